This is an optimization exercise on Yosys and OpenROAD, whose aim is small area and a short achievable clock period, not a production implementation.
Only simulation tests tie the RTL to the original design; equivalence was not proved.
Order is by start time. A run may have started before the one above it ended, and the first run may already hold edits.
Some runs may be left out. An edit can pass the tests and still lose a function that they never use.
No activity file was given, so power comes from the tool's default toggle rates.

--- design/flow/design.v ---
module rslt_writer #(
  parameter int DATA_WIDTH      = 16,
  parameter int COL_WIDTH       = 8,
  parameter int ROW_WIDTH       = 8,
  parameter int RSLT_ADDR_WIDTH = 12,
  parameter int POOL_BUF_DEPTH  = 128
) (
  input  logic                       clk,
  input  logic                       reset,
  input  logic                       start,
  input  logic                       pool_en,
  input  logic                       relu_en,
  input  logic [COL_WIDTH-1:0]       result_cols,
  input  logic [ROW_WIDTH-1:0]       result_rows,
  input  logic [RSLT_ADDR_WIDTH-1:0] base_addr,
  input  logic                       pix_valid,
  input  logic [DATA_WIDTH-1:0]      pix_data,
  output logic                       rslt_we,
  output logic [RSLT_ADDR_WIDTH-1:0] rslt_addr,
  output logic [DATA_WIDTH-1:0]      rslt_wdata,
  output logic                       busy,
  output logic                       done,
  output logic                       err_extra
);
  localparam int DW = DATA_WIDTH;
  logic                       start_d;
  logic                       pool_q;
  logic                       relu_q;
  logic [COL_WIDTH-1:0]       cols_q;
  logic [COL_WIDTH-1:0]       col_left;    
  logic [ROW_WIDTH-1:0]       row_left;    
  logic                       rpar;        
  logic signed [DW-1:0]       h_q;         
  logic signed [DW-1:0]       s_q;         
  logic                       shift_q;
  logic                       idle;
  logic                       arm;
  logic                       accept;
  logic                       e_pool;
  logic                       e_relu;
  logic [COL_WIDTH-1:0]       e_cols;
  logic [COL_WIDTH-1:0]       e_cl;
  logic [ROW_WIDTH-1:0]       e_rl;
  logic                       cpar;
  logic                       e_rpar;
  logic                       last_col;
  logic                       last_px;
  logic                       do_wr;
  logic signed [DW-1:0]       x;
  logic signed [DW-1:0]       xr;
  logic signed [DW-1:0]       lb;
  logic signed [DW-1:0]       a;
  logic signed [DW-1:0]       pw;
  always_comb begin
    idle     = ~busy & ~done;
    arm      = idle & start & ~start_d;
    accept   = pix_valid & (arm | (busy & start));
    e_pool   = arm ? pool_en     : pool_q;
    e_relu   = arm ? relu_en     : relu_q;
    e_cols   = arm ? result_cols : cols_q;
    e_cl     = arm ? result_cols : col_left;
    e_rl     = arm ? result_rows : row_left;
    cpar     = ~arm & (cols_q[0] ^ col_left[0]);
    e_rpar   = ~arm & rpar;
    last_col = (e_cl == '0);
    last_px  = last_col & (e_rl == '0);
    do_wr    = accept & (~e_pool | (cpar & e_rpar));
  end
  logic [6:0] g;
  assign g = 7'((cols_q - 1'b1) >> 1);
  logic [64*DW-1:0] seg6;
  logic [32*DW-1:0] seg5;
  logic [16*DW-1:0] seg4;
  logic [8*DW-1:0]  seg3;
  logic [4*DW-1:0]  seg2;
  logic [2*DW-1:0]  seg1;
  logic [DW-1:0]    seg0;
  logic [DW-1:0]    in6, in5, in4, in3, in2, in1, in0, inf;
  always_comb begin
    in6 = s_q;
    in5 = g[6] ? seg6[64*DW-1 -: DW] : in6;
    in4 = g[5] ? seg5[32*DW-1 -: DW] : in5;
    in3 = g[4] ? seg4[16*DW-1 -: DW] : in4;
    in2 = g[3] ? seg3[8*DW-1  -: DW] : in3;
    in1 = g[2] ? seg2[4*DW-1  -: DW] : in2;
    in0 = g[1] ? seg1[2*DW-1  -: DW] : in1;
    inf = g[0] ? seg0                : in0;
  end
  always_ff @(posedge clk) begin
    if (shift_q) begin
      seg6 <= {seg6[63*DW-1:0], in6};
      seg5 <= {seg5[31*DW-1:0], in5};
      seg4 <= {seg4[15*DW-1:0], in4};
      seg3 <= {seg3[7*DW-1:0],  in3};
      seg2 <= {seg2[3*DW-1:0],  in2};
      seg1 <= {seg1[DW-1:0],    in1};
      seg0 <= in0;
      lb   <= inf;
    end
  end
  always_comb begin
    x  = $signed(pix_data);
    xr = (e_relu & x[DW-1]) ? '0 : x;
    a  = (lb > h_q) ? lb : h_q;
    pw = (x > a) ? x : a;
  end
  always_ff @(posedge clk) begin
    s_q <= (x > h_q) ? x : h_q;
    if (pix_valid)
      h_q <= xr;
  end
  always_ff @(posedge clk or negedge reset) begin
    if (!reset) begin
      start_d    <= 1'b0;
      pool_q     <= 1'b0;
      relu_q     <= 1'b0;
      cols_q     <= '0;
      col_left   <= '0;
      row_left   <= '0;
      rpar       <= 1'b0;
      shift_q    <= 1'b0;
      rslt_we    <= 1'b0;
      rslt_addr  <= '0;
      rslt_wdata <= '0;
      busy       <= 1'b0;
      done       <= 1'b0;
      err_extra  <= 1'b0;
    end else begin
      start_d <= start;
      busy    <= (arm | (busy & start)) & ~(accept & last_px);
      done    <= (accept & last_px) | (done & start);
      if (arm)
        err_extra <= 1'b0;
      else if (pix_valid & (idle | done))
        err_extra <= 1'b1;
      if (arm) begin
        pool_q <= pool_en;
        relu_q <= relu_en;
        cols_q <= result_cols;
      end
      if (accept) begin
        col_left <= last_col ? e_cols : e_cl - 1'b1;
        row_left <= last_col ? e_rl - 1'b1 : e_rl;
        rpar     <= e_rpar ^ last_col;
      end else begin
        col_left <= e_cl;
        row_left <= e_rl;
        rpar     <= e_rpar;
      end
      shift_q    <= accept & e_pool & cpar;
      rslt_we    <= do_wr;
      rslt_addr  <= (arm ? base_addr - 1'b1 : rslt_addr) + do_wr;
      rslt_wdata <= e_pool ? pw : xr;
    end
  end
endmodule
--- design/flow/run.sh ---
#!/bin/bash
# synth_recipe.tcl (not shown) runs the flow's synth.tcl, then flattens the netlist and writes it again
# the make line also repeats each setting of config.mk as NAME=value (left out here)
make -C /OpenROAD-flow-scripts/flow DESIGN_CONFIG=/design/flow/config.mk WORK_HOME=/design/flow/orfs CLKGATE_MAP_FILE= SYNTH_SCRIPT=/design/flow/synth_recipe.tcl finish
--- design/flow/constraint.sdc ---
create_clock -name core_clock -period 8.0 [get_ports {clk}]
set_input_delay 1.6000 -clock core_clock [delete_from_list [all_inputs] [get_ports {clk}]]
set_output_delay 1.6000 -clock core_clock [all_outputs]
set_load 0.01 [all_outputs]
--- design/flow/config.mk ---
export PLATFORM = sky130hd
export DESIGN_NAME = rslt_writer
export DESIGN_NICKNAME = rslt_writer
export VERILOG_FILES = /design/flow/design.v
export SDC_FILE = /design/flow/constraint.sdc
export NUM_CORES = 4
export LEC_CHECK = 0
export CAP_MARGIN = 20
export CORE_MARGIN = 2
export CORE_UTILIZATION = 35
export SETUP_SLACK_MARGIN = 3.5
export SLEW_MARGIN = 20
export TNS_END_PERCENT = 20
==> results of run 1 <==
metal layers:
metal / vias up / wire length [µm] / GRT usage [%]
met2: 486 / 46000 / 14.6
li1: 12100 / - / -
met5: - / 0 / 0
met4: 0 / 3000 / 4.07
met3: 213 / 4950 / 2.29
met1: 13600 / 50800 / 15.0
kinds of logic (layout without fill, tap and decap cells):
| family | after synthesis | count (layout) |
|---|---|---|
| XOR/XNOR | 34 | 34 |
| AND/OR/NAND/NOR | 286 | 286 |
| flip-flops | 2141 | 2141 |
| multiplexers | 63 | 63 |
| other | 0 | 2 |
| adder cells (fa/ha/maj) | 55 | 55 |
| AO/OA/AOI/OAI | 196 | 196 |
| buffers and inverters | 120 | 569 |
power by group through the flow:
stage | registers (W) | logic [W] | clock network [W]
after global routing | 0.0128 | 0.00135 | 0.0104
final | 0.0128 | 0.00123 | 0.00966
after global placement | 0.0130 | 0.00120 | 0
after detailed placement | 0.0130 | 0.00122 | 0
after CTS | 0.0128 | 0.00123 | 0.0100
after floorplan | 0.0132 | 0.000614 | 0
how the worst max path moves through the flow:
stage | to | slack [ps] | cells past startpoint
2_1_floorplan | lb[0]$_DFFE_PP_ | -6520 | 0
3_3_place_gp | rslt_addr[6]$_DFF_PN0_ | 2840 | 13
3_5_place_dp | rslt_addr[4]$_DFF_PN0_ | 2820 | 13
4_1_cts | rslt_wdata[12]$_DFF_PN0_ | 3500 | 18
5_1_grt | lb[15]$_DFFE_PP_ | 3370 | 8
6_report | lb[15]$_DFFE_PP_ | 3580 | 8
timing repair:
item | 4_1_cts | 5_1_grt
pin swaps | 1 | 4
hold endpoints to repair | 0 | 0
gates resized for setup | 2 | 12
setup buffers | 1 | 7
endpoints found under the setup margin | 16 | 19
cloned | 0 | 1
through the flow:
step / power [W] / setup slack (ps)
2_1_floorplan: 0.0138 / -6520
3_3_place_gp: 0.0142 / 2840
3_5_place_dp: 0.0142 / 2820
4_1_cts: 0.0240 / 3500
5_1_grt: 0.0246 / 3370
6_report: 0.0237 / 3580
sequential cells by signal, indices dropped and copies added, names as in the netlist, 12 cells and up:
name and count:
seg3 128, seg5 512, seg2 64, seg1 32
seg6 1024, lb 16, h_q 16, rslt_wdata 16
seg0 16, seg4 256, rslt_addr 12, s_q 16
area by class of cell:
| cell class | instances | area (µm²) |
|---|---|---|
| timing repair buffer | 124 | 1270 |
| multi-input combinational | 634 | 4700 |
| antenna | 2 | 5.00 |
| clock inverter | 141 | 1720 |
| sequential | 2141 | 63800 |
| inverter | 78 | 293 |
| clock buffer | 226 | 5100 |
| tap | 2624 | 3280 |
| fill | 16700 | 115000 |
worst max-delay path, cell delays in order, from the launching register on:
cell	delay [ps]
dfrtp_1	450
or4_4	600
nor4_4	270
xnor2_4	150
buf_4	550
mux2i_1	870
a221oi_1	330
a222oi_1	530
o221ai_1	300
layout by cell type (no fill, tap or decap), types with 11 or more instances in the layout:
cell / n
a21o_1: 14
a21oi_1: 44
a222oi_1: 16
and2_1: 20
buf_4: 28
bufinv_16: 29
clkbuf_1: 26
clkbuf_16: 200
clkdlybuf4s50_1: 80
clkinv_1: 43
clkinv_2: 31
clkinvlp_4: 11
dfrtp_1: 60
dfxtp_1: 16
edfxtp_1: 2064
ha_1: 54
inv_1: 78
mux2_2: 18
mux2i_1: 33
nand2_1: 115
nand3_1: 28
nor2_1: 54
nor3_1: 13
o21ai_0: 28
o221ai_1: 17
o2bb2ai_1: 15
xnor2_1: 19
xor2_1: 11
==> reports/metrics.yaml, run 1 <==
detailed_routing:
  drt-total-wl_mm: 105
  drt_pass1_iterations: 7
  drt.antenna.violating_nets: 0
  route.detailed.wl_per_inst_um: 17.5
  detailedRoute.firstIterationViolations: 2656
  average_vias_per_placed_instance: 4.42
  via_count: 26400
  route.detailed.drc: 0
pwr:
  p_seq_share_pct: 54.0
  part_of_the_total_power_dissipated_in_the_clock_network_pct: 40.8
  fraction_of_power_consumed_by_combinational_cells_pct: 5.2
  p_sw_share_pct: 21.5
  leakagePower_nw: 24.8
  intPower_w: 0.0186
  p_sw_w: 0.00509
  powerDensity_nw_per_um2: 295
  max-vdd-ir-drop_v: 0.000167
clock_tree:
  clock_slew_at_the_register_clock_pins_of_the_worst_setup_and_hold_paths_ps: 60
  clock_sinks: 2141
  cts-root-to-sink-buffers: 3
  master_cell_of_the_clock_root_buffer: "clkbuf_16"
  numCtsBuffers: 200
  tritoncts: "built"
  htree_levels: 4
  worst_skew_pair.late_latency_ps: 830
  postCtsHoldBufs: 0
worst_setup_path:
  cp_data_required_time_ps: 8500
  critical_path.endpoint_type: "flop"
  timing.rr.start: "cols_q[0]$_DFF_PN0_"
  timing.setup.critical_path_class: "reg2reg"
  worst_setup_path_startpoint: "cols_q[0]$_DFF_PN0_"
  reg2reg_slack_ps: 3580
  worst-r2r-cell-count: 8
  critical_path.reg2reg.endpoint: "lb[15]$_DFFE_PP_"
  critPathArrivalTime_ps: 4910
  timing.critical_path.fanout_max: 16
  worst_setup_path_start_kind: "flop"
grt:
  grt_antenna_before_repair: 12
  grt_overflow: 0
  grt.total_usage_pct: 10.2
  first_pass_grt_wire_length_mm: 155
  grt_start_max_net_pins: 209
  grt_pass1_vias: 25500
yosys:
  dominant_combinational_cell_family_by_area_after_synthesis: "compound AO/OA/AOI/OAI gates"
  synth_cell_type_count: 62
  async_flop_share_pct: 2.85
  netlist_area_um2: 68900
  synth_sequential_area_ratio_pct: 92.7
  synth_edf_count: 2064
  fraction_of_the_mapped_netlist_area_in_simple_logic_gates_pct: 1.98
  synth.avg_cell_area_um2: 23.8
  synth_ff_type: "edfxtp_1"
  synth_common_cells: "2064 x edfxtp_1, 116 x nand2_1, 78 x inv_1, 61 x dfrtp_1, 56 x nor2_1"
  yosys.area_share.adder_pct: 0.999
  synthMuxAreaShare_pct: 1.13
  synthesized_area_fraction_occupied_by_ao_oa_aoi_and_oai_cells_pct: 2.11
  ys_warn_count: 1
  synthesis.instances: 2895
  synth_top_area_share_pct: 90.0
  synth_top_area_cell: "edfxtp_1"
  ys_ff_latch: 2141
  synth.top_cells.by_area: "edfxtp_1 90%, dfrtp_1 2.2%, ha_1 1.0%"
  post_synth_xor_area_fraction_pct: 0.443
  synth_nets: 3000
  synthMostInstantiatedCell: "edfxtp_1"
timing:
  finalMaxSlewViolations: 0
  final.setup_skew_ps: 57.9
  layout_min_cycle_time_ps: 4420
  final_min_period_over_clock_period_pct: 55.2
  hold_slack_ps: 375
  finalSetupViolations: 0
  final_hold_viol_count: 0
  timing.max_slew.rel_slack_pct: 24.8
  setup_tns_ps: 0
  fmaxAchievable_mhz: 226
  worst-slew-pin-transition_ps: 1130
  grt_setup_unrepaired: "yes"
die:
  core.rowCount: 162
  core_um2: 195000
  chipWidth_um: 448
  ioPinCount: 82
  die_y_um: 448
  initial_utilization_pct: 35.3
  dieArea_um2: 200000
finish:
  final_nets: 3284
  final_area_um2: 80200
  finalNonFillerCells: 5970
  final_layout_size_suffix_gt1_share_pct: 12.1
  layout-area-overhead-vs-synth_pct: 16.5
  layout.core_utilization_pct: 41.1
worst_hold_path:
  min_path_type: "reg2reg"
  min_path_cells: 0
  timing.hold.worst.start: "seg6[415]$_DFFE_PP_"
  hold_path_end: "seg6[431]$_DFFE_PP_"
outcome:
  status: "finished clean"
placed_design:
  place_area_um2: 73200
  io_buffers: 81
  placer_s_final_routability_congestion_estimate: 0.791
  placedCellCount: 5592
  detailed_place_hpwl_mm: 55.8
job:
  maxCapViolations: 0
==> run 2: changes to the inputs <==
--- a/design/flow/design.v
+++ b/design/flow/design.v
@@ -66,8 +66,7 @@
     last_px  = last_col & (e_rl == '0);
     do_wr    = accept & (~e_pool | (cpar & e_rpar));
   end
-  logic [6:0] g;
-  assign g = 7'((cols_q - 1'b1) >> 1);
+  logic [6:0] g;    
   logic [64*DW-1:0] seg6;
   logic [32*DW-1:0] seg5;
   logic [16*DW-1:0] seg4;
@@ -105,6 +104,22 @@
     pw = (x > a) ? x : a;
   end
   always_ff @(posedge clk) begin
+    if (arm) begin
+      pool_q <= pool_en;
+      relu_q <= relu_en;
+      cols_q <= result_cols;
+      g      <= 7'((result_cols - 1'b1) >> 1);
+    end
+    if (accept) begin
+      col_left <= last_col ? e_cols : e_cl - 1'b1;
+      row_left <= last_col ? e_rl - 1'b1 : e_rl;
+      rpar     <= e_rpar ^ last_col;
+    end else begin
+      col_left <= e_cl;
+      row_left <= e_rl;
+      rpar     <= e_rpar;
+    end
+    shift_q <= accept & e_pool & cpar;
     s_q <= (x > h_q) ? x : h_q;
     if (pix_valid)
       h_q <= xr;
@@ -112,13 +127,6 @@
   always_ff @(posedge clk or negedge reset) begin
     if (!reset) begin
       start_d    <= 1'b0;
-      pool_q     <= 1'b0;
-      relu_q     <= 1'b0;
-      cols_q     <= '0;
-      col_left   <= '0;
-      row_left   <= '0;
-      rpar       <= 1'b0;
-      shift_q    <= 1'b0;
       rslt_we    <= 1'b0;
       rslt_addr  <= '0;
       rslt_wdata <= '0;
@@ -133,21 +141,6 @@
         err_extra <= 1'b0;
       else if (pix_valid & (idle | done))
         err_extra <= 1'b1;
-      if (arm) begin
-        pool_q <= pool_en;
-        relu_q <= relu_en;
-        cols_q <= result_cols;
-      end
-      if (accept) begin
-        col_left <= last_col ? e_cols : e_cl - 1'b1;
-        row_left <= last_col ? e_rl - 1'b1 : e_rl;
-        rpar     <= e_rpar ^ last_col;
-      end else begin
-        col_left <= e_cl;
-        row_left <= e_rl;
-        rpar     <= e_rpar;
-      end
-      shift_q    <= accept & e_pool & cpar;
       rslt_we    <= do_wr;
       rslt_addr  <= (arm ? base_addr - 1'b1 : rslt_addr) + do_wr;
       rslt_wdata <= e_pool ? pw : xr;
--- a/design/flow/config.mk
+++ b/design/flow/config.mk
@@ -8,6 +8,6 @@
 export CAP_MARGIN = 20
 export CORE_MARGIN = 2
 export CORE_UTILIZATION = 35
-export SETUP_SLACK_MARGIN = 3.5
+export SETUP_SLACK_MARGIN = 5
 export SLEW_MARGIN = 20
 export TNS_END_PERCENT = 20
==> reports/metrics.yaml, run 2 <==
outcome:
  status: "finished clean"  # unchanged
yosys:
  synth_common_cells: "2071 x edfxtp_1, 113 x mux2_2, 55 x ha_1, 55 x nand2_1, 44 x dfxtp_1"  # was 2064 x edfxtp_1, 116 x nand2_1, 78 x inv_1, 61 x dfrtp_1, 56 x nor2_1
  synth_edf_count: 2071  # was 2064
  synth_ff_type: "edfxtp_1"  # unchanged
  ys_ff_latch: 2148  # was 2141
  synth_nets: 2857  # was 3000
  synth_top_area_share_pct: 90.5  # was 90.0%
  synthMostInstantiatedCell: "edfxtp_1"  # unchanged
  synth.top_cells.by_area: "edfxtp_1 90%, mux2_2 1.9%, dfxtp_1 1.3%"  # was edfxtp_1 90%, dfrtp_1 2.2%, ha_1 1.0%
  synth_cell_type_count: 68  # was 62
  ys_warn_count: 1  # unchanged
  netlist_area_um2: 68700  # was 68900 µm²
  synth_top_area_cell: "edfxtp_1"  # unchanged
  synth_sequential_area_ratio_pct: 93.0  # was 92.7%
  synthesis.instances: 2752  # was 2895
  synth.avg_cell_area_um2: 25.0  # was 23.8 µm²
  async_flop_share_pct: 1.54  # was 2.85%
worst_setup_path:
  critical_path.reg2reg.endpoint: "rslt_wdata[10]$_DFF_PN0_"  # was lb[15]$_DFFE_PP_
  reg2reg_slack_ps: 3980  # was 3580 ps
  worst_setup_path_start_kind: "flop"  # unchanged
  worst-r2r-cell-count: 16  # was 8
  critPathArrivalTime_ps: 4700  # was 4910 ps
  timing.rr.start: "lb[15]$_DFFE_PP_"  # was cols_q[0]$_DFF_PN0_
  critical_path.endpoint_type: "flop"  # unchanged
  timing.critical_path.fanout_max: 6  # was 16
  cp_data_required_time_ps: 8680  # was 8500 ps
  timing.setup.critical_path_class: "reg2reg"  # unchanged
clock_tree:
  clock_slew_at_the_register_clock_pins_of_the_worst_setup_and_hold_paths_ps: 60  # about the same
  postCtsHoldBufs: 0  # unchanged
  master_cell_of_the_clock_root_buffer: "clkbuf_16"  # unchanged
  numCtsBuffers: 197  # was 200
  htree_levels: 4  # unchanged
  worst_skew_pair.late_latency_ps: 820  # was 830 ps
  cts-root-to-sink-buffers: 3  # unchanged
  clock_sinks: 2148  # was 2141
  tritoncts: "built"  # unchanged
finish:
  final_nets: 3241  # was 3284
  finalNonFillerCells: 5930  # was 5970
  layout-area-overhead-vs-synth_pct: 18.0  # was 16.5%
  area.sequential_um2: 63900  # was 63800 µm²
  layout.cells.most_common: "edfxtp_1"  # unchanged
  largest_register_ffs: 1024  # unchanged
  largest_registers: "seg6: 1024 flops, seg5: 512 flops, seg4: 256 flops"  # unchanged
  final_layout_size_suffix_gt1_share_pct: 20.4  # was 12.1%
  filler_cell_count: 16700  # about the same
  layout.core_utilization_pct: 41.6  # was 41.1%
  final_cell_mix: "2071 x edfxtp_1, 199 x clkbuf_16, 94 x buf_4"  # was 2064 x edfxtp_1, 200 x clkbuf_16, 115 x nand2_1
  largest_register: "seg6"  # unchanged
  multi_input_area_um2: 5380  # was 4700 µm²
pwr:
  max-vdd-ir-drop_v: 0.000242  # was 0.000167 V
  leakagePower_nw: 25.0  # was 24.8 nW
  powerDensity_nw_per_um2: 280  # was 295 nW/µm²
  total_power_w: 0.0227  # was 0.0237 W
die:
  initial_utilization_pct: 35.2  # was 35.3%
  ioPinCount: 82  # unchanged
  core_um2: 195000  # about the same
  dieArea_um2: 200000  # about the same
  chipWidth_um: 447  # was 448 µm
  die_y_um: 447  # was 448 µm
  core.rowCount: 162  # unchanged
detailed_routing:
  via_count: 25900  # was 26400
  route.detailed.drc: 0  # unchanged
  drt.antenna.violating_nets: 0  # unchanged
  detailedRoute.firstIterationViolations: 2614  # was 2656
  average_vias_per_placed_instance: 4.37  # was 4.42
  route.detailed.wl_per_inst_um: 17.5  # about the same
  drt_pass1_iterations: 5  # was 7
  drt-total-wl_mm: 104  # was 105 mm
timing:
  finalMaxSlewViolations: 0  # unchanged
  final_min_period_over_clock_period_pct: 50.3  # was 55.2%
  finalSetupViolations: 0  # unchanged
  timing.max_slew.rel_slack_pct: 22.1  # was 24.8%
  layout_min_cycle_time_ps: 4020  # was 4420 ps
  fmaxAchievable_mhz: 249  # was 226 MHz
  final.setup_skew_ps: 78.3  # was 57.9 ps
  setup_tns_ps: 0  # unchanged
  grt_setup_unrepaired: "yes"  # unchanged
  worst-slew-pin-transition_ps: 1170  # was 1130 ps
  final_hold_viol_count: 0  # unchanged
job:
  maxCapViolations: 0  # unchanged
placed_design:
  detailed_place_hpwl_mm: 54.6  # was 55.8 mm
  placedCellCount: 5454  # was 5592
  io_buffers: 81  # unchanged
  placer_s_final_routability_congestion_estimate: 0.780  # was 0.791
grt:
  grt.total_usage_pct: 10.0  # was 10.2%
  grt_antenna_before_repair: 16  # was 12
  grt_overflow: 0  # unchanged
  grt_pass1_vias: 25300  # was 25500
  first_pass_grt_wire_length_mm: 152  # was 155 mm
  grt_start_max_net_pins: 215  # was 209
worst_hold_path:
  min_path_cells: 0  # unchanged
  hold_path_end: "seg5[168]$_DFFE_PP_"  # was seg6[431]$_DFFE_PP_
  timing.hold.worst.start: "seg5[152]$_DFFE_PP_"  # was seg6[415]$_DFFE_PP_
  min_path_type: "reg2reg"  # unchanged
## run 2: cell types whose count changed after synthesis, sizes merged, moves of 15 or more
cell	previous run	this run
mux2	18	129
nand2	116	55
inv	78	32
dfrtp	61	33
dfxtp	16	44
nor2	56	34
clkbuf	34	14
nand3	28	10
a21oi	44	27
a222oi	16	0
o221ai	17	1
a221oi	16	1
## run 2: stage by stage
step / area, µm² / hold slack [ps] / worst slack [ps]
2_1_floorplan: 68700 / 400 / -6800
3_3_place_gp: 73000 / 401 / 2370
3_5_place_dp: 73000 / 405 / 2430
4_1_cts: 79900 / 344 / 4150
5_1_grt: 81100 / 364 / 3830
6_report: 81100 / 354 / 3980
## run 2: area by class of cell
type	count	area share [%]
inverters	32	0.168
diodes	7	0.0216
multi-input cells	543	6.64
well taps	2624	4.05
clock inverters	106	1.31
flip-flops and latches	2148	78.8
repair inverters	1	0.0108
repair buffers	213	2.63
clock buffers	256	6.36
## run 2: worst max path at each step
stage,start,endpoint,slack [ps],cells past startpoint
final,lb[15]$_DFFE_PP_,rslt_wdata[10]$_DFF_PN0_,3980,16
after global routing,lb[15]$_DFFE_PP_,rslt_wdata[10]$_DFF_PN0_,3830,15
after CTS,h_q[9]$_DFFE_PP_,rslt_wdata[0]$_DFF_PN0_,4150,17
after detailed placement,start,rslt_addr[4]$_DFF_PN0_,2430,15
after global placement,start,rslt_addr[5]$_DFF_PN0_,2370,14
after floorplan,shift_q$_DFF_P_,lb[0]$_DFFE_PP_,-6800,0
## run 2: critical path, cell delays in order, from the launching register on
cell and delay [ps]:
edfxtp_1 480, ha_4 320, nand4_1 170, or4_1 520, nand4_1 170, a31oi_4 150, buf_12 190, mux2i_4 210
ha_4 280, nor2b_4 120, o21a_1 120, o21ai_2 70, a2111oi_4 430, nor2_2 100, o31ai_4 280, buf_4 210
o2bb2ai_1 70
## run 2: timing repair
item | in CTS | in global routing
setup endpoints to repair | 150 | 435
gates cloned | 3 | 2
pin swaps | 21 | 43
setup buffers | 29 | 73
resized for setup | 91 | 254
## run 2: logic make-up after synthesis
group / share of synthesized area (%)
fa+ha+maj: 1.00
flops: 93.0
simple gates: 1.43
buf+inv: 0.377
xor+xnor: 0.472
compound gates: 1.07
mux: 2.67
## run 2: power by group
group | internal, W | leakage, nW | total, W | switching, W
clock | 0.00487 | 2.97 | 0.00887 | 0.00401
sequential | 0.0126 | 18.6 | 0.0128 | 0.000173
combinational | 0.000420 | 3.43 | 0.000998 | 0.000579
total | 0.0179 | 25.0 | 0.0227 | 0.00476
## run 2: metal layers
| metal | routed length (µm) | global-route usage, % |
|---|---|---|
| met1 | 48900 | 14.2 |
| met2 | 47600 | 14.9 |
| met3 | 4830 | 2.37 |
| met4 | 2590 | 4.05 |
| met5 | 27 | 0 |
==> run 3: changes to the inputs <==
--- a/design/flow/design.v
+++ b/design/flow/design.v
@@ -97,11 +97,32 @@
       lb   <= inf;
     end
   end
+  function automatic logic sgt(input logic [DW-1:0] a,
+                               input logic [DW-1:0] b);
+    logic [DW-1:0] ua, ub, gt, eq;
+    integer w, i;
+    begin
+      ua = {~a[DW-1], a[DW-2:0]};
+      ub = {~b[DW-1], b[DW-2:0]};
+      gt = ua & ~ub;
+      eq = ~(ua ^ ub);
+      for (w = 1; w < DW; w = w * 2)
+        for (i = 0; i + w < DW; i = i + 2 * w) begin
+          gt[i] = gt[i + w] | (eq[i + w] & gt[i]);
+          eq[i] = eq[i + w] & eq[i];
+        end
+      sgt = gt[0];
+    end
+  endfunction
+  logic x_gt_lb, x_gt_h, lb_gt_h;
   always_comb begin
-    x  = $signed(pix_data);
-    xr = (e_relu & x[DW-1]) ? '0 : x;
-    a  = (lb > h_q) ? lb : h_q;
-    pw = (x > a) ? x : a;
+    x       = $signed(pix_data);
+    xr      = (e_relu & x[DW-1]) ? '0 : x;
+    x_gt_lb = sgt(x, lb);
+    x_gt_h  = sgt(x, h_q);
+    lb_gt_h = sgt(lb, h_q);
+    a       = lb_gt_h ? lb : h_q;
+    pw      = (x_gt_lb & x_gt_h) ? x : a;
   end
   always_ff @(posedge clk) begin
     if (arm) begin
@@ -120,7 +141,7 @@
       rpar     <= e_rpar;
     end
     shift_q <= accept & e_pool & cpar;
-    s_q <= (x > h_q) ? x : h_q;
+    s_q <= x_gt_h ? x : h_q;
     if (pix_valid)
       h_q <= xr;
   end
@@ -142,7 +163,10 @@
       else if (pix_valid & (idle | done))
         err_extra <= 1'b1;
       rslt_we    <= do_wr;
-      rslt_addr  <= (arm ? base_addr - 1'b1 : rslt_addr) + do_wr;
+      if (arm)
+        rslt_addr <= do_wr ? base_addr : base_addr - 1'b1;
+      else if (do_wr)
+        rslt_addr <= rslt_addr + 1'b1;
       rslt_wdata <= e_pool ? pw : xr;
     end
   end
--- a/design/flow/config.mk
+++ b/design/flow/config.mk
@@ -8,6 +8,7 @@
 export CAP_MARGIN = 20
 export CORE_MARGIN = 2
 export CORE_UTILIZATION = 35
+export CTS_CLUSTER_SIZE = 30
 export SETUP_SLACK_MARGIN = 5
 export SLEW_MARGIN = 20
 export TNS_END_PERCENT = 20
==> reports/metrics.yaml, run 3 <==
timing:
  final.setup_skew_ps: 37.2  # was 78.3 ps
  final_hold_viol_count: 0  # unchanged
  finalSetupViolations: 0  # unchanged
  finalMaxSlewViolations: 0  # unchanged
  layout_min_cycle_time_ps: 3100  # was 4020 ps
  final_min_period_over_clock_period_pct: 38.7  # was 50.3%
  fmaxAchievable_mhz: 323  # was 249 MHz
  setup_tns_ps: 0  # unchanged
  grt_setup_unrepaired: "yes"  # unchanged
  timing.max_slew.rel_slack_pct: 28.8  # was 22.1%
  worst-slew-pin-transition_ps: 1070  # was 1170 ps
grt:
  first_pass_grt_wire_length_mm: 155  # was 152 mm
  grt.total_usage_pct: 10.2  # was 10.0%
  grt_start_max_net_pins: 205  # was 215
  grt_overflow: 0  # unchanged
  grt_pass1_vias: 25100  # was 25300
  grt_antenna_before_repair: 20  # was 16
finish:
  largest_register: "seg6"  # unchanged
  finalNonFillerCells: 5967  # was 5930
  layout.cells.most_common: "edfxtp_1"  # unchanged
  layout-area-overhead-vs-synth_pct: 16.0  # was 18.0%
  largest_registers: "seg6: 1024 flops, seg5: 512 flops, seg4: 256 flops"  # unchanged
  final_nets: 3282  # was 3241
  largest_register_ffs: 1024  # unchanged
  final_layout_size_suffix_gt1_share_pct: 14.2  # was 20.4%
  final_cell_mix: "2071 x edfxtp_1, 195 x clkbuf_16, 90 x nand2_1"  # was 2071 x edfxtp_1, 199 x clkbuf_16, 94 x buf_4
  final_area_um2: 79800  # was 81100 µm²
yosys:
  ys_warn_count: 1  # unchanged
  synth_nets: 2972  # was 2857
  synth.avg_cell_area_um2: 24.0  # was 25.0 µm²
  synth_common_cells: "2071 x edfxtp_1, 91 x nand2_1, 75 x inv_1, 52 x ha_1, 52 x mux2i_1"  # was 2071 x edfxtp_1, 113 x mux2_2, 55 x ha_1, 55 x nand2_1, 44 x dfxtp_1
  synth_sequential_area_ratio_pct: 92.9  # was 93.0%
  async_flop_share_pct: 1.54  # unchanged
  synth_cell_type_count: 54  # was 68
  synth_edf_count: 2071  # unchanged
  synth_ff_type: "edfxtp_1"  # unchanged
  synth.top_cells.by_area: "edfxtp_1 90%, dfxtp_1 1.3%, dfrtp_1 1.2%"  # was edfxtp_1 90%, mux2_2 1.9%, dfxtp_1 1.3%
  synth_top_area_cell: "edfxtp_1"  # unchanged
  synth_top_area_share_pct: 90.5  # about the same
  netlist_area_um2: 68700  # about the same
  synthesis.instances: 2870  # was 2752
  synthMostInstantiatedCell: "edfxtp_1"  # unchanged
  ys_ff_latch: 2148  # unchanged
worst_setup_path:
  cpPeakStageDelay_ps: 510  # was 520 ps
  timing.critical_path.fanout_max: 1  # was 6
  worst_setup_path_start_kind: "flop"  # unchanged
  timing.rr.start: "shift_q$_DFF_P_"  # was lb[15]$_DFFE_PP_
  worst_setup_path_startpoint: "rslt_wdata[12]$_DFF_PN0_"  # was lb[15]$_DFFE_PP_
  critical_path.n_buffers_inverters: 1  # was 2
  critical_path.endpoint_type: "output port"  # was flop
  cp.depth: 1  # was 16
  worst-r2r-cell-count: 2  # was 16
  critical_path.reg2reg.endpoint: "seg6[138]$_DFFE_PP_"  # was rslt_wdata[10]$_DFF_PN0_
  cp_data_required_time_ps: 6400  # was 8680 ps
  worstSetupEndpoint: "rslt_wdata[12]"  # was rslt_wdata[10]$_DFF_PN0_
  timing.setup.critical_path_class: "reg2out"  # was reg2reg
  ordered_list_of_cells_on_the_worst_path: "buf_6"  # was ha_4 > nand4_1 > or4_1 > nand4_1 > a31oi_4 > buf_12 > mux2i_4 > ha_4 > nor2b_4 > o21a_1 > o21ai_2 > a2111oi_4 > nor2_2 > o31ai_4 > buf_4 > o2bb2ai_1
  path_delay_family: "flip-flops"  # was compound AO/OA/AOI/OAI gates
  critPathArrivalTime_ps: 1500  # was 4700 ps
  critPathSlowestCell: "dfrtp_2"  # was or4_1
  reg2reg_slack_ps: 5130  # was 3980 ps
pwr:
  p_seq_share_pct: 56.9  # was 56.5%
  intPower_w: 0.0181  # was 0.0179 W
  p_sw_w: 0.00469  # was 0.00476 W
  fraction_of_power_consumed_by_combinational_cells_pct: 3.9  # was 4.4%
  max-vdd-ir-drop_v: 0.000229  # was 0.000242 V
  powerDensity_nw_per_um2: 286  # was 280 nW/µm²
  leakagePower_nw: 24.7  # was 25.0 nW
  part_of_the_total_power_dissipated_in_the_clock_network_pct: 39.2  # was 39.1%
  p_sw_share_pct: 20.5  # was 21.0%
placed_design:
  io_buffers: 81  # unchanged
  place_area_um2: 73000  # about the same
  placer_s_final_routability_congestion_estimate: 0.799  # was 0.780
  detailed_place_hpwl_mm: 54.7  # was 54.6 mm
  placedCellCount: 5564  # was 5454
detailed_routing:
  via_count: 26300  # was 25900
  drt.antenna.violating_nets: 0  # unchanged
  route.detailed.drc: 0  # unchanged
  average_vias_per_placed_instance: 4.40  # was 4.37
  drt_pass1_iterations: 5  # unchanged
  route.detailed.wl_per_inst_um: 17.4  # was 17.5 µm
  detailedRoute.firstIterationViolations: 2960  # was 2614
  drt-total-wl_mm: 104  # about the same
clock_tree:
  worst_skew_pair.late_latency_ps: 800  # was 820 ps
  numCtsBuffers: 192  # was 197
  htree_levels: 4  # unchanged
  clock_slew_at_the_register_clock_pins_of_the_worst_setup_and_hold_paths_ps: 70  # was 60 ps
  master_cell_of_the_clock_root_buffer: "clkbuf_16"  # unchanged
  clock_sinks: 2148  # unchanged
  tritoncts: "built"  # unchanged
  postCtsHoldBufs: 0  # unchanged
  cts-root-to-sink-buffers: 3  # unchanged
outcome:
  status: "finished clean"  # unchanged
die:
  ioPinCount: 82  # unchanged
  dieArea_um2: 200000  # about the same
  initial_utilization_pct: 35.3  # was 35.2%
  core_um2: 195000  # unchanged
  core.rowCount: 162  # unchanged
  chipWidth_um: 447  # about the same
  die_y_um: 447  # about the same
worst_hold_path:
  min_path_type: "reg2reg"  # unchanged
job:
  maxCapViolations: 0  # unchanged
run 3: logic make-up after synthesis:
logic type,count (synthesis),share of synthesized area (%)
flops,2148,92.9
xor+xnor,36,0.459
fa+ha+maj,52,0.946
mux,106,1.67
buf+inv,113,0.632
compound gates,181,1.66
simple gates,234,1.70
run 3: power groups by stage:
stage | sequential (W) | combinational, W | clock (W)
4_1_cts | 0.0130 | 0.000836 | 0.00929
3_5_place_dp | 0.0132 | 0.000814 | 0
2_1_floorplan | 0.0136 | 0.000319 | 0
5_1_grt | 0.0130 | 0.000978 | 0.00974
6_report | 0.0130 | 0.000889 | 0.00896
3_3_place_gp | 0.0132 | 0.000798 | 0
run 3: layout make-up:
cell class / instances / area (µm²)
Multi-Input combinational cell: 611 / 4610
Clock buffer: 247 / 5060
Clock inverter: 107 / 1120
Timing Repair Buffer: 151 / 1490
Sequential cell: 2148 / 63900
Fill cell: 17000 / 115000
Tap cell: 2624 / 3280
Antenna cell: 3 / 7.51
Inverter: 76 / 289
run 3: per-stage QoR:
stage / util [%] / power [W] / worst slack (ps) / hold slack (ps)
global placement: 37.4 / 0.0140 / 2260 / 400
detailed placement: 37.4 / 0.0140 / 2240 / 405
floorplan: - / 0.0139 / -6800 / 400
finish: 40.9 / 0.0228 / 4900 / 394
CTS: 40.8 / 0.0231 / 4770 / 389
global route: 40.9 / 0.0237 / 4840 / 383
run 3: worst min path at each step:
stage                        start                   to  slack, ps  depth (start not counted)
2_1_floorplan    seg1[0]$_DFFE_PP_   seg1[16]$_DFFE_PP_        400                          0
3_5_place_dp    seg3[21]$_DFFE_PP_   seg3[37]$_DFFE_PP_        400                          0
6_report       seg4[162]$_DFFE_PP_  seg4[178]$_DFFE_PP_        390                          0
5_1_grt        seg4[130]$_DFFE_PP_  seg4[146]$_DFFE_PP_        380                          0
3_3_place_gp    seg4[12]$_DFFE_PP_   seg4[28]$_DFFE_PP_        400                          0
4_1_cts        seg4[130]$_DFFE_PP_  seg4[146]$_DFFE_PP_        390                          0
run 3: metal layers:
metal | track usage, % | share of wire, %
met3 | 2.35 | 4.8
met5 | 0 | 0
met2 | 14.0 | 43
met1 | 15.5 | 50
met4 | 4.01 | 2.5
run 3: what timing repair did:
item	4_1_cts	5_1_grt
setup buffers	16	25
pin swaps	5	11
gates cloned	4	1
setup endpoints to repair	129	248
resized for setup	126	93
==> run 4: changes to the inputs <==
--- a/design/flow/config.mk
+++ b/design/flow/config.mk
@@ -8,7 +8,7 @@
 export CAP_MARGIN = 20
 export CORE_MARGIN = 2
 export CORE_UTILIZATION = 35
-export CTS_CLUSTER_SIZE = 30
+export CTS_CLUSTER_SIZE = 22
 export SETUP_SLACK_MARGIN = 5
 export SLEW_MARGIN = 20
 export TNS_END_PERCENT = 20
==> reports/metrics.yaml, run 4 <==
outcome:
  status: "finished clean"  # unchanged
yosys:
  synth_top_area_cell: "edfxtp_1"  # unchanged
  ys_warn_count: 1  # unchanged
  fraction_of_the_mapped_netlist_area_in_simple_logic_gates_pct: 1.70  # unchanged
  post_synth_xor_area_fraction_pct: 0.459  # unchanged
  synth.top_cells.by_area: "edfxtp_1 90%, dfxtp_1 1.3%, dfrtp_1 1.2%"  # unchanged
  ys_ff_latch: 2148  # unchanged
  synth_top_area_share_pct: 90.5  # unchanged
  synth_common_cells: "2071 x edfxtp_1, 91 x nand2_1, 75 x inv_1, 52 x ha_1, 52 x mux2i_1"  # unchanged
  yosys.area_share.adder_pct: 0.946  # unchanged
  synth_edf_count: 2071  # unchanged
  synthMuxAreaShare_pct: 1.67  # unchanged
  synthesized_area_fraction_occupied_by_ao_oa_aoi_and_oai_cells_pct: 1.66  # unchanged
  async_flop_share_pct: 1.54  # unchanged
  synth_nets: 2972  # unchanged
  synth_ff_type: "edfxtp_1"  # unchanged
  synthMostInstantiatedCell: "edfxtp_1"  # unchanged
  synth.avg_cell_area_um2: 24.0  # unchanged
  synth_cell_type_count: 54  # unchanged
  netlist_area_um2: 68700  # unchanged
  synthesis.instances: 2870  # unchanged
  synth_sequential_area_ratio_pct: 92.9  # unchanged
  dominant_combinational_cell_family_by_area_after_synthesis: "simple AND/OR/NAND/NOR gates"  # unchanged
die:
  chipWidth_um: 447  # unchanged
  initial_utilization_pct: 35.3  # unchanged
  die_y_um: 447  # unchanged
  core_um2: 195000  # unchanged
  ioPinCount: 82  # unchanged
  core.rowCount: 162  # unchanged
  dieArea_um2: 200000  # unchanged
detailed_routing:
  drt-total-wl_mm: 104  # unchanged
  detailedRoute.firstIterationViolations: 2960  # unchanged
  route.detailed.wl_per_inst_um: 17.4  # unchanged
  wirelength_met1_mm: 51.6  # unchanged
  via_count: 26300  # unchanged
  route.detailed.drc: 0  # unchanged
  dr_wl_met2_mm: 44.7  # unchanged
  dr.max_layer_used: "met4"  # unchanged
  drt.antenna.violating_nets: 0  # unchanged
  average_vias_per_placed_instance: 4.40  # unchanged
  drt_pass1_iterations: 5  # unchanged
  met3_length_mm: 4.97  # unchanged
worst_setup_path:
  critPathArrivalTime_ps: 1500  # about the same
  worst_setup_path_start_kind: "flop"  # unchanged
  critPathSlowestCell: "dfrtp_2"  # unchanged
  critical_path.endpoint_type: "output port"  # unchanged
  critical_path.n_buffers_inverters: 1  # unchanged
  path_delay_family: "flip-flops"  # unchanged
  timing.setup.critical_path_class: "reg2out"  # unchanged
  ordered_list_of_cells_on_the_worst_path: "buf_6"  # unchanged
  timing.critical_path.fanout_max: 1  # unchanged
  cp_data_required_time_ps: 6400  # about the same
  cpPeakStageDelay_ps: 510  # about the same
timing:
  finalMaxSlewViolations: 0  # unchanged
  grt_setup_unrepaired: "yes"  # unchanged
  final_hold_viol_count: 0  # unchanged
  setup_tns_ps: 0  # unchanged
  layout_min_cycle_time_ps: 3100  # unchanged
  finalSetupViolations: 0  # unchanged
  timing.max_slew.rel_slack_pct: 28.8  # unchanged
  worst-slew-pin-transition_ps: 1070  # unchanged
  final.setup_skew_ps: 37.2  # unchanged
  fmaxAchievable_mhz: 323  # unchanged
  final_min_period_over_clock_period_pct: 38.7  # unchanged
  hold_slack_ps: 394  # unchanged
pwr:
  leakagePower_nw: 24.7  # unchanged
  max-vdd-ir-drop_v: 0.000229  # unchanged
  part_of_the_total_power_dissipated_in_the_clock_network_pct: 39.2  # about the same
  p_sw_share_pct: 20.5  # unchanged
  p_sw_w: 0.00469  # unchanged
  powerDensity_nw_per_um2: 286  # unchanged
  fraction_of_power_consumed_by_combinational_cells_pct: 3.9  # about the same
  intPower_w: 0.0181  # unchanged
  p_seq_share_pct: 56.9  # about the same
clock_tree:
  cts-root-to-sink-buffers: 3  # unchanged
  clock_sinks: 2148  # unchanged
  clock_slew_at_the_register_clock_pins_of_the_worst_setup_and_hold_paths_ps: 70  # about the same
  tritoncts: "built"  # unchanged
  numCtsBuffers: 192  # unchanged
  postCtsHoldBufs: 0  # unchanged
  htree_levels: 4  # unchanged
  master_cell_of_the_clock_root_buffer: "clkbuf_16"  # unchanged
  worst_skew_pair.late_latency_ps: 800  # about the same
placed_design:
  placer_s_final_routability_congestion_estimate: 0.799  # unchanged
  io_buffers: 81  # unchanged
  place_area_um2: 73000  # unchanged
  detailed_place_hpwl_mm: 54.7  # unchanged
grt:
  grt_overflow: 0  # unchanged
  first_pass_grt_wire_length_mm: 155  # unchanged
  grt_pass1_vias: 25100  # unchanged
  grt_antenna_before_repair: 20  # unchanged
  grt.total_usage_pct: 10.2  # unchanged
  grt_start_max_net_pins: 205  # unchanged
finish:
  final_nets: 3282  # unchanged
  layout-area-overhead-vs-synth_pct: 16.0  # unchanged
  largest_register: "seg6"  # unchanged
  final_layout_size_suffix_gt1_share_pct: 14.2  # unchanged
  filler_cell_count: 17000  # unchanged
  layout.cells.most_common: "edfxtp_1"  # unchanged
  largest_register_ffs: 1024  # unchanged
  largest_registers: "seg6: 1024 flops, seg5: 512 flops, seg4: 256 flops"  # unchanged
  final_cell_mix: "2071 x edfxtp_1, 195 x clkbuf_16, 90 x nand2_1"  # unchanged
  final_area_um2: 79800  # unchanged
job:
  maxCapViolations: 0  # unchanged
worst_hold_path:
  min_path_type: "reg2reg"  # unchanged
==> run 4: cell counts after synthesis <==
No cell type changed its count.
==> run 4: per-stage QoR <==
step	power, W	util (%)	cells	worst slack [ps]
6_report	0.0228	40.9	5967	4900
5_1_grt	0.0237	40.9	5967	4840
4_1_cts	0.0231	40.8	5938	4770
3_5_place_dp	0.0140	37.4	5564	2240
3_3_place_gp	0.0140	37.4	5564	2260
2_1_floorplan	0.0139	-	2870	-6800
==> run 4: cell families after synthesis <==
group | Yosys count
buf+inv | 113
flops | 2148
fa+ha+maj | 52
compound gates | 181
xor+xnor | 36
mux | 106
simple gates | 234
==> run 4: power by group through the flow <==
stage / registers, W / clock network [W] / logic (W)
after floorplan: 0.0136 / 0 / 0.000319
after CTS: 0.0130 / 0.00929 / 0.000836
final: 0.0130 / 0.00896 / 0.000889
after global routing: 0.0130 / 0.00974 / 0.000978
after detailed placement: 0.0132 / 0 / 0.000814
after global placement: 0.0132 / 0 / 0.000798
==> run 4: final cells by class <==
cell class | instances | area, µm² | area share (%)
repair buffers | 151 | 1490 | 1.86
clock buffers | 247 | 5060 | 6.35
clock inverters | 107 | 1120 | 1.40
well taps | 2624 | 3280 | 4.12
multi-input cells | 611 | 4610 | 5.78
flip-flops and latches | 2148 | 63900 | 80.1
diodes | 3 | 7.51 | 0.00941
inverters | 76 | 289 | 0.362
==> run 4: routing by layer <==
layer / vias up / track usage [%]
met1: 13500 / 15.5
met2: 548 / 14.0
met3: 195 / 2.35
li1: 12000 / -
met4: 0 / 4.01
met5: - / 0
==> run 4: repair_timing <==
| item | in CTS | in global routing |
|---|---|---|
| pin swaps | 5 | 11 |
| gates resized for setup | 126 | 93 |
| gates cloned | 4 | 1 |
| setup buffers | 16 | 25 |
| setup endpoints to repair | 129 | 248 |
==> run 4: final timing paths <==
| check | startpoint | depth (start not counted) | endpoint | slack (ps) |
|---|---|---|---|---|
| max in group asynchronous | reset | 1 | rslt_addr[11]$_DFFE_PN0P_ | 6400 |
| hold reg to reg | seg4[162]$_DFFE_PP_ | 0 | seg4[178]$_DFFE_PP_ | 390 |
| setup / recovery | rslt_wdata[12]$_DFF_PN0_ | 1 | rslt_wdata[12] | 4900 |
| setup reg to reg | shift_q$_DFF_P_ | 2 | seg6[138]$_DFFE_PP_ | 5130 |
| hold / removal | seg4[162]$_DFFE_PP_ | 0 | seg4[178]$_DFFE_PP_ | 390 |
| min in group asynchronous | reset | 1 | rslt_wdata[10]$_DFF_PN0_ | 920 |
==> run 5: changes to the inputs <==
--- a/design/flow/design.v
+++ b/design/flow/design.v
@@ -35,36 +35,32 @@
   logic                       shift_q;
   logic                       idle;
   logic                       arm;
-  logic                       accept;
-  logic                       e_pool;
+  logic                       run_acc;     
+  logic                       lc, lr;      
+  logic                       cpar;        
+  logic                       wr_run;      
+  logic                       a_lc, a_lr;  
+  logic                       a_wr;        
   logic                       e_relu;
-  logic [COL_WIDTH-1:0]       e_cols;
-  logic [COL_WIDTH-1:0]       e_cl;
-  logic [ROW_WIDTH-1:0]       e_rl;
-  logic                       cpar;
-  logic                       e_rpar;
-  logic                       last_col;
-  logic                       last_px;
-  logic                       do_wr;
+  logic [COL_WIDTH-1:0]       cl_dec;
   logic signed [DW-1:0]       x;
   logic signed [DW-1:0]       xr;
   logic signed [DW-1:0]       lb;
   logic signed [DW-1:0]       a;
   logic signed [DW-1:0]       pw;
   always_comb begin
-    idle     = ~busy & ~done;
-    arm      = idle & start & ~start_d;
-    accept   = pix_valid & (arm | (busy & start));
-    e_pool   = arm ? pool_en     : pool_q;
-    e_relu   = arm ? relu_en     : relu_q;
-    e_cols   = arm ? result_cols : cols_q;
-    e_cl     = arm ? result_cols : col_left;
-    e_rl     = arm ? result_rows : row_left;
-    cpar     = ~arm & (cols_q[0] ^ col_left[0]);
-    e_rpar   = ~arm & rpar;
-    last_col = (e_cl == '0);
-    last_px  = last_col & (e_rl == '0);
-    do_wr    = accept & (~e_pool | (cpar & e_rpar));
+    idle    = ~busy & ~done;
+    arm     = idle & start & ~start_d;
+    run_acc = busy & start & pix_valid;
+    lc      = (col_left == '0);
+    lr      = (row_left == '0);
+    cpar    = cols_q[0] ^ col_left[0];
+    cl_dec  = lc ? cols_q : col_left - 1'b1;
+    wr_run  = run_acc & (~pool_q | (cpar & rpar));
+    a_lc    = (result_cols == '0);
+    a_lr    = (result_rows == '0);
+    a_wr    = pix_valid & ~pool_en;
+    e_relu  = arm ? relu_en : relu_q;
   end
   logic [6:0] g;    
   logic [64*DW-1:0] seg6;
@@ -131,16 +127,17 @@
       cols_q <= result_cols;
       g      <= 7'((result_cols - 1'b1) >> 1);
     end
-    if (accept) begin
-      col_left <= last_col ? e_cols : e_cl - 1'b1;
-      row_left <= last_col ? e_rl - 1'b1 : e_rl;
-      rpar     <= e_rpar ^ last_col;
-    end else begin
-      col_left <= e_cl;
-      row_left <= e_rl;
-      rpar     <= e_rpar;
+    if (arm) begin
+      col_left <= (pix_valid & ~a_lc) ? result_cols - 1'b1 : result_cols;
+      row_left <= (pix_valid & a_lc) ? result_rows - 1'b1 : result_rows;
+      rpar     <= pix_valid & a_lc;
+    end else if (run_acc) begin
+      col_left <= cl_dec;
+      if (lc)
+        row_left <= row_left - 1'b1;
+      rpar     <= rpar ^ lc;
     end
-    shift_q <= accept & e_pool & cpar;
+    shift_q <= run_acc & pool_q & cpar;
     s_q <= x_gt_h ? x : h_q;
     if (pix_valid)
       h_q <= xr;
@@ -156,18 +153,21 @@
       err_extra  <= 1'b0;
     end else begin
       start_d <= start;
-      busy    <= (arm | (busy & start)) & ~(accept & last_px);
-      done    <= (accept & last_px) | (done & start);
-      if (arm)
-        err_extra <= 1'b0;
-      else if (pix_valid & (idle | done))
-        err_extra <= 1'b1;
-      rslt_we    <= do_wr;
-      if (arm)
-        rslt_addr <= do_wr ? base_addr : base_addr - 1'b1;
-      else if (do_wr)
-        rslt_addr <= rslt_addr + 1'b1;
-      rslt_wdata <= e_pool ? pw : xr;
+      if (arm) begin
+        busy       <= ~(pix_valid & a_lc & a_lr);
+        done       <= pix_valid & a_lc & a_lr;
+        err_extra  <= 1'b0;
+        rslt_we    <= a_wr;
+        rslt_addr  <= a_wr ? base_addr : base_addr - 1'b1;
+      end else begin
+        busy       <= busy & start & ~(pix_valid & lc & lr);
+        done       <= (run_acc & lc & lr) | (done & start);
+        err_extra  <= err_extra | (pix_valid & ~busy);
+        rslt_we    <= wr_run;
+        if (wr_run)
+          rslt_addr <= rslt_addr + 1'b1;
+      end
+      rslt_wdata <= (~arm & pool_q) ? pw : xr;
     end
   end
 endmodule
--- a/design/flow/config.mk
+++ b/design/flow/config.mk
@@ -7,8 +7,7 @@
 export LEC_CHECK = 0
 export CAP_MARGIN = 20
 export CORE_MARGIN = 2
-export CORE_UTILIZATION = 35
-export CTS_CLUSTER_SIZE = 22
+export CORE_UTILIZATION = 50
 export SETUP_SLACK_MARGIN = 5
 export SLEW_MARGIN = 20
 export TNS_END_PERCENT = 20
==> reports/metrics.yaml, run 5 <==
outcome:
  status: "finished clean"  # unchanged
clock_tree:
  htree_levels: 4  # unchanged
  clock_sinks: 2148  # unchanged
  postCtsHoldBufs: 0  # unchanged
  cts-root-to-sink-buffers: 3  # unchanged
  numCtsBuffers: 201  # was 192
  clock_slew_at_the_register_clock_pins_of_the_worst_setup_and_hold_paths_ps: 60  # was 70 ps
  worst_skew_pair.late_latency_ps: 790  # was 800 ps
  tritoncts: "built"  # unchanged
  master_cell_of_the_clock_root_buffer: "clkbuf_16"  # unchanged
timing:
  final_hold_viol_count: 0  # unchanged
  final_min_period_over_clock_period_pct: 38.5  # was 38.7%
  setup_tns_ps: 0  # unchanged
  grt_setup_unrepaired: "yes"  # unchanged
  final.setup_skew_ps: 39.6  # was 37.2 ps
  finalMaxSlewViolations: 0  # unchanged
  timing.max_slew.rel_slack_pct: 20.9  # was 28.8%
  layout_min_cycle_time_ps: 3080  # was 3100 ps
  worst-slew-pin-transition_ps: 1190  # was 1070 ps
  fmaxAchievable_mhz: 325  # was 323 MHz
  finalSetupViolations: 0  # unchanged
detailed_routing:
  detailedRoute.firstIterationViolations: 2651  # was 2960
  drt_pass1_iterations: 5  # unchanged
  via_count: 26300  # about the same
  route.detailed.wl_per_inst_um: 19.8  # was 17.4 µm
  drt.antenna.violating_nets: 0  # unchanged
  route.detailed.drc: 0  # unchanged
  average_vias_per_placed_instance: 5.09  # was 4.40
  drt-total-wl_mm: 102  # was 104 mm
die:
  core_um2: 137000  # was 195000 µm²
  initial_utilization_pct: 50.3  # was 35.3%
  ioPinCount: 82  # unchanged
  dieArea_um2: 141000  # was 200000 µm²
  core.rowCount: 136  # was 162
  die_y_um: 376  # was 447 µm
  chipWidth_um: 376  # was 447 µm
pwr:
  powerDensity_nw_per_um2: 280  # was 286 nW/µm²
  total_power_w: 0.0221  # was 0.0228 W
  max-vdd-ir-drop_v: 0.000168  # was 0.000229 V
  leakagePower_nw: 24.7  # about the same
job:
  maxCapViolations: 0  # unchanged
finish:
  largest_register: "seg6"  # unchanged
  final_cell_mix: "2097 x edfxtp_1, 204 x clkbuf_16, 79 x nand2_1"  # was 2071 x edfxtp_1, 195 x clkbuf_16, 90 x nand2_1
  final_layout_size_suffix_gt1_share_pct: 14.4  # was 14.2%
  largest_registers: "seg6: 1024 flops, seg5: 512 flops, seg4: 256 flops"  # unchanged
  final_area_um2: 79100  # was 79800 µm²
  layout-area-overhead-vs-synth_pct: 14.6  # was 16.0%
  largest_register_ffs: 1024  # unchanged
  multi_input_area_um2: 4810  # was 4610 µm²
  final_nets: 3285  # was 3282
  filler_cell_count: 9755  # was 17000
  layout.cells.most_common: "edfxtp_1"  # unchanged
  area.sequential_um2: 64200  # was 63900 µm²
grt:
  grt_antenna_before_repair: 18  # was 20
  grt_overflow: 0  # unchanged
  grt_start_max_net_pins: 230  # was 205
  first_pass_grt_wire_length_mm: 155  # about the same
  grt_pass1_vias: 25800  # was 25100
  grt.total_usage_pct: 14.2  # was 10.2%
yosys:
  synth_top_area_share_pct: 91.2  # was 90.5%
  synth.avg_cell_area_um2: 24.0  # about the same
  synth_nets: 2981  # was 2972
  synth_common_cells: "2097 x edfxtp_1, 81 x nand2_1, 61 x inv_1, 54 x ha_1, 48 x a21oi_1"  # was 2071 x edfxtp_1, 91 x nand2_1, 75 x inv_1, 52 x ha_1, 52 x mux2i_1
  synth_sequential_area_ratio_pct: 92.9  # about the same
  synthMostInstantiatedCell: "edfxtp_1"  # unchanged
  synth.top_cells.by_area: "edfxtp_1 91%, dfrtp_1 1.2%, ha_1 0.98%"  # was edfxtp_1 90%, dfxtp_1 1.3%, dfrtp_1 1.2%
  synth_ff_type: "edfxtp_1"  # unchanged
  ys_ff_latch: 2148  # unchanged
  synth_top_area_cell: "edfxtp_1"  # unchanged
  netlist_area_um2: 69100  # was 68700 µm²
  async_flop_share_pct: 1.54  # unchanged
  synth_edf_count: 2097  # was 2071
  ys_warn_count: 1  # unchanged
  synthesis.instances: 2877  # was 2870
  synth_cell_type_count: 58  # was 54
worst_setup_path:
  cp_data_required_time_ps: 8530  # was 6400 ps
  worst_setup_path_start_kind: "primary input"  # was flop
  ordered_list_of_cells_on_the_worst_path: "clkdlybuf4s50_1 > inv_1 > ha_1 > nor2b_2 > a31oi_1 > nand3_1 > xnor2_1 > nor2_1 > a21oi_1"  # was buf_6
  path_delay_family: "buffers and inverters"  # was flip-flops
  critPathArrivalTime_ps: 3610  # was 1500 ps
  critical_path.n_buffers_inverters: 2  # was 1
  cpPeakStageDelay_ps: 570  # was 510 ps
  critical_path.endpoint_type: "flop"  # was output port
  critPathSlowestCell: "clkdlybuf4s50_1"  # was dfrtp_2
  timing.critical_path.fanout_max: 6  # was 1
  timing.setup.critical_path_class: "in2reg"  # was reg2out
placed_design:
  placer_s_final_routability_congestion_estimate: 0.809  # was 0.799
  detailed_place_hpwl_mm: 51.4  # was 54.7 mm
  place_area_um2: 72300  # was 73000 µm²
  io_buffers: 81  # unchanged
worst_hold_path:
  min_path_type: "reg2reg"  # unchanged
## run 5: cell count changes after synthesis, sizes merged, moves of 11 or more
| cell | change |
|---|---|
| dfxtp | -26 |
| edfxtp | +26 |
| mux2i | -19 |
| o2bb2ai | +16 |
| o22ai | -15 |
| and2 | +14 |
| xnor2 | +12 |
| inv | -11 |
| nand2 | -11 |
| nor2 | +11 |
## run 5: per-stage QoR
| stage | worst slack [ps] | cells | hold WS, ps | utilization, % |
|---|---|---|---|---|
| after floorplan | -6800 | 2877 | 400 | - |
| after global placement | 3010 | 4739 | 401 | 52.6 |
| after detailed placement | 2930 | 4739 | 405 | 52.6 |
| after CTS | 4610 | 5127 | 390 | 57.4 |
| after global routing | 4840 | 5150 | 396 | 57.6 |
| final | 4920 | 5153 | 389 | 57.6 |
## run 5: layout make-up
cell class	instances	area share, %
inverter	65	0.330
clock buffer	254	6.67
timing repair buffer	135	1.69
timing repair inverter	1	0.0111
antenna	3	0.00948
multi-input combinational	629	6.08
tap	1794	2.84
sequential	2148	81.1
clock inverter	124	1.28
## run 5: cells by family after synthesis
family | synth area share, %
adder cells (fa/ha/maj) | 0.978
AND/OR/NAND/NOR | 1.89
buffers and inverters | 0.574
XOR/XNOR | 0.533
flip-flops | 92.9
multiplexers | 1.37
AO/OA/AOI/OAI | 1.78
## run 5: timing repair
| item | 4_1_cts | 5_1_grt |
|---|---|---|
| setup buffers | 8 | 19 |
| hold endpoints to repair | 0 | 0 |
| endpoints found under the setup margin | 138 | 857 |
| pin swaps | 6 | 10 |
| cloned | 2 | 2 |
| resized for setup | 93 | 138 |
## run 5: where the power goes
group | switching [W] | leakage, nW | total [W] | internal, W
combinational | 0.000400 | 2.97 | 0.000674 | 0.000274
clock | 0.00396 | 3.05 | 0.00893 | 0.00497
sequential | 0.000123 | 18.7 | 0.0125 | 0.0124
## run 5: worst paths after layout
| path | start | to | slack (ps) | cells past startpoint |
|---|---|---|---|---|
| max | result_cols[0] | col_left[5]$_DFFE_PP_ | 4920 | 9 |
| min | seg6[358]$_DFFE_PP_ | seg6[374]$_DFFE_PP_ | 390 | 0 |
| max reg2reg | g[6]$_DFFE_PP_ | lb[15]$_DFFE_PP_ | 5120 | 7 |
| min reg2reg | seg6[358]$_DFFE_PP_ | seg6[374]$_DFFE_PP_ | 390 | 0 |
| max in group asynchronous | reset | rslt_addr[9]$_DFFE_PN0P_ | 6460 | 1 |
| min in group asynchronous | reset | done$_DFF_PN0_ | 920 | 1 |
## run 5: per-layer routing
layer  vias to the layer above  GRT usage (%)  part of all wire [%]
li1                      12000              -                     -
met1                     13500           22.8                    51
met2                       543           18.8                    41
met3                       210           3.67                   5.3
met4                        16           4.72                   2.4
met5                         -              0                  0.11
==> run 6: changes to the inputs <==
==> design/flow/flow/run.sh (new file) <==
#!/bin/bash
# Standard ORFS layout, with clock tree synthesis arguments overridden:
# larger sink clusters and no dummy loads.
export CTS_ARGS="-sink_clustering_enable -repair_clock_nets -sink_clustering_size 25 -sink_clustering_max_diameter 60 -dont_use_dummy_load"
bash standard.sh > standard.log 2>&1
==> design/flow/standard.sh (new file) <==
#!/bin/bash
# synth_recipe.tcl (not shown) runs the flow's synth.tcl, then flattens the netlist and writes it again
# the make line also repeats each setting of config.mk as NAME=value (left out here)
make -C /OpenROAD-flow-scripts/flow DESIGN_CONFIG=/design/flow/config.mk WORK_HOME=/design/flow/orfs CLKGATE_MAP_FILE= SYNTH_SCRIPT=/design/flow/synth_recipe.tcl "${@:-finish}"
removed: design/flow/run.sh
==> reports/metrics.yaml, run 6 <==
outcome:
  status: "finished clean"  # unchanged
finish:
  layout.cells.most_common: "edfxtp_1"  # unchanged
  final_cell_mix: "2097 x edfxtp_1, 130 x clkbuf_16, 79 x nand2_1"  # was 2097 x edfxtp_1, 204 x clkbuf_16, 79 x nand2_1
  final_area_um2: 76200  # was 79100 µm²
  filler_cell_count: 9988  # was 9755
  layout.core_utilization_pct: 55.5  # was 57.6%
  largest_register: "seg6"  # unchanged
  final_layout_size_suffix_gt1_share_pct: 9.57  # was 14.4%
  layout-area-overhead-vs-synth_pct: 10.3  # was 14.6%
  largest_registers: "seg6: 1024 flops, seg5: 512 flops, seg4: 256 flops"  # unchanged
  final_nets: 3211  # was 3285
  largest_register_ffs: 1024  # unchanged
timing:
  finalMaxSlewViolations: 0  # unchanged
  setup_tns_ps: 0  # unchanged
  finalSetupViolations: 0  # unchanged
  final_min_period_over_clock_period_pct: 38.6  # was 38.5%
  final_hold_viol_count: 0  # unchanged
  worst-slew-pin-transition_ps: 1180  # was 1190 ps
  fmaxAchievable_mhz: 324  # was 325 MHz
  final.setup_skew_ps: 65.3  # was 39.6 ps
  layout_min_cycle_time_ps: 3090  # was 3080 ps
  grt_setup_unrepaired: "yes"  # unchanged
  timing.max_slew.rel_slack_pct: 21.6  # was 20.9%
detailed_routing:
  drt_pass1_iterations: 5  # unchanged
  dr.max_layer_used: "met5"  # unchanged
  wirelength_met1_mm: 51.0  # was 52.3 mm
  met3_length_mm: 5.04  # was 5.41 mm
  via_count: 25400  # was 26300
  route.detailed.drc: 0  # unchanged
  drt.antenna.violating_nets: 0  # unchanged
  average_vias_per_placed_instance: 5.19  # was 5.09
  route.detailed.wl_per_inst_um: 20.3  # was 19.8 µm
  dr_wl_met2_mm: 41.0  # was 42.0 mm
  drt-total-wl_mm: 99.5  # was 102 mm
  detailedRoute.firstIterationViolations: 2769  # was 2651
pwr:
  intPower_w: 0.0156  # was 0.0177 W
  total_power_w: 0.0192  # was 0.0221 W
  fraction_of_power_consumed_by_combinational_cells_pct: 3.5  # was 3.0%
  max-vdd-ir-drop_v: 0.000167  # was 0.000168 V
  p_sw_w: 0.00368  # was 0.00449 W
  leakagePower_nw: 23.5  # was 24.7 nW
  part_of_the_total_power_dissipated_in_the_clock_network_pct: 31.4  # was 40.3%
  p_sw_share_pct: 19.1  # was 20.3%
  p_seq_share_pct: 65.1  # was 56.6%
  powerDensity_nw_per_um2: 253  # was 280 nW/µm²
yosys:
  synth_common_cells: "2097 x edfxtp_1, 81 x nand2_1, 61 x inv_1, 54 x ha_1, 48 x a21oi_1"  # unchanged
  synth.avg_cell_area_um2: 24.0  # unchanged
  synth_edf_count: 2097  # unchanged
  synth_top_area_share_pct: 91.2  # unchanged
  synth.top_cells.by_area: "edfxtp_1 91%, dfrtp_1 1.2%, ha_1 0.98%"  # unchanged
  synthesis.instances: 2877  # unchanged
  synth_nets: 2981  # unchanged
  synth_top_area_cell: "edfxtp_1"  # unchanged
  synth_cell_type_count: 58  # unchanged
  synthMostInstantiatedCell: "edfxtp_1"  # unchanged
  netlist_area_um2: 69100  # unchanged
  ys_ff_latch: 2148  # unchanged
  synth_ff_type: "edfxtp_1"  # unchanged
  synth_sequential_area_ratio_pct: 92.9  # unchanged
  ys_warn_count: 1  # unchanged
  async_flop_share_pct: 1.54  # unchanged
die:
  initial_utilization_pct: 50.3  # unchanged
  ioPinCount: 82  # unchanged
  die_y_um: 376  # unchanged
  chipWidth_um: 376  # unchanged
  core.rowCount: 136  # unchanged
  core_um2: 137000  # unchanged
  dieArea_um2: 141000  # unchanged
grt:
  grt_start_max_net_pins: 230  # unchanged
  grt_pass1_vias: 24800  # was 25800
  grt.total_usage_pct: 13.9  # was 14.2%
  first_pass_grt_wire_length_mm: 151  # was 155 mm
  grt_overflow: 0  # unchanged
  grt_antenna_before_repair: 20  # was 18
worst_setup_path:
  cpPeakStageDelay_ps: 470  # was 570 ps
  critical_path.endpoint_type: "output port"  # was flop
  cp.depth: 1  # was 9
  cp_data_required_time_ps: 6400  # was 8530 ps
  ordered_list_of_cells_on_the_worst_path: "dlygate4sd2_1"  # was clkdlybuf4s50_1 > inv_1 > ha_1 > nor2b_2 > a31oi_1 > nand3_1 > xnor2_1 > nor2_1 > a21oi_1
  path_delay_family: "flip-flops"  # was buffers and inverters
  worst-r2r-cell-count: 9  # was 7
  worst_setup_path_start_kind: "flop"  # was primary input
  critical_path.n_buffers_inverters: 1  # was 2
  worst_setup_path_startpoint: "rslt_wdata[8]$_DFF_PN0_"  # was result_cols[0]
  critPathSlowestCell: "dfrtp_2"  # was clkdlybuf4s50_1
  reg2reg_slack_ps: 5130  # was 5120 ps
  worstSetupEndpoint: "rslt_wdata[8]"  # was col_left[5]$_DFFE_PP_
  timing.rr.start: "h_q[2]$_DFFE_PP_"  # was g[6]$_DFFE_PP_
  critPathArrivalTime_ps: 1490  # was 3610 ps
  timing.setup.critical_path_class: "reg2out"  # was in2reg
  critical_path.reg2reg.endpoint: "rslt_wdata[0]$_DFF_PN0_"  # was lb[15]$_DFFE_PP_
  timing.critical_path.fanout_max: 1  # was 6
clock_tree:
  numCtsBuffers: 130  # was 201
  htree_levels: 4  # unchanged
  master_cell_of_the_clock_root_buffer: "clkbuf_16"  # unchanged
  clock_slew_at_the_register_clock_pins_of_the_worst_setup_and_hold_paths_ps: 70  # was 60 ps
  worst_skew_pair.late_latency_ps: 750  # was 790 ps
  postCtsHoldBufs: 0  # unchanged
  cts-root-to-sink-buffers: 3  # unchanged
  tritoncts: "built"  # unchanged
  clock_sinks: 2148  # unchanged
worst_hold_path:
  min_path_type: "reg2reg"  # unchanged
  timing.hold.worst.start: "seg6[476]$_DFFE_PP_"  # was seg6[358]$_DFFE_PP_
placed_design:
  place_area_um2: 72300  # unchanged
  detailed_place_hpwl_mm: 51.4  # unchanged
  placer_s_final_routability_congestion_estimate: 0.809  # unchanged
  io_buffers: 81  # unchanged
job:
  maxCapViolations: 0  # unchanged
==> run 6: cell count changes in the layout (fill, tap and decap cells not counted), moves of 6 or more <==
cell and delta:
clkbuf_1 -49, clkinv_2 -43, clkbuf_16 -74, dlymetal6s2s_1 +20, dlygate4sd2_1 +8, clkbuf_2 -21
bufinv_16 -8, clkinv_16 -6, clkinv_1 -46, clkinvlp_4 -10, buf_6 -7
==> run 6: cell type report <==
cell class	count	area, µm²	area share, %
Antenna cell	3	7.51	0.00986
Clock buffer	130	3250	4.27
Inverter	65	262	0.343
Multi-Input combinational cell	629	4740	6.22
Sequential cell	2148	64200	84.3
Tap cell	1794	2240	2.95
Timing Repair Buffer	132	1480	1.94
Timing Repair inverter	1	8.76	0.0115
==> run 6: metal layers <==
metal,up-vias,GRT usage (%)
met5,-,0
met4,16,4.14
met3,177,3.50
met2,406,18.6
met1,13100,22.4
li1,11700,-
==> run 6: logic make-up after synthesis <==
group                      share of synthesized area, %
muxes                                              1.37
buffers and inverters                             0.574
and+or+nand+nor                                    1.89
DFF                                                92.9
adders and majority gates                         0.978
xor gates and xnor gates                          0.533
AOI/OAI and AO/OA                                  1.78
==> run 6: worst min-delay path by stage <==
| stage | to | slack [ps] | cells past startpoint |
|---|---|---|---|
| global route | seg5[68]$_DFFE_PP_ | 390 | 0 |
| CTS | seg6[492]$_DFFE_PP_ | 380 | 0 |
| floorplan | seg1[16]$_DFFE_PP_ | 400 | 0 |
| global placement | seg5[505]$_DFFE_PP_ | 400 | 0 |
| finish | seg6[492]$_DFFE_PP_ | 380 | 0 |
| detailed placement | seg1[16]$_DFFE_PP_ | 400 | 0 |
==> run 6: worst register-to-register path: stages (launching register included) <==
cell and delay [ps]:
edfxtp_1 410, inv_1 190, ha_1 300, a211oi_1 290
a2111oi_2 130, a2111oi_2 650, o41ai_4 130, buf_4 240
mux2i_1 280, o2bb2ai_1 130
==> run 6: stage by stage <==
step	cells	setup WS (ps)	hold slack, ps
after global placement	4739	3010	401
after detailed placement	4739	2930	405
after floorplan	2877	-6800	400
final	4902	4910	375
after global routing	4899	4850	386
after CTS	4878	4630	380
==> run 6: power groups by stage <==
stage / Clock, W / Sequential, W / Combinational, W
2_1_floorplan: 0 / 0.0129 / 0.000265
3_3_place_gp: 0 / 0.0128 / 0.000586
3_5_place_dp: 0 / 0.0128 / 0.000597
4_1_cts: 0.00634 / 0.0125 / 0.000632
5_1_grt: 0.00669 / 0.0125 / 0.000729
6_report: 0.00604 / 0.0125 / 0.000664
==> run 6: repair_timing <==
item                       4_1_cts  5_1_grt
pin swaps                        9        6
gates resized for setup         93       72
gates cloned                     4        0
setup buffers                    5       19
setup endpoints to repair      148      642
==> run 7: changes to the inputs <==
==> design/flow/flow/run.sh (replaced) <==
#!/bin/bash
export CTS_ARGS="-sink_clustering_enable -repair_clock_nets -sink_clustering_size 25 -sink_clustering_max_diameter 60 -dont_use_dummy_load"
sed -e 's/SETUP_SLACK_MARGIN=[0-9.]*/SETUP_SLACK_MARGIN=5.8/' standard.sh > standard_m.sh
bash standard_m.sh > standard.log 2>&1
--- a/design/flow/config.mk
+++ b/design/flow/config.mk
@@ -10,4 +10,4 @@
 export CORE_UTILIZATION = 50
 export SETUP_SLACK_MARGIN = 5
 export SLEW_MARGIN = 20
-export TNS_END_PERCENT = 20
+export TNS_END_PERCENT = 100
==> reports/metrics.yaml, run 7 <==
outcome:
  status: "finished clean"  # unchanged
finish:
  largest_register: "seg6"  # unchanged
  final_nets: 3353  # was 3211
  final_cell_mix: "2097 x edfxtp_1, 131 x clkbuf_16, 123 x buf_4"  # was 2097 x edfxtp_1, 130 x clkbuf_16, 79 x nand2_1
  largest_registers: "seg6: 1024 flops, seg5: 512 flops, seg4: 256 flops"  # unchanged
  final_layout_size_suffix_gt1_share_pct: 19.6  # was 9.57%
  largest_register_ffs: 1024  # unchanged
  filler_cell_count: 9744  # was 9988
  layout-area-overhead-vs-synth_pct: 14.3  # was 10.3%
  layout.cells.most_common: "edfxtp_1"  # unchanged
pwr:
  leakagePower_nw: 24.5  # was 23.5 nW
  intPower_w: 0.0157  # was 0.0156 W
  max-vdd-ir-drop_v: 0.000167  # about the same
  p_sw_share_pct: 19.4  # was 19.1%
  total_power_w: 0.0195  # was 0.0192 W
  powerDensity_nw_per_um2: 247  # was 253 nW/µm²
  part_of_the_total_power_dissipated_in_the_clock_network_pct: 31.0  # was 31.4%
  p_seq_share_pct: 64.2  # was 65.1%
  fraction_of_power_consumed_by_combinational_cells_pct: 4.8  # was 3.5%
  p_sw_w: 0.00378  # was 0.00368 W
clock_tree:
  clock_sinks: 2148  # unchanged
  worst_skew_pair.late_latency_ps: 750  # about the same
  postCtsHoldBufs: 0  # unchanged
  master_cell_of_the_clock_root_buffer: "clkbuf_16"  # unchanged
  clock_slew_at_the_register_clock_pins_of_the_worst_setup_and_hold_paths_ps: 70  # about the same
  htree_levels: 4  # unchanged
  cts-root-to-sink-buffers: 3  # unchanged
  numCtsBuffers: 130  # unchanged
  tritoncts: "built"  # unchanged
grt:
  grt.total_usage_pct: 14.7  # was 13.9%
  grt_pass1_vias: 25900  # was 24800
  grt_overflow: 0  # unchanged
  grt_start_max_net_pins: 223  # was 230
  first_pass_grt_wire_length_mm: 159  # was 151 mm
  grt_antenna_before_repair: 13  # was 20
worst_setup_path:
  critPathArrivalTime_ps: 1330  # was 1490 ps
  timing.rr.start: "h_q[2]$_DFFE_PP_"  # unchanged
  path_delay_family: "flip-flops"  # unchanged
  timing.critical_path.fanout_max: 1  # unchanged
  timing.setup.critical_path_class: "reg2out"  # unchanged
  cp_data_required_time_ps: 6400  # about the same
  critical_path.n_buffers_inverters: 1  # unchanged
  critical_path.reg2reg.endpoint: "rslt_wdata[0]$_DFF_PN0_"  # unchanged
  cpPeakStageDelay_ps: 470  # about the same
  worst_setup_path_startpoint: "rslt_wdata[8]$_DFF_PN0_"  # unchanged
  worst_setup_path_start_kind: "flop"  # unchanged
  worst-r2r-cell-count: 9  # unchanged
  critical_path.endpoint_type: "output port"  # unchanged
  ordered_list_of_cells_on_the_worst_path: "buf_6"  # was dlygate4sd2_1
  critPathSlowestCell: "dfrtp_2"  # unchanged
  reg2reg_slack_ps: 5300  # was 5130 ps
detailed_routing:
  average_vias_per_placed_instance: 5.21  # was 5.19
  detailedRoute.firstIterationViolations: 2532  # was 2769
  route.detailed.wl_per_inst_um: 20.9  # was 20.3 µm
  drt-total-wl_mm: 106  # was 99.5 mm
  route.detailed.drc: 0  # unchanged
  via_count: 26300  # was 25400
  drt_pass1_iterations: 7  # was 5
  drt.antenna.violating_nets: 0  # unchanged
yosys:
  synth_top_area_share_pct: 91.2  # unchanged
  synth_common_cells: "2097 x edfxtp_1, 81 x nand2_1, 61 x inv_1, 54 x ha_1, 48 x a21oi_1"  # unchanged
  synth_cell_type_count: 58  # unchanged
  synth_top_area_cell: "edfxtp_1"  # unchanged
  synth_ff_type: "edfxtp_1"  # unchanged
  synth.top_cells.by_area: "edfxtp_1 91%, dfrtp_1 1.2%, ha_1 0.98%"  # unchanged
  async_flop_share_pct: 1.54  # unchanged
  synthMostInstantiatedCell: "edfxtp_1"  # unchanged
  synth_edf_count: 2097  # unchanged
  ys_ff_latch: 2148  # unchanged
  ys_warn_count: 1  # unchanged
  netlist_area_um2: 69100  # unchanged
  synthesis.instances: 2877  # unchanged
  synth.avg_cell_area_um2: 24.0  # unchanged
  synth_nets: 2981  # unchanged
  synth_sequential_area_ratio_pct: 92.9  # unchanged
worst_hold_path:
  min_path_cells: 0  # unchanged
  hold_path_end: "seg6[492]$_DFFE_PP_"  # unchanged
  timing.hold.worst.start: "seg6[476]$_DFFE_PP_"  # unchanged
  min_path_type: "reg2reg"  # unchanged
die:
  initial_utilization_pct: 50.3  # unchanged
  core.rowCount: 136  # unchanged
  core_um2: 137000  # unchanged
  dieArea_um2: 141000  # unchanged
  chipWidth_um: 376  # unchanged
  ioPinCount: 82  # unchanged
  die_y_um: 376  # unchanged
timing:
  hold_slack_ps: 377  # was 375 ps
  layout_min_cycle_time_ps: 2930  # was 3090 ps
  final_min_period_over_clock_period_pct: 36.6  # was 38.6%
  worst-slew-pin-transition_ps: 1130  # was 1180 ps
  finalMaxSlewViolations: 0  # unchanged
  fmaxAchievable_mhz: 341  # was 324 MHz
  final_hold_viol_count: 0  # unchanged
  timing.max_slew.rel_slack_pct: 24.8  # was 21.6%
  finalSetupViolations: 0  # unchanged
  final.setup_skew_ps: 64.6  # was 65.3 ps
  grt_setup_unrepaired: "yes"  # unchanged
  setup_tns_ps: 0  # unchanged
placed_design:
  io_buffers: 81  # unchanged
  placer_s_final_routability_congestion_estimate: 0.809  # unchanged
  detailed_place_hpwl_mm: 51.4  # unchanged
job:
  maxCapViolations: 0  # unchanged
run 7: power by group through the flow:
stage	Clock, W	Combinational [W]	Sequential (W)
floorplan	0	0.000265	0.0129
global placement	0	0.000586	0.0128
detailed placement	0	0.000597	0.0128
CTS	0.00634	0.000828	0.0125
global route	0.00669	0.00101	0.0125
finish	0.00605	0.000939	0.0125
run 7: timing repair:
item / CTS / global route
setup buffers: 101 / 54
pin swaps: 89 / 96
gates resized for setup: 570 / 176
gates cloned: 15 / 1
setup endpoints to repair: 1462 / 298
run 7: logic make-up after synthesis:
group | share of synthesized area, %
AO/OA/AOI/OAI | 1.78
adder cells (fa/ha/maj) | 0.978
XOR/XNOR | 0.533
AND/OR/NAND/NOR | 1.89
multiplexers | 1.37
buffers and inverters | 0.574
flip-flops | 92.9
run 7: worst max-delay path by stage:
stage,to,slack (ps),depth (start not counted)
floorplan,lb[0]$_DFFE_PP_,-6800,0
global placement,rslt_wdata[12]$_DFF_PN0_,3010,10
detailed placement,rslt_wdata[4]$_DFF_PN0_,2930,10
CTS,rslt_wdata[8],5010,1
global route,rslt_wdata[8],5030,1
finish,rslt_wdata[8],5070,1
run 7: layout make-up:
class / count / area (µm²) / area share [%]
flip-flops and latches: 2148 / 64200 / 81.3
repair buffers: 273 / 2970 / 3.76
well taps: 1794 / 2240 / 2.84
diodes: 2 / 5.00 / 0.00634
repair inverters: 2 / 17.5 / 0.0222
clock buffers: 130 / 3250 / 4.12
inverters: 65 / 279 / 0.353
multi-input cells: 629 / 6000 / 7.60
run 7: per-layer routing:
metal / part of all wire (%) / GRT usage (%) / vias to the layer above
met5: 0.053 / 0 / -
met4: 2.1 / 3.89 / 10
met3: 5.0 / 3.36 / 171
met2: 42 / 20.1 / 450
met1: 51 / 23.7 / 13700
li1: - / - / 12000
run 7: per-stage QoR:
stage | utilization (%) | area, µm² | setup WS (ps) | cells
3_5_place_dp | 52.6 | 72300 | 2930 | 4739
3_3_place_gp | 52.6 | 72300 | 3010 | 4739
2_1_floorplan | - | 69100 | -6800 | 2877
6_report | 57.5 | 78900 | 5070 | 5043
5_1_grt | 57.5 | 78900 | 5030 | 5041
4_1_cts | 56.7 | 77800 | 5010 | 4985
==> run 8: changes to the inputs <==
==> design/flow/flow/run.sh (replaced) <==
#!/bin/bash
export CTS_ARGS="-sink_clustering_enable -repair_clock_nets -sink_clustering_size 30 -sink_clustering_max_diameter 80 -dont_use_dummy_load"
sed -e 's/SETUP_SLACK_MARGIN=[0-9.]*/SETUP_SLACK_MARGIN=5.8/' standard.sh > standard_m.sh
bash standard_m.sh > standard.log 2>&1
==> reports/metrics.yaml, run 8 <==
outcome:
  status: "finished clean"  # unchanged
clock_tree:
  worst_skew_pair.late_latency_ps: 740  # was 750 ps
  master_cell_of_the_clock_root_buffer: "clkbuf_16"  # unchanged
  clock_sinks: 2148  # unchanged
  clock_slew_at_the_register_clock_pins_of_the_worst_setup_and_hold_paths_ps: 100  # was 70 ps
  tritoncts: "built"  # unchanged
  numCtsBuffers: 92  # was 130
  htree_levels: 3  # was 4
  cts-root-to-sink-buffers: 3  # unchanged
pwr:
  max-vdd-ir-drop_v: 0.000172  # was 0.000167 V
  leakagePower_nw: 23.8  # was 24.5 nW
  fraction_of_power_consumed_by_combinational_cells_pct: 4.9  # was 4.8%
  powerDensity_nw_per_um2: 238  # was 247 nW/µm²
  p_sw_share_pct: 19.4  # about the same
  total_power_w: 0.0185  # was 0.0195 W
  p_sw_w: 0.00359  # was 0.00378 W
  part_of_the_total_power_dissipated_in_the_clock_network_pct: 27.3  # was 31.0%
  p_seq_share_pct: 67.8  # was 64.2%
  intPower_w: 0.0149  # was 0.0157 W
placed_design:
  detailed_place_hpwl_mm: 51.4  # unchanged
  io_buffers: 81  # unchanged
  placer_s_final_routability_congestion_estimate: 0.809  # unchanged
  place_area_um2: 72300  # unchanged
worst_setup_path:
  worst_setup_path_start_kind: "primary input"  # was flop
  critical_path.endpoint_type: "flop"  # was output port
  critPathSlowestCell: "a2111oi_4"  # was dfrtp_2
  ordered_list_of_cells_on_the_worst_path: "buf_12 > ha_4 > nand4b_1 > a2111oi_4 > o2111ai_2 > and3_4 > buf_6 > o21ai_4 > bufbuf_16 > o2bb2ai_2"  # was buf_6
  worst-r2r-cell-count: 9  # unchanged
  timing.critical_path.fanout_max: 5  # was 1
  cpPeakStageDelay_ps: 430  # was 470 ps
  cp_data_required_time_ps: 8570  # was 6400 ps
  timing.setup.critical_path_class: "in2reg"  # was reg2out
  critPathArrivalTime_ps: 3570  # was 1330 ps
die:
  initial_utilization_pct: 50.3  # unchanged
  core_um2: 137000  # unchanged
  core.rowCount: 136  # unchanged
  chipWidth_um: 376  # unchanged
  ioPinCount: 82  # unchanged
  dieArea_um2: 141000  # unchanged
  die_y_um: 376  # unchanged
detailed_routing:
  drt-total-wl_mm: 104  # was 106 mm
  drt_pass1_iterations: 6  # was 7
  drt.antenna.violating_nets: 0  # unchanged
  route.detailed.wl_per_inst_um: 20.9  # about the same
  route.detailed.drc: 0  # unchanged
  detailedRoute.firstIterationViolations: 2490  # was 2532
  via_count: 25900  # was 26300
  average_vias_per_placed_instance: 5.21  # about the same
grt:
  grt_overflow: 0  # unchanged
  first_pass_grt_wire_length_mm: 157  # was 159 mm
  grt.total_usage_pct: 14.4  # was 14.7%
  grt_pass1_vias: 25300  # was 25900
  grt_antenna_before_repair: 15  # was 13
  grt_start_max_net_pins: 223  # unchanged
finish:
  largest_registers: "seg6: 1024 flops, seg5: 512 flops, seg4: 256 flops"  # unchanged
  final_cell_mix: "2097 x edfxtp_1, 98 x buf_4, 94 x clkbuf_16"  # was 2097 x edfxtp_1, 131 x clkbuf_16, 123 x buf_4
  final_layout_size_suffix_gt1_share_pct: 17.2  # was 19.6%
  final_nets: 3281  # was 3353
  layout-area-overhead-vs-synth_pct: 12.4  # was 14.3%
  final_area_um2: 77600  # was 78900 µm²
  largest_register_ffs: 1024  # unchanged
  largest_register: "seg6"  # unchanged
  layout.cells.most_common: "edfxtp_1"  # unchanged
yosys:
  synth_edf_count: 2097  # unchanged
  synth.avg_cell_area_um2: 24.0  # unchanged
  synthMostInstantiatedCell: "edfxtp_1"  # unchanged
  synth_top_area_share_pct: 91.2  # unchanged
  async_flop_share_pct: 1.54  # unchanged
  synth_top_area_cell: "edfxtp_1"  # unchanged
  ys_warn_count: 1  # unchanged
  synthesis.instances: 2877  # unchanged
  synth_cell_type_count: 58  # unchanged
  synth_common_cells: "2097 x edfxtp_1, 81 x nand2_1, 61 x inv_1, 54 x ha_1, 48 x a21oi_1"  # unchanged
  synth.top_cells.by_area: "edfxtp_1 91%, dfrtp_1 1.2%, ha_1 0.98%"  # unchanged
  synth_sequential_area_ratio_pct: 92.9  # unchanged
  ys_ff_latch: 2148  # unchanged
  synth_nets: 2981  # unchanged
  synth_ff_type: "edfxtp_1"  # unchanged
  netlist_area_um2: 69100  # unchanged
timing:
  grt_setup_unrepaired: "yes"  # unchanged
  final_min_period_over_clock_period_pct: 37.5  # was 36.6%
  layout_min_cycle_time_ps: 3000  # was 2930 ps
  timing.max_slew.rel_slack_pct: 29.7  # was 24.8%
  setup_tns_ps: 0  # unchanged
  fmaxAchievable_mhz: 334  # was 341 MHz
  final.setup_skew_ps: 88.5  # was 64.6 ps
  finalMaxSlewViolations: 0  # unchanged
  worst-slew-pin-transition_ps: 1050  # was 1130 ps
  hold_slack_ps: 323  # was 377 ps
  finalSetupViolations: 0  # unchanged
  final_hold_viol_count: 0  # unchanged
worst_hold_path:
  min_path_cells: 0  # unchanged
  min_path_type: "reg2reg"  # unchanged
job:
  maxCapViolations: 0  # unchanged
-- run 8: logic make-up after synthesis --
family | after synthesis | synth area share (%)
adder cells (fa/ha/maj) | 54 | 0.978
multiplexers | 88 | 1.37
XOR/XNOR | 42 | 0.533
AO/OA/AOI/OAI | 188 | 1.78
AND/OR/NAND/NOR | 257 | 1.89
buffers and inverters | 100 | 0.574
flip-flops | 2148 | 92.9
-- run 8: layout make-up --
class	instances	area, µm²
diodes	2	5.00
clock buffers	92	2300
fillers	9884	59700
inverters	65	269
multi-input cells	629	5920
flip-flops and latches	2148	64200
well taps	1794	2240
repair buffers	239	2710
repair inverters	2	17.5
-- run 8: layer usage --
metal | up-vias | share of wire (%) | global-route usage, %
met5 | - | 0.046 | 0
met4 | 8 | 2.1 | 3.12
met3 | 144 | 4.8 | 3.14
met2 | 388 | 42 | 20.0
met1 | 13600 | 51 | 23.4
li1 | 11800 | - | -
-- run 8: timing repair --
| action | 4_1_cts | 5_1_grt |
|---|---|---|
| gates cloned | 14 | 3 |
| hold buffers | 0 | 0 |
| endpoints found under the setup margin | 1459 | 425 |
| resized for setup | 551 | 163 |
| pin swaps | 76 | 69 |
| setup buffers | 86 | 34 |
-- run 8: per-stage QoR --
stage | utilization, % | std cells | setup slack (ps)
2_1_floorplan | - | 2877 | -6800
3_3_place_gp | 52.6 | 4739 | 3010
3_5_place_dp | 52.6 | 4739 | 2930
4_1_cts | 55.9 | 4931 | 4970
5_1_grt | 56.5 | 4970 | 4980
6_report | 56.5 | 4971 | 5000
-- run 8: worst max-delay path, delay by kind of cell --
kind	cells	cell delay, ps
AND/OR/NAND/NOR	2	360
adder cells (fa/ha/maj)	1	260
buffers and inverters	3	520
AO/OA/AOI/OAI	4	810
-- run 8: final timing paths --
check	start	to	slack, ps
setup / recovery	pix_data[2]	rslt_wdata[14]$_DFF_PN0_	5000
hold / removal	seg6[476]$_DFFE_PP_	seg6[492]$_DFFE_PP_	320
setup reg to reg	h_q[2]$_DFFE_PP_	rslt_wdata[4]$_DFF_PN0_	5230
hold reg to reg	seg6[476]$_DFFE_PP_	seg6[492]$_DFFE_PP_	320
max in group asynchronous	reset	rslt_wdata[9]$_DFF_PN0_	6310
min in group asynchronous	reset	rslt_wdata[8]$_DFF_PN0_	1020
-- run 8: power by group through the flow --
stage	clock, W	sequential [W]	combinational, W
after floorplan	0	0.0129	0.000265
after detailed placement	0	0.0128	0.000597
after global routing	0.00565	0.0125	0.000983
after CTS	0.00531	0.0125	0.000814
after global placement	0	0.0128	0.000586
final	0.00504	0.0125	0.000914
==> run 9: changes to the inputs <==
--- a/design/flow/design.v
+++ b/design/flow/design.v
@@ -31,7 +31,7 @@
   logic [ROW_WIDTH-1:0]       row_left;    
   logic                       rpar;        
   logic signed [DW-1:0]       h_q;         
-  logic signed [DW-1:0]       s_q;         
+  logic                       first;       
   logic                       shift_q;
   logic                       idle;
   logic                       arm;
@@ -72,7 +72,7 @@
   logic [DW-1:0]    seg0;
   logic [DW-1:0]    in6, in5, in4, in3, in2, in1, in0, inf;
   always_comb begin
-    in6 = s_q;
+    in6 = h_q;
     in5 = g[6] ? seg6[64*DW-1 -: DW] : in6;
     in4 = g[5] ? seg5[32*DW-1 -: DW] : in5;
     in3 = g[4] ? seg4[16*DW-1 -: DW] : in4;
@@ -138,9 +138,12 @@
       rpar     <= rpar ^ lc;
     end
     shift_q <= run_acc & pool_q & cpar;
-    s_q <= x_gt_h ? x : h_q;
     if (pix_valid)
-      h_q <= xr;
+      h_q <= (cpar & ~arm) ? (x_gt_h ? x : h_q) : xr;
+    if (arm)
+      first <= ~a_wr;
+    else if (wr_run)
+      first <= 1'b0;
   end
   always_ff @(posedge clk or negedge reset) begin
     if (!reset) begin
@@ -158,14 +161,14 @@
         done       <= pix_valid & a_lc & a_lr;
         err_extra  <= 1'b0;
         rslt_we    <= a_wr;
-        rslt_addr  <= a_wr ? base_addr : base_addr - 1'b1;
+        rslt_addr  <= base_addr;
       end else begin
         busy       <= busy & start & ~(pix_valid & lc & lr);
         done       <= (run_acc & lc & lr) | (done & start);
         err_extra  <= err_extra | (pix_valid & ~busy);
         rslt_we    <= wr_run;
         if (wr_run)
-          rslt_addr <= rslt_addr + 1'b1;
+          rslt_addr <= rslt_addr + {{(RSLT_ADDR_WIDTH-1){1'b0}}, ~first};
       end
       rslt_wdata <= (~arm & pool_q) ? pw : xr;
     end
==> design/flow/flow/run.sh (replaced) <==
#!/bin/bash
export CTS_ARGS="-sink_clustering_enable -repair_clock_nets -sink_clustering_size 25 -sink_clustering_max_diameter 60 -dont_use_dummy_load"
sed -e 's/SETUP_SLACK_MARGIN=[0-9.]*/SETUP_SLACK_MARGIN=5.2/' standard.sh > standard_m.sh
bash standard_m.sh > standard.log 2>&1
==> reports/metrics.yaml, run 9 <==
outcome:
  status: "finished clean"  # unchanged
clock_tree:
  master_cell_of_the_clock_root_buffer: "clkbuf_16"  # unchanged
  postCtsHoldBufs: 0  # unchanged
  clock_sinks: 2133  # was 2148
  worst_skew_pair.late_latency_ps: 750  # was 740 ps
  tritoncts: "built"  # unchanged
  htree_levels: 3  # unchanged
  numCtsBuffers: 121  # was 92
  cts-root-to-sink-buffers: 3  # unchanged
  clock_slew_at_the_register_clock_pins_of_the_worst_setup_and_hold_paths_ps: 90  # was 100 ps
yosys:
  synth.top_cells.by_area: "edfxtp_1 92%, dfrtp_1 1.2%, ha_1 0.98%"  # was edfxtp_1 91%, dfrtp_1 1.2%, ha_1 0.98%
  synthMostInstantiatedCell: "edfxtp_1"  # unchanged
  synth_cell_type_count: 55  # was 58
  synth_sequential_area_ratio_pct: 93.0  # was 92.9%
  synthesis.instances: 2831  # was 2877
  synth_common_cells: "2098 x edfxtp_1, 77 x nand2_1, 69 x inv_1, 54 x ha_1, 51 x a21oi_1"  # was 2097 x edfxtp_1, 81 x nand2_1, 61 x inv_1, 54 x ha_1, 48 x a21oi_1
  ys_warn_count: 1  # unchanged
  synth.avg_cell_area_um2: 24.3  # was 24.0 µm²
  synth_ff_type: "edfxtp_1"  # unchanged
  ys_ff_latch: 2133  # was 2148
  netlist_area_um2: 68700  # was 69100 µm²
  synth_top_area_share_pct: 91.8  # was 91.2%
  synth_top_area_cell: "edfxtp_1"  # unchanged
  async_flop_share_pct: 1.55  # was 1.54%
  synth_nets: 2935  # was 2981
  synth_edf_count: 2098  # was 2097
worst_setup_path:
  ordered_list_of_cells_on_the_worst_path: "buf_6"  # was buf_12 > ha_4 > nand4b_1 > a2111oi_4 > o2111ai_2 > and3_4 > buf_6 > o21ai_4 > bufbuf_16 > o2bb2ai_2
  timing.setup.critical_path_class: "reg2out"  # was in2reg
  worst_setup_path_start_kind: "flop"  # was primary input
  critPathArrivalTime_ps: 1390  # was 3570 ps
  critPathSlowestCell: "dfrtp_2"  # was a2111oi_4
  critical_path.endpoint_type: "output port"  # was flop
  timing.critical_path.fanout_max: 1  # was 5
  critical_path.n_buffers_inverters: 1  # was 3
  cp_data_required_time_ps: 6400  # was 8570 ps
  cpPeakStageDelay_ps: 500  # was 430 ps
  path_delay_family: "flip-flops"  # was compound AO/OA/AOI/OAI gates
die:
  dieArea_um2: 140000  # was 141000 µm²
  core.rowCount: 135  # was 136
  die_y_um: 375  # was 376 µm
  ioPinCount: 82  # unchanged
  core_um2: 136000  # was 137000 µm²
  chipWidth_um: 375  # was 376 µm
  initial_utilization_pct: 50.6  # was 50.3%
placed_design:
  detailed_place_hpwl_mm: 49.4  # was 51.4 mm
  dp_worst_setup_slack_ps: 2740  # was 2930 ps
  io_buffers: 81  # unchanged
  placedCellCount: 4680  # was 4739
  placer_s_final_routability_congestion_estimate: 0.774  # was 0.809
grt:
  grt_pass1_vias: 25000  # was 25300
  grt_overflow: 0  # unchanged
  grt.total_usage_pct: 13.7  # was 14.4%
  grt_antenna_before_repair: 13  # was 15
  grt_start_max_net_pins: 224  # was 223
  first_pass_grt_wire_length_mm: 150  # was 157 mm
timing:
  setup_tns_ps: 0  # unchanged
  fmaxAchievable_mhz: 335  # was 334 MHz
  final.setup_skew_ps: 73.7  # was 88.5 ps
  timing.max_slew.rel_slack_pct: 33.3  # was 29.7%
  final_min_period_over_clock_period_pct: 37.4  # was 37.5%
  grt_setup_unrepaired: "yes"  # unchanged
  finalSetupViolations: 0  # unchanged
  worst-slew-pin-transition_ps: 1000  # was 1050 ps
  final_hold_viol_count: 0  # unchanged
  layout_min_cycle_time_ps: 2990  # was 3000 ps
  finalMaxSlewViolations: 0  # unchanged
  postLayoutSetupSlackWorst_ps: 5010  # was 5000 ps
finish:
  final_layout_size_suffix_gt1_share_pct: 13.1  # was 17.2%
  final_cell_mix: "2098 x edfxtp_1, 121 x clkbuf_16, 73 x nand2_1"  # was 2097 x edfxtp_1, 98 x buf_4, 94 x clkbuf_16
  layout.core_utilization_pct: 55.7  # was 56.5%
  final_nets: 3176  # was 3281
  finalNonFillerCells: 4855  # was 4971
  largest_register: "seg6"  # unchanged
  layout-area-overhead-vs-synth_pct: 10.2  # was 12.4%
  layout.cells.most_common: "edfxtp_1"  # unchanged
  largest_register_ffs: 1024  # unchanged
  largest_registers: "seg6: 1024 flops, seg5: 512 flops, seg4: 256 flops"  # unchanged
pwr:
  total_power_w: 0.0189  # was 0.0185 W
  max-vdd-ir-drop_v: 0.000150  # was 0.000172 V
  leakagePower_nw: 22.9  # was 23.8 nW
  powerDensity_nw_per_um2: 249  # was 238 nW/µm²
detailed_routing:
  via_count: 25500  # was 25900
  route.detailed.wl_per_inst_um: 20.1  # was 20.9 µm
  detailedRoute.firstIterationViolations: 2716  # was 2490
  average_vias_per_placed_instance: 5.25  # was 5.21
  drt-total-wl_mm: 97.7  # was 104 mm
  drt_pass1_iterations: 5  # was 6
  route.detailed.drc: 0  # unchanged
  drt.antenna.violating_nets: 0  # unchanged
job:
  maxCapViolations: 0  # unchanged
worst_hold_path:
  min_path_type: "reg2reg"  # unchanged
[run 9: cell count changes after synthesis, moves of 16 or more]
| cell | delta |
|---|---|
| dfxtp_1 | -16 |
| a31o_1 | -16 |
| o21ai_0 | +24 |
| o21ai_1 | -40 |
| o2bb2ai_1 | -16 |
| a31o_2 | +16 |
[run 9: layout make-up]
cell class	instances	area, µm²
well taps	1781	2230
flip-flops and latches	2133	63900
fillers	9955	60100
multi-input cells	595	4830
repair buffers	152	1440
diodes	4	10.0
inverters	69	273
clock buffers	121	3030
[run 9: through the flow]
stage          hold WS, ps  instance area, µm²
2_1_floorplan          400               68700
3_5_place_dp           405               71800
5_1_grt                378               75700
3_3_place_gp           402               71800
4_1_cts                373               75500
6_report               382               75700
[run 9: cells by family after synthesis]
kind of cell / synth area share, %
AO/OA/AOI/OAI: 1.48
XOR/XNOR: 0.408
adder cells (fa/ha/maj): 0.984
buffers and inverters: 0.652
flip-flops: 93.0
multiplexers: 1.64
AND/OR/NAND/NOR: 1.80
[run 9: report_power, final]
part / total [W] / switching [W] / internal (W) / leakage (nW)
logic: 0.000667 / 0.000380 / 0.000287 / 2.94
clock network: 0.00578 / 0.00311 / 0.00266 / 1.49
registers: 0.0124 / 0.000126 / 0.0123 / 18.5
[run 9: metal layers]
layer / up-vias / global-route usage, % / routed length [µm]
li1: 11500 / - / -
met1: 13200 / 22.7 / 49600
met2: 589 / 18.2 / 39900
met3: 155 / 3.02 / 6350
met4: 14 / 3.91 / 1740
met5: - / 0 / 89
[run 9: worst paths after layout]
kind	start	cells after the start	to	slack (ps)
setup / recovery	rslt_wdata[14]$_DFF_PN0_	1	rslt_wdata[14]	5010
setup reg to reg	g[6]$_DFFE_PP_	7	lb[4]$_DFFE_PP_	5290
min in group asynchronous	reset	1	err_extra$_DFF_PN0_	990
max in group asynchronous	reset	1	rslt_wdata[7]$_DFF_PN0_	6350
hold reg to reg	seg6[918]$_DFFE_PP_	0	seg6[934]$_DFFE_PP_	380
hold / removal	seg6[918]$_DFFE_PP_	0	seg6[934]$_DFFE_PP_	380
[run 9: what timing repair did]
action	4_1_cts	5_1_grt
setup buffers	39	6
endpoints found under the setup margin	711	295
pin swaps	33	22
cloned	4	0
resized for setup	278	57
==> run 10: changes to the inputs <==
==> design/flow/flow/run.sh (replaced) <==
#!/bin/bash
export CTS_ARGS="-sink_clustering_enable -repair_clock_nets -sink_clustering_size 25 -sink_clustering_max_diameter 60 -dont_use_dummy_load"
sed -e 's/SETUP_SLACK_MARGIN=[0-9.]*/SETUP_SLACK_MARGIN=5.4/' standard.sh > standard_m.sh
bash standard_m.sh > standard.log 2>&1
==> reports/metrics.yaml, run 10 <==
outcome:
  status: "finished clean"  # unchanged
clock_tree:
  numCtsBuffers: 121  # unchanged
  worst_skew_pair.late_latency_ps: 750  # about the same
  tritoncts: "built"  # unchanged
  htree_levels: 3  # unchanged
  master_cell_of_the_clock_root_buffer: "clkbuf_16"  # unchanged
  clock_slew_at_the_register_clock_pins_of_the_worst_setup_and_hold_paths_ps: 90  # about the same
  cts-root-to-sink-buffers: 3  # unchanged
  clock_sinks: 2133  # unchanged
yosys:
  synth_sequential_area_ratio_pct: 93.0  # unchanged
  synth_top_area_share_pct: 91.8  # unchanged
  ys_ff_latch: 2133  # unchanged
  synthMostInstantiatedCell: "edfxtp_1"  # unchanged
  async_flop_share_pct: 1.55  # unchanged
  synth_top_area_cell: "edfxtp_1"  # unchanged
  synth.top_cells.by_area: "edfxtp_1 92%, dfrtp_1 1.2%, ha_1 0.98%"  # unchanged
  synth_edf_count: 2098  # unchanged
  synth.avg_cell_area_um2: 24.3  # unchanged
  synth_common_cells: "2098 x edfxtp_1, 77 x nand2_1, 69 x inv_1, 54 x ha_1, 51 x a21oi_1"  # unchanged
  ys_warn_count: 1  # unchanged
  synth_ff_type: "edfxtp_1"  # unchanged
  synthesis.instances: 2831  # unchanged
  synth_cell_type_count: 55  # unchanged
  netlist_area_um2: 68700  # unchanged
  synth_nets: 2935  # unchanged
worst_setup_path:
  critical_path.reg2reg.endpoint: "lb[1]$_DFFE_PP_"  # was lb[4]$_DFFE_PP_
  critPathSlowestCell: "dfrtp_2"  # unchanged
  worst_setup_path_start_kind: "flop"  # unchanged
  timing.setup.critical_path_class: "reg2out"  # unchanged
  critical_path.n_buffers_inverters: 1  # unchanged
  path_delay_family: "flip-flops"  # unchanged
  worst-r2r-cell-count: 7  # unchanged
  timing.rr.start: "g[6]$_DFFE_PP_"  # unchanged
  ordered_list_of_cells_on_the_worst_path: "buf_6"  # unchanged
  critical_path.endpoint_type: "output port"  # unchanged
  critPathArrivalTime_ps: 1390  # about the same
  cpPeakStageDelay_ps: 500  # about the same
  timing.critical_path.fanout_max: 1  # unchanged
  cp_data_required_time_ps: 6400  # about the same
  worst_setup_path_startpoint: "rslt_wdata[12]$_DFF_PN0_"  # was rslt_wdata[14]$_DFF_PN0_
  worstSetupEndpoint: "rslt_wdata[12]"  # was rslt_wdata[14]
  cp.depth: 1  # unchanged
  reg2reg_slack_ps: 5480  # was 5290 ps
job:
  maxCapViolations: 0  # unchanged
pwr:
  leakagePower_nw: 23.2  # was 22.9 nW
  total_power_w: 0.0190  # was 0.0189 W
  max-vdd-ir-drop_v: 0.000156  # was 0.000150 V
  powerDensity_nw_per_um2: 248  # was 249 nW/µm²
detailed_routing:
  route.detailed.wl_per_inst_um: 20.2  # was 20.1 µm
  detailedRoute.firstIterationViolations: 2561  # was 2716
  drt-total-wl_mm: 99.0  # was 97.7 mm
  drt.antenna.violating_nets: 0  # unchanged
  drt_pass1_iterations: 7  # was 5
  average_vias_per_placed_instance: 5.25  # about the same
  route.detailed.drc: 0  # unchanged
  via_count: 25700  # was 25500
finish:
  final_layout_size_suffix_gt1_share_pct: 15.3  # was 13.1%
  layout-area-overhead-vs-synth_pct: 11.5  # was 10.2%
  largest_registers: "seg6: 1024 flops, seg5: 512 flops, seg4: 256 flops"  # unchanged
  largest_register_ffs: 1024  # unchanged
  layout.cells.most_common: "edfxtp_1"  # unchanged
  largest_register: "seg6"  # unchanged
  final_nets: 3217  # was 3176
  filler_cell_count: 9880  # was 9955
  layout.core_utilization_pct: 56.4  # was 55.7%
  final_cell_mix: "2098 x edfxtp_1, 123 x clkbuf_16, 78 x buf_4"  # was 2098 x edfxtp_1, 121 x clkbuf_16, 73 x nand2_1
timing:
  timing.max_slew.rel_slack_pct: 33.6  # was 33.3%
  final.setup_skew_ps: 74.0  # was 73.7 ps
  setup_tns_ps: 0  # unchanged
  final_min_period_over_clock_period_pct: 37.4  # about the same
  grt_setup_unrepaired: "yes"  # unchanged
  layout_min_cycle_time_ps: 2990  # about the same
  worst-slew-pin-transition_ps: 997  # was 1000 ps
  final_hold_viol_count: 0  # unchanged
  finalMaxSlewViolations: 0  # unchanged
  fmaxAchievable_mhz: 334  # was 335 MHz
  finalSetupViolations: 0  # unchanged
grt:
  grt_antenna_before_repair: 6  # was 13
  grt_pass1_vias: 25100  # was 25000
  first_pass_grt_wire_length_mm: 150  # about the same
  grt_overflow: 0  # unchanged
  grt.total_usage_pct: 13.8  # was 13.7%
  grt_start_max_net_pins: 224  # unchanged
placed_design:
  io_buffers: 81  # unchanged
  placer_s_final_routability_congestion_estimate: 0.774  # unchanged
  detailed_place_hpwl_mm: 49.4  # unchanged
die:
  core.rowCount: 135  # unchanged
  die_y_um: 375  # unchanged
  dieArea_um2: 140000  # unchanged
  initial_utilization_pct: 50.6  # unchanged
  core_um2: 136000  # unchanged
  chipWidth_um: 375  # unchanged
  ioPinCount: 82  # unchanged
worst_hold_path:
  timing.hold.worst.start: "seg6[918]$_DFFE_PP_"  # unchanged
  min_path_type: "reg2reg"  # unchanged
==> run 10: changes by cell type in the layout (fill, tap and decap cells not counted), moves of 6 or more <==
cell / delta
ha_4: +7
o31ai_4: +6
clkbuf_2: -8
ha_1: -7
buf_6: +7
buf_4: +28
o31ai_1: -7
a21oi_1: -8
buf_8: +6
==> run 10: how the worst min path moves through the flow <==
stage / to / depth (start not counted)
final: seg6[934]$_DFFE_PP_ / 0
after CTS: seg6[1014]$_DFFE_PP_ / 0
after global routing: seg6[934]$_DFFE_PP_ / 0
after floorplan: seg1[16]$_DFFE_PP_ / 0
after global placement: seg6[735]$_DFFE_PP_ / 0
after detailed placement: seg2[45]$_DFFE_PP_ / 0
==> run 10: stage by stage <==
step	cells	worst slack (ps)	hold slack, ps	instance area (µm²)
after global routing	4892	4980	378	76600
after floorplan	2831	-6800	400	68700
after CTS	4852	4960	373	75800
after global placement	4680	2850	402	71800
final	4893	5010	382	76600
after detailed placement	4680	2740	405	71800
==> run 10: cells by family (layout without fill, tap and decap cells) <==
family	Yosys count	after routing	synth area share, %
flip-flops	2133	2133	93.0
buffers and inverters	106	383	0.652
adder cells (fa/ha/maj)	54	54	0.984
XOR/XNOR	32	32	0.408
AO/OA/AOI/OAI	164	164	1.48
multiplexers	94	94	1.64
AND/OR/NAND/NOR	248	251	1.80
other	0	1	0
==> run 10: what timing repair did <==
action / CTS / global route
setup endpoints to repair: 729 / 285
setup buffers: 46 / 37
pin swaps: 45 / 20
resized for setup: 384 / 91
gates cloned: 5 / 2
hold endpoints to repair: 0 / 0
hold buffers: 0 / 0
==> run 10: cell type report <==
| class | instances | area (µm²) | share of cell area (%) |
|---|---|---|---|
| inverters | 69 | 293 | 0.382 |
| clock buffers | 121 | 3030 | 3.95 |
| flip-flops and latches | 2133 | 63900 | 83.4 |
| diodes | 1 | 2.50 | 0.00327 |
| multi-input cells | 595 | 5160 | 6.74 |
| well taps | 1781 | 2230 | 2.91 |
| repair buffers | 193 | 1980 | 2.59 |
==> run 10: power by group <==
| group | internal [W] | total [W] | leakage (nW) | switching (W) |
|---|---|---|---|---|
| clock network | 0.00266 | 0.00578 | 1.49 | 0.00311 |
| registers | 0.0123 | 0.0124 | 18.5 | 0.000116 |
| logic | 0.000343 | 0.000764 | 3.26 | 0.000421 |
==> run 10: metal layers <==
layer | global-route usage [%] | part of all wire [%]
met2 | 18.4 | 41
met3 | 3.01 | 6.0
met4 | 3.89 | 1.8
met5 | 0 | 0.044
met1 | 22.7 | 51
==> run 11: changes to the inputs <==
==> design/flow/flow/run.sh (replaced) <==
#!/bin/bash
export CTS_ARGS="-sink_clustering_enable -repair_clock_nets -sink_clustering_size 25 -sink_clustering_max_diameter 60 -dont_use_dummy_load"
sed -e 's/SETUP_SLACK_MARGIN=[0-9.]*/SETUP_SLACK_MARGIN=5.2 MATCH_CELL_FOOTPRINT=0/' standard.sh > standard_m.sh
bash standard_m.sh > standard.log 2>&1
==> reports/metrics.yaml, run 11 <==
outcome:
  status: "finished clean"  # unchanged
placed_design:
  placer_s_final_routability_congestion_estimate: 0.774  # unchanged
  dp_worst_setup_slack_ps: 2740  # unchanged
  io_buffers: 81  # unchanged
  detailed_place_hpwl_mm: 49.4  # unchanged
finish:
  multi_input_area_um2: 4770  # was 5160 µm²
  largest_registers: "seg6: 1024 flops, seg5: 512 flops, seg4: 256 flops"  # unchanged
  largest_register: "seg6"  # unchanged
  layout.cells.most_common: "edfxtp_1"  # unchanged
  final_layout_size_suffix_gt1_share_pct: 12.6  # was 15.3%
  final_cell_mix: "2098 x edfxtp_1, 122 x clkbuf_16, 73 x nand2_1"  # was 2098 x edfxtp_1, 123 x clkbuf_16, 78 x buf_4
  final_nets: 3177  # was 3217
  filler_cell_count: 9963  # was 9880
  area.sequential_um2: 63900  # unchanged
  layout-area-overhead-vs-synth_pct: 10.3  # was 11.5%
  largest_register_ffs: 1024  # unchanged
clock_tree:
  worst_skew_pair.late_latency_ps: 750  # about the same
  numCtsBuffers: 121  # unchanged
  clock_sinks: 2133  # unchanged
  postCtsHoldBufs: 0  # unchanged
  htree_levels: 3  # unchanged
  tritoncts: "built"  # unchanged
  cts-root-to-sink-buffers: 3  # unchanged
  clock_slew_at_the_register_clock_pins_of_the_worst_setup_and_hold_paths_ps: 90  # about the same
  master_cell_of_the_clock_root_buffer: "clkbuf_16"  # unchanged
yosys:
  ys_ff_latch: 2133  # unchanged
  synth_top_area_share_pct: 91.8  # unchanged
  synth_common_cells: "2098 x edfxtp_1, 77 x nand2_1, 69 x inv_1, 54 x ha_1, 51 x a21oi_1"  # unchanged
  synth.top_cells.by_area: "edfxtp_1 92%, dfrtp_1 1.2%, ha_1 0.98%"  # unchanged
  synth_cell_type_count: 55  # unchanged
  synth_edf_count: 2098  # unchanged
  netlist_area_um2: 68700  # unchanged
  synth_ff_type: "edfxtp_1"  # unchanged
  synth_nets: 2935  # unchanged
  synth_sequential_area_ratio_pct: 93.0  # unchanged
  synth.avg_cell_area_um2: 24.3  # unchanged
  synthesis.instances: 2831  # unchanged
  synthMostInstantiatedCell: "edfxtp_1"  # unchanged
  async_flop_share_pct: 1.55  # unchanged
  ys_warn_count: 1  # unchanged
  synth_top_area_cell: "edfxtp_1"  # unchanged
detailed_routing:
  drt_pass1_iterations: 5  # was 7
  average_vias_per_placed_instance: 5.25  # about the same
  detailedRoute.firstIterationViolations: 2674  # was 2561
  drt.antenna.violating_nets: 0  # unchanged
  via_count: 25500  # was 25700
  drt-total-wl_mm: 97.7  # was 99.0 mm
  route.detailed.drc: 0  # unchanged
  route.detailed.wl_per_inst_um: 20.1  # was 20.2 µm
pwr:
  fraction_of_power_consumed_by_combinational_cells_pct: 3.5  # was 4.0%
  max-vdd-ir-drop_v: 0.000150  # was 0.000156 V
  part_of_the_total_power_dissipated_in_the_clock_network_pct: 30.6  # was 30.5%
  leakagePower_nw: 23.0  # was 23.2 nW
  p_sw_share_pct: 19.2  # was 19.3%
  p_sw_w: 0.00362  # was 0.00365 W
  powerDensity_nw_per_um2: 249  # was 248 nW/µm²
  p_seq_share_pct: 65.9  # was 65.5%
  intPower_w: 0.0153  # about the same
worst_setup_path:
  critPathSlowestCell: "dfrtp_2"  # unchanged
  cp_data_required_time_ps: 6400  # about the same
  critical_path.endpoint_type: "output port"  # unchanged
  critical_path.reg2reg.endpoint: "lb[4]$_DFFE_PP_"  # was lb[1]$_DFFE_PP_
  worst_setup_path_start_kind: "flop"  # unchanged
  worst-r2r-cell-count: 7  # unchanged
  critPathArrivalTime_ps: 1390  # about the same
  critical_path.n_buffers_inverters: 1  # unchanged
  path_delay_family: "flip-flops"  # unchanged
  reg2reg_slack_ps: 5300  # was 5480 ps
  timing.rr.start: "g[6]$_DFFE_PP_"  # unchanged
  timing.critical_path.fanout_max: 1  # unchanged
  cpPeakStageDelay_ps: 500  # about the same
  ordered_list_of_cells_on_the_worst_path: "buf_6"  # unchanged
  cp.depth: 1  # unchanged
  timing.setup.critical_path_class: "reg2out"  # unchanged
timing:
  grt_setup_unrepaired: "yes"  # unchanged
  timing.max_slew.rel_slack_pct: 33.7  # was 33.6%
  finalSetupViolations: 0  # unchanged
  setup_tns_ps: 0  # unchanged
  finalMaxSlewViolations: 0  # unchanged
  layout_min_cycle_time_ps: 2990  # about the same
  fmaxAchievable_mhz: 334  # about the same
  worst-slew-pin-transition_ps: 995  # was 997 ps
  final_min_period_over_clock_period_pct: 37.4  # about the same
  final_hold_viol_count: 0  # unchanged
  postLayoutSetupSlackWorst_ps: 5010  # about the same
  final.setup_skew_ps: 74.8  # was 74.0 ps
die:
  chipWidth_um: 375  # unchanged
  die_y_um: 375  # unchanged
  initial_utilization_pct: 50.6  # unchanged
  dieArea_um2: 140000  # unchanged
  core_um2: 136000  # unchanged
  ioPinCount: 82  # unchanged
  core.rowCount: 135  # unchanged
worst_hold_path:
  min_path_type: "reg2reg"  # unchanged
  hold_path_end: "seg6[934]$_DFFE_PP_"  # unchanged
  timing.hold.worst.start: "seg6[918]$_DFFE_PP_"  # unchanged
  min_path_cells: 0  # unchanged
grt:
  grt_overflow: 0  # unchanged
  grt_antenna_before_repair: 13  # was 6
  first_pass_grt_wire_length_mm: 149  # was 150 mm
  grt_start_max_net_pins: 224  # unchanged
  grt.total_usage_pct: 13.7  # was 13.8%
  grt_pass1_vias: 24900  # was 25100
job:
  maxCapViolations: 0  # unchanged
## run 11: changes by cell type in the layout (fill, tap and decap cells not counted), sizes merged
cell           change
buf               -74
bufbuf             -1
clkbuf            +25
clkdlybuf4s15      -1
clkdlybuf4s50      +2
clkinv             -1
diode              +4
dlygate4sd2        -4
dlymetal6s2s      +13
inv                +1
## run 11: layout make-up
cell class | instances | area share (%)
antenna | 5 | 0.0165
clock buffer | 121 | 4.00
inverter | 69 | 0.364
multi-input combinational | 595 | 6.30
sequential | 2133 | 84.4
tap | 1781 | 2.94
timing repair buffer | 153 | 1.97
## run 11: metal layers
layer / part of all wire, % / routed length, µm / vias to the layer above / global-route usage (%)
met2: 41 / 39800 / 535 / 18.2
met1: 52 / 50300 / 13300 / 22.6
met4: 1.8 / 1760 / 14 / 3.87
met5: 0.092 / 90 / - / 0
li1: - / - / 11500 / -
met3: 5.8 / 5710 / 157 / 2.97
## run 11: through the flow
step           utilization [%]  hold WS [ps]  cell area [µm²]  power, W  instances
2_1_floorplan                -           400            68700    0.0130       2831
3_3_place_gp              52.9           402            71800    0.0132       4680
3_5_place_dp              52.9           405            71800    0.0133       4680
4_1_cts                   55.5           373            75300    0.0191       4835
5_1_grt                   55.7           378            75700    0.0196       4853
6_report                  55.7           379            75700    0.0189       4857
## run 11: power groups by stage
| stage | clock [W] | sequential, W | combinational (W) |
|---|---|---|---|
| 2_1_floorplan | 0 | 0.0128 | 0.000259 |
| 3_3_place_gp | 0 | 0.0127 | 0.000541 |
| 3_5_place_dp | 0 | 0.0127 | 0.000560 |
| 4_1_cts | 0.00603 | 0.0124 | 0.000612 |
| 5_1_grt | 0.00640 | 0.0125 | 0.000721 |
| 6_report | 0.00577 | 0.0124 | 0.000660 |
## run 11: worst max-delay path by stage
stage | start | end | slack, ps
2_1_floorplan | shift_q$_DFF_P_ | lb[0]$_DFFE_PP_ | -6800
3_3_place_gp | pix_data[9] | rslt_wdata[11]$_DFF_PN0_ | 2850
3_5_place_dp | pix_data[5] | rslt_wdata[8]$_DFF_PN0_ | 2740
4_1_cts | rslt_wdata[12]$_DFF_PN0_ | rslt_wdata[12] | 4960
5_1_grt | rslt_wdata[12]$_DFF_PN0_ | rslt_wdata[12] | 4980
6_report | rslt_wdata[14]$_DFF_PN0_ | rslt_wdata[14] | 5010
## run 11: cells by family after synthesis
logic type / after synthesis / synth area share [%]
adder cells (fa/ha/maj): 54 / 0.984
buffers and inverters: 106 / 0.652
multiplexers: 94 / 1.64
AND/OR/NAND/NOR: 248 / 1.80
AO/OA/AOI/OAI: 164 / 1.48
XOR/XNOR: 32 / 0.408
flip-flops: 2133 / 93.0
## run 11: timing repair
item                                    CTS  global route
resized for setup                       184            59
setup buffers                            31            15
gates cloned                              3             1
pin swaps                                17            27
endpoints found under the setup margin  711           288
==> run 12: changes to the inputs <==
--- a/design/flow/config.mk
+++ b/design/flow/config.mk
@@ -7,7 +7,7 @@
 export LEC_CHECK = 0
 export CAP_MARGIN = 20
 export CORE_MARGIN = 2
-export CORE_UTILIZATION = 50
+export CORE_UTILIZATION = 57
 export SETUP_SLACK_MARGIN = 5
 export SLEW_MARGIN = 20
 export TNS_END_PERCENT = 100
==> reports/metrics.yaml, run 12 <==
detailed_routing:
  drt-total-wl_mm: 97.2  # was 97.7 mm
  route.detailed.wl_per_inst_um: 20.6  # was 20.1 µm
  route.detailed.drc: 0  # unchanged
  drt.antenna.violating_nets: 0  # unchanged
  via_count: 25600  # was 25500
  detailedRoute.firstIterationViolations: 2651  # was 2674
  drt_pass1_iterations: 6  # was 5
  average_vias_per_placed_instance: 5.43  # was 5.25
clock_tree:
  master_cell_of_the_clock_root_buffer: "clkbuf_16"  # unchanged
  numCtsBuffers: 134  # was 121
  worst_skew_pair.late_latency_ps: 760  # was 750 ps
  cts-root-to-sink-buffers: 3  # unchanged
  htree_levels: 4  # was 3
  clock_slew_at_the_register_clock_pins_of_the_worst_setup_and_hold_paths_ps: 70  # was 90 ps
  postCtsHoldBufs: 0  # unchanged
  tritoncts: "built"  # unchanged
  clock_sinks: 2133  # unchanged
timing:
  fmaxAchievable_mhz: 338  # was 334 MHz
  worst-slew-pin-transition_ps: 1030  # was 995 ps
  finalSetupViolations: 0  # unchanged
  final.setup_skew_ps: 62.9  # was 74.8 ps
  layout_min_cycle_time_ps: 2960  # was 2990 ps
  postLayoutSetupSlackWorst_ps: 5040  # was 5010 ps
  final_min_period_over_clock_period_pct: 37.0  # was 37.4%
  grt_setup_unrepaired: "yes"  # unchanged
  setup_tns_ps: 0  # unchanged
  timing.max_slew.rel_slack_pct: 31.1  # was 33.7%
  finalMaxSlewViolations: 0  # unchanged
  final_hold_viol_count: 0  # unchanged
grt:
  grt.total_usage_pct: 15.7  # was 13.7%
  grt_start_max_net_pins: 215  # was 224
  first_pass_grt_wire_length_mm: 146  # was 149 mm
  grt_antenna_before_repair: 16  # was 13
  grt_overflow: 0  # unchanged
  grt_pass1_vias: 24500  # was 24900
placed_design:
  placedCellCount: 4509  # was 4680
  dp_worst_setup_slack_ps: 2670  # was 2740 ps
  placer_s_final_routability_congestion_estimate: 0.790  # was 0.774
  io_buffers: 81  # unchanged
  detailed_place_hpwl_mm: 49.5  # was 49.4 mm
die:
  core.rowCount: 127  # was 135
  dieArea_um2: 123000  # was 140000 µm²
  core_um2: 120000  # was 136000 µm²
  die_y_um: 351  # was 375 µm
  chipWidth_um: 351  # was 375 µm
  initial_utilization_pct: 57.4  # was 50.6%
  ioPinCount: 82  # unchanged
finish:
  largest_registers: "seg6: 1024 flops, seg5: 512 flops, seg4: 256 flops"  # unchanged
  final_nets: 3197  # was 3177
  largest_register: "seg6"  # unchanged
  final_layout_size_suffix_gt1_share_pct: 13.7  # was 12.6%
  final_cell_mix: "2098 x edfxtp_1, 137 x clkbuf_16, 73 x nand2_1"  # was 2098 x edfxtp_1, 122 x clkbuf_16, 73 x nand2_1
  filler_cell_count: 7889  # was 9963
  largest_register_ffs: 1024  # unchanged
  layout-area-overhead-vs-synth_pct: 10.7  # was 10.3%
  finalNonFillerCells: 4706  # was 4857
  layout.cells.most_common: "edfxtp_1"  # unchanged
worst_setup_path:
  worst_setup_path_start_kind: "flop"  # unchanged
  critPathArrivalTime_ps: 1360  # was 1390 ps
  timing.critical_path.fanout_max: 1  # unchanged
  worst-r2r-cell-count: 7  # unchanged
  critical_path.reg2reg.endpoint: "lb[3]$_DFFE_PP_"  # was lb[4]$_DFFE_PP_
  cpPeakStageDelay_ps: 480  # was 500 ps
  cp.depth: 1  # unchanged
  timing.rr.start: "g[6]$_DFFE_PP_"  # unchanged
  reg2reg_slack_ps: 5340  # was 5300 ps
  critical_path.endpoint_type: "output port"  # unchanged
  critical_path.n_buffers_inverters: 1  # unchanged
  worst_setup_path_startpoint: "rslt_wdata[12]$_DFF_PN0_"  # was rslt_wdata[14]$_DFF_PN0_
  ordered_list_of_cells_on_the_worst_path: "buf_6"  # unchanged
  cp_data_required_time_ps: 6400  # about the same
  path_delay_family: "flip-flops"  # unchanged
  worstSetupEndpoint: "rslt_wdata[12]"  # was rslt_wdata[14]
  critPathSlowestCell: "dfrtp_2"  # unchanged
  timing.setup.critical_path_class: "reg2out"  # unchanged
yosys:
  synth_cell_type_count: 55  # unchanged
  netlist_area_um2: 68700  # unchanged
  synth_nets: 2935  # unchanged
  synth_common_cells: "2098 x edfxtp_1, 77 x nand2_1, 69 x inv_1, 54 x ha_1, 51 x a21oi_1"  # unchanged
  synth_ff_type: "edfxtp_1"  # unchanged
  ys_ff_latch: 2133  # unchanged
  synthMostInstantiatedCell: "edfxtp_1"  # unchanged
  ys_warn_count: 1  # unchanged
  synth_edf_count: 2098  # unchanged
  synth_top_area_share_pct: 91.8  # unchanged
  async_flop_share_pct: 1.55  # unchanged
  synth_top_area_cell: "edfxtp_1"  # unchanged
  synth.avg_cell_area_um2: 24.3  # unchanged
  synthesis.instances: 2831  # unchanged
  synth.top_cells.by_area: "edfxtp_1 92%, dfrtp_1 1.2%, ha_1 0.98%"  # unchanged
  synth_sequential_area_ratio_pct: 93.0  # unchanged
job:
  maxCapViolations: 0  # unchanged
pwr:
  powerDensity_nw_per_um2: 253  # was 249 nW/µm²
  max-vdd-ir-drop_v: 0.000228  # was 0.000150 V
  leakagePower_nw: 23.2  # was 23.0 nW
outcome:
  status: "finished clean"  # unchanged
worst_hold_path:
  min_path_type: "reg2reg"  # unchanged
  min_path_cells: 0  # unchanged
==> run 12: changes by cell type in the layout (fill, tap and decap cells not counted), sizes merged <==
cell,previous run,this run
clkdlybuf4s50,22,20
dlymetal6s2s,13,9
inv,66,65
clkinvlp,3,5
clkbuf,150,163
diode,5,3
buf,89,101
==> run 12: layout make-up <==
cell class                 count  area [µm²]  area share (%)
antenna                        3        7.51         0.00988
clock buffer                 134        3350            4.41
inverter                      69         284           0.374
multi-input combinational    595        4890            6.43
sequential                  2133       63900            84.1
tap                         1612        2020            2.65
timing repair buffer         159        1560            2.06
timing repair inverter         1        5.00         0.00659
==> run 12: kinds of logic (layout without fill, tap and decap cells) <==
logic type,Yosys count,after routing,synth area share (%)
DFF,2133,2133,93.0
and+or+nand+nor,248,251,1.80
muxes,94,94,1.64
other,0,3,0
buffers and inverters,106,363,0.652
xor gates and xnor gates,32,32,0.408
adders and majority gates,54,54,0.984
AOI/OAI and AO/OA,164,164,1.48
==> run 12: routing by layer <==
layer  share of wire (%)  global-route usage (%)  wire length, µm
met1                  51                    26.2            49300
met2                  41                    20.3            39400
met3                 6.1                    3.82             5930
met4                 2.4                    5.31             2360
met5                0.12                       0              112
==> run 12: repair_timing <==
item,in CTS,in global routing
setup buffers,34,19
cloned,3,4
endpoints found under the hold margin,0,0
resized for setup,196,117
endpoints found under the setup margin,428,786
pin swaps,15,32
==> run 12: worst min-delay path by stage <==
stage                              startpoint                  end  slack, ps
after detailed placement    seg2[6]$_DFFE_PP_   seg2[22]$_DFFE_PP_        400
final                     seg6[464]$_DFFE_PP_  seg6[480]$_DFFE_PP_        370
after global routing      seg6[496]$_DFFE_PP_  seg6[512]$_DFFE_PP_        360
after global placement     seg2[22]$_DFFE_PP_   seg2[38]$_DFFE_PP_        400
after floorplan             seg1[0]$_DFFE_PP_   seg1[16]$_DFFE_PP_        400
after CTS                 seg6[464]$_DFFE_PP_  seg6[480]$_DFFE_PP_        360
==> run 12: per-stage QoR <==
| stage | cell area, µm² | utilization, % | hold slack (ps) | total power [W] |
|---|---|---|---|---|
| after floorplan | 68700 | - | 400 | 0.0130 |
| after CTS | 75400 | 63.0 | 363 | 0.0195 |
| after detailed placement | 71600 | 59.8 | 405 | 0.0133 |
| after global placement | 71600 | 59.8 | 401 | 0.0132 |
| final | 76000 | 63.5 | 366 | 0.0192 |
| after global routing | 76000 | 63.5 | 364 | 0.0199 |
==> run 12: report_power, final <==
part	switching, W	internal, W	leakage, nW
combinational	0.000396	0.000298	3.06
clock	0.00316	0.00297	1.65
sequential	0.000116	0.0123	18.5
==> run 13: changes to the inputs <==
==> design/flow/flow/run.sh (replaced) <==
#!/bin/bash
export CTS_ARGS="-sink_clustering_enable -repair_clock_nets -sink_clustering_size 25 -sink_clustering_max_diameter 60 -dont_use_dummy_load"
export PRE_IO_PLACEMENT_TCL="$PWD/flow/io.tcl"
sed -e 's/SETUP_SLACK_MARGIN=[0-9.]*/SETUP_SLACK_MARGIN=5.2/' standard.sh > standard_m.sh
bash standard_m.sh > standard.log 2>&1
==> design/flow/flow/io.tcl (new file) <==
# Keep every port but the clock on one stretch of the left edge, so the
# pixel inputs, the control inputs and the registered outputs sit close
# together and the short input-to-register and register-to-output paths
# stay short.
set names {}
foreach bt [[ord::get_db_block] getBTerms] {
  set n [$bt getName]
  if {$n ne "clk"} { lappend names $n }
}
set_io_pin_constraint -pin_names $names -region left:100-250
==> reports/metrics.yaml, run 13 <==
pwr:
  max-vdd-ir-drop_v: 0.000214  # was 0.000228 V
  powerDensity_nw_per_um2: 254  # was 253 nW/µm²
  leakagePower_nw: 23.2  # about the same
  total_power_w: 0.0192  # about the same
job:
  maxCapViolations: 0  # unchanged
placed_design:
  placer_s_final_routability_congestion_estimate: 0.807  # was 0.790
  place_area_um2: 71600  # about the same
  placedCellCount: 4510  # was 4509
  detailed_place_hpwl_mm: 47.5  # was 49.5 mm
  io_buffers: 81  # unchanged
worst_hold_path:
  hold_path_end: "seg5[230]$_DFFE_PP_"  # was seg6[480]$_DFFE_PP_
  min_path_cells: 0  # unchanged
  timing.hold.worst.start: "seg5[214]$_DFFE_PP_"  # was seg6[464]$_DFFE_PP_
  min_path_type: "reg2reg"  # unchanged
detailed_routing:
  detailedRoute.firstIterationViolations: 2359  # was 2651
  drt-total-wl_mm: 93.7  # was 97.2 mm
  route.detailed.drc: 0  # unchanged
  drt_pass1_iterations: 5  # was 6
  via_count: 25400  # was 25600
  route.detailed.wl_per_inst_um: 20.0  # was 20.6 µm
  drt.antenna.violating_nets: 0  # unchanged
  average_vias_per_placed_instance: 5.40  # was 5.43
die:
  dieArea_um2: 123000  # unchanged
  core.rowCount: 127  # unchanged
  ioPinCount: 82  # unchanged
  die_y_um: 351  # unchanged
  core_um2: 120000  # unchanged
  initial_utilization_pct: 57.4  # unchanged
  chipWidth_um: 351  # unchanged
yosys:
  synth.avg_cell_area_um2: 24.3  # unchanged
  synth_nets: 2935  # unchanged
  ys_ff_latch: 2133  # unchanged
  synth_top_area_share_pct: 91.8  # unchanged
  synth_common_cells: "2098 x edfxtp_1, 77 x nand2_1, 69 x inv_1, 54 x ha_1, 51 x a21oi_1"  # unchanged
  synth_ff_type: "edfxtp_1"  # unchanged
  synth_sequential_area_ratio_pct: 93.0  # unchanged
  synthMostInstantiatedCell: "edfxtp_1"  # unchanged
  synth.top_cells.by_area: "edfxtp_1 92%, dfrtp_1 1.2%, ha_1 0.98%"  # unchanged
  synth_top_area_cell: "edfxtp_1"  # unchanged
  synth_edf_count: 2098  # unchanged
  synthesis.instances: 2831  # unchanged
  synth_cell_type_count: 55  # unchanged
  async_flop_share_pct: 1.55  # unchanged
  netlist_area_um2: 68700  # unchanged
  ys_warn_count: 1  # unchanged
finish:
  filler_cell_count: 7967  # was 7889
  area.sequential_um2: 63900  # about the same
  final_area_um2: 75800  # was 76000 µm²
  multi_input_area_um2: 4740  # was 4890 µm²
  largest_register: "seg6"  # unchanged
  final_nets: 3191  # was 3197
  finalNonFillerCells: 4698  # was 4706
  largest_registers: "seg6: 1024 flops, seg5: 512 flops, seg4: 256 flops"  # unchanged
  final_cell_mix: "2098 x edfxtp_1, 138 x clkbuf_16, 73 x nand2_1"  # was 2098 x edfxtp_1, 137 x clkbuf_16, 73 x nand2_1
  final_layout_size_suffix_gt1_share_pct: 12.9  # was 13.7%
  largest_register_ffs: 1024  # unchanged
  layout.cells.most_common: "edfxtp_1"  # unchanged
  layout-area-overhead-vs-synth_pct: 10.4  # was 10.7%
worst_setup_path:
  reg2reg_slack_ps: 5300  # was 5340 ps
  worst-r2r-cell-count: 2  # was 7
  timing.rr.start: "shift_q$_DFF_P_"  # was g[6]$_DFFE_PP_
  timing.setup.critical_path_class: "reg2out"  # unchanged
  critPathArrivalTime_ps: 1320  # was 1360 ps
  critical_path.reg2reg.endpoint: "seg6[679]$_DFFE_PP_"  # was lb[3]$_DFFE_PP_
  path_delay_family: "flip-flops"  # unchanged
  ordered_list_of_cells_on_the_worst_path: "buf_6"  # unchanged
  timing.critical_path.fanout_max: 1  # unchanged
  worst_setup_path_start_kind: "flop"  # unchanged
  critical_path.endpoint_type: "output port"  # unchanged
  cpPeakStageDelay_ps: 450  # was 480 ps
  critical_path.n_buffers_inverters: 1  # unchanged
  cp_data_required_time_ps: 6400  # about the same
  critPathSlowestCell: "dfrtp_1"  # was dfrtp_2
clock_tree:
  worst_skew_pair.late_latency_ps: 740  # was 760 ps
  tritoncts: "built"  # unchanged
  clock_slew_at_the_register_clock_pins_of_the_worst_setup_and_hold_paths_ps: 80  # was 70 ps
  numCtsBuffers: 136  # was 134
  master_cell_of_the_clock_root_buffer: "clkbuf_16"  # unchanged
  postCtsHoldBufs: 0  # unchanged
  cts-root-to-sink-buffers: 3  # unchanged
  clock_sinks: 2133  # unchanged
  htree_levels: 4  # unchanged
grt:
  first_pass_grt_wire_length_mm: 144  # was 146 mm
  grt_overflow: 0  # unchanged
  grt_antenna_before_repair: 4  # was 16
  grt_start_max_net_pins: 203  # was 215
  grt.total_usage_pct: 15.2  # was 15.7%
  grt_pass1_vias: 24500  # about the same
timing:
  finalMaxSlewViolations: 0  # unchanged
  final_hold_viol_count: 0  # unchanged
  timing.max_slew.rel_slack_pct: 27.4  # was 31.1%
  final.setup_skew_ps: 74.9  # was 62.9 ps
  finalSetupViolations: 0  # unchanged
  worst-slew-pin-transition_ps: 1090  # was 1030 ps
  final_min_period_over_clock_period_pct: 36.5  # was 37.0%
  setup_tns_ps: 0  # unchanged
  grt_setup_unrepaired: "yes"  # unchanged
  fmaxAchievable_mhz: 342  # was 338 MHz
  layout_min_cycle_time_ps: 2920  # was 2960 ps
outcome:
  status: "finished clean"  # unchanged
==> run 13: changes by cell type in the layout (fill, tap and decap cells not counted), moves of 7 or more <==
cell,change
ha_4,-8
dlymetal6s2s_1,-7
ha_1,+8
buf_2,+11
clkbuf_2,-18
==> run 13: worst max-delay path by stage <==
| stage | from | endpoint | slack [ps] | depth (start not counted) |
|---|---|---|---|---|
| 6_report | rslt_wdata[11]$_DFF_PN0_ | rslt_wdata[11] | 5080 | 1 |
| 5_1_grt | rslt_wdata[11]$_DFF_PN0_ | rslt_wdata[11] | 5030 | 1 |
| 4_1_cts | rslt_wdata[11]$_DFF_PN0_ | rslt_wdata[11] | 5020 | 1 |
| 3_5_place_dp | pix_data[9] | rslt_wdata[8]$_DFF_PN0_ | 2930 | 8 |
| 3_3_place_gp | pix_data[9] | rslt_wdata[10]$_DFF_PN0_ | 2900 | 8 |
| 2_1_floorplan | shift_q$_DFF_P_ | lb[0]$_DFFE_PP_ | -6800 | 0 |
==> run 13: power breakdown <==
part / leakage (nW) / total, W / internal [W] / switching [W]
sequential: 18.5 / 0.0124 / 0.0123 / 0.000102
clock: 1.68 / 0.00615 / 0.00301 / 0.00314
combinational: 2.99 / 0.000678 / 0.000298 / 0.000381
==> run 13: cells by family after synthesis <==
logic type | count (synthesis) | synth area share [%]
and+or+nand+nor | 248 | 1.80
buffers and inverters | 106 | 0.652
muxes | 94 | 1.64
xor gates and xnor gates | 32 | 0.408
adders and majority gates | 54 | 0.984
DFF | 2133 | 93.0
AOI/OAI and AO/OA | 164 | 1.48
==> run 13: layout make-up <==
cell class | count | share of cell area [%]
antenna | 1 | 0.00330
clock buffer | 136 | 4.49
tap | 1612 | 2.66
timing repair buffer | 152 | 2.00
sequential | 2133 | 84.2
inverter | 69 | 0.356
multi-input combinational | 595 | 6.25
==> run 13: routing by layer <==
layer	GRT usage, %	routed length [µm]	up-vias
li1	-	-	11500
met1	25.7	49100	13200
met5	0	11	-
met4	4.96	2100	2
met2	19.7	38200	464
met3	3.33	4240	157
==> run 13: metrics by stage <==
step                hold slack, ps  util, %  setup WS (ps)
CTS                            383     63.1           5020
global route                   384     63.4           5030
finish                         382     63.4           5080
detailed placement             405     59.8           2930
global placement               401     59.8           2900
floorplan                      400        -          -6800
==> run 13: timing repair <==
| action | in CTS | in global routing |
|---|---|---|
| cloned | 4 | 2 |
| setup buffers | 34 | 11 |
| endpoints found under the setup margin | 506 | 669 |
| resized for setup | 260 | 81 |
| endpoints found under the hold margin | 0 | 0 |
| pin swaps | 19 | 25 |
==> run 14: changes to the inputs <==
==> design/flow/flow/run.sh (replaced) <==
#!/bin/bash
export CTS_ARGS="-sink_clustering_enable -repair_clock_nets -sink_clustering_size 25 -sink_clustering_max_diameter 60 -dont_use_dummy_load"
export PRE_IO_PLACEMENT_TCL="$PWD/flow/io.tcl"
sed -e 's/SETUP_SLACK_MARGIN=[0-9.]*/SETUP_SLACK_MARGIN=5.4/' standard.sh > standard_m.sh
bash standard_m.sh > standard.log 2>&1
==> reports/metrics.yaml, run 14 <==
detailed_routing:
  drt-total-wl_mm: 95.1  # was 93.7 mm
  average_vias_per_placed_instance: 5.40  # about the same
  detailedRoute.firstIterationViolations: 2469  # was 2359
  route.detailed.drc: 0  # unchanged
  route.detailed.wl_per_inst_um: 20.2  # was 20.0 µm
  drt_pass1_iterations: 5  # unchanged
  drt.antenna.violating_nets: 0  # unchanged
  via_count: 25400  # about the same
die:
  die_y_um: 351  # unchanged
  chipWidth_um: 351  # unchanged
  core.rowCount: 127  # unchanged
  ioPinCount: 82  # unchanged
  initial_utilization_pct: 57.4  # unchanged
  core_um2: 120000  # unchanged
  dieArea_um2: 123000  # unchanged
finish:
  layout-area-overhead-vs-synth_pct: 11.3  # was 10.4%
  area.sequential_um2: 63900  # unchanged
  final_cell_mix: "2098 x edfxtp_1, 140 x clkbuf_16, 72 x nand2_1"  # was 2098 x edfxtp_1, 138 x clkbuf_16, 73 x nand2_1
  final_area_um2: 76400  # was 75800 µm²
  finalNonFillerCells: 4707  # was 4698
  largest_registers: "seg6: 1024 flops, seg5: 512 flops, seg4: 256 flops"  # unchanged
  layout.cells.most_common: "edfxtp_1"  # unchanged
  final_nets: 3201  # was 3191
  final_layout_size_suffix_gt1_share_pct: 14.1  # was 12.9%
  antenna_cells: 0  # was 1
  multi_input_area_um2: 5030  # was 4740 µm²
  largest_register_ffs: 1024  # unchanged
  largest_register: "seg6"  # unchanged
  filler_cell_count: 7885  # was 7967
timing:
  timing.max_slew.rel_slack_pct: 35.3  # was 27.4%
  grt_setup_unrepaired: "yes"  # unchanged
  finalSetupViolations: 0  # unchanged
  fmaxAchievable_mhz: 341  # was 342 MHz
  setup_tns_ps: 0  # unchanged
  final.setup_skew_ps: 72.0  # was 74.9 ps
  postLayoutSetupSlackWorst_ps: 5070  # was 5080 ps
  worst-slew-pin-transition_ps: 971  # was 1090 ps
  finalMaxSlewViolations: 0  # unchanged
  layout_min_cycle_time_ps: 2930  # was 2920 ps
  final_min_period_over_clock_period_pct: 36.6  # was 36.5%
  final_hold_viol_count: 0  # unchanged
  hold_slack_ps: 382  # about the same
grt:
  grt.total_usage_pct: 15.4  # was 15.2%
  first_pass_grt_wire_length_mm: 145  # was 144 mm
  grt_overflow: 0  # unchanged
  grt_pass1_vias: 24700  # was 24500
  grt_start_max_net_pins: 198  # was 203
  grt_antenna_before_repair: 3  # was 4
clock_tree:
  tritoncts: "built"  # unchanged
  numCtsBuffers: 136  # unchanged
  htree_levels: 4  # unchanged
  cts-root-to-sink-buffers: 3  # unchanged
  worst_skew_pair.late_latency_ps: 740  # about the same
  postCtsHoldBufs: 0  # unchanged
  clock_slew_at_the_register_clock_pins_of_the_worst_setup_and_hold_paths_ps: 80  # about the same
  master_cell_of_the_clock_root_buffer: "clkbuf_16"  # unchanged
  clock_sinks: 2133  # unchanged
worst_setup_path:
  timing.critical_path.fanout_max: 1  # unchanged
  critical_path.endpoint_type: "output port"  # unchanged
  cp_data_required_time_ps: 6400  # about the same
  critical_path.n_buffers_inverters: 1  # unchanged
  path_delay_family: "flip-flops"  # unchanged
  critPathArrivalTime_ps: 1330  # was 1320 ps
  ordered_list_of_cells_on_the_worst_path: "buf_6"  # unchanged
  worst_setup_path_start_kind: "flop"  # unchanged
  cpPeakStageDelay_ps: 460  # was 450 ps
  critPathSlowestCell: "dfrtp_1"  # unchanged
  timing.setup.critical_path_class: "reg2out"  # unchanged
  reg2reg_slack_ps: 5450  # was 5300 ps
yosys:
  synth_common_cells: "2098 x edfxtp_1, 77 x nand2_1, 69 x inv_1, 54 x ha_1, 51 x a21oi_1"  # unchanged
  synth_sequential_area_ratio_pct: 93.0  # unchanged
  async_flop_share_pct: 1.55  # unchanged
  synth_top_area_share_pct: 91.8  # unchanged
  synth_cell_type_count: 55  # unchanged
  synthMostInstantiatedCell: "edfxtp_1"  # unchanged
  ys_warn_count: 1  # unchanged
  synth_edf_count: 2098  # unchanged
  synth_top_area_cell: "edfxtp_1"  # unchanged
  synth_ff_type: "edfxtp_1"  # unchanged
  synth_nets: 2935  # unchanged
  ys_ff_latch: 2133  # unchanged
  netlist_area_um2: 68700  # unchanged
  synthesis.instances: 2831  # unchanged
  synth.top_cells.by_area: "edfxtp_1 92%, dfrtp_1 1.2%, ha_1 0.98%"  # unchanged
  synth.avg_cell_area_um2: 24.3  # unchanged
job:
  maxCapViolations: 0  # unchanged
placed_design:
  io_buffers: 81  # unchanged
  dp_worst_setup_slack_ps: 2930  # unchanged
  placer_s_final_routability_congestion_estimate: 0.807  # unchanged
  placedCellCount: 4510  # unchanged
  place_area_um2: 71600  # unchanged
  detailed_place_hpwl_mm: 47.5  # unchanged
pwr:
  powerDensity_nw_per_um2: 252  # was 254 nW/µm²
  max-vdd-ir-drop_v: 0.000214  # about the same
  leakagePower_nw: 23.3  # was 23.2 nW
worst_hold_path:
  min_path_type: "reg2reg"  # unchanged
outcome:
  status: "finished clean"  # unchanged
-- run 14: cells by family after synthesis --
family	after synthesis	synth area share (%)
AOI/OAI and AO/OA	164	1.48
xor gates and xnor gates	32	0.408
adders and majority gates	54	0.984
buffers and inverters	106	0.652
DFF	2133	93.0
muxes	94	1.64
and+or+nand+nor	248	1.80
-- run 14: where the power goes --
group          switching, W  leakage [nW]  internal (W)
Combinational      0.000401          3.13      0.000323
Sequential        0.0000984          18.5        0.0123
Clock               0.00315          1.68       0.00301
-- run 14: area by class of cell --
type                            instances  area share, %
Tap cell                             1612           2.64
Sequential cell                      2133           83.6
Timing Repair Buffer                  162           2.41
Multi-Input combinational cell        595           6.58
Clock buffer                          136           4.45
Inverter                               69          0.363
-- run 14: path summary, 6_finish.rpt --
kind	startpoint	endpoint	cells past startpoint
max	rslt_wdata[11]$_DFF_PN0_	rslt_wdata[11]	1
min	seg5[214]$_DFFE_PP_	seg5[230]$_DFFE_PP_	0
max reg2reg	h_q[9]$_DFFE_PP_	rslt_wdata[8]$_DFF_PN0_	10
min reg2reg	seg5[214]$_DFFE_PP_	seg5[230]$_DFFE_PP_	0
max in group asynchronous	reset	busy$_DFF_PN0_	2
min in group asynchronous	reset	rslt_addr[6]$_DFFE_PN0P_	2
-- run 14: what timing repair did --
action | 4_1_cts | 5_1_grt
setup buffers | 43 | 7
cloned | 7 | 4
pin swaps | 35 | 27
resized for setup | 369 | 76
setup endpoints to repair | 946 | 961
-- run 14: through the flow --
| step | util (%) | total power [W] |
|---|---|---|
| after CTS | 63.4 | 0.0195 |
| after global routing | 63.9 | 0.0200 |
| after detailed placement | 59.8 | 0.0132 |
| after global placement | 59.8 | 0.0132 |
| after floorplan | - | 0.0130 |
| final | 63.9 | 0.0193 |
-- run 14: layer usage --
layer / vias to the layer above / GRT usage (%) / part of all wire, %
met3: 154 / 3.31 / 4.8
li1: 11600 / - / -
met5: - / 0 / 0.012
met4: 2 / 4.93 / 2.2
met2: 482 / 20.2 / 41
met1: 13200 / 25.8 / 52
==> run 15: changes to the inputs <==
==> design/flow/flow/run.sh (replaced) <==
#!/bin/bash
export CTS_ARGS="-sink_clustering_enable -repair_clock_nets -sink_clustering_size 25 -sink_clustering_max_diameter 60 -dont_use_dummy_load"
export PRE_IO_PLACEMENT_TCL="$PWD/flow/io.tcl"
sed -e 's/SETUP_SLACK_MARGIN=[0-9.]*/SETUP_SLACK_MARGIN=5.2 MATCH_CELL_FOOTPRINT=0/' standard.sh > standard_m.sh
bash standard_m.sh > standard.log 2>&1
==> reports/metrics.yaml, run 15 <==
finish:
  largest_register: "seg6"  # unchanged
  final_area_um2: 75800  # was 76400 µm²
  layout.cells.most_common: "edfxtp_1"  # unchanged
  layout-area-overhead-vs-synth_pct: 10.4  # was 11.3%
  largest_register_ffs: 1024  # unchanged
  final_cell_mix: "2098 x edfxtp_1, 138 x clkbuf_16, 73 x nand2_1"  # was 2098 x edfxtp_1, 140 x clkbuf_16, 72 x nand2_1
  final_layout_size_suffix_gt1_share_pct: 12.4  # was 14.1%
  final_nets: 3186  # was 3201
  largest_registers: "seg6: 1024 flops, seg5: 512 flops, seg4: 256 flops"  # unchanged
pwr:
  part_of_the_total_power_dissipated_in_the_clock_network_pct: 32.0  # was 31.9%
  intPower_w: 0.0156  # about the same
  max-vdd-ir-drop_v: 0.000214  # about the same
  powerDensity_nw_per_um2: 254  # was 252 nW/µm²
  p_seq_share_pct: 64.5  # was 64.3%
  p_sw_share_pct: 18.9  # about the same
  p_sw_w: 0.00363  # was 0.00365 W
  leakagePower_nw: 23.2  # was 23.3 nW
  fraction_of_power_consumed_by_combinational_cells_pct: 3.4  # was 3.8%
timing:
  finalMaxSlewViolations: 0  # unchanged
  fmaxAchievable_mhz: 342  # was 341 MHz
  finalSetupViolations: 0  # unchanged
  final_min_period_over_clock_period_pct: 36.5  # was 36.6%
  layout_min_cycle_time_ps: 2920  # was 2930 ps
  timing.max_slew.rel_slack_pct: 26.9  # was 35.3%
  final.setup_skew_ps: 74.5  # was 72.0 ps
  final_hold_viol_count: 0  # unchanged
  setup_tns_ps: 0  # unchanged
  grt_setup_unrepaired: "yes"  # unchanged
  worst-slew-pin-transition_ps: 1100  # was 971 ps
yosys:
  yosys.area_share.adder_pct: 0.984  # unchanged
  synth_common_cells: "2098 x edfxtp_1, 77 x nand2_1, 69 x inv_1, 54 x ha_1, 51 x a21oi_1"  # unchanged
  ys_ff_latch: 2133  # unchanged
  synthesis.instances: 2831  # unchanged
  dominant_combinational_cell_family_by_area_after_synthesis: "simple AND/OR/NAND/NOR gates"  # unchanged
  netlist_area_um2: 68700  # unchanged
  synthMostInstantiatedCell: "edfxtp_1"  # unchanged
  synth_top_area_cell: "edfxtp_1"  # unchanged
  synth_sequential_area_ratio_pct: 93.0  # unchanged
  fraction_of_the_mapped_netlist_area_in_simple_logic_gates_pct: 1.80  # unchanged
  async_flop_share_pct: 1.55  # unchanged
  synth_cell_type_count: 55  # unchanged
  ys_warn_count: 1  # unchanged
  synth_top_area_share_pct: 91.8  # unchanged
  synthMuxAreaShare_pct: 1.64  # unchanged
  synth.avg_cell_area_um2: 24.3  # unchanged
  synth_ff_type: "edfxtp_1"  # unchanged
  post_synth_xor_area_fraction_pct: 0.408  # unchanged
  synth_edf_count: 2098  # unchanged
  synth_nets: 2935  # unchanged
  synth.top_cells.by_area: "edfxtp_1 92%, dfrtp_1 1.2%, ha_1 0.98%"  # unchanged
  synthesized_area_fraction_occupied_by_ao_oa_aoi_and_oai_cells_pct: 1.48  # unchanged
grt:
  grt_pass1_vias: 24500  # was 24700
  grt_antenna_before_repair: 8  # was 3
  first_pass_grt_wire_length_mm: 144  # was 145 mm
  grt.total_usage_pct: 15.2  # was 15.4%
  grt_overflow: 0  # unchanged
  grt_start_max_net_pins: 203  # was 198
detailed_routing:
  detailedRoute.firstIterationViolations: 2585  # was 2469
  wirelength_met1_mm: 49.1  # was 49.5 mm
  met3_length_mm: 4.30  # was 4.61 mm
  drt_pass1_iterations: 5  # unchanged
  drt-total-wl_mm: 93.8  # was 95.1 mm
  drt.antenna.violating_nets: 0  # unchanged
  dr.max_layer_used: "met5"  # unchanged
  dr_wl_met2_mm: 38.2  # was 38.9 mm
  average_vias_per_placed_instance: 5.39  # was 5.40
  route.detailed.wl_per_inst_um: 20.0  # was 20.2 µm
  route.detailed.drc: 0  # unchanged
  via_count: 25300  # was 25400
clock_tree:
  clock_sinks: 2133  # unchanged
  worst_skew_pair.late_latency_ps: 740  # about the same
  postCtsHoldBufs: 0  # unchanged
  tritoncts: "built"  # unchanged
  numCtsBuffers: 136  # unchanged
  clock_slew_at_the_register_clock_pins_of_the_worst_setup_and_hold_paths_ps: 80  # about the same
  cts-root-to-sink-buffers: 3  # unchanged
  htree_levels: 4  # unchanged
  master_cell_of_the_clock_root_buffer: "clkbuf_16"  # unchanged
worst_setup_path:
  ordered_list_of_cells_on_the_worst_path: "buf_6"  # unchanged
  critPathArrivalTime_ps: 1320  # was 1330 ps
  critPathSlowestCell: "dfrtp_1"  # unchanged
  path_delay_family: "flip-flops"  # unchanged
  worst_setup_path_start_kind: "flop"  # unchanged
  critical_path.endpoint_type: "output port"  # unchanged
  cp_data_required_time_ps: 6400  # about the same
  cpPeakStageDelay_ps: 450  # was 460 ps
  timing.critical_path.fanout_max: 1  # unchanged
  critical_path.n_buffers_inverters: 1  # unchanged
  timing.setup.critical_path_class: "reg2out"  # unchanged
die:
  chipWidth_um: 351  # unchanged
  ioPinCount: 82  # unchanged
  core.rowCount: 127  # unchanged
  dieArea_um2: 123000  # unchanged
  initial_utilization_pct: 57.4  # unchanged
  core_um2: 120000  # unchanged
  die_y_um: 351  # unchanged
outcome:
  status: "finished clean"  # unchanged
placed_design:
  detailed_place_hpwl_mm: 47.5  # unchanged
  placer_s_final_routability_congestion_estimate: 0.807  # unchanged
  io_buffers: 81  # unchanged
  place_area_um2: 71600  # unchanged
job:
  maxCapViolations: 0  # unchanged
worst_hold_path:
  min_path_type: "reg2reg"  # unchanged
run 15: cell counts after synthesis:
No cell type changed its count.
run 15: timing repair:
action | in CTS | in global routing
endpoints found under the hold margin | 0 | 0
setup buffers | 33 | 7
resized for setup | 182 | 77
pin swaps | 13 | 24
setup endpoints to repair | 506 | 668
gates cloned | 4 | 2
run 15: worst paths after layout:
kind	start	to	slack, ps	cells after the start
worst max-delay path	rslt_wdata[11]$_DFF_PN0_	rslt_wdata[11]	5080	1
worst min-delay path	seg5[214]$_DFFE_PP_	seg5[230]$_DFFE_PP_	380	0
worst max register to register	g[6]$_DFFE_PP_	lb[4]$_DFFE_PP_	5310	7
worst min register to register	seg5[214]$_DFFE_PP_	seg5[230]$_DFFE_PP_	380	0
max in group asynchronous	reset	busy$_DFF_PN0_	6280	2
min in group asynchronous	reset	rslt_addr[6]$_DFFE_PN0P_	1320	2
run 15: area by class of cell:
class,instances,area (µm²)
inverter,69,270
fill,7972,43800
antenna,3,7.51
tap,1612,2020
clock buffer,136,3400
multi-input combinational,595,4740
sequential,2133,63900
timing repair buffer,147,1510
run 15: logic make-up after synthesis:
group | after synthesis
AO/OA/AOI/OAI | 164
XOR/XNOR | 32
adder cells (fa/ha/maj) | 54
buffers and inverters | 106
flip-flops | 2133
multiplexers | 94
AND/OR/NAND/NOR | 248
run 15: per-layer routing:
metal / track usage, % / up-vias
li1: - / 11500
met1: 25.7 / 13100
met2: 19.7 / 457
met3: 3.33 / 161
met4: 4.96 / 8
met5: 0 / -
run 15: power by group through the flow:
stage          sequential, W  clock, W  combinational (W)
6_report              0.0124   0.00616           0.000662
3_3_place_gp          0.0127         0           0.000549
5_1_grt               0.0124   0.00678           0.000725
2_1_floorplan         0.0128         0           0.000259
3_5_place_dp          0.0127         0           0.000562
4_1_cts               0.0124   0.00643           0.000631
run 15: through the flow:
stage / hold WS, ps / total power (W) / setup WS, ps / utilization, % / cells
final: 382 / 0.0192 / 5080 / 63.4 / 4695
after detailed placement: 405 / 0.0132 / 2930 / 59.8 / 4510
after global placement: 401 / 0.0132 / 2900 / 59.8 / 4510
after floorplan: 400 / 0.0130 / -6800 / - / 2831
after global routing: 384 / 0.0199 / 5030 / 63.4 / 4694
after CTS: 383 / 0.0195 / 5030 / 63.1 / 4683
==> run 16: changes to the inputs <==
==> design/flow/flow/run.sh (replaced) <==
#!/bin/bash
export CTS_ARGS="-sink_clustering_enable -repair_clock_nets -sink_clustering_size 25 -sink_clustering_max_diameter 60 -dont_use_dummy_load"
export PRE_IO_PLACEMENT_TCL="$PWD/flow/io.tcl"
sed -e 's/SETUP_SLACK_MARGIN=[0-9.]*/SETUP_SLACK_MARGIN=5.3 MATCH_CELL_FOOTPRINT=0/' standard.sh > standard_m.sh
bash standard_m.sh > standard.log 2>&1
==> reports/metrics.yaml, run 16 <==
grt:
  met3_usage_pct: 3.33  # about the same
  grt_util_met1_pct: 25.7  # about the same
  grt_overflow: 0  # unchanged
  first_pass_grt_wire_length_mm: 144  # about the same
  grt_pass1_vias: 24600  # was 24500
  grt_antenna_before_repair: 6  # was 8
  gr-max-usage-layer: "met1"  # unchanged
  met2_usage_pct: 19.9  # was 19.7%
  grt.total_usage_pct: 15.3  # was 15.2%
  grt_start_max_net_pins: 198  # was 203
worst_hold_path:
  min_path_cells: 0  # unchanged
  min_path_type: "reg2reg"  # unchanged
  timing.hold.worst.start: "seg5[214]$_DFFE_PP_"  # unchanged
  hold_path_end: "seg5[230]$_DFFE_PP_"  # unchanged
worst_setup_path:
  worst-r2r-cell-count: 7  # unchanged
  timing.critical_path.fanout_max: 1  # unchanged
  critPathArrivalTime_ps: 1320  # about the same
  ordered_list_of_cells_on_the_worst_path: "buf_6"  # unchanged
  timing.setup.critical_path_class: "reg2out"  # unchanged
  cpPeakStageDelay_ps: 450  # about the same
  critical_path.endpoint_type: "output port"  # unchanged
  critPathSlowestCell: "dfrtp_1"  # unchanged
  reg2reg_slack_ps: 5370  # was 5310 ps
  path_delay_family: "flip-flops"  # unchanged
  critical_path.reg2reg.endpoint: "lb[4]$_DFFE_PP_"  # unchanged
  cp_data_required_time_ps: 6400  # about the same
  worst_setup_path_start_kind: "flop"  # unchanged
  timing.rr.start: "g[6]$_DFFE_PP_"  # unchanged
  critical_path.n_buffers_inverters: 1  # unchanged
clock_tree:
  cts-root-to-sink-buffers: 3  # unchanged
  clock_sinks: 2133  # unchanged
  master_cell_of_the_clock_root_buffer: "clkbuf_16"  # unchanged
  numCtsBuffers: 136  # unchanged
  clock_slew_at_the_register_clock_pins_of_the_worst_setup_and_hold_paths_ps: 80  # about the same
  tritoncts: "built"  # unchanged
  htree_levels: 4  # unchanged
  worst_skew_pair.late_latency_ps: 740  # about the same
finish:
  multi_input_area_um2: 4900  # was 4740 µm²
  final_area_um2: 76200  # was 75800 µm²
  final_nets: 3196  # was 3186
  largest_registers: "seg6: 1024 flops, seg5: 512 flops, seg4: 256 flops"  # unchanged
  layout-area-overhead-vs-synth_pct: 11.0  # was 10.4%
  layout.cells.most_common: "edfxtp_1"  # unchanged
  final_layout_size_suffix_gt1_share_pct: 13.4  # was 12.4%
  final_cell_mix: "2098 x edfxtp_1, 140 x clkbuf_16, 72 x nand2_1"  # was 2098 x edfxtp_1, 138 x clkbuf_16, 73 x nand2_1
  area.sequential_um2: 63900  # unchanged
  finalNonFillerCells: 4705  # was 4695
  largest_register: "seg6"  # unchanged
  filler_cell_count: 7924  # was 7972
  largest_register_ffs: 1024  # unchanged
pwr:
  leakagePower_nw: 23.3  # was 23.2 nW
  powerDensity_nw_per_um2: 253  # was 254 nW/µm²
  total_power_w: 0.0193  # was 0.0192 W
  max-vdd-ir-drop_v: 0.000213  # was 0.000214 V
yosys:
  netlist_area_um2: 68700  # unchanged
  synthesis.instances: 2831  # unchanged
  synth_top_area_share_pct: 91.8  # unchanged
  synth_cell_type_count: 55  # unchanged
  synth_top_area_cell: "edfxtp_1"  # unchanged
  synth.avg_cell_area_um2: 24.3  # unchanged
  synth_ff_type: "edfxtp_1"  # unchanged
  synth_edf_count: 2098  # unchanged
  synth.top_cells.by_area: "edfxtp_1 92%, dfrtp_1 1.2%, ha_1 0.98%"  # unchanged
  synthMostInstantiatedCell: "edfxtp_1"  # unchanged
  async_flop_share_pct: 1.55  # unchanged
  synth_nets: 2935  # unchanged
  synth_common_cells: "2098 x edfxtp_1, 77 x nand2_1, 69 x inv_1, 54 x ha_1, 51 x a21oi_1"  # unchanged
  ys_warn_count: 1  # unchanged
  ys_ff_latch: 2133  # unchanged
  synth_sequential_area_ratio_pct: 93.0  # unchanged
detailed_routing:
  detailedRoute.firstIterationViolations: 2473  # was 2585
  route.detailed.drc: 0  # unchanged
  drt_pass1_iterations: 5  # unchanged
  average_vias_per_placed_instance: 5.38  # was 5.39
  route.detailed.wl_per_inst_um: 20.0  # about the same
  via_count: 25300  # about the same
  drt-total-wl_mm: 94.2  # was 93.8 mm
  drt.antenna.violating_nets: 0  # unchanged
timing:
  final_hold_viol_count: 0  # unchanged
  layout_min_cycle_time_ps: 2920  # about the same
  timing.max_slew.rel_slack_pct: 35.5  # was 26.9%
  final.setup_skew_ps: 72.5  # was 74.5 ps
  final_min_period_over_clock_period_pct: 36.5  # about the same
  grt_setup_unrepaired: "yes"  # unchanged
  hold_slack_ps: 382  # about the same
  worst-slew-pin-transition_ps: 968  # was 1100 ps
  finalSetupViolations: 0  # unchanged
  finalMaxSlewViolations: 0  # unchanged
  setup_tns_ps: 0  # unchanged
  fmaxAchievable_mhz: 342  # about the same
placed_design:
  placer_s_final_routability_congestion_estimate: 0.807  # unchanged
  detailed_place_hpwl_mm: 47.5  # unchanged
  io_buffers: 81  # unchanged
  place_area_um2: 71600  # unchanged
  placedCellCount: 4510  # unchanged
die:
  core.rowCount: 127  # unchanged
  ioPinCount: 82  # unchanged
  die_y_um: 351  # unchanged
  initial_utilization_pct: 57.4  # unchanged
  dieArea_um2: 123000  # unchanged
  core_um2: 120000  # unchanged
  chipWidth_um: 351  # unchanged
job:
  maxCapViolations: 0  # unchanged
outcome:
  status: "finished clean"  # unchanged
## run 16: kinds of logic after synthesis
| logic type | Yosys count | synth area share, % |
|---|---|---|
| AOI/OAI and AO/OA | 164 | 1.48 |
| xor gates and xnor gates | 32 | 0.408 |
| adders and majority gates | 54 | 0.984 |
| buffers and inverters | 106 | 0.652 |
| DFF | 2133 | 93.0 |
| muxes | 94 | 1.64 |
| and+or+nand+nor | 248 | 1.80 |
## run 16: cell type report
class                      instances  area share, %
antenna                            3        0.00985
sequential                      2133           83.8
clock buffer                     136           4.47
inverter                          69          0.378
multi-input combinational        595           6.43
timing repair buffer             157           2.25
tap                             1612           2.65
## run 16: layer usage
| layer | routed length (µm) | vias to the layer above |
|---|---|---|
| met3 | 4360 | 157 |
| li1 | - | 11600 |
| met5 | 25 | - |
| met1 | 49300 | 13100 |
| met4 | 2120 | 4 |
| met2 | 38400 | 465 |
## run 16: timing repair
action / in CTS / in global routing
setup buffers: 34 / 14
endpoints found under the hold margin: 0 / 0
hold buffers: 0 / 0
cloned: 5 / 3
gates resized for setup: 201 / 135
endpoints found under the setup margin: 716 / 954
pin swaps: 19 / 27
## run 16: worst max-delay path by stage
stage                                         from                        to  slack [ps]  cells past startpoint
after floorplan                    shift_q$_DFF_P_           lb[0]$_DFFE_PP_       -6800                      0
after global placement                 pix_data[9]  rslt_wdata[10]$_DFF_PN0_        2900                      8
after detailed placement               pix_data[9]   rslt_wdata[8]$_DFF_PN0_        2930                      8
after CTS                 rslt_wdata[11]$_DFF_PN0_            rslt_wdata[11]        5030                      1
after global routing      rslt_wdata[11]$_DFF_PN0_            rslt_wdata[11]        5030                      1
final                     rslt_wdata[11]$_DFF_PN0_            rslt_wdata[11]        5080                      1
## run 16: where the power goes
part / internal [W] / switching (W) / leakage [nW]
clock: 0.00301 / 0.00315 / 1.68
sequential: 0.0123 / 0.0000982 / 18.5
combinational: 0.000302 / 0.000388 / 3.15
## run 16: metrics by stage
step / setup WS [ps] / utilization, %
floorplan: -6800 / -
global placement: 2900 / 59.8
detailed placement: 2930 / 59.8
CTS: 5030 / 63.1
global route: 5030 / 63.7
finish: 5080 / 63.7
==> run 17: changes to the inputs <==
--- a/design/flow/design.v
+++ b/design/flow/design.v
@@ -62,7 +62,8 @@
     a_wr    = pix_valid & ~pool_en;
     e_relu  = arm ? relu_en : relu_q;
   end
-  logic [6:0] g;    
+  logic [6:0] g;
+  assign g = cols_q[7:1];
   logic [64*DW-1:0] seg6;
   logic [32*DW-1:0] seg5;
   logic [16*DW-1:0] seg4;
@@ -125,7 +126,6 @@
       pool_q <= pool_en;
       relu_q <= relu_en;
       cols_q <= result_cols;
-      g      <= 7'((result_cols - 1'b1) >> 1);
     end
     if (arm) begin
       col_left <= (pix_valid & ~a_lc) ? result_cols - 1'b1 : result_cols;
@@ -137,7 +137,7 @@
         row_left <= row_left - 1'b1;
       rpar     <= rpar ^ lc;
     end
-    shift_q <= run_acc & pool_q & cpar;
+    shift_q <= run_acc & pool_q & (cpar | lc);
     if (pix_valid)
       h_q <= (cpar & ~arm) ? (x_gt_h ? x : h_q) : xr;
     if (arm)
==> design/flow/flow/run.sh (replaced) <==
#!/bin/bash
export CTS_ARGS="-sink_clustering_enable -repair_clock_nets -sink_clustering_size 25 -sink_clustering_max_diameter 60 -dont_use_dummy_load"
export PRE_IO_PLACEMENT_TCL="$PWD/flow/io.tcl"
sed -e 's/SETUP_SLACK_MARGIN=[0-9.]*/SETUP_SLACK_MARGIN=5.2/' standard.sh > standard_m.sh
bash standard_m.sh > standard.log 2>&1
==> reports/metrics.yaml, run 17 <==
grt:
  grt_start_max_net_pins: 193  # was 198
  grt_overflow: 0  # unchanged
  grt_pass1_vias: 24500  # was 24600
  first_pass_grt_wire_length_mm: 145  # was 144 mm
  grt_antenna_before_repair: 0  # was 6
  grt.total_usage_pct: 15.5  # was 15.3%
yosys:
  synth.avg_cell_area_um2: 24.3  # about the same
  synth_cell_type_count: 55  # unchanged
  fraction_of_the_mapped_netlist_area_in_simple_logic_gates_pct: 1.85  # was 1.80%
  synth_ff_type: "edfxtp_1"  # unchanged
  synthesis.instances: 2806  # was 2831
  synthesized_area_fraction_occupied_by_ao_oa_aoi_and_oai_cells_pct: 1.62  # was 1.48%
  post_synth_xor_area_fraction_pct: 0.347  # was 0.408%
  ys_warn_count: 1  # unchanged
  async_flop_share_pct: 1.55  # about the same
  ys_ff_latch: 2126  # was 2133
  synth_nets: 2910  # was 2935
  synthMuxAreaShare_pct: 1.28  # was 1.64%
  synth_sequential_area_ratio_pct: 93.3  # was 93.0%
  synth_top_area_cell: "edfxtp_1"  # unchanged
  synth_top_area_share_pct: 92.1  # was 91.8%
  synth_common_cells: "2091 x edfxtp_1, 70 x inv_1, 68 x nand2_1, 54 x ha_1, 54 x o21ai_0"  # was 2098 x edfxtp_1, 77 x nand2_1, 69 x inv_1, 54 x ha_1, 51 x a21oi_1
  synthMostInstantiatedCell: "edfxtp_1"  # unchanged
  synth_edf_count: 2091  # was 2098
  synth.top_cells.by_area: "edfxtp_1 92%, dfrtp_1 1.2%, ha_1 0.99%"  # was edfxtp_1 92%, dfrtp_1 1.2%, ha_1 0.98%
  yosys.area_share.adder_pct: 0.991  # was 0.984%
  dominant_combinational_cell_family_by_area_after_synthesis: "simple AND/OR/NAND/NOR gates"  # unchanged
  netlist_area_um2: 68200  # was 68700 µm²
clock_tree:
  clock_sinks: 2126  # was 2133
  numCtsBuffers: 133  # was 136
  clock_slew_at_the_register_clock_pins_of_the_worst_setup_and_hold_paths_ps: 90  # was 80 ps
  worst_skew_pair.late_latency_ps: 720  # was 740 ps
  cts-root-to-sink-buffers: 3  # unchanged
  tritoncts: "built"  # unchanged
  master_cell_of_the_clock_root_buffer: "clkbuf_16"  # unchanged
  htree_levels: 4  # unchanged
  postCtsHoldBufs: 0  # unchanged
worst_setup_path:
  timing.rr.start: "cols_q[7]$_DFFE_PP_"  # was g[6]$_DFFE_PP_
  cp_common_cell: "or4_4"
  cp_data_required_time_ps: 8610  # was 6400 ps
  critPathSlowestCell: "or4_4"  # was dfrtp_1
  critical_path.endpoint_type: "flop"  # was output port
  critPathArrivalTime_ps: 3670  # was 1320 ps
  worst_setup_path_start_kind: "primary input"  # was flop
  cpPeakStageDelay_ps: 530  # was 450 ps
  worst_setup_path_startpoint: "result_cols[6]"  # was rslt_wdata[11]$_DFF_PN0_
  path_delay_family: "simple AND/OR/NAND/NOR gates"  # was flip-flops
  critical_path.n_buffers_inverters: 2  # was 1
  timing.critical_path.fanout_max: 4  # was 1
  timing.setup.critical_path_class: "in2reg"  # was reg2out
  ordered_list_of_cells_on_the_worst_path: "buf_8 > or4_4 > or3_4 > buf_6 > or4_4 > nor3_4 > a211oi_2 > nor2b_1"  # was buf_6
pwr:
  total_power_w: 0.0190  # was 0.0193 W
  max-vdd-ir-drop_v: 0.000220  # was 0.000213 V
  leakagePower_nw: 23.1  # was 23.3 nW
  powerDensity_nw_per_um2: 252  # was 253 nW/µm²
finish:
  filler_cell_count: 7731  # was 7924
  largest_register: "seg6"  # unchanged
  layout.cells.most_common: "edfxtp_1"  # unchanged
  largest_register_ffs: 1024  # unchanged
  largest_registers: "seg6: 1024 flops, seg5: 512 flops, seg4: 256 flops"  # unchanged
  layout-area-overhead-vs-synth_pct: 10.9  # was 11.0%
  final_layout_size_suffix_gt1_share_pct: 13.8  # was 13.4%
  final_nets: 3179  # was 3196
  antenna_cells: 0  # was 3
  final_cell_mix: "2091 x edfxtp_1, 133 x clkbuf_16, 63 x inv_1"  # was 2098 x edfxtp_1, 140 x clkbuf_16, 72 x nand2_1
  layout.core_utilization_pct: 63.9  # was 63.7%
detailed_routing:
  detailedRoute.firstIterationViolations: 2437  # was 2473
  drt-total-wl_mm: 95.6  # was 94.2 mm
  route.detailed.drc: 0  # unchanged
  via_count: 25300  # about the same
  drt_pass1_iterations: 5  # unchanged
  drt.antenna.violating_nets: 0  # unchanged
  average_vias_per_placed_instance: 5.41  # was 5.38
  route.detailed.wl_per_inst_um: 20.5  # was 20.0 µm
die:
  initial_utilization_pct: 57.6  # was 57.4%
  chipWidth_um: 350  # was 351 µm
  die_y_um: 350  # was 351 µm
  core_um2: 118000  # was 120000 µm²
  ioPinCount: 82  # unchanged
  dieArea_um2: 122000  # was 123000 µm²
  core.rowCount: 126  # was 127
outcome:
  status: "finished clean"  # unchanged
timing:
  fmaxAchievable_mhz: 327  # was 342 MHz
  setup_tns_ps: 0  # unchanged
  postLayoutSetupSlackWorst_ps: 4940  # was 5080 ps
  finalSetupViolations: 0  # unchanged
  grt_setup_unrepaired: "yes"  # unchanged
  worst-slew-pin-transition_ps: 1020  # was 968 ps
  final_hold_viol_count: 0  # unchanged
  final_min_period_over_clock_period_pct: 38.2  # was 36.5%
  final.setup_skew_ps: 82.4  # was 72.5 ps
  finalMaxSlewViolations: 0  # unchanged
  layout_min_cycle_time_ps: 3060  # was 2920 ps
  hold_slack_ps: 332  # was 382 ps
  timing.max_slew.rel_slack_pct: 32.2  # was 35.5%
placed_design:
  detailed_place_hpwl_mm: 47.6  # was 47.5 mm
  io_buffers: 81  # unchanged
  dp_worst_setup_slack_ps: 2550  # was 2930 ps
  placer_s_final_routability_congestion_estimate: 0.796  # was 0.807
job:
  maxCapViolations: 0  # unchanged
worst_hold_path:
  timing.hold.worst.start: "seg2[6]$_DFFE_PP_"  # was seg5[214]$_DFFE_PP_
  min_path_type: "reg2reg"  # unchanged
-- run 17: cell count changes in the layout (fill, tap and decap cells not counted), sizes merged, moves of 11 or more --
cell / delta
buf: +31
clkbuf: -22
mux2i: -15
o21ai: +14
dlymetal6s2s: -13
nand4: +12
nor2: -11
-- run 17: path summary, 6_finish.rpt --
| path | end | slack [ps] | depth (start not counted) |
|---|---|---|---|
| setup / recovery | done$_DFF_PN0_ | 4940 | 8 |
| hold / removal | seg2[22]$_DFFE_PP_ | 330 | 0 |
| setup reg to reg | lb[6]$_DFFE_PP_ | 5320 | 7 |
| hold reg to reg | seg2[22]$_DFFE_PP_ | 330 | 0 |
| max in group asynchronous | rslt_wdata[6]$_DFF_PN0_ | 6300 | 2 |
| min in group asynchronous | rslt_wdata[12]$_DFF_PN0_ | 1340 | 2 |
-- run 17: layout make-up --
class / instances / area, µm² / area share [%]
multi-input cells: 576 / 4660 / 6.16
inverters: 70 / 284 / 0.375
clock buffers: 133 / 3330 / 4.40
repair inverters: 3 / 20.0 / 0.0265
flip-flops and latches: 2126 / 63700 / 84.1
repair buffers: 165 / 1700 / 2.25
well taps: 1600 / 2000 / 2.65
-- run 17: per-stage QoR --
step                      cell area (µm²)  std cells
after global placement              71200       4473
after global routing                75700       4673
after floorplan                     68200       2806
after detailed placement            71200       4473
after CTS                           75200       4656
final                               75700       4673
-- run 17: logic make-up after synthesis --
kind of cell               after synthesis
AOI/OAI and AO/OA                      175
DFF                                   2126
and+or+nand+nor                        237
adders and majority gates               54
muxes                                   81
buffers and inverters                  106
xor gates and xnor gates                27
-- run 17: report_power, final --
group | switching, W | internal (W)
Sequential | 0.0000857 | 0.0123
Combinational | 0.000359 | 0.000271
Clock | 0.00313 | 0.00295
Total | 0.00358 | 0.0155
-- run 17: metal layers --
| metal | vias up | track usage (%) | part of all wire, % |
|---|---|---|---|
| li1 | 11500 | - | - |
| met1 | 13100 | 26.5 | 52 |
| met2 | 504 | 20.4 | 41 |
| met3 | 136 | 2.84 | 4.2 |
| met4 | 0 | 4.49 | 1.9 |
| met5 | - | 0 | 0 |
-- run 17: timing repair --
item                                    4_1_cts  5_1_grt
resized for setup                           341       76
cloned                                        9        1
endpoints found under the setup margin      904      845
hold endpoints to repair                      0        0
setup buffers                                41       16
pin swaps                                    28       28
==> run 18: changes to the inputs <==
==> design/flow/flow/run.sh (replaced) <==
#!/bin/bash
export CTS_ARGS="-sink_clustering_enable -repair_clock_nets -sink_clustering_size 25 -sink_clustering_max_diameter 60 -dont_use_dummy_load"
export PRE_IO_PLACEMENT_TCL="$PWD/flow/io.tcl"
sed -e 's/SETUP_SLACK_MARGIN=[0-9.]*/SETUP_SLACK_MARGIN=5.1/' standard.sh > standard_m.sh
bash standard_m.sh > standard.log 2>&1
==> reports/metrics.yaml, run 18 <==
detailed_routing:
  route.detailed.drc: 0  # unchanged
  drt-total-wl_mm: 94.9  # was 95.6 mm
  drt_pass1_iterations: 5  # unchanged
  detailedRoute.firstIterationViolations: 2449  # was 2437
  average_vias_per_placed_instance: 5.43  # was 5.41
  via_count: 25300  # about the same
  drt.antenna.violating_nets: 0  # unchanged
  route.detailed.wl_per_inst_um: 20.4  # was 20.5 µm
grt:
  grt_overflow: 0  # unchanged
  grt_start_max_net_pins: 218  # was 193
  grt_pass1_vias: 24400  # was 24500
  grt.total_usage_pct: 15.3  # was 15.5%
  grt_antenna_before_repair: 0  # unchanged
  first_pass_grt_wire_length_mm: 144  # was 145 mm
worst_setup_path:
  critPathArrivalTime_ps: 3550  # was 3670 ps
  timing.rr.start: "cols_q[4]$_DFFE_PP_"  # was cols_q[7]$_DFFE_PP_
  critical_path.reg2reg.endpoint: "lb[5]$_DFFE_PP_"  # was lb[6]$_DFFE_PP_
  timing.critical_path.fanout_max: 3  # was 4
  reg2reg_slack_ps: 5250  # was 5320 ps
  timing.setup.critical_path_class: "in2reg"  # unchanged
  critical_path.endpoint_type: "flop"  # unchanged
  cp_data_required_time_ps: 8460  # was 8610 ps
  worst_setup_path_start_kind: "primary input"  # unchanged
  worst-r2r-cell-count: 6  # was 7
yosys:
  synth_cell_type_count: 55  # unchanged
  synth_nets: 2910  # unchanged
  synth_ff_type: "edfxtp_1"  # unchanged
  synth_sequential_area_ratio_pct: 93.3  # unchanged
  synth.avg_cell_area_um2: 24.3  # unchanged
  synthesis.instances: 2806  # unchanged
  synth_edf_count: 2091  # unchanged
  ys_ff_latch: 2126  # unchanged
  ys_warn_count: 1  # unchanged
  synth_top_area_cell: "edfxtp_1"  # unchanged
  synth_top_area_share_pct: 92.1  # unchanged
  netlist_area_um2: 68200  # unchanged
  synth_common_cells: "2091 x edfxtp_1, 70 x inv_1, 68 x nand2_1, 54 x ha_1, 54 x o21ai_0"  # unchanged
  synth.top_cells.by_area: "edfxtp_1 92%, dfrtp_1 1.2%, ha_1 0.99%"  # unchanged
  synthMostInstantiatedCell: "edfxtp_1"  # unchanged
  async_flop_share_pct: 1.55  # unchanged
pwr:
  p_seq_share_pct: 64.9  # was 64.8%
  max-vdd-ir-drop_v: 0.000221  # was 0.000220 V
  powerDensity_nw_per_um2: 253  # was 252 nW/µm²
  p_sw_share_pct: 18.8  # about the same
  p_sw_w: 0.00357  # was 0.00358 W
  fraction_of_power_consumed_by_combinational_cells_pct: 3.2  # was 3.3%
  intPower_w: 0.0155  # about the same
  leakagePower_nw: 22.9  # was 23.1 nW
  part_of_the_total_power_dissipated_in_the_clock_network_pct: 32.0  # was 31.9%
worst_hold_path:
  min_path_cells: 0  # unchanged
  min_path_type: "reg2reg"  # unchanged
  timing.hold.worst.start: "seg2[6]$_DFFE_PP_"  # unchanged
  hold_path_end: "seg2[22]$_DFFE_PP_"  # unchanged
finish:
  largest_register_ffs: 1024  # unchanged
  final_cell_mix: "2091 x edfxtp_1, 135 x clkbuf_16, 64 x inv_1"  # was 2091 x edfxtp_1, 133 x clkbuf_16, 63 x inv_1
  layout-area-overhead-vs-synth_pct: 10.4  # was 10.9%
  final_nets: 3166  # was 3179
  largest_register: "seg6"  # unchanged
  layout.core_utilization_pct: 63.6  # was 63.9%
  filler_cell_count: 7753  # was 7731
  area.sequential_um2: 63700  # unchanged
  antenna_cells: 0  # unchanged
  largest_registers: "seg6: 1024 flops, seg5: 512 flops, seg4: 256 flops"  # unchanged
  multi_input_area_um2: 4540  # was 4660 µm²
  final_layout_size_suffix_gt1_share_pct: 12.9  # was 13.8%
  layout.cells.most_common: "edfxtp_1"  # unchanged
die:
  core.rowCount: 126  # unchanged
  ioPinCount: 82  # unchanged
  chipWidth_um: 350  # unchanged
  initial_utilization_pct: 57.6  # unchanged
  core_um2: 118000  # unchanged
  dieArea_um2: 122000  # unchanged
  die_y_um: 350  # unchanged
timing:
  grt_setup_unrepaired: "yes"  # unchanged
  fmaxAchievable_mhz: 323  # was 327 MHz
  final.setup_skew_ps: 86.9  # was 82.4 ps
  finalSetupViolations: 0  # unchanged
  timing.max_slew.rel_slack_pct: 33.0  # was 32.2%
  setup_tns_ps: 0  # unchanged
  finalMaxSlewViolations: 0  # unchanged
  final_min_period_over_clock_period_pct: 38.7  # was 38.2%
  worst-slew-pin-transition_ps: 1010  # was 1020 ps
  layout_min_cycle_time_ps: 3090  # was 3060 ps
  final_hold_viol_count: 0  # unchanged
clock_tree:
  worst_skew_pair.late_latency_ps: 730  # was 720 ps
  clock_sinks: 2126  # unchanged
  clock_slew_at_the_register_clock_pins_of_the_worst_setup_and_hold_paths_ps: 90  # about the same
  cts-root-to-sink-buffers: 3  # unchanged
  numCtsBuffers: 133  # unchanged
  tritoncts: "built"  # unchanged
  postCtsHoldBufs: 0  # unchanged
  htree_levels: 4  # unchanged
  master_cell_of_the_clock_root_buffer: "clkbuf_16"  # unchanged
outcome:
  status: "finished clean"  # unchanged
placed_design:
  io_buffers: 81  # unchanged
  detailed_place_hpwl_mm: 47.6  # unchanged
  placer_s_final_routability_congestion_estimate: 0.796  # unchanged
job:
  maxCapViolations: 0  # unchanged
-- run 18: cell counts after synthesis --
Identical to the previous run, type by type.
-- run 18: final cells by class --
| class | instances | area share [%] |
|---|---|---|
| flip-flops and latches | 2126 | 84.6 |
| multi-input cells | 576 | 6.03 |
| clock buffers | 133 | 4.42 |
| well taps | 1600 | 2.66 |
| repair buffers | 153 | 1.93 |
| inverters | 70 | 0.371 |
| repair inverters | 2 | 0.0166 |
-- run 18: power groups by stage --
stage | combinational (W) | clock (W) | sequential, W
after global routing | 0.000658 | 0.00672 | 0.0124
after CTS | 0.000548 | 0.00636 | 0.0123
after floorplan | 0.000213 | 0 | 0.0127
after global placement | 0.000488 | 0 | 0.0126
final | 0.000599 | 0.00608 | 0.0123
after detailed placement | 0.000502 | 0 | 0.0126
-- run 18: per-stage QoR --
| stage | cells | hold slack [ps] | area (µm²) | worst slack [ps] | power (W) |
|---|---|---|---|---|---|
| 2_1_floorplan | 2806 | 400 | 68200 | -6800 | 0.0129 |
| 3_3_place_gp | 4473 | 400 | 71200 | 2660 | 0.0131 |
| 3_5_place_dp | 4473 | 405 | 71200 | 2550 | 0.0131 |
| 4_1_cts | 4642 | 323 | 74900 | 4890 | 0.0193 |
| 5_1_grt | 4660 | 335 | 75300 | 4910 | 0.0197 |
| 6_report | 4660 | 325 | 75300 | 4910 | 0.0190 |
-- run 18: how the worst max path moves through the flow --
stage / start / endpoint / slack [ps] / depth (start not counted)
floorplan: shift_q$_DFF_P_ / lb[0]$_DFFE_PP_ / -6800 / 0
global placement: pix_data[6] / rslt_wdata[1]$_DFF_PN0_ / 2660 / 8
detailed placement: pix_data[6] / rslt_wdata[1]$_DFF_PN0_ / 2550 / 8
CTS: result_cols[1] / row_left[5]$_DFFE_PP_ / 4890 / 9
global route: result_cols[6] / row_left[5]$_DFFE_PP_ / 4910 / 7
finish: result_cols[6] / row_left[5]$_DFFE_PP_ / 4910 / 7
-- run 18: per-layer routing --
metal  up-vias  track usage [%]  wire, µm
met4         0             4.44      1830
li1      11500                -         -
met1     13200             26.3     49800
met3       143             2.85      4140
met2       523             20.1     39100
met5         -                0         0
-- run 18: what timing repair did --
action                                  4_1_cts  5_1_grt
endpoints found under the setup margin      399      774
cloned                                        5        2
pin swaps                                    24       23
setup buffers                                31       15
gates resized for setup                     285       73
-- run 18: cell families after synthesis --
group / count (synthesis) / synth area share [%]
AOI/OAI and AO/OA: 175 / 1.62
buffers and inverters: 106 / 0.589
xor gates and xnor gates: 27 / 0.347
and+or+nand+nor: 237 / 1.85
adders and majority gates: 54 / 0.991
DFF: 2126 / 93.3
muxes: 81 / 1.28
-- run 18: worst max-delay path, stage by stage --
cell,delay [ps]
buf_8,100
or4_4,530
or3_4,400
or4_4,480
nor3_4,210
xnor2_1,150
o21ai_2,80
==> run 19: changes to the inputs <==
==> design/flow/flow/run.sh (replaced) <==
#!/bin/bash
export CTS_ARGS="-sink_clustering_enable -repair_clock_nets -sink_clustering_size 25 -sink_clustering_max_diameter 60 -dont_use_dummy_load"
export PRE_IO_PLACEMENT_TCL="$PWD/flow/io.tcl"
sed -e 's/SETUP_SLACK_MARGIN=[0-9.]*/SETUP_SLACK_MARGIN=5.3/' standard.sh > standard_m.sh
bash standard_m.sh > standard.log 2>&1
==> reports/metrics.yaml, run 19 <==
yosys:
  synth_ff_type: "edfxtp_1"  # unchanged
  yosys.area_share.adder_pct: 0.991  # unchanged
  fraction_of_the_mapped_netlist_area_in_simple_logic_gates_pct: 1.85  # unchanged
  synth.top_cells.by_area: "edfxtp_1 92%, dfrtp_1 1.2%, ha_1 0.99%"  # unchanged
  synth_top_area_cell: "edfxtp_1"  # unchanged
  synth_common_cells: "2091 x edfxtp_1, 70 x inv_1, 68 x nand2_1, 54 x ha_1, 54 x o21ai_0"  # unchanged
  synth_sequential_area_ratio_pct: 93.3  # unchanged
  synth_cell_type_count: 55  # unchanged
  ys_warn_count: 1  # unchanged
  post_synth_xor_area_fraction_pct: 0.347  # unchanged
  synth_nets: 2910  # unchanged
  synthesis.instances: 2806  # unchanged
  synthMuxAreaShare_pct: 1.28  # unchanged
  synth.avg_cell_area_um2: 24.3  # unchanged
  synth_edf_count: 2091  # unchanged
  synthesized_area_fraction_occupied_by_ao_oa_aoi_and_oai_cells_pct: 1.62  # unchanged
  synth_top_area_share_pct: 92.1  # unchanged
  async_flop_share_pct: 1.55  # unchanged
  synthMostInstantiatedCell: "edfxtp_1"  # unchanged
  netlist_area_um2: 68200  # unchanged
  ys_ff_latch: 2126  # unchanged
  dominant_combinational_cell_family_by_area_after_synthesis: "simple AND/OR/NAND/NOR gates"  # unchanged
worst_hold_path:
  hold_path_end: "seg2[22]$_DFFE_PP_"  # unchanged
  min_path_type: "reg2reg"  # unchanged
  timing.hold.worst.start: "seg2[6]$_DFFE_PP_"  # unchanged
  min_path_cells: 0  # unchanged
placed_design:
  place_area_um2: 71200  # unchanged
  detailed_place_hpwl_mm: 47.6  # unchanged
  placedCellCount: 4473  # unchanged
  placer_s_final_routability_congestion_estimate: 0.796  # unchanged
  dp_worst_setup_slack_ps: 2550  # unchanged
  io_buffers: 81  # unchanged
finish:
  largest_registers: "seg6: 1024 flops, seg5: 512 flops, seg4: 256 flops"  # unchanged
  final_nets: 3194  # was 3166
  largest_register: "seg6"  # unchanged
  layout.cells.most_common: "edfxtp_1"  # unchanged
  layout.core_utilization_pct: 64.2  # was 63.6%
  final_cell_mix: "2091 x edfxtp_1, 136 x clkbuf_16, 66 x buf_4"  # was 2091 x edfxtp_1, 135 x clkbuf_16, 64 x inv_1
  finalNonFillerCells: 4688  # was 4660
  final_area_um2: 76000  # was 75300 µm²
  filler_cell_count: 7701  # was 7753
  largest_register_ffs: 1024  # unchanged
  layout-area-overhead-vs-synth_pct: 11.5  # was 10.4%
  multi_input_area_um2: 4830  # was 4540 µm²
  final_layout_size_suffix_gt1_share_pct: 15.1  # was 12.9%
  antenna_cells: 0  # unchanged
  area.sequential_um2: 63700  # unchanged
grt:
  grt_start_max_net_pins: 218  # unchanged
  grt_overflow: 0  # unchanged
  grt_pass1_vias: 24600  # was 24400
  grt.total_usage_pct: 15.4  # was 15.3%
  grt_antenna_before_repair: 0  # unchanged
  first_pass_grt_wire_length_mm: 145  # was 144 mm
clock_tree:
  htree_levels: 4  # unchanged
  worst_skew_pair.late_latency_ps: 730  # about the same
  tritoncts: "built"  # unchanged
  clock_slew_at_the_register_clock_pins_of_the_worst_setup_and_hold_paths_ps: 90  # about the same
  cts-root-to-sink-buffers: 3  # unchanged
  master_cell_of_the_clock_root_buffer: "clkbuf_16"  # unchanged
  numCtsBuffers: 133  # unchanged
  postCtsHoldBufs: 0  # unchanged
  clock_sinks: 2126  # unchanged
timing:
  finalMaxSlewViolations: 0  # unchanged
  final_hold_viol_count: 0  # unchanged
  fmaxAchievable_mhz: 328  # was 323 MHz
  final.setup_skew_ps: 84.3  # was 86.9 ps
  postLayoutSetupSlackWorst_ps: 4950  # was 4910 ps
  setup_tns_ps: 0  # unchanged
  timing.max_slew.rel_slack_pct: 34.5  # was 33.0%
  layout_min_cycle_time_ps: 3050  # was 3090 ps
  worst-slew-pin-transition_ps: 982  # was 1010 ps
  grt_setup_unrepaired: "yes"  # unchanged
  finalSetupViolations: 0  # unchanged
  final_min_period_over_clock_period_pct: 38.1  # was 38.7%
detailed_routing:
  route.detailed.wl_per_inst_um: 20.5  # was 20.4 µm
  route.detailed.drc: 0  # unchanged
  drt.antenna.violating_nets: 0  # unchanged
  via_count: 25400  # was 25300
  average_vias_per_placed_instance: 5.42  # was 5.43
  drt_pass1_iterations: 5  # unchanged
  drt-total-wl_mm: 96.0  # was 94.9 mm
  detailedRoute.firstIterationViolations: 2458  # was 2449
pwr:
  max-vdd-ir-drop_v: 0.000221  # about the same
  powerDensity_nw_per_um2: 251  # was 253 nW/µm²
  leakagePower_nw: 23.2  # was 22.9 nW
die:
  initial_utilization_pct: 57.6  # unchanged
  die_y_um: 350  # unchanged
  ioPinCount: 82  # unchanged
  core_um2: 118000  # unchanged
  core.rowCount: 126  # unchanged
  dieArea_um2: 122000  # unchanged
  chipWidth_um: 350  # unchanged
worst_setup_path:
  critical_path.endpoint_type: "flop"  # unchanged
  timing.setup.critical_path_class: "in2reg"  # unchanged
  reg2reg_slack_ps: 5350  # was 5250 ps
  timing.critical_path.fanout_max: 4  # was 3
  worst-r2r-cell-count: 7  # was 6
  critical_path.reg2reg.endpoint: "rslt_wdata[15]$_DFF_PN0_"  # was lb[5]$_DFFE_PP_
  critPathArrivalTime_ps: 3660  # was 3550 ps
  timing.rr.start: "h_q[15]$_DFFE_PP_"  # was cols_q[4]$_DFFE_PP_
  cp_data_required_time_ps: 8610  # was 8460 ps
  worst_setup_path_start_kind: "primary input"  # unchanged
outcome:
  status: "finished clean"  # unchanged
job:
  maxCapViolations: 0  # unchanged
## run 19: timing repair
item	4_1_cts	5_1_grt
hold endpoints to repair	0	0
gates cloned	7	4
gates resized for setup	383	93
setup endpoints to repair	1208	514
pin swaps	36	45
setup buffers	44	26
## run 19: per-stage QoR
step	power, W	hold WS, ps
5_1_grt	0.0198	335
3_3_place_gp	0.0131	400
4_1_cts	0.0193	323
2_1_floorplan	0.0129	400
6_report	0.0191	333
3_5_place_dp	0.0131	405
## run 19: worst max path at each step
stage                    startpoint                      end  slack, ps  cells after the start
floorplan           shift_q$_DFF_P_          lb[0]$_DFFE_PP_      -6800                      0
global placement        pix_data[6]  rslt_wdata[1]$_DFF_PN0_       2660                      8
detailed placement      pix_data[6]  rslt_wdata[1]$_DFF_PN0_       2550                      8
CTS                  result_cols[1]    row_left[5]$_DFFE_PP_       4890                      9
global route         result_cols[6]           done$_DFF_PN0_       4940                      8
finish               result_cols[6]           done$_DFF_PN0_       4950                      8
## run 19: kinds of logic (layout without fill, tap and decap cells)
group	after synthesis	in the layout
DFF	2126	2126
buffers and inverters	106	386
adders and majority gates	54	54
xor gates and xnor gates	27	27
muxes	81	81
AOI/OAI and AO/OA	175	175
and+or+nand+nor	237	239
## run 19: area by class of cell
class | instances | share of cell area (%)
timing repair inverter | 3 | 0.0230
sequential | 2126 | 83.7
timing repair buffer | 180 | 2.51
multi-input combinational | 576 | 6.35
tap | 1600 | 2.63
inverter | 70 | 0.374
clock buffer | 133 | 4.38
## run 19: per-layer routing
metal | GRT usage (%) | share of wire [%] | routed length [µm]
met1 | 26.3 | 52 | 50300
met2 | 20.3 | 41 | 39700
met3 | 2.86 | 4.1 | 3920
met4 | 4.54 | 2.1 | 2010
met5 | 0 | 0 | 0
## run 19: where the power goes
group	internal, W	leakage [nW]	total [W]	switching [W]
logic	0.000289	3.09	0.000656	0.000367
registers	0.0123	18.5	0.0123	0.0000865
clock network	0.00295	1.64	0.00608	0.00313
## run 19: worst max-delay path: stages
cell and delay [ps]:
buf_8 100, or4_4 530, or3_4 400, buf_6 130, or4_4 510, nor3_4 220
a211oi_2 50, nor2b_1 110
==> run 20: changes to the inputs <==
==> design/flow/flow/run.sh (replaced) <==
#!/bin/bash
export CTS_ARGS="-sink_clustering_enable -repair_clock_nets -sink_clustering_size 25 -sink_clustering_max_diameter 60 -dont_use_dummy_load"
export PRE_IO_PLACEMENT_TCL="$PWD/flow/io.tcl"
sed -e 's/SETUP_SLACK_MARGIN=[0-9.]*/SETUP_SLACK_MARGIN=5.2/' standard.sh > standard_m.sh
bash standard_m.sh > standard.log 2>&1
--- a/design/flow/config.mk
+++ b/design/flow/config.mk
@@ -7,7 +7,7 @@
 export LEC_CHECK = 0
 export CAP_MARGIN = 20
 export CORE_MARGIN = 2
-export CORE_UTILIZATION = 57
+export CORE_UTILIZATION = 60
 export SETUP_SLACK_MARGIN = 5
 export SLEW_MARGIN = 20
 export TNS_END_PERCENT = 100
==> reports/metrics.yaml, run 20 <==
yosys:
  synth_sequential_area_ratio_pct: 93.3  # unchanged
  synth_top_area_cell: "edfxtp_1"  # unchanged
  async_flop_share_pct: 1.55  # unchanged
  synth.avg_cell_area_um2: 24.3  # unchanged
  ys_warn_count: 1  # unchanged
  synthesis.instances: 2806  # unchanged
  synth_common_cells: "2091 x edfxtp_1, 70 x inv_1, 68 x nand2_1, 54 x ha_1, 54 x o21ai_0"  # unchanged
  synth_top_area_share_pct: 92.1  # unchanged
  synth_edf_count: 2091  # unchanged
  synth_cell_type_count: 55  # unchanged
  synth.top_cells.by_area: "edfxtp_1 92%, dfrtp_1 1.2%, ha_1 0.99%"  # unchanged
  synthMostInstantiatedCell: "edfxtp_1"  # unchanged
  synth_ff_type: "edfxtp_1"  # unchanged
  synth_nets: 2910  # unchanged
  ys_ff_latch: 2126  # unchanged
  netlist_area_um2: 68200  # unchanged
job:
  maxCapViolations: 0  # unchanged
clock_tree:
  postCtsHoldBufs: 0  # unchanged
  htree_levels: 4  # unchanged
  numCtsBuffers: 137  # was 133
  worst_skew_pair.late_latency_ps: 740  # was 730 ps
  clock_slew_at_the_register_clock_pins_of_the_worst_setup_and_hold_paths_ps: 80  # was 90 ps
  cts-root-to-sink-buffers: 3  # unchanged
  clock_sinks: 2126  # unchanged
  master_cell_of_the_clock_root_buffer: "clkbuf_16"  # unchanged
  tritoncts: "built"  # unchanged
finish:
  finalNonFillerCells: 4575  # was 4688
  largest_register: "seg6"  # unchanged
  final_area_um2: 75600  # was 76000 µm²
  final_cell_mix: "2091 x edfxtp_1, 140 x clkbuf_16, 64 x nand2_1"  # was 2091 x edfxtp_1, 136 x clkbuf_16, 66 x buf_4
  antenna_cells: 0  # unchanged
  largest_register_ffs: 1024  # unchanged
  layout-area-overhead-vs-synth_pct: 10.8  # was 11.5%
  layout.cells.most_common: "edfxtp_1"  # unchanged
  final_nets: 3181  # was 3194
  final_layout_size_suffix_gt1_share_pct: 13.9  # was 15.1%
  largest_registers: "seg6: 1024 flops, seg5: 512 flops, seg4: 256 flops"  # unchanged
timing:
  grt_setup_unrepaired: "yes"  # unchanged
  timing.max_slew.rel_slack_pct: 24.7  # was 34.5%
  hold_slack_ps: 364  # was 333 ps
  finalMaxSlewViolations: 0  # unchanged
  final_hold_viol_count: 0  # unchanged
  final.setup_skew_ps: 59.5  # was 84.3 ps
  layout_min_cycle_time_ps: 3040  # was 3050 ps
  fmaxAchievable_mhz: 329  # was 328 MHz
  setup_tns_ps: 0  # unchanged
  final_min_period_over_clock_period_pct: 38.0  # was 38.1%
  finalSetupViolations: 0  # unchanged
  worst-slew-pin-transition_ps: 1130  # was 982 ps
worst_setup_path:
  worst-r2r-cell-count: 7  # unchanged
  critical_path.n_buffers_inverters: 1  # was 2
  cp_common_cell: "or4_4"  # unchanged
  reg2reg_slack_ps: 5280  # was 5350 ps
  timing.rr.start: "cols_q[7]$_DFFE_PP_"  # was h_q[15]$_DFFE_PP_
  worst_setup_path_start_kind: "primary input"  # unchanged
  ordered_list_of_cells_on_the_worst_path: "buf_8 > or4_4 > or3_4 > or4_4 > nor2_4 > xnor2_2 > a21oi_2"  # was buf_8 > or4_4 > or3_4 > buf_6 > or4_4 > nor3_4 > a211oi_2 > nor2b_1
  cpPeakStageDelay_ps: 520  # was 530 ps
  timing.setup.critical_path_class: "in2reg"  # unchanged
  timing.critical_path.fanout_max: 4  # unchanged
  critPathSlowestCell: "or4_4"  # unchanged
  critical_path.reg2reg.endpoint: "lb[13]$_DFFE_PP_"  # was rslt_wdata[15]$_DFF_PN0_
  critPathArrivalTime_ps: 3460  # was 3660 ps
  path_delay_family: "simple AND/OR/NAND/NOR gates"  # unchanged
  critical_path.endpoint_type: "flop"  # unchanged
  cp_data_required_time_ps: 8420  # was 8610 ps
pwr:
  p_sw_w: 0.00358  # was 0.00359 W
  p_sw_share_pct: 18.7  # was 18.8%
  p_seq_share_pct: 64.5  # was 64.7%
  max-vdd-ir-drop_v: 0.000198  # was 0.000221 V
  part_of_the_total_power_dissipated_in_the_clock_network_pct: 32.2  # was 31.9%
  fraction_of_power_consumed_by_combinational_cells_pct: 3.2  # was 3.4%
  leakagePower_nw: 23.1  # was 23.2 nW
  intPower_w: 0.0156  # was 0.0155 W
  powerDensity_nw_per_um2: 253  # was 251 nW/µm²
grt:
  grt_util_met1_pct: 27.3  # was 26.3%
  grt_pass1_vias: 25000  # was 24600
  met3_usage_pct: 3.15  # was 2.86%
  gr-max-usage-layer: "met1"  # unchanged
  grt.total_usage_pct: 16.3  # was 15.4%
  grt_start_max_net_pins: 217  # was 218
  met2_usage_pct: 21.9  # was 20.3%
  grt_antenna_before_repair: 1  # was 0
  first_pass_grt_wire_length_mm: 145  # about the same
  grt_overflow: 0  # unchanged
worst_hold_path:
  timing.hold.worst.start: "seg6[54]$_DFFE_PP_"  # was seg2[6]$_DFFE_PP_
  min_path_type: "reg2reg"  # unchanged
  min_path_cells: 0  # unchanged
  hold_path_end: "seg6[70]$_DFFE_PP_"  # was seg2[22]$_DFFE_PP_
detailed_routing:
  route.detailed.drc: 0  # unchanged
  route.detailed.wl_per_inst_um: 20.7  # was 20.5 µm
  drt-total-wl_mm: 94.9  # was 96.0 mm
  average_vias_per_placed_instance: 5.57  # was 5.42
  drt.antenna.violating_nets: 0  # unchanged
  detailedRoute.firstIterationViolations: 2428  # was 2458
  drt_pass1_iterations: 7  # was 5
  via_count: 25500  # was 25400
die:
  initial_utilization_pct: 60.5  # was 57.6%
  core_um2: 113000  # was 118000 µm²
  ioPinCount: 82  # unchanged
  die_y_um: 341  # was 350 µm
  chipWidth_um: 341  # was 350 µm
  dieArea_um2: 116000  # was 122000 µm²
  core.rowCount: 123  # was 126
placed_design:
  placer_s_final_routability_congestion_estimate: 0.849  # was 0.796
  detailed_place_hpwl_mm: 47.1  # was 47.6 mm
  placedCellCount: 4374  # was 4473
  io_buffers: 81  # unchanged
  place_area_um2: 71100  # was 71200 µm²
outcome:
  status: "finished clean"  # unchanged
==> run 20: changes by cell type in the layout (fill, tap and decap cells not counted), sizes merged <==
cell | before | now
clkbuf | 136 | 141
and2 | 48 | 47
dlymetal6s2s | 0 | 1
clkinvlp | 6 | 5
buf | 149 | 132
==> run 20: per-stage QoR <==
step | utilization [%] | total power (W) | setup slack (ps)
6_report | 67.1 | 0.0191 | 4960
5_1_grt | 67.1 | 0.0198 | 4970
4_1_cts | 66.7 | 0.0194 | 4980
3_5_place_dp | 63.1 | 0.0131 | 2790
3_3_place_gp | 63.1 | 0.0131 | 2870
2_1_floorplan | - | 0.0129 | -6800
==> run 20: logic make-up (layout without fill, tap and decap cells) <==
family                   Yosys count  in the layout  synth area share (%)
AND/OR/NAND/NOR                  237            238                  1.85
adder cells (fa/ha/maj)           54             54                 0.991
XOR/XNOR                          27             27                 0.347
flip-flops                      2126           2126                  93.3
buffers and inverters            106            374                 0.589
multiplexers                      81             81                  1.28
AO/OA/AOI/OAI                    175            175                  1.62
==> run 20: worst max path at each step <==
stage	startpoint	cells past startpoint	slack [ps]	endpoint
after floorplan	shift_q$_DFF_P_	0	-6800	lb[0]$_DFFE_PP_
after global placement	pix_data[6]	8	2870	rslt_wdata[4]$_DFF_PN0_
after detailed placement	pix_data[6]	8	2790	rslt_wdata[3]$_DFF_PN0_
after CTS	result_cols[1]	9	4980	row_left[7]$_DFFE_PP_
after global routing	result_cols[1]	9	4970	row_left[7]$_DFFE_PP_
final	result_cols[6]	7	4960	row_left[7]$_DFFE_PP_
==> run 20: area by class of cell <==
cell class,instances,area [µm²]
Sequential cell,2126,63700
Fill cell,7047,37100
Multi-Input combinational cell,575,4650
Clock buffer,137,3430
Tap cell,1500,1880
Timing Repair Buffer,165,1690
Inverter,70,284
Timing Repair inverter,2,12.5
==> run 20: worst register-to-register path: cells and delay by family (launching register included) <==
kind / cells / cell delay [ps]
flip-flops: 1 / 340
buffers and inverters: 1 / 290
multiplexers: 4 / 1340
AO/OA/AOI/OAI: 2 / 510
==> run 20: metal layers <==
metal	part of all wire (%)	wire length, µm
met2	42	39800
met1	52	48900
met5	0.014	13
met4	2.2	2080
met3	4.3	4080
==> run 20: power by group through the flow <==
stage | registers (W) | clock network, W | logic (W)
after floorplan | 0.0127 | 0 | 0.000213
after global placement | 0.0126 | 0 | 0.000484
after detailed placement | 0.0126 | 0 | 0.000500
after CTS | 0.0123 | 0.00644 | 0.000583
after global routing | 0.0124 | 0.00681 | 0.000674
final | 0.0123 | 0.00617 | 0.000618
==> run 20: timing repair <==
action                     CTS  global route
hold endpoints to repair     0             0
setup buffers               38            17
pin swaps                   33            20
gates resized for setup    345            58
gates cloned                 6             3
setup endpoints to repair  299           870
==> run 21: changes to the inputs <==
--- a/design/flow/design.v
+++ b/design/flow/design.v
@@ -62,8 +62,7 @@
     a_wr    = pix_valid & ~pool_en;
     e_relu  = arm ? relu_en : relu_q;
   end
-  logic [6:0] g;
-  assign g = cols_q[7:1];
+  logic [6:0] g;    
   logic [64*DW-1:0] seg6;
   logic [32*DW-1:0] seg5;
   logic [16*DW-1:0] seg4;
@@ -126,6 +125,7 @@
       pool_q <= pool_en;
       relu_q <= relu_en;
       cols_q <= result_cols;
+      g      <= 7'((result_cols - 1'b1) >> 1);
     end
     if (arm) begin
       col_left <= (pix_valid & ~a_lc) ? result_cols - 1'b1 : result_cols;
@@ -137,7 +137,7 @@
         row_left <= row_left - 1'b1;
       rpar     <= rpar ^ lc;
     end
-    shift_q <= run_acc & pool_q & (cpar | lc);
+    shift_q <= run_acc & pool_q & cpar;
     if (pix_valid)
       h_q <= (cpar & ~arm) ? (x_gt_h ? x : h_q) : xr;
     if (arm)
==> design/flow/flow/run.sh (replaced) <==
#!/bin/bash
export CTS_ARGS="-sink_clustering_enable -repair_clock_nets -sink_clustering_size 25 -sink_clustering_max_diameter 60 -dont_use_dummy_load"
export PRE_IO_PLACEMENT_TCL="$PWD/flow/io.tcl"
sed -e 's/SETUP_SLACK_MARGIN=[0-9.]*/SETUP_SLACK_MARGIN=5.2 MATCH_CELL_FOOTPRINT=0/' standard.sh > standard_m.sh
bash standard_m.sh > standard.log 2>&1
==> reports/metrics.yaml, run 21 <==
worst_hold_path:
  min_path_type: "reg2reg"  # unchanged
yosys:
  synthMostInstantiatedCell: "edfxtp_1"  # unchanged
  synth_ff_type: "edfxtp_1"  # unchanged
  async_flop_share_pct: 1.55  # about the same
  synth_top_area_cell: "edfxtp_1"  # unchanged
  netlist_area_um2: 68700  # was 68200 µm²
  synth_edf_count: 2098  # was 2091
  synth_sequential_area_ratio_pct: 93.0  # was 93.3%
  synth_nets: 2935  # was 2910
  synth.top_cells.by_area: "edfxtp_1 92%, dfrtp_1 1.2%, ha_1 0.98%"  # was edfxtp_1 92%, dfrtp_1 1.2%, ha_1 0.99%
  synth.avg_cell_area_um2: 24.3  # about the same
  ys_warn_count: 1  # unchanged
  ys_ff_latch: 2133  # was 2126
  synth_top_area_share_pct: 91.8  # was 92.1%
  synth_cell_type_count: 55  # unchanged
  synthesis.instances: 2831  # was 2806
  synth_common_cells: "2098 x edfxtp_1, 77 x nand2_1, 69 x inv_1, 54 x ha_1, 51 x a21oi_1"  # was 2091 x edfxtp_1, 70 x inv_1, 68 x nand2_1, 54 x ha_1, 54 x o21ai_0
die:
  chipWidth_um: 342  # was 341 µm
  dieArea_um2: 117000  # was 116000 µm²
  core_um2: 114000  # was 113000 µm²
  die_y_um: 342  # was 341 µm
  core.rowCount: 124  # was 123
  initial_utilization_pct: 60.3  # was 60.5%
  ioPinCount: 82  # unchanged
clock_tree:
  htree_levels: 4  # unchanged
  master_cell_of_the_clock_root_buffer: "clkbuf_16"  # unchanged
  clock_sinks: 2133  # was 2126
  tritoncts: "built"  # unchanged
  numCtsBuffers: 134  # was 137
  cts-root-to-sink-buffers: 3  # unchanged
  clock_slew_at_the_register_clock_pins_of_the_worst_setup_and_hold_paths_ps: 80  # about the same
  worst_skew_pair.late_latency_ps: 740  # about the same
  postCtsHoldBufs: 0  # unchanged
pwr:
  fraction_of_power_consumed_by_combinational_cells_pct: 3.5  # was 3.2%
  p_seq_share_pct: 64.7  # was 64.5%
  p_sw_w: 0.00362  # was 0.00358 W
  powerDensity_nw_per_um2: 254  # was 253 nW/µm²
  part_of_the_total_power_dissipated_in_the_clock_network_pct: 31.8  # was 32.2%
  p_sw_share_pct: 18.8  # was 18.7%
  leakagePower_nw: 23.2  # was 23.1 nW
  intPower_w: 0.0156  # about the same
  max-vdd-ir-drop_v: 0.000187  # was 0.000198 V
timing:
  grt_setup_unrepaired: "yes"  # unchanged
  layout_min_cycle_time_ps: 2900  # was 3040 ps
  final_hold_viol_count: 0  # unchanged
  fmaxAchievable_mhz: 345  # was 329 MHz
  setup_tns_ps: 0  # unchanged
  timing.max_slew.rel_slack_pct: 32.2  # was 24.7%
  final_min_period_over_clock_period_pct: 36.2  # was 38.0%
  final.setup_skew_ps: 70.8  # was 59.5 ps
  finalMaxSlewViolations: 0  # unchanged
  finalSetupViolations: 0  # unchanged
  worst-slew-pin-transition_ps: 1020  # was 1130 ps
placed_design:
  io_buffers: 81  # unchanged
  detailed_place_hpwl_mm: 49.2  # was 47.1 mm
  placer_s_final_routability_congestion_estimate: 0.808  # was 0.849
  placedCellCount: 4417  # was 4374
worst_setup_path:
  critical_path.n_buffers_inverters: 1  # unchanged
  timing.setup.critical_path_class: "reg2out"  # was in2reg
  timing.critical_path.fanout_max: 1  # was 4
  path_delay_family: "flip-flops"  # was simple AND/OR/NAND/NOR gates
  critical_path.endpoint_type: "output port"  # was flop
  critPathSlowestCell: "dfrtp_2"  # was or4_4
  critPathArrivalTime_ps: 1300  # was 3460 ps
  cp_data_required_time_ps: 6400  # was 8420 ps
  cpPeakStageDelay_ps: 450  # was 520 ps
  worst_setup_path_start_kind: "flop"  # was primary input
  ordered_list_of_cells_on_the_worst_path: "buf_6"  # was buf_8 > or4_4 > or3_4 > or4_4 > nor2_4 > xnor2_2 > a21oi_2
detailed_routing:
  wirelength_met1_mm: 49.3  # was 48.9 mm
  detailedRoute.firstIterationViolations: 2545  # was 2428
  dr.max_layer_used: "met5"  # unchanged
  via_count: 25300  # was 25500
  drt-total-wl_mm: 96.7  # was 94.9 mm
  route.detailed.drc: 0  # unchanged
  drt.antenna.violating_nets: 0  # unchanged
  drt_pass1_iterations: 5  # was 7
  dr_wl_met2_mm: 40.9  # was 39.8 mm
  average_vias_per_placed_instance: 5.50  # was 5.57
  met3_length_mm: 4.72  # was 4.08 mm
  route.detailed.wl_per_inst_um: 21.0  # was 20.7 µm
grt:
  grt_overflow: 0  # unchanged
  grt_antenna_before_repair: 7  # was 1
  grt_pass1_vias: 25100  # was 25000
  grt_start_max_net_pins: 207  # was 217
  grt.total_usage_pct: 16.5  # was 16.3%
  first_pass_grt_wire_length_mm: 147  # was 145 mm
finish:
  layout-area-overhead-vs-synth_pct: 10.2  # was 10.8%
  final_layout_size_suffix_gt1_share_pct: 12.9  # was 13.9%
  finalNonFillerCells: 4601  # was 4575
  layout.cells.most_common: "edfxtp_1"  # unchanged
  final_cell_mix: "2098 x edfxtp_1, 136 x clkbuf_16, 73 x nand2_1"  # was 2091 x edfxtp_1, 140 x clkbuf_16, 64 x nand2_1
  largest_register: "seg6"  # unchanged
  largest_register_ffs: 1024  # unchanged
  final_nets: 3194  # was 3181
  largest_registers: "seg6: 1024 flops, seg5: 512 flops, seg4: 256 flops"  # unchanged
  layout.core_utilization_pct: 66.4  # was 67.1%
  filler_cell_count: 7242  # was 7047
job:
  maxCapViolations: 0  # unchanged
outcome:
  status: "finished clean"  # unchanged
run 21: cell types whose count changed in the layout (fill, tap and decap cells not counted), moves of 9 or more:
cell	delta
mux2_4	+10
buf_2	-26
clkbuf_2	+27
mux2_2	-12
nand2_1	+9
dlymetal6s2s_1	+11
nand4_1	-12
nand3_1	+9
buf_6	-9
nor2_1	+10
a21oi_1	+10
run 21: through the flow:
stage               hold WS (ps)  cell area, µm²  setup WS (ps)  power [W]
finish                       378           75700           5100     0.0192
global route                 382           75700           5040     0.0199
CTS                          377           75300           5020     0.0194
detailed placement           405           71500           3280     0.0132
global placement             400           71500           3370     0.0132
floorplan                    400           68700          -6800     0.0130
run 21: final timing paths:
kind / to / slack, ps / cells after the start / start
setup reg to reg: rslt_wdata[8]$_DFF_PN0_ / 5280 / 10 / h_q[9]$_DFFE_PP_
min in group asynchronous: rslt_wdata[2]$_DFF_PN0_ / 1340 / 2 / reset
setup / recovery: rslt_wdata[5] / 5100 / 1 / rslt_wdata[5]$_DFF_PN0_
hold reg to reg: seg3[71]$_DFFE_PP_ / 380 / 0 / seg3[55]$_DFFE_PP_
hold / removal: seg3[71]$_DFFE_PP_ / 380 / 0 / seg3[55]$_DFFE_PP_
max in group asynchronous: busy$_DFF_PN0_ / 6270 / 2 / reset
run 21: repair_timing:
item | CTS | global route
endpoints found under the hold margin | 0 | 0
pin swaps | 12 | 27
resized for setup | 179 | 91
endpoints found under the setup margin | 339 | 742
setup buffers | 29 | 15
gates cloned | 3 | 2
run 21: worst register-to-register path: stages (launching register included):
cell,delay (ps)
edfxtp_1,650
inv_1,270
ha_4,350
a211oi_2,50
o31a_1,310
o21ai_4,180
nor4bb_4,70
buf_4,140
or2_4,260
buf_12,160
mux2i_2,170
run 21: cell type report:
| type | count | area (µm²) | area share [%] |
|---|---|---|---|
| repair buffers | 158 | 1530 | 2.03 |
| clock buffers | 134 | 3350 | 4.43 |
| inverters | 69 | 270 | 0.357 |
| multi-input cells | 594 | 4720 | 6.25 |
| diodes | 1 | 2.50 | 0.00331 |
| flip-flops and latches | 2133 | 63900 | 84.4 |
| well taps | 1512 | 1890 | 2.50 |
run 21: per-layer routing:
metal  global-route usage (%)  vias to the layer above
li1                         -                    11500
met1                     27.3                    13100
met2                     22.4                      482
met3                     3.67                      150
met4                     4.21                       10
met5                        0                        -
run 21: cells by family (layout without fill, tap and decap cells):
| group | after synthesis | count (layout) | share of synthesized area, % |
|---|---|---|---|
| simple gates | 248 | 250 | 1.80 |
| fa+ha+maj | 54 | 54 | 0.984 |
| mux | 94 | 94 | 1.64 |
| other cells | 0 | 1 | 0 |
| flops | 2133 | 2133 | 93.0 |
| compound gates | 164 | 164 | 1.48 |
| buf+inv | 106 | 361 | 0.652 |
| xor+xnor | 32 | 32 | 0.408 |
run 21: power groups by stage:
stage                     clock network [W]  registers, W  logic (W)
after CTS                           0.00638        0.0124   0.000618
after floorplan                           0        0.0128   0.000259
after global routing                0.00672        0.0124   0.000734
after global placement                    0        0.0127   0.000549
final                               0.00610        0.0124   0.000668
after detailed placement                  0        0.0127   0.000563
==> run 22: changes to the inputs <==
--- a/design/flow/flow/io.tcl
+++ b/design/flow/flow/io.tcl
@@ -7,4 +7,4 @@
   set n [$bt getName]
   if {$n ne "clk"} { lappend names $n }
 }
-set_io_pin_constraint -pin_names $names -region left:100-250
+set_io_pin_constraint -pin_names $names -region left:130-220
--- a/design/flow/config.mk
+++ b/design/flow/config.mk
@@ -7,7 +7,7 @@
 export LEC_CHECK = 0
 export CAP_MARGIN = 20
 export CORE_MARGIN = 2
-export CORE_UTILIZATION = 60
+export CORE_UTILIZATION = 57
 export SETUP_SLACK_MARGIN = 5
 export SLEW_MARGIN = 20
 export TNS_END_PERCENT = 100
==> reports/metrics.yaml, run 22 <==
yosys:
  synth_top_area_share_pct: 91.8  # unchanged
  ys_ff_latch: 2133  # unchanged
  synth.avg_cell_area_um2: 24.3  # unchanged
  synth_nets: 2935  # unchanged
  synthesis.instances: 2831  # unchanged
  netlist_area_um2: 68700  # unchanged
  synth_edf_count: 2098  # unchanged
  async_flop_share_pct: 1.55  # unchanged
  synth_ff_type: "edfxtp_1"  # unchanged
  synth_top_area_cell: "edfxtp_1"  # unchanged
  synth_common_cells: "2098 x edfxtp_1, 77 x nand2_1, 69 x inv_1, 54 x ha_1, 51 x a21oi_1"  # unchanged
  ys_warn_count: 1  # unchanged
  synthMostInstantiatedCell: "edfxtp_1"  # unchanged
  synth.top_cells.by_area: "edfxtp_1 92%, dfrtp_1 1.2%, ha_1 0.98%"  # unchanged
  synth_cell_type_count: 55  # unchanged
  synth_sequential_area_ratio_pct: 93.0  # unchanged
die:
  die_y_um: 351  # was 342 µm
  chipWidth_um: 351  # was 342 µm
  core.rowCount: 127  # was 124
  initial_utilization_pct: 57.4  # was 60.3%
outcome:
  first_error_line_in_the_log: "[ERROR PPL-0111] 1 constraint(s) does not have available slots for the pins."
  haltStage: "3_2_place_iop"
  status: "aborted with a tool error"  # was finished clean
## run 22: cell counts after synthesis
No cell type changed its count.
## run 22: cell families after synthesis
kind of cell             after synthesis  share of synthesized area, %
buffers and inverters                106                         0.652
flip-flops                          2133                          93.0
adder cells (fa/ha/maj)               54                         0.984
XOR/XNOR                              32                         0.408
multiplexers                          94                          1.64
AND/OR/NAND/NOR                      248                          1.80
AO/OA/AOI/OAI                        164                          1.48

## port drivers added, routing unchanged
No port has a modelled driver above. Below, the same layouts with a new extraction and two added sets of constraints.
Step 1 assumes that a clkbuf_16 drives the clock port and a buf_2 every other input.
Step 2 times the ports against the registers' clock, not the clock port: input delays grow and output delays shrink by t, the midpoint of the rising clock arrivals with the driver on.
Three values: ideal, step 1, step 2; two values: the first two.
run | t, ns | setup slack, ns | worst register clock-pin slew, ns | cell pins on the clock port's net
run 1 | 0.878 | 3.585 / 3.585 / 2.911 | 0.07 / 0.07 | 1
run 2 | 0.877 | 3.979 / 3.979 / 3.518 | 0.07 / 0.07 | 1
run 3 | 0.866 | 4.903 / 4.822 / 4.052 | 0.07 / 0.07 | 1
run 4 | 0.866 | 4.903 / 4.822 / 4.052 | 0.07 / 0.07 | 1
run 5 | 0.841 | 4.919 / 4.863 / 4.085 | 0.07 / 0.07 | 1
run 6 | 0.789 | 4.912 / 4.842 / 4.152 | 0.10 / 0.10 | 1
run 7 | 0.785 | 5.071 / 5.005 / 4.347 | 0.10 / 0.10 | 1
run 8 | 0.767 | 5.004 / 4.968 / 4.225 | 0.11 / 0.11 | 1
run 9 | 0.777 | 5.011 / 4.935 / 4.352 | 0.09 / 0.09 | 1
run 10 | 0.781 | 5.010 / 4.934 / 4.414 | 0.09 / 0.09 | 1
run 11 | 0.778 | 5.006 / 4.931 / 4.343 | 0.09 / 0.09 | 1
run 12 | 0.803 | 5.040 / 4.964 / 4.370 | 0.09 / 0.09 | 1
run 13 | 0.776 | 5.078 / 5.003 / 4.442 | 0.09 / 0.09 | 1
run 14 | 0.780 | 5.069 / 4.994 / 4.489 | 0.09 / 0.09 | 1
run 15 | 0.778 | 5.078 / 5.003 / 4.481 | 0.09 / 0.09 | 1
run 16 | 0.780 | 5.080 / 5.004 / 4.439 | 0.09 / 0.09 | 1
run 17 | 0.754 | 4.942 / 4.970 / 4.217 | 0.09 / 0.09 | 1
run 18 | 0.758 | 4.907 / 4.936 / 4.179 | 0.09 / 0.09 | 1
run 19 | 0.756 | 4.953 / 4.982 / 4.227 | 0.09 / 0.09 | 1
run 20 | 0.779 | 4.962 / 4.987 / 4.208 | 0.09 / 0.09 | 1
run 21 | 0.770 | 5.100 / 5.029 / 4.420 | 0.09 / 0.09 | 1
After both steps every run listed still meets setup and hold.
